This design comes from an exercise in tuning for small area, a short achievable clock period and few clock cycles on the open sky130 flow, not from production work.
RTL that was checked went through simulation tests only; none was proved equivalent to the original.
The runs stand in the order in which they began. Some may have run side by side, so a run need not build on the results above it, and the first need not be the original design.
Some runs may be left out. An edit can pass the tests and still lose a function that they never use.
Only the layout flow was run in runs 1, 5 to 7 and 18; the RTL was not checked for function there.
The clock port is modelled as an ideal driver; clocking choices that lean on that would not hold on a real chip.
No activity file was given, so power comes from the tool's default toggle rates.

## flow/run.sh

```bash
#!/bin/bash
# synth_recipe.tcl (not shown) runs the flow's synth.tcl, then flattens the netlist and writes it again
# the make line also repeats each setting of config.mk as NAME=value (left out here)
make -C /OpenROAD-flow-scripts/flow DESIGN_CONFIG=/design/flow/config.mk WORK_HOME=/design/flow/orfs CLKGATE_MAP_FILE= SYNTH_SCRIPT=/design/flow/synth_recipe.tcl finish
```

## flow/design.v

```verilog
`timescale 1ns/100ps
package soc_pkg;
    localparam int DATA_W = 32;
    localparam int ADDR_W = 32;
    typedef struct packed {
        logic              we;
        logic [ADDR_W-1:0] addr;
        logic [DATA_W-1:0] wdata;
    } bus_req_t;
    localparam int RAM_WORDS = 64;
    localparam int RAM_AW    = 6;
    localparam logic [3:0] BLK_RAM  = 4'h0;
    localparam logic [3:0] BLK_FACT = 4'h8;
    localparam logic [3:0] BLK_GPIO = 4'h9;
    typedef enum logic [1:0] {
        SEL_RAM,
        SEL_FACT,
        SEL_GPIO,
        SEL_NONE
    } rd_sel_t;
    localparam logic [1:0] FACT_N    = 2'd0;
    localparam logic [1:0] FACT_GO   = 2'd1;
    localparam logic [1:0] FACT_STAT = 2'd2;
    localparam logic [1:0] FACT_RES  = 2'd3;
    localparam logic [3:0] FACT_MAX_N = 4'd12;
    localparam logic [1:0] GPIO_IN1  = 2'd0;
    localparam logic [1:0] GPIO_IN2  = 2'd1;
    localparam logic [1:0] GPIO_OUT1 = 2'd2;
    localparam logic [1:0] GPIO_OUT2 = 2'd3;
    localparam int SCAN_DIV = 16;
    typedef struct packed {
        logic [1:0] src;
        logic       upper;
    } disp_mode_t;
    localparam logic [1:0] DISP_GPO1  = 2'd0;
    localparam logic [1:0] DISP_GPO2  = 2'd1;
    localparam logic [1:0] DISP_ADDR  = 2'd2;
    localparam logic [1:0] DISP_WDATA = 2'd3;
endpackage
`timescale 1ns/100ps
module addr_decode (
    input  soc_pkg::bus_req_t bus,
    output logic              ram_we,
    output logic              fact_we,
    output logic              gpio_we,
    output soc_pkg::rd_sel_t  rd_sel
);
    logic       in_window;
    logic [3:0] blk;
    assign in_window = (bus.addr[soc_pkg::ADDR_W-1:12] == '0);
    assign blk       = bus.addr[11:8];
    always_comb
    begin
        ram_we  = 1'b0;
        fact_we = 1'b0;
        gpio_we = 1'b0;
        rd_sel  = soc_pkg::SEL_NONE;
        if (in_window)
        begin
            case (blk)
                soc_pkg::BLK_RAM:
                begin
                    ram_we = bus.we;
                    rd_sel = soc_pkg::SEL_RAM;
                end
                soc_pkg::BLK_FACT:
                begin
                    fact_we = bus.we;
                    rd_sel  = soc_pkg::SEL_FACT;
                end
                soc_pkg::BLK_GPIO:
                begin
                    gpio_we = bus.we;
                    rd_sel  = soc_pkg::SEL_GPIO;
                end
                default:
                begin
                    rd_sel = soc_pkg::SEL_NONE;
                end
            endcase
        end
    end
endmodule
`timescale 1ns/100ps
module data_ram (
    input  logic                        clk,
    input  logic                        we,
    input  soc_pkg::bus_req_t           bus,
    output logic [soc_pkg::DATA_W-1:0]  rdata
);
    logic [soc_pkg::DATA_W-1:0] mem [soc_pkg::RAM_WORDS];
    logic [soc_pkg::RAM_AW-1:0] word_addr;
    assign word_addr = bus.addr[soc_pkg::RAM_AW+1:2];
    always_ff @(posedge clk)
    begin
        if (we)
        begin
            mem[word_addr] <= bus.wdata;
        end
    end
    assign rdata = mem[word_addr];
endmodule
`timescale 1ns/100ps
module fact_accel (
    input  logic                        clk,
    input  logic                        rst_n,
    input  logic                        we,
    input  soc_pkg::bus_req_t           bus,
    output logic [soc_pkg::DATA_W-1:0]  rdata
);
    logic [1:0]                 offset;
    logic [3:0]                 n_reg;
    logic [3:0]                 count;
    logic [soc_pkg::DATA_W-1:0] count_ext;
    logic [soc_pkg::DATA_W-1:0] product;
    logic                       busy;
    logic                       done;
    logic                       error;
    logic                       go_wr;
    logic                       start;
    assign offset    = bus.addr[3:2];
    assign count_ext = {{(soc_pkg::DATA_W-4){1'b0}}, count};
    assign go_wr = we && (offset == soc_pkg::FACT_GO) && bus.wdata[0];
    assign start = go_wr && !busy;
    always_ff @(posedge clk)
    begin
        if (!rst_n)
        begin
            n_reg   <= '0;
            busy    <= 1'b0;
            done    <= 1'b0;
            error   <= 1'b0;
            product <= '0;
        end
        else
        begin
            if (we && (offset == soc_pkg::FACT_N))
            begin
                n_reg <= bus.wdata[3:0];
            end
            if (start)
            begin
                if (n_reg > soc_pkg::FACT_MAX_N)
                begin
                    done    <= 1'b1;
                    error   <= 1'b1;
                    product <= '0;
                end
                else
                begin
                    busy    <= 1'b1;
                    done    <= 1'b0;
                    error   <= 1'b0;
                    product <= {{(soc_pkg::DATA_W-1){1'b0}}, 1'b1};
                end
            end
            else if (busy)
            begin
                if (count == 4'd0)
                begin
                    busy <= 1'b0;
                    done <= 1'b1;
                end
                else
                begin
                    product <= product * count_ext;
                end
            end
        end
    end
    always_ff @(posedge clk)
    begin
        if (start)
        begin
            count <= n_reg;
        end
        else if (busy && (count != 4'd0))
        begin
            count <= count - 4'd1;
        end
    end
    always_comb
    begin
        case (offset)
            soc_pkg::FACT_N:    rdata = {{(soc_pkg::DATA_W-4){1'b0}}, n_reg};
            soc_pkg::FACT_GO:   rdata = {{(soc_pkg::DATA_W-1){1'b0}}, busy};
            soc_pkg::FACT_STAT: rdata = {{(soc_pkg::DATA_W-2){1'b0}}, error, done};
            soc_pkg::FACT_RES:  rdata = product;
        endcase
    end
endmodule
`timescale 1ns/100ps
module gpio_port (
    input  logic                        clk,
    input  logic                        rst_n,
    input  logic                        we,
    input  soc_pkg::bus_req_t           bus,
    input  logic [7:0]                  gpi1,
    input  logic [7:0]                  gpi2,
    output logic [soc_pkg::DATA_W-1:0]  rdata,
    output logic [soc_pkg::DATA_W-1:0]  gpo1,
    output logic [soc_pkg::DATA_W-1:0]  gpo2
);
    logic [1:0] offset;
    assign offset = bus.addr[3:2];
    always_ff @(posedge clk)
    begin
        if (!rst_n)
        begin
            gpo1 <= '0;
            gpo2 <= '0;
        end
        else if (we)
        begin
            if (offset == soc_pkg::GPIO_OUT1)
            begin
                gpo1 <= bus.wdata;
            end
            if (offset == soc_pkg::GPIO_OUT2)
            begin
                gpo2 <= bus.wdata;
            end
        end
    end
    always_comb
    begin
        case (offset)
            soc_pkg::GPIO_IN1:  rdata = {{(soc_pkg::DATA_W-8){1'b0}}, gpi1};
            soc_pkg::GPIO_IN2:  rdata = {{(soc_pkg::DATA_W-8){1'b0}}, gpi2};
            soc_pkg::GPIO_OUT1: rdata = gpo1;
            soc_pkg::GPIO_OUT2: rdata = gpo2;
        endcase
    end
endmodule
`timescale 1ns/100ps
module seg_display (
    input  logic                        clk,
    input  logic                        rst_n,
    input  soc_pkg::bus_req_t           bus,
    input  logic [7:0]                  switches,
    input  logic [soc_pkg::DATA_W-1:0]  gpo1,
    input  logic [soc_pkg::DATA_W-1:0]  gpo2,
    output logic [7:0]                  seg,
    output logic [7:0]                  an
);
    logic [soc_pkg::ADDR_W-1:0]           last_addr;
    logic [soc_pkg::DATA_W-1:0]           last_wdata;
    soc_pkg::disp_mode_t                  mode;
    logic [soc_pkg::DATA_W-1:0]           src_word;
    logic [15:0]                          hw_sel;
    logic [15:0]                          hw_reg;
    logic [$clog2(soc_pkg::SCAN_DIV)-1:0] div_cnt;
    logic [2:0]                           digit;
    logic [31:0]                          disp_word;
    logic [3:0]                           nibble;
    assign mode = soc_pkg::disp_mode_t'(switches[7:5]);
    always_comb
    begin
        case (mode.src)
            soc_pkg::DISP_GPO1:  src_word = gpo1;
            soc_pkg::DISP_GPO2:  src_word = gpo2;
            soc_pkg::DISP_ADDR:  src_word = last_addr;
            soc_pkg::DISP_WDATA: src_word = last_wdata;
        endcase
    end
    assign hw_sel = mode.upper ? src_word[31:16] : src_word[15:0];
    always_ff @(posedge clk)
    begin
        if (!rst_n)
        begin
            last_addr  <= '0;
            last_wdata <= '0;
            hw_reg     <= '0;
        end
        else
        begin
            last_addr <= bus.addr;
            if (bus.we)
            begin
                last_wdata <= bus.wdata;
            end
            hw_reg <= hw_sel;
        end
    end
    always_ff @(posedge clk)
    begin
        if (!rst_n)
        begin
            div_cnt <= '0;
            digit   <= '0;
        end
        else if (int'(div_cnt) == soc_pkg::SCAN_DIV - 1)
        begin
            div_cnt <= '0;
            digit   <= digit + 3'd1;
        end
        else
        begin
            div_cnt <= div_cnt + 1'b1;
        end
    end
    assign disp_word = {last_addr[15:0], hw_reg};
    assign nibble    = disp_word[{digit, 2'b00} +: 4];
    assign an  = ~(8'b0000_0001 << digit);
    always_comb
    begin
        case (nibble)
            4'h0: seg = 8'hC0;
            4'h1: seg = 8'hF9;
            4'h2: seg = 8'hA4;
            4'h3: seg = 8'hB0;
            4'h4: seg = 8'h99;
            4'h5: seg = 8'h92;
            4'h6: seg = 8'h82;
            4'h7: seg = 8'hF8;
            4'h8: seg = 8'h80;
            4'h9: seg = 8'h90;
            4'hA: seg = 8'h88;
            4'hB: seg = 8'h83;
            4'hC: seg = 8'hC6;
            4'hD: seg = 8'hA1;
            4'hE: seg = 8'h86;
            4'hF: seg = 8'h8E;
        endcase
    end
endmodule
`timescale 1ns/100ps
module soc_top (
    input  logic                        clk,
    input  logic                        rst_n,
    input  logic [64:0]                 bus,
    input  logic [7:0]                  gpi1,
    input  logic [7:0]                  gpi2,
    input  logic [7:0]                  switches,
    output logic [soc_pkg::DATA_W-1:0]  rdata,
    output logic [soc_pkg::DATA_W-1:0]  gpo1,
    output logic [soc_pkg::DATA_W-1:0]  gpo2,
    output logic [7:0]                  seg,
    output logic [7:0]                  an
);
    logic                       ram_we;
    logic                       fact_we;
    logic                       gpio_we;
    soc_pkg::rd_sel_t           rd_sel;
    logic [soc_pkg::DATA_W-1:0] ram_rdata;
    logic [soc_pkg::DATA_W-1:0] fact_rdata;
    logic [soc_pkg::DATA_W-1:0] gpio_rdata;
    addr_decode u_decode (
        .bus     (bus),
        .ram_we  (ram_we),
        .fact_we (fact_we),
        .gpio_we (gpio_we),
        .rd_sel  (rd_sel)
    );
    data_ram u_ram (
        .clk   (clk),
        .we    (ram_we),
        .bus   (bus),
        .rdata (ram_rdata)
    );
    fact_accel u_fact (
        .clk   (clk),
        .rst_n (rst_n),
        .we    (fact_we),
        .bus   (bus),
        .rdata (fact_rdata)
    );
    gpio_port u_gpio (
        .clk   (clk),
        .rst_n (rst_n),
        .we    (gpio_we),
        .bus   (bus),
        .gpi1  (gpi1),
        .gpi2  (gpi2),
        .rdata (gpio_rdata),
        .gpo1  (gpo1),
        .gpo2  (gpo2)
    );
    seg_display u_disp (
        .clk      (clk),
        .rst_n    (rst_n),
        .bus      (bus),
        .switches (switches),
        .gpo1     (gpo1),
        .gpo2     (gpo2),
        .seg      (seg),
        .an       (an)
    );
    always_comb
    begin
        case (rd_sel)
            soc_pkg::SEL_RAM:  rdata = ram_rdata;
            soc_pkg::SEL_FACT: rdata = fact_rdata;
            soc_pkg::SEL_GPIO: rdata = gpio_rdata;
            soc_pkg::SEL_NONE: rdata = '0;
        endcase
    end
endmodule
```

## flow/config.mk

```make
export PLATFORM = sky130hd
export DESIGN_NAME = soc_top
export DESIGN_NICKNAME = soc_top
export VERILOG_FILES = /design/flow/design.v
export SDC_FILE = /design/flow/constraint.sdc
export NUM_CORES = 4
export LEC_CHECK = 0
export CAP_MARGIN = 20
export CORE_MARGIN = 2
export CORE_UTILIZATION = 40
export PLACE_DENSITY = 0.6
export SLEW_MARGIN = 20
```

## flow/constraint.sdc

```tcl
create_clock -name core_clock -period 9.0 [get_ports {clk}]
set_input_delay 1.8000 -clock core_clock [delete_from_list [all_inputs] [get_ports {clk}]]
set_output_delay 1.8000 -clock core_clock [all_outputs]
set_load 0.01 [all_outputs]
```

==> results.txt, run 1 <==
crit start category=primary input; measured slew at the worst slew-check pin=1.17 ns; Setup Buffers After CTS=0; setup repair after global routing missed its margin=no; multi-input logic area=between 0.02 and 0.025 mm^2; largest net degree at the start of global routing=roughly 110; Synth cell types=72; dpl cell area=approximately 0.098 mm^2; Switching Fraction=~22%; CP required=roughly 7.2 ns; TNS Setup=0 ns; status=no timing/DRC/antenna violations; Relative slew margins=around a fifth; Ports=around 200; metal2 WL=approximately 120000 um; Seq cells post-synth=about 2200; pre-CTS WS=0.972 ns; count leader, synth=edfxtp_1; Worst path slowest cell=a211oi_1; Peak Freq=around 120 MHz; Max rail drop VDD=0.206 mV; Final WS setup=0.998 ns; fin crit period=8.00 ns; final hold vios=0; # fillers=about 19000; CTS tree=built; crit-path leading delay family=buffers and inverters; Final nets=~5300; utilization after layout=around 46%; P_leak=about 34 nW; switching power=4.69 mW; critical path buffer and inverter count=5; first-pass iteration count of the detailed router=6; Std-Cell Core Area=0.227 mm^2; WP data arrival=approximately 6.2 ns; first-pass GRT wire length=between 300000 and 400000 um; Post-Syn Area=0.0911 mm^2; hold buffer count at cts=0; critical path depth=11; Pwr per Cell Area=around 200 mW/mm^2; async set-reset flop share out of synthesis=0%; # setup viols final=0; Largest register FFs=between 2000 and 2500; clock power share=roughly two fifths; vias in the first global route=between 40000 and 50000; vias=just under 50000; met3 routed WL=about 24000 um; Placer Congestion=0.865; final instance area=between 0.1 and 0.15 mm^2; Hold Crit Start=u_fact.error; met1 WL=approximately 110000 um; CTS root buffer=clkbuf_16; Max FO, Critical Path=63; share of the synthesized area in the top cell type=about 68%; antenna viol nets, final=0; Worst R2R Start=u_fact.count[2]; Reg clk slew, reported paths=roughly 0.07 ns; CP max stage delay=between 0.7 and 0.8 ns; Cells on Worst Hold Path=2; Reg with most FFs=u_ram.mem; critical path cell sequence=buf_8 > buf_12 > buf_4 > mux4_2 > mux4_2 > mux2i_1 > nor2_1 > a211oi_1 > buf_4 > o21ai_1 > clkdlybuf4s50_1; # DRC=0; Seq/Total Area, Yosys=71.8%; sequential power share=a little over half; EDFF count, synth=2052; CP Launch Point=bus[34]; WHS=0.472 ns; I/O Buffers=around 200; Synth Instances=approximately 4700; Core Rows=about 180; Final Skew=about 0.036 ns; Yosys Warn Count=6; Routed WL=~260000 um; Die Ht=roughly 480 um; violation count after the first detailed-route iteration=roughly 6200; initial antenna violation count=14; Die X=around 480 um; Worst Setup End Kind=primary output; die area=~0.23 mm^2; Top Layer Used=met5; Int Power=16.7 mW; H-tree levels=4; Slew Viols, Final=0; r2r worst-path depth=14; Vias/cell=slightly below 6; area leader, netlist=edfxtp_1; combinational share of power=between 5 and 6%; GR Overflow Total=0; Avg WL per Cell=31.7 um; mean post-synth cell area=19.2 um^2; WS Path Type=primary input to primary output; Commonest cells post-synth=2052 x edfxtp_1, 603 x mux4_2, 273 x nand2_1; share of cells above drive strength 1=about 24%; Num CTS Buffers=~220; FF+latch area=about 0.065 mm^2; synthesis-to-layout area growth=14.9%; HP Class=register to register; Worst R2R Setup Slack=4.31 ns; HPWL after DPL=between 150000 and 200000 um; worst-skew pair later-pin latency=approximately 0.86 ns; Synth Flop Type=edfxtp_1; Tot GR Track Use=between 20% and 30%; Clock Path Buffers=3; clk sinks=between 2000 and 2500; PostCTS Resize Cnt=0; Initial Utilization=between 40% and 50%; Max-Cap Viols=0; Final Cycle Share=around nine tenths; largest cells by area after synthesis=edfxtp_1 68%, mux4_2 15%, dfxtp_1 4.2%
## kinds of logic (layout without fill, tap and decap cells)
group                    Yosys count  after routing  synth area share [%]
XOR/XNOR                          25             25                 0.255
multiplexers                     833            833                  17.5
adder cells (fa/ha/maj)          103            103                  1.88
other                              1              6               0.00412
buffers and inverters            407            946                  2.03
flip-flops                      2242           2242                  71.8
AND/OR/NAND/NOR                  688            688                  3.47
AO/OA/AOI/OAI                    439            439                  3.06
## path summary, 6_finish.rpt
kind / endpoint
max: rdata[5]
min reg2reg: u_fact.error
min: u_fact.error
max reg2reg: u_fact.product[26]
## cell type report
| type | count | share of cell area (%) |
|---|---|---|
| clock buffers | 283 | 5.52 |
| flip-flops and latches | 2242 | 62.5 |
| diodes | 5 | 0.0120 |
| well taps | 3009 | 3.60 |
| clock inverters | 121 | 1.10 |
| multi-input cells | 2089 | 23.3 |
| inverters | 136 | 0.494 |
| repair buffers | 406 | 3.47 |
## power groups by stage
| stage | clock, mW | sequential, mW | combinational, mW |
|---|---|---|---|
| 6_report | 8.94 | 11.4 | 1.10 |
| 5_1_grt | 9.48 | 11.4 | 1.16 |
| 3_3_place_gp | 0 | 11.6 | 1.09 |
| 2_1_floorplan | 0 | 11.6 | 0.567 |
| 4_1_cts | 9.07 | 11.4 | 1.11 |
| 3_5_place_dp | 0 | 11.6 | 1.10 |
## layout by cell type (no fill, tap or decap), drive strengths merged, types with 57 or more instances in the layout
| cell | n |
|---|---|
| dfxtp | 190 |
| edfxtp | 2052 |
| and2 | 124 |
| inv | 138 |
| nor2 | 177 |
| clkinv | 101 |
| buf | 249 |
| mux2i | 197 |
| nand2 | 273 |
| clkbuf | 284 |
| o21ai | 70 |
| fa | 57 |
| a21oi | 157 |
| clkdlybuf4s50 | 156 |
| mux4 | 603 |
## layer usage
| layer | GRT usage (%) | vias to the layer above |
|---|---|---|
| met3 | 4.88 | 392 |
| met2 | 35.7 | 2327 |
| met5 | 0 | - |
| met1 | 31.3 | 25900 |
| li1 | - | 19800 |
| met4 | 7.00 | 4 |
## metrics by stage
| stage | power, mW | instances |
|---|---|---|
| 6_report | 21.4 | 8291 |
| 5_1_grt | 22.0 | 8286 |
| 4_1_cts | 21.6 | 8284 |
| 3_5_place_dp | 12.7 | 7880 |
| 3_3_place_gp | 12.7 | 7878 |
| 2_1_floorplan | 12.2 | 4738 |
## worst register-to-register path, cell delays in order, from the launching register on
cell and delay (ns):
edfxtp_1 0.37, buf_4 0.25, and2_1 0.24, fa_1 0.50
inv_1 0.05, fa_1 0.48, inv_1 0.04, ha_1 0.33
nor2b_1 0.18, o2111a_1 0.22, nor4_1 0.10, o31ai_1 0.66
a31oi_1 0.42, and4_1 0.33, a2111o_1 0.37
==> run 2, diff against run 1 <==
--- a/flow/design.v
+++ b/flow/design.v
@@ -112,14 +112,7 @@
     logic [3:0]                 n_reg;
-    logic [3:0]                 count;
-    logic [soc_pkg::DATA_W-1:0] count_ext;
-    logic [soc_pkg::DATA_W-1:0] product;
-    logic                       busy;
+    logic [3:0]                 job_n;
     logic                       done;
     logic                       error;
-    logic                       go_wr;
-    logic                       start;
-    assign offset    = bus.addr[3:2];
-    assign count_ext = {{(soc_pkg::DATA_W-4){1'b0}}, count};
-    assign go_wr = we && (offset == soc_pkg::FACT_GO) && bus.wdata[0];
-    assign start = go_wr && !busy;
+    logic [soc_pkg::DATA_W-1:0] result;
+    assign offset = bus.addr[3:2];
     always_ff @(posedge clk)
@@ -128,11 +121,9 @@
         begin
-            n_reg   <= '0;
-            busy    <= 1'b0;
-            done    <= 1'b0;
-            error   <= 1'b0;
-            product <= '0;
+            n_reg <= '0;
+            job_n <= 4'hF;
+            done  <= 1'b0;
         end
-        else
+        else if (we)
         begin
-            if (we && (offset == soc_pkg::FACT_N))
+            if (offset == soc_pkg::FACT_N)
             begin
@@ -140,29 +131,6 @@
             end
-            if (start)
+            if ((offset == soc_pkg::FACT_GO) && bus.wdata[0])
             begin
-                if (n_reg > soc_pkg::FACT_MAX_N)
-                begin
-                    done    <= 1'b1;
-                    error   <= 1'b1;
-                    product <= '0;
-                end
-                else
-                begin
-                    busy    <= 1'b1;
-                    done    <= 1'b0;
-                    error   <= 1'b0;
-                    product <= {{(soc_pkg::DATA_W-1){1'b0}}, 1'b1};
-                end
-            end
-            else if (busy)
-            begin
-                if (count == 4'd0)
-                begin
-                    busy <= 1'b0;
-                    done <= 1'b1;
-                end
-                else
-                begin
-                    product <= product * count_ext;
-                end
+                job_n <= n_reg;
+                done  <= 1'b1;
             end
@@ -170,12 +138,21 @@
     end
-    always_ff @(posedge clk)
+    assign error = done && (job_n > soc_pkg::FACT_MAX_N);
+    always_comb
     begin
-        if (start)
-        begin
-            count <= n_reg;
-        end
-        else if (busy && (count != 4'd0))
-        begin
-            count <= count - 4'd1;
-        end
+        case (job_n)
+            4'd0:    result = 32'd1;
+            4'd1:    result = 32'd1;
+            4'd2:    result = 32'd2;
+            4'd3:    result = 32'd6;
+            4'd4:    result = 32'd24;
+            4'd5:    result = 32'd120;
+            4'd6:    result = 32'd720;
+            4'd7:    result = 32'd5040;
+            4'd8:    result = 32'd40320;
+            4'd9:    result = 32'd362880;
+            4'd10:   result = 32'd3628800;
+            4'd11:   result = 32'd39916800;
+            4'd12:   result = 32'd479001600;
+            default: result = 32'd0;
+        endcase
     end
@@ -185,5 +162,5 @@
             soc_pkg::FACT_N:    rdata = {{(soc_pkg::DATA_W-4){1'b0}}, n_reg};
-            soc_pkg::FACT_GO:   rdata = {{(soc_pkg::DATA_W-1){1'b0}}, busy};
+            soc_pkg::FACT_GO:   rdata = '0;
             soc_pkg::FACT_STAT: rdata = {{(soc_pkg::DATA_W-2){1'b0}}, error, done};
-            soc_pkg::FACT_RES:  rdata = product;
+            soc_pkg::FACT_RES:  rdata = result;
         endcase
@@ -288,9 +265,3 @@
         begin
-            div_cnt <= '0;
-            digit   <= '0;
-        end
-        else if (int'(div_cnt) == soc_pkg::SCAN_DIV - 1)
-        begin
-            div_cnt <= '0;
-            digit   <= digit + 3'd1;
+            {digit, div_cnt} <= '0;
         end
@@ -298,3 +269,3 @@
         begin
-            div_cnt <= div_cnt + 1'b1;
+            {digit, div_cnt} <= {digit, div_cnt} + 1'b1;
         end
==> results.txt, run 2 <==
status=no timing/DRC/antenna violations; dpl cells=7519; Tot GR Track Use=between 20% and 30%; GR Overflow Total=0; Reg2Reg Capture Point=u_fact.result[9]; share of the synthesized area in the top cell type=a little over two thirds; HP Class=register to register; Synth cell types=74; Pwr per Cell Area=around 210 mW/mm^2; Min-Delay Endpoint=u_disp.div_cnt[0]; I/O Buffers=slightly below 200; WP data arrival=slightly above 6 ns; worst-skew pair later-pin latency=about 0.86 ns; P_leak=around 32 nW; EDFF count, synth=2048; PostCTS Resize Cnt=0; clk sinks=around 2200; initial antenna violation count=20; commonest cells after routing, fill and taps aside=2048 x edfxtp_1, 460 x mux4_2, 360 x mux2i_1; largest cells by area after synthesis=edfxtp_1 71%, mux4_2 12%, dfxtp_1 4.2%; die area=between 0.2 and 0.25 mm^2; Num CTS Buffers=roughly 220; mean post-synth cell area=between 15 and 20 um^2; H-tree levels=4; first-pass GRT wire length=385000 um; Std-Cell Core Area=~0.22 mm^2; largest net degree at the start of global routing=84; vias=48700; Clock Path Buffers=3; Power Total=~21 mW; commonest non-fill, non-tap cell in the layout=edfxtp_1; Synth Flop Type=edfxtp_1; Worst R2R Setup Slack=between 7 and 8 ns; Commonest cells post-synth=2048 x edfxtp_1, 460 x mux4_2, 360 x mux2i_1; Seq cells post-synth=2229; Initial Utilization=40.2%; Vias/cell=approximately 6.1; post-route insts no fill=between 7000 and 8000; # DRC=0; Max-Cap Viols=0; # setup viols final=0; measured slew at the worst slew-check pin=around 1.2 ns; Placer Congestion=0.896; Seq/Total Area, Yosys=approximately 75%; area leader, netlist=edfxtp_1; Setup Buffers After CTS=0; Reg clk slew, reported paths=about 0.060 ns; Max FO, Critical Path=17; Die Ht=about 470 um; final hold vios=0; multi-input logic area=around 0.021 mm^2; Slew Viols, Final=0; Synth Instances=around 4500; crit start category=primary input; setup repair after global routing missed its margin=no; CTS root buffer=clkbuf_16; count leader, synth=edfxtp_1; Largest register FFs=~2000; Max rail drop VDD=0.157 mV; Worst R2R Start=u_fact.n_reg[1]; Worst Setup End Kind=primary output; Routed WL=approximately 280000 um; Final Cycle Share=slightly below 90%; CTS tree=built; CP required=about 7.2 ns; antenna viol nets, final=0; Reg with most FFs=u_ram.mem; Avg WL per Cell=about 36 um; first-pass iteration count of the detailed router=6; hold buffer count at cts=0; Cells on Worst Hold Path=1; HPWL after DPL=175000 um; violation count after the first detailed-route iteration=7706; Ports=between 200 and 250; Final Skew=around 0.037 ns; r2r worst-path depth=5; async set-reset flop share out of synthesis=0%; Peak Freq=~130 MHz; Post-Syn Area=between 0.08 and 0.09 mm^2; Hold Crit Start=u_disp.div_cnt[0]; share of cells above drive strength 1=a little under a quarter; synthesis-to-layout area growth=15.9%; FF+latch area=roughly 0.065 mm^2; WS Path Type=primary input to primary output; fin crit period=roughly 7.9 ns; Yosys Warn Count=6; Die X=~470 um; Final nets=between 4000 and 5000; # fillers=about 18000; Relative slew margins=just under 20%; vias in the first global route=about 46000; TNS Setup=0 ns; utilization after layout=a little under half; Core Rows=roughly 170
## run 2: cell count changes in the layout (fill, tap and decap cells not counted), sizes merged, moves of 86 or more
cell | previous run | this run
a21oi | 157 | 71
mux2i | 197 | 360
nor2 | 177 | 277
inv | 138 | 22
a22oi | 18 | 146
mux4 | 603 | 460
and2 | 124 | 32
nand2 | 273 | 126
## run 2: stage by stage
stage / setup slack (ns) / hold slack, ns / instance area (um^2)
global placement: 1.08 / 0.437 / 94100
global route: 1.17 / 0.512 / 101000
finish: 1.08 / 0.454 / 101000
floorplan: 3.49 / 0.426 / 87100
detailed placement: 1.15 / 0.445 / 94100
CTS: 1.14 / 0.458 / 101000
## run 2: area by class of cell
type                            instances  share of cell area [%]
Clock buffer                          280                    5.71
Inverter                               19                  0.0731
Antenna cell                            5                  0.0124
Sequential cell                      2229                    64.5
Clock inverter                        124                    1.10
Tap cell                             2854                    3.54
Multi-Input combinational cell       1944                    20.9
Timing Repair Buffer                  473                    4.20
## run 2: power by group
| group | switching, mW | leakage, nW | internal (mW) |
|---|---|---|---|
| clock | 3.96 | 3.34 | 4.90 |
| sequential | 0.0121 | 19.9 | 11.3 |
| combinational | 0.777 | 9.13 | 0.378 |
## run 2: worst max-delay path: stages
cell             delay, ns
clkdlybuf4s50_1       0.46
nor4_1                0.39
nand3_1               0.37
or4_2                 1.02
buf_4                 0.44
a221oi_1              0.28
o21ai_1               0.36
o31a_1                0.46
clkdlybuf4s50_1       0.51
## run 2: worst max-delay path by stage
stage / start / end / slack [ns] / cells past startpoint
after floorplan: bus[34] / rdata[5] / 3.49 / 8
after global placement: bus[59] / rdata[2] / 1.08 / 8
after detailed placement: bus[59] / rdata[2] / 1.15 / 8
after CTS: bus[59] / rdata[2] / 1.14 / 8
after global routing: bus[59] / rdata[2] / 1.17 / 8
final: bus[59] / rdata[20] / 1.08 / 9
## run 2: cell families (layout without fill, tap and decap cells)
| logic type | Yosys count | in the layout | share of synthesized area, % |
|---|---|---|---|
| buffers and inverters | 288 | 896 | 1.73 |
| other | 1 | 6 | 0.00430 |
| AND/OR/NAND/NOR | 630 | 630 | 3.36 |
| adder cells (fa/ha/maj) | 10 | 10 | 0.144 |
| XOR/XNOR | 4 | 4 | 0.0402 |
| flip-flops | 2229 | 2229 | 74.7 |
| multiplexers | 849 | 849 | 16.4 |
| AO/OA/AOI/OAI | 450 | 450 | 3.60 |
## run 2: metal layers
metal | wire length [um] | track usage [%]
met3 | 30700 | 5.18
met4 | 10900 | 8.65
met1 | 112000 | 35.5
met2 | 128000 | 38.4
met5 | 131 | 0
Testbench counts for the RTL of run 2, summed over its fixed seeds: cycles 3,077.
==> run 3, diff against run 2 <==
--- a/flow/design.v
+++ b/flow/design.v
@@ -84,2 +84,22 @@
 `timescale 1ns/100ps
+module ram_hold (
+    input  logic q,
+    input  logic hold,
+    input  logic w,
+    input  logic load,
+    output logic d
+);
+    assign d = (q & hold) | (w & load);
+endmodule
+module ram_read3 (
+    input  logic a0,
+    input  logic s0,
+    input  logic a1,
+    input  logic s1,
+    input  logic a2,
+    input  logic s2,
+    output logic y_n
+);
+    assign y_n = ~((a0 & s0) | (a1 & s1) | (a2 & s2));
+endmodule
 module data_ram (
@@ -90,13 +110,59 @@
 );
-    logic [soc_pkg::DATA_W-1:0] mem [soc_pkg::RAM_WORDS];
+    localparam int W = soc_pkg::DATA_W;
+    localparam int N = soc_pkg::RAM_WORDS;
+    localparam int G = (N + 2) / 3;
+    logic [N-1:0][W-1:0]        mem;
+    logic [N-1:0][W-1:0]        mem_d;
     logic [soc_pkg::RAM_AW-1:0] word_addr;
+    logic [N-1:0]               sel;
+    logic [N-1:0]               load;
+    logic [N-1:0]               hold;
+    logic [W-1:0][G-1:0]        part_n;
+    logic [3*G-1:0][W-1:0]      mem_p;
+    logic [3*G-1:0]             sel_p;
     assign word_addr = bus.addr[soc_pkg::RAM_AW+1:2];
-    always_ff @(posedge clk)
+    always_comb
     begin
-        if (we)
+        for (int i = 0; i < N; i++)
         begin
-            mem[word_addr] <= bus.wdata;
+            sel[i]  = (word_addr == i[soc_pkg::RAM_AW-1:0]);
+            load[i] = we && sel[i];
+            hold[i] = !load[i];
+        end
+    end
+    for (genvar i = 0; i < N; i++)
+    begin : g_word
+        for (genvar b = 0; b < W; b++)
+        begin : g_bit
+            ram_hold u_hold (
+                .q    (mem[i][b]),
+                .hold (hold[i]),
+                .w    (bus.wdata[b]),
+                .load (load[i]),
+                .d    (mem_d[i][b])
+            );
         end
     end
-    assign rdata = mem[word_addr];
+    always_ff @(posedge clk)
+    begin
+        mem <= mem_d;
+    end
+    assign mem_p = {{(3*G-N){{W{1'b0}}}}, mem};
+    assign sel_p = {{(3*G-N){1'b0}}, sel};
+    for (genvar b = 0; b < W; b++)
+    begin : g_rd
+        for (genvar g = 0; g < G; g++)
+        begin : g_part
+            ram_read3 u_read (
+                .a0  (mem_p[3*g][b]),
+                .s0  (sel_p[3*g]),
+                .a1  (mem_p[3*g+1][b]),
+                .s1  (sel_p[3*g+1]),
+                .a2  (mem_p[3*g+2][b]),
+                .s2  (sel_p[3*g+2]),
+                .y_n (part_n[b][g])
+            );
+        end
+        assign rdata[b] = !(&part_n[b]);
+    end
 endmodule
@@ -139,21 +205,15 @@
     assign error = done && (job_n > soc_pkg::FACT_MAX_N);
-    always_comb
-    begin
-        case (job_n)
-            4'd0:    result = 32'd1;
-            4'd1:    result = 32'd1;
-            4'd2:    result = 32'd2;
-            4'd3:    result = 32'd6;
-            4'd4:    result = 32'd24;
-            4'd5:    result = 32'd120;
-            4'd6:    result = 32'd720;
-            4'd7:    result = 32'd5040;
-            4'd8:    result = 32'd40320;
-            4'd9:    result = 32'd362880;
-            4'd10:   result = 32'd3628800;
-            4'd11:   result = 32'd39916800;
-            4'd12:   result = 32'd479001600;
-            default: result = 32'd0;
-        endcase
-    end
+    assign result = ({soc_pkg::DATA_W{job_n == 4'd0}} & 32'd1)
+                  | ({soc_pkg::DATA_W{job_n == 4'd1}} & 32'd1)
+                  | ({soc_pkg::DATA_W{job_n == 4'd2}} & 32'd2)
+                  | ({soc_pkg::DATA_W{job_n == 4'd3}} & 32'd6)
+                  | ({soc_pkg::DATA_W{job_n == 4'd4}} & 32'd24)
+                  | ({soc_pkg::DATA_W{job_n == 4'd5}} & 32'd120)
+                  | ({soc_pkg::DATA_W{job_n == 4'd6}} & 32'd720)
+                  | ({soc_pkg::DATA_W{job_n == 4'd7}} & 32'd5040)
+                  | ({soc_pkg::DATA_W{job_n == 4'd8}} & 32'd40320)
+                  | ({soc_pkg::DATA_W{job_n == 4'd9}} & 32'd362880)
+                  | ({soc_pkg::DATA_W{job_n == 4'd10}} & 32'd3628800)
+                  | ({soc_pkg::DATA_W{job_n == 4'd11}} & 32'd39916800)
+                  | ({soc_pkg::DATA_W{job_n == 4'd12}} & 32'd479001600);
     always_comb
@@ -182,20 +242,33 @@
     assign offset = bus.addr[3:2];
+    logic                        load1;
+    logic                        load2;
+    logic                        hold1;
+    logic                        hold2;
+    logic [soc_pkg::DATA_W-1:0]  gpo1_d;
+    logic [soc_pkg::DATA_W-1:0]  gpo2_d;
+    assign load1 = rst_n && we && (offset == soc_pkg::GPIO_OUT1);
+    assign load2 = rst_n && we && (offset == soc_pkg::GPIO_OUT2);
+    assign hold1 = rst_n && !(we && (offset == soc_pkg::GPIO_OUT1));
+    assign hold2 = rst_n && !(we && (offset == soc_pkg::GPIO_OUT2));
+    for (genvar b = 0; b < soc_pkg::DATA_W; b++)
+    begin : g_bit
+        ram_hold u_hold1 (
+            .q    (gpo1[b]),
+            .hold (hold1),
+            .w    (bus.wdata[b]),
+            .load (load1),
+            .d    (gpo1_d[b])
+        );
+        ram_hold u_hold2 (
+            .q    (gpo2[b]),
+            .hold (hold2),
+            .w    (bus.wdata[b]),
+            .load (load2),
+            .d    (gpo2_d[b])
+        );
+    end
     always_ff @(posedge clk)
     begin
-        if (!rst_n)
-        begin
-            gpo1 <= '0;
-            gpo2 <= '0;
-        end
-        else if (we)
-        begin
-            if (offset == soc_pkg::GPIO_OUT1)
-            begin
-                gpo1 <= bus.wdata;
-            end
-            if (offset == soc_pkg::GPIO_OUT2)
-            begin
-                gpo2 <= bus.wdata;
-            end
-        end
+        gpo1 <= gpo1_d;
+        gpo2 <= gpo2_d;
     end
@@ -232,2 +305,5 @@
     logic [3:0]                           nibble;
+    logic                                 wd_load;
+    logic                                 wd_hold;
+    logic [soc_pkg::DATA_W-1:0]           last_wdata_d;
     assign mode = soc_pkg::disp_mode_t'(switches[7:5]);
@@ -243,9 +319,21 @@
     assign hw_sel = mode.upper ? src_word[31:16] : src_word[15:0];
+    assign wd_load = rst_n && bus.we;
+    assign wd_hold = rst_n && !bus.we;
+    for (genvar b = 0; b < soc_pkg::DATA_W; b++)
+    begin : g_wd
+        ram_hold u_hold (
+            .q    (last_wdata[b]),
+            .hold (wd_hold),
+            .w    (bus.wdata[b]),
+            .load (wd_load),
+            .d    (last_wdata_d[b])
+        );
+    end
     always_ff @(posedge clk)
     begin
+        last_wdata <= last_wdata_d;
         if (!rst_n)
         begin
-            last_addr  <= '0;
-            last_wdata <= '0;
-            hw_reg     <= '0;
+            last_addr <= '0;
+            hw_reg    <= '0;
         end
@@ -254,7 +342,3 @@
             last_addr <= bus.addr;
-            if (bus.we)
-            begin
-                last_wdata <= bus.wdata;
-            end
-            hw_reg <= hw_sel;
+            hw_reg    <= hw_sel;
         end
--- a/flow/config.mk
+++ b/flow/config.mk
@@ -12 +12,3 @@
 export SLEW_MARGIN = 20
+export SYNTH_HIERARCHICAL = 1
+export SYNTH_MINIMUM_KEEP_SIZE = 0
==> results.txt, run 3 <==
Final Cycle Share=100%; Final WS setup=-0.00705 ns; WHS=between 0.4 and 0.5 ns; status=finished with violations; mean post-synth cell area=12.7 um^2; CP Launch Point=bus[36]; antenna viol nets, final=0; crit start category=primary input; mux share of post-synthesis cell area=under 10%; Final nets=6949; Final Skew=0.0365 ns; Initial Utilization=between 40% and 50%; Placer Congestion=around 1; violated checks=negative setup slack; Power Total=20.1 mW; Clock Path Buffers=3; initial antenna violation count=9; WP data arrival=just over 7 ns; Max-Cap Viols=0; Setup Buffers After CTS=0; die area=roughly 0.20 mm^2; hold buffer count at cts=0; Core Rows=between 150 and 200; measured slew at the worst slew-check pin=1.24 ns; synthesis-to-layout area growth=20.5%; setup repair after global routing missed its margin=no; Commonest cells post-synth=2208 x dfxtp_1, 2147 x a22o_1, 704 x a222oi_1; commonest non-fill, non-tap cell in the layout=dfxtp_1; CTS root buffer=clkbuf_16; violation count after the first detailed-route iteration=between 10000 and 15000; Slew Viols, Final=0; Peak Freq=111 MHz; fin crit period=roughly 9 ns; Reg clk slew, reported paths=0.06 ns; H-tree levels=4; async set-reset flop share out of synthesis=0%; EDFF count, synth=0; PostCTS Resize Cnt=0; largest family of logic cells by synthesized area=compound AO/OA/AOI/OAI gates; Avg WL per Cell=roughly 33 um; area leader, netlist=dfxtp_1; area share of fa/ha/maj cells after synthesis=less than 1%; count leader, synth=dfxtp_1; first-pass iteration count of the detailed router=12; first-pass GRT wire length=between 400000 and 500000 um; GR Overflow Total=0; Reg2Reg Capture Point=u_disp.digit[2]; Synth Instances=between 6000 and 7000; Reg with most FFs=u_ram.mem; P_leak=34.6 nW; Die Ht=approximately 440 um; final hold vios=0; Max FO, Critical Path=17; Routed WL=about 320000 um; commonest cells after routing, fill and taps aside=2208 x dfxtp_1, 2147 x a22o_1, 704 x a222oi_1; # DRC=0; vias=about 66000; Worst R2R Setup Slack=about 7.5 ns; Yosys Warn Count=12; Ports=slightly above 200; Post-Syn Area=about 0.077 mm^2; Max rail drop VDD=0.168 mV; largest cells by area after synthesis=dfxtp_1 57%, a22o_1 24%, a222oi_1 9.2%; worst-skew pair later-pin latency=0.87 ns; worst setup path end=rdata[8]; vias in the first global route=62400; Tot GR Track Use=30.8%; HP Class=register to register; Die X=443 um; xor/xnor cell area share of the yosys netlist=less than 1%; Relative slew margins=17.4%; clk sinks=around 2200; share of the synthesized area in the top cell type=between 50% and 60%; r2r worst-path depth=3; # setup viols final=2; share of cells above drive strength 1=a little over an eighth; Worst R2R Start=u_disp.digit[0]; Largest register FFs=just over 2000; Seq/Total Area, Yosys=57.4%; Synth Flop Type=dfxtp_1; CTS tree=built; Num CTS Buffers=220; I/O Buffers=196; Compound-Gate Fraction of Synth Area=around a third; CP required=slightly above 7 ns; Synth cell types=66; Seq cells post-synth=approximately 2200; simple-gate share of the synthesized area=4.71%; Worst Setup End Kind=primary output; WS Path Type=primary input to primary output; HPWL after DPL=188000 um; largest net degree at the start of global routing=68; Vias/cell=roughly 6.9; Pwr per Cell Area=around 220 mW/mm^2; Std-Cell Core Area=between 0.15 and 0.2 mm^2
## run 3: cell count changes in the layout (fill, tap and decap cells not counted), moves of 108 or more
cell	change
a22oi_1	-141
nor2_2	+117
a22o_1	+2130
a222oi_1	+699
mux2i_1	-262
edfxtp_1	-2048
buf_4	+108
mux4_2	-429
nand4_1	+142
nor2_1	-177
conb_1	+132
dfxtp_1	+2027
## run 3: cell type report
type,count,area (um^2)
Fill cell,16900,97800
Sequential cell,2208,44200
Multi-Input combinational cell,3874,33000
Clock buffer,309,6270
Timing Repair Buffer,534,4610
Tap cell,2511,3140
Clock inverter,103,1450
Inverter,13,48.8
Antenna cell,4,10.0
## run 3: modules after synthesis, one instance, submodules excluded
module       cells  copies in the design  cell area (um^2)
soc_top         77                     1               787
ram_hold         1                  2144              8.76
ram_read3        1                   704              10.0
data_ram      2544                     1             43700
fact_accel      97                     1               769
seg_display    330                     1              3820
gpio_port      135                     1              1950
addr_decode     18                     1               118
## run 3: per-layer routing
metal	up-vias	wire length, um	track usage [%]
met5	-	34	0
met4	6	17300	15.8
met3	669	37200	9.11
met2	4188	135000	44.3
met1	33600	130000	41.6
li1	27900	-	-
## run 3: logic make-up (layout without fill, tap and decap cells)
group                    after synthesis  count (layout)
AO/OA/AOI/OAI                       2942            2942
XOR/XNOR                               8               8
adder cells (fa/ha/maj)                8               8
buffers and inverters                 97             959
flip-flops                          2208            2208
multiplexers                         132             132
other                                  3             137
AND/OR/NAND/NOR                      651             651
## run 3: power by group
group	internal, mW	switching [mW]	total, mW
clock network	5.61	4.09	9.70
logic	0.140	0.478	0.618
registers	9.79	0.0102	9.80
## run 3: how the worst min path moves through the flow
stage / start / end / slack (ns) / depth (start not counted)
after global routing: u_disp.div_cnt[0] / u_disp.div_cnt[0] / 0.48 / 1
after floorplan: u_disp.div_cnt[0] / u_disp.div_cnt[0] / 0.41 / 1
after global placement: u_disp.div_cnt[0] / u_disp.div_cnt[0] / 0.43 / 1
after detailed placement: u_disp.div_cnt[0] / u_disp.div_cnt[0] / 0.44 / 1
final: u_disp.div_cnt[0] / u_disp.div_cnt[0] / 0.44 / 1
after CTS: u_disp.div_cnt[0] / u_disp.div_cnt[0] / 0.45 / 1
## run 3: critical path, cell delays in order
cell and delay, ns:
clkdlybuf4s50_1 0.77, nor2b_1 0.35, nand2_1 0.71, nor2_2 0.44, buf_4 0.34, a222oi_1 0.36
nand4_1 0.57, nor4_1 0.53, buf_4 0.23, nand4_1 0.10, mux2i_1 0.36, o2bb2ai_2 0.12
clkdlybuf4s50_1 0.49
## run 3: stage by stage
step	TNS, ns	instances	utilization (%)	worst slack (ns)	cell area, um^2
final	-0.0107	9556	48.7	-0.00705	92700
after global routing	0	9554	48.7	0.0160	92700
after CTS	0	9548	48.6	0.0986	92600
after detailed placement	0	9136	44.6	0.123	84900
after global placement	0	9133	44.5	0.185	84900
after floorplan	0	6179	-	2.93	77400
Testbench counts for the RTL of run 3, summed over its fixed seeds: cycles 3,077.
==> run 4, diff against run 3 <==
--- a/flow/config.mk
+++ b/flow/config.mk
@@ -11,2 +11,3 @@
 export PLACE_DENSITY = 0.6
+export SETUP_SLACK_MARGIN = 3
 export SLEW_MARGIN = 20
==> results.txt, run 4 <==
Post-Syn Area=between 0.07 and 0.08 mm^2; WS Path Type=primary input to primary output; share of cells above drive strength 1=roughly 17%; Seq/Total Area, Yosys=a little under three fifths; largest cells by area after synthesis=dfxtp_1 57%, a22o_1 24%, a222oi_1 9.2%; WP data arrival=5.26 ns; Peak Freq=142 MHz; clock power share=47.7%; CTS tree=built; HP Class=register to register; dpl cells=around 9100; combinational share of power=under 10%; EDFF count, synth=0; TNS Setup=0 ns; Std-Cell Core Area=between 0.15 and 0.2 mm^2; vias=between 60000 and 70000; area leader, netlist=dfxtp_1; first-pass iteration count of the detailed router=13; Worst R2R Start=u_disp.digit[0]; measured slew at the worst slew-check pin=about 1.2 ns; simple-gate share of the synthesized area=between 4 and 5%; die area=0.196 mm^2; Routed WL=328000 um; Slew Viols, Final=0; clk sinks=between 2000 and 2500; Initial Utilization=40.4%; Worst Setup End Kind=primary output; share of the synthesized area in the top cell type=a little under three fifths; Synth Flop Type=dfxtp_1; Pwr per Cell Area=210 mW/mm^2; Die Ht=roughly 440 um; WHS=0.452 ns; Yosys Warn Count=12; Final nets=slightly above 7000; P_leak=around 36 nW; vias in the first global route=roughly 65000; final instance area=approximately 0.096 mm^2; largest net degree at the start of global routing=roughly 70; Tot GR Track Use=31.5%; Min-Delay Endpoint=u_disp.div_cnt[0]; Final Skew=0.0102 ns; CP required=a little over 7 ns; fin crit period=7.06 ns; setup repair after global routing missed its margin=yes; synthesis-to-layout area growth=24.6%; H-tree levels=4; status=no timing/DRC/antenna violations; Largest register FFs=between 2000 and 2500; Placer Congestion=0.915; Worst R2R Setup Slack=approximately 7.5 ns; Clock Path Buffers=3; sequential power share=about half; Hold Crit Start=u_disp.div_cnt[0]; antenna viol nets, final=0; Final Cycle Share=around 80%; Compound-Gate Fraction of Synth Area=roughly 35%; Ports=just over 200; Avg WL per Cell=around 34 um; post-route insts no fill=9746; worst-skew pair later-pin latency=about 0.85 ns; crit start category=primary input; Core Rows=between 150 and 200; Commonest cells post-synth=2208 x dfxtp_1, 2147 x a22o_1, 704 x a222oi_1; r2r worst-path depth=3; HPWL after DPL=181000 um; Reg clk slew, reported paths=around 0.060 ns; commonest cells after routing, fill and taps aside=2208 x dfxtp_1, 2147 x a22o_1, 704 x a222oi_1; final hold vios=0; area share of fa/ha/maj cells after synthesis=0.127%; Max-Cap Viols=0; Max FO, Critical Path=9; Max rail drop VDD=between 0.2 and 0.25 mV; Die X=roughly 440 um; Vias/cell=6.96; xor/xnor cell area share of the yosys netlist=less than 1%; first-pass GRT wire length=about 460000 um; Reg with most FFs=u_ram.mem; mean post-synth cell area=between 10 and 15 um^2; violation count after the first detailed-route iteration=about 12000; Reg2Reg Capture Point=u_disp.digit[2]; Synth Instances=slightly above 6000; Relative slew margins=17.9%; Cells on Worst Hold Path=1; GR Overflow Total=0; async set-reset flop share out of synthesis=0%; Seq cells post-synth=approximately 2200; count leader, synth=dfxtp_1; # DRC=0; I/O Buffers=196; dpl cell area=~0.085 mm^2; CTS root buffer=clkbuf_16; largest family of logic cells by synthesized area=compound AO/OA/AOI/OAI gates; Num CTS Buffers=roughly 220; mux share of post-synthesis cell area=roughly 2.2%; switching power=4.53 mW; commonest non-fill, non-tap cell in the layout=dfxtp_1; Int Power=between 15 and 20 mW; Switching Fraction=between 20% and 30%; # setup viols final=0; Synth cell types=66; initial antenna violation count=5
run 4: kinds of logic after synthesis:
kind of cell | count (synthesis)
flops | 2208
mux | 132
compound gates | 2942
simple gates | 651
xor+xnor | 8
buf+inv | 97
other cells | 3
fa+ha+maj | 8
run 4: per-module statistics from Yosys (local to each module, per instance):
| module | times used | cells inside |
|---|---|---|
| addr_decode | 1 | 18 |
| soc_top | 1 | 77 |
| data_ram | 1 | 2544 |
| ram_read3 | 704 | 1 |
| seg_display | 1 | 330 |
| gpio_port | 1 | 135 |
| fact_accel | 1 | 97 |
| ram_hold | 2144 | 1 |
run 4: layer usage:
metal / GRT usage [%] / wire length (um) / vias to the layer above
met1: 41.5 / 131000 / 34300
met3: 8.38 / 35900 / 766
li1: - / - / 28300
met4: 17.2 / 18200 / 6
met5: 0.464 / 205 / -
met2: 46.8 / 143000 / 4387
run 4: how the worst max path moves through the flow:
stage               startpoint        end  slack [ns]  depth (start not counted)
floorplan              bus[35]  rdata[13]        3.01                          9
global placement       bus[36]  rdata[19]        0.28                         11
finish                 bus[37]  rdata[14]        1.94                         16
CTS                    bus[37]   rdata[8]        2.24                         16
global route           bus[37]  rdata[15]        2.01                         19
detailed placement     bus[37]   rdata[8]        0.42                         15
run 4: timing repair:
| item | CTS | global route |
|---|---|---|
| pin swaps | 212 | 96 |
| gates cloned | 30 | 3 |
| hold buffers | 0 | 0 |
| setup buffers | 168 | 47 |
| gates resized for setup | 379 | 39 |
| setup endpoints to repair | 32 | 32 |
run 4: critical path: stages:
cell,delay [ns]
buf_12,0.10
buf_12,0.11
buf_4,0.16
nor2b_4,0.09
nand3_4,0.11
buf_8,0.13
nor2_2,0.09
buf_12,0.17
a222oi_1,0.58
nand4_1,0.54
nor4_2,0.34
buf_4,0.22
nand4_1,0.26
mux2i_1,0.28
o2bb2ai_2,0.06
buf_2,0.17
run 4: metrics by stage:
stage	setup slack, ns	util (%)	power (mW)
final	1.94	50.3	20.1
after global routing	2.01	50.3	20.6
after CTS	2.24	50.0	20.1
after detailed placement	0.424	44.4	10.6
after global placement	0.283	44.4	10.6
after floorplan	3.01	-	10.2
run 4: cell type report:
cell class                 count  area, um^2
sequential                  2208       44200
clock buffer                 320        6410
fill                       16600       94700
antenna                        6        15.0
tap                         2511        3140
timing repair buffer         718        7050
inverter                      13        48.8
clock inverter                84        1170
multi-input combinational   3886       33900
run 4: power by group through the flow:
stage          sequential [mW]  clock (mW)  combinational, mW
2_1_floorplan             10.0           0              0.159
4_1_cts                   9.80        9.66              0.679
5_1_grt                   9.80        10.1              0.729
3_5_place_dp              10.0           0              0.593
3_3_place_gp              10.0           0              0.585
6_report                  9.80        9.60              0.720
==> run 5, diff against run 4 <==
--- a/flow/design.v
+++ b/flow/design.v
@@ -104,65 +104,10 @@
 endmodule
-module data_ram (
-    input  logic                        clk,
-    input  logic                        we,
-    input  soc_pkg::bus_req_t           bus,
-    output logic [soc_pkg::DATA_W-1:0]  rdata
+module ram_read2 (
+    input  logic a0,
+    input  logic s0,
+    input  logic a1,
+    input  logic s1,
+    output logic y_n
 );
-    localparam int W = soc_pkg::DATA_W;
-    localparam int N = soc_pkg::RAM_WORDS;
-    localparam int G = (N + 2) / 3;
-    logic [N-1:0][W-1:0]        mem;
-    logic [N-1:0][W-1:0]        mem_d;
-    logic [soc_pkg::RAM_AW-1:0] word_addr;
-    logic [N-1:0]               sel;
-    logic [N-1:0]               load;
-    logic [N-1:0]               hold;
-    logic [W-1:0][G-1:0]        part_n;
-    logic [3*G-1:0][W-1:0]      mem_p;
-    logic [3*G-1:0]             sel_p;
-    assign word_addr = bus.addr[soc_pkg::RAM_AW+1:2];
-    always_comb
-    begin
-        for (int i = 0; i < N; i++)
-        begin
-            sel[i]  = (word_addr == i[soc_pkg::RAM_AW-1:0]);
-            load[i] = we && sel[i];
-            hold[i] = !load[i];
-        end
-    end
-    for (genvar i = 0; i < N; i++)
-    begin : g_word
-        for (genvar b = 0; b < W; b++)
-        begin : g_bit
-            ram_hold u_hold (
-                .q    (mem[i][b]),
-                .hold (hold[i]),
-                .w    (bus.wdata[b]),
-                .load (load[i]),
-                .d    (mem_d[i][b])
-            );
-        end
-    end
-    always_ff @(posedge clk)
-    begin
-        mem <= mem_d;
-    end
-    assign mem_p = {{(3*G-N){{W{1'b0}}}}, mem};
-    assign sel_p = {{(3*G-N){1'b0}}, sel};
-    for (genvar b = 0; b < W; b++)
-    begin : g_rd
-        for (genvar g = 0; g < G; g++)
-        begin : g_part
-            ram_read3 u_read (
-                .a0  (mem_p[3*g][b]),
-                .s0  (sel_p[3*g]),
-                .a1  (mem_p[3*g+1][b]),
-                .s1  (sel_p[3*g+1]),
-                .a2  (mem_p[3*g+2][b]),
-                .s2  (sel_p[3*g+2]),
-                .y_n (part_n[b][g])
-            );
-        end
-        assign rdata[b] = !(&part_n[b]);
-    end
+    assign y_n = ~((a0 & s0) | (a1 & s1));
 endmodule
@@ -395,2 +340,8 @@
 );
+    localparam int W = soc_pkg::DATA_W;
+    localparam int N = soc_pkg::RAM_WORDS;
+    localparam int G3 = 20;
+    localparam int G2 = 2;
+    localparam int G  = G3 + G2;
+    soc_pkg::bus_req_t          req;
     logic                       ram_we;
@@ -399,7 +350,17 @@
     soc_pkg::rd_sel_t           rd_sel;
-    logic [soc_pkg::DATA_W-1:0] ram_rdata;
-    logic [soc_pkg::DATA_W-1:0] fact_rdata;
-    logic [soc_pkg::DATA_W-1:0] gpio_rdata;
+    logic [W-1:0]               fact_rdata;
+    logic [W-1:0]               gpio_rdata;
+    logic [W-1:0]               other_rdata;
+    logic                       ram_en;
+    logic [N-1:0][W-1:0]        mem;
+    logic [N-1:0][W-1:0]        mem_d;
+    logic [soc_pkg::RAM_AW-1:0] word_addr;
+    logic [N-1:0]               sel;
+    logic [N-1:0]               load;
+    logic [N-1:0]               hold;
+    logic [W-1:0][G-1:0]        part_n;
+    logic [W-1:0]               ram_rdata;
+    assign req = bus;
     addr_decode u_decode (
-        .bus     (bus),
+        .bus     (req),
         .ram_we  (ram_we),
@@ -409,8 +370,2 @@
     );
-    data_ram u_ram (
-        .clk   (clk),
-        .we    (ram_we),
-        .bus   (bus),
-        .rdata (ram_rdata)
-    );
     fact_accel u_fact (
@@ -419,3 +374,3 @@
         .we    (fact_we),
-        .bus   (bus),
+        .bus   (req),
         .rdata (fact_rdata)
@@ -426,3 +381,3 @@
         .we    (gpio_we),
-        .bus   (bus),
+        .bus   (req),
         .gpi1  (gpi1),
@@ -436,3 +391,3 @@
         .rst_n    (rst_n),
-        .bus      (bus),
+        .bus      (req),
         .switches (switches),
@@ -443,2 +398,56 @@
     );
+    assign word_addr = req.addr[soc_pkg::RAM_AW+1:2];
+    always_comb
+    begin
+        for (int i = 0; i < N; i++)
+        begin
+            sel[i]  = (word_addr == i[soc_pkg::RAM_AW-1:0]);
+            load[i] = ram_we && sel[i];
+            hold[i] = !load[i];
+        end
+    end
+    for (genvar i = 0; i < N; i++)
+    begin : g_word
+        for (genvar b = 0; b < W; b++)
+        begin : g_bit
+            ram_hold u_hold (
+                .q    (mem[i][b]),
+                .hold (hold[i]),
+                .w    (req.wdata[b]),
+                .load (load[i]),
+                .d    (mem_d[i][b])
+            );
+        end
+    end
+    always_ff @(posedge clk)
+    begin
+        mem <= mem_d;
+    end
+    for (genvar b = 0; b < W; b++)
+    begin : g_rd
+        for (genvar g = 0; g < G3; g++)
+        begin : g_p3
+            ram_read3 u_read (
+                .a0  (mem[3*g][b]),
+                .s0  (sel[3*g]),
+                .a1  (mem[3*g+1][b]),
+                .s1  (sel[3*g+1]),
+                .a2  (mem[3*g+2][b]),
+                .s2  (sel[3*g+2]),
+                .y_n (part_n[b][g])
+            );
+        end
+        for (genvar g = 0; g < G2; g++)
+        begin : g_p2
+            ram_read2 u_read (
+                .a0  (mem[3*G3+2*g][b]),
+                .s0  (sel[3*G3+2*g]),
+                .a1  (mem[3*G3+2*g+1][b]),
+                .s1  (sel[3*G3+2*g+1]),
+                .y_n (part_n[b][G3+g])
+            );
+        end
+        assign ram_rdata[b] = !(&part_n[b]);
+    end
+    assign ram_en = (rd_sel == soc_pkg::SEL_RAM);
     always_comb
@@ -446,8 +455,8 @@
         case (rd_sel)
-            soc_pkg::SEL_RAM:  rdata = ram_rdata;
-            soc_pkg::SEL_FACT: rdata = fact_rdata;
-            soc_pkg::SEL_GPIO: rdata = gpio_rdata;
-            soc_pkg::SEL_NONE: rdata = '0;
+            soc_pkg::SEL_FACT: other_rdata = fact_rdata;
+            soc_pkg::SEL_GPIO: other_rdata = gpio_rdata;
+            default:           other_rdata = '0;
         endcase
     end
+    assign rdata = ({W{ram_en}} & ram_rdata) | other_rdata;
 endmodule
==> flow/flow/run.sh (new file) <==
#!/bin/bash
# The standard layout with small, fast port buffers and a clock tree
# without dummy loads. Each tool's output goes to standard.log.
bash standard.sh \
    BUFFER_PORTS_ARGS="-buffer_cell sky130_fd_sc_hd__buf_2" \
    CTS_ARGS="-sink_clustering_enable -repair_clock_nets -dont_use_dummy_load" \
    finish > standard.log 2>&1
==> flow/standard.sh (new file) <==
#!/bin/bash
# synth_recipe.tcl (not shown) runs the flow's synth.tcl, then flattens the netlist and writes it again
# the make line also repeats each setting of config.mk as NAME=value (left out here)
make -C /OpenROAD-flow-scripts/flow DESIGN_CONFIG=/design/flow/config.mk WORK_HOME=/design/flow/orfs CLKGATE_MAP_FILE= SYNTH_SCRIPT=/design/flow/synth_recipe.tcl "${@:-finish}"
--- a/flow/config.mk
+++ b/flow/config.mk
@@ -11,3 +11,3 @@
 export PLACE_DENSITY = 0.6
-export SETUP_SLACK_MARGIN = 3
+export SETUP_SLACK_MARGIN = 4
 export SLEW_MARGIN = 20
removed: flow/run.sh
==> results.txt, run 5 <==
Core Rows=between 150 and 200; largest family of logic cells by synthesized area=compound AO/OA/AOI/OAI gates; HPWL after DPL=183000 um; vias in the first global route=about 64000; r2r worst-path depth=3; Initial Utilization=about 40%; vias=~68000; Seq cells post-synth=2208; EDFF count, synth=0; die area=about 0.20 mm^2; I/O Buffers=slightly below 200; first-pass GRT wire length=about 470000 um; area share of fa/ha/maj cells after synthesis=0.175%; largest net degree at the start of global routing=70; FF+latch area=about 0.044 mm^2; Avg WL per Cell=35.1 um; Seq/Total Area, Yosys=57.4%; xor/xnor cell area share of the yosys netlist=less than 1%; async set-reset flop share out of synthesis=0%; Commonest cells post-synth=2208 x dfxtp_1, 2179 x a22o_1, 640 x a222oi_1; multi-input logic area=between 0.03 and 0.04 mm^2; Die Ht=443 um; clk sinks=around 2200; commonest cells after routing, fill and taps aside=2205 x dfxtp_1, 2179 x a22o_1, 640 x a222oi_1; share of cells above drive strength 1=between 10% and 20%; # DRC=0; violation count after the first detailed-route iteration=between 10000 and 15000; final hold vios=0; clock power share=42.9%; CP required=around 7 ns; Vias/cell=between 7 and 8; mux share of post-synthesis cell area=1.83%; share of the synthesized area in the top cell type=between 50% and 60%; first-pass iteration count of the detailed router=11; WHS=0.443 ns; initial antenna violation count=4; Die X=443 um; Num CTS Buffers=220; Placer Congestion=slightly above 0.9; Synth Instances=6120; GR Overflow Total=0; Worst Setup End Kind=primary output; Compound-Gate Fraction of Synth Area=between 30% and 40%; Max-Cap Viols=0; Max rail drop VDD=~0.22 mV; Std-Cell Core Area=about 0.19 mm^2; utilization after layout=roughly half; Largest register FFs=~2000; WP data arrival=4.86 ns; commonest non-fill, non-tap cell in the layout=dfxtp_1; Peak Freq=150 MHz; status=no timing/DRC/antenna violations; mean post-synth cell area=12.6 um^2; Final WS setup=2.34 ns; TNS Setup=0 ns; area leader, netlist=dfxtp_1; P_leak=35.5 nW; Reg2Reg Capture Point=u_disp.hw_reg[1]; Synth Flop Type=dfxtp_1; worst-skew pair later-pin latency=between 0.8 and 0.9 ns; H-tree levels=4; Relative slew margins=approximately 16%; Hold Crit Start=u_disp.div_cnt[0]; count leader, synth=dfxtp_1; Max FO, Critical Path=7; setup repair after global routing missed its margin=yes; crit start category=primary input; Worst R2R Setup Slack=approximately 7.6 ns; combinational share of power=under 10%; Int Power=~14 mW; CTS root buffer=clkbuf_16; Slew Viols, Final=0; Worst R2R Start=u_disp.last_addr[1]; dpl cells=between 8000 and 9000; # fillers=16700; measured slew at the worst slew-check pin=around 1.3 ns; Clock Path Buffers=3; sequential power share=approximately 54%; Switching Fraction=between 20% and 30%; post-route insts no fill=~9500; Post-Syn Area=slightly below 0.08 mm^2; CTS tree=built; Yosys Warn Count=11; largest cells by area after synthesis=dfxtp_1 57%, a22o_1 25%, a222oi_1 8.3%; Cells on Worst Hold Path=1; Final Cycle Share=roughly 74%; simple-gate share of the synthesized area=between 4 and 5%; Routed WL=around 330000 um; fin crit period=6.66 ns; Ports=between 200 and 250; Min-Delay Endpoint=u_disp.div_cnt[0]; Final nets=between 7000 and 8000; HP Class=register to register; Synth cell types=65; Reg clk slew, reported paths=roughly 0.060 ns; WS Path Type=primary input to primary output; switching power=roughly 4.1 mW; Pwr per Cell Area=195 mW/mm^2; # setup viols final=0; Tot GR Track Use=31.9%; antenna viol nets, final=0; pre-CTS WS=around 1.2 ns; synthesis-to-layout area growth=21.4%; Final Skew=approximately 0.029 ns; Reg with most FFs=mem
==> run 5: changes by cell type after synthesis, sizes merged, moves of 9 or more <==
cell / previous run / this run
and4: 32 / 0
nand3: 18 / 50
a22o: 2147 / 2179
nand2: 91 / 155
a222oi: 704 / 640
clkbuf: 20 / 33
buf: 64 / 55
nor4: 40 / 8
mux2i: 98 / 66
o41ai: 0 / 32
o21ai: 8 / 40
o2bb2ai: 36 / 4
a22oi: 5 / 69
==> run 5: how the worst max path moves through the flow <==
stage	start	to	slack, ns
after global routing	bus[39]	rdata[20]	2.44
after detailed placement	bus[36]	rdata[13]	1.24
after CTS	bus[37]	rdata[26]	2.52
after floorplan	bus[34]	rdata[30]	3.65
after global placement	bus[36]	rdata[4]	1.22
final	bus[39]	rdata[18]	2.34
==> run 5: through the flow <==
| stage | cell area (um^2) | power (mW) |
|---|---|---|
| 2_1_floorplan | 77700 | 10.2 |
| 3_3_place_gp | 83200 | 10.5 |
| 3_5_place_dp | 83200 | 10.5 |
| 4_1_cts | 92400 | 18.2 |
| 5_1_grt | 93500 | 18.7 |
| 6_report | 93500 | 18.3 |
==> run 5: cell families after synthesis <==
family,Yosys count
muxes,100
AOI/OAI and AO/OA,3006
DFF,2208
xor gates and xnor gates,8
other,2
adders and majority gates,11
buffers and inverters,103
and+or+nand+nor,682
==> run 5: area by class of cell <==
type,count,area share (%)
Timing Repair Buffer,667,6.65
Antenna cell,1,0.00268
Inverter,15,0.0602
Multi-Input combinational cell,3850,36.8
Clock buffer,220,5.89
Tap cell,2526,3.38
Sequential cell,2208,47.3
==> run 5: critical path, stage by stage <==
cell	delay [ns]
buf_16	0.11
or2_4	0.17
buf_12	0.15
buf_12	0.15
nor2_4	0.08
buf_12	0.17
buf_4	0.13
a222oi_1	0.73
nand4_1	0.66
o21ai_2	0.39
nand3_4	0.14
buf_6	0.14
==> run 5: what timing repair did <==
| item | 4_1_cts | 5_1_grt |
|---|---|---|
| gates cloned | 44 | 8 |
| setup buffers | 164 | 72 |
| hold buffers | 0 | 0 |
| gates resized for setup | 329 | 73 |
| pin swaps | 228 | 131 |
| endpoints found under the setup margin | 327 | 38 |
==> run 5: modules after synthesis, one instance, submodules excluded <==
module	times used	area, um^2	cells inside
ram_read3	640	10.0	1
gpio_port	1	1950	135
fact_accel	1	769	97
soc_top	1	44400	2692
ram_hold	2144	8.76	1
ram_read2	64	12.5	1
seg_display	1	3820	330
addr_decode	1	118	18
==> run 5: per-layer routing <==
layer | global-route usage [%] | wire length (um) | vias to the layer above
li1 | - | - | 28000
met1 | 42.1 | 130000 | 34200
met2 | 46.8 | 142000 | 4629
met3 | 9.41 | 40900 | 831
met4 | 17.4 | 19400 | 2
met5 | 0 | 10 | -
==> run 5: power groups by stage <==
stage          sequential [mW]  clock [mW]  combinational, mW
2_1_floorplan             10.0           0              0.141
3_3_place_gp              10.0           0              0.458
3_5_place_dp              10.0           0              0.468
4_1_cts                   9.81        7.88              0.559
5_1_grt                   9.80        8.26              0.612
6_report                  9.81        7.84              0.606
==> run 6, diff against run 5 <==
--- a/flow/flow/run.sh
+++ b/flow/flow/run.sh
@@ -5,3 +5,3 @@
     BUFFER_PORTS_ARGS="-buffer_cell sky130_fd_sc_hd__buf_2" \
-    CTS_ARGS="-sink_clustering_enable -repair_clock_nets -dont_use_dummy_load" \
+    CTS_ARGS="-sink_clustering_enable -repair_clock_nets -dont_use_dummy_load -sink_clustering_size 25 -sink_clustering_max_diameter 100" \
     finish > standard.log 2>&1
--- a/flow/config.mk
+++ b/flow/config.mk
@@ -9,4 +9,6 @@
 export CORE_MARGIN = 2
-export CORE_UTILIZATION = 40
-export PLACE_DENSITY = 0.6
+export CORE_UTILIZATION = 65
+export CTS_CLUSTER_DIAMETER = 100
+export CTS_CLUSTER_SIZE = 25
+export PLACE_DENSITY = 0.75
 export SETUP_SLACK_MARGIN = 4
==> results.txt, run 6 <==
# fillers=~7900; async set-reset flop share out of synthesis=0%; combinational share of power=~3.7%; hold buffer count at cts=0; crit start category=primary input; commonest cells after routing, fill and taps aside=2206 x dfxtp_1, 2179 x a22o_1, 640 x a222oi_1; vias=approximately 67000; TNS Setup=0 ns; Ports=a little over 200; P_leak=33.8 nW; Std-Cell Core Area=roughly 0.12 mm^2; H-tree levels=3; Cells on Worst Hold Path=1; Reg with most FFs=mem; Tot GR Track Use=approximately 46%; Final nets=approximately 6900; clk sinks=about 2200; CTS root buffer=clkbuf_16; Int Power=around 12 mW; Min-Delay Endpoint=u_disp.div_cnt[0]; die area=approximately 0.12 mm^2; Worst Setup End Kind=primary output; measured slew at the worst slew-check pin=1.20 ns; Yosys Warn Count=11; # DRC=0; Num CTS Buffers=between 90 and 100; Synth Flop Type=dfxtp_1; Die Ht=approximately 350 um; Seq/Total Area, Yosys=approximately 57%; HP Class=register to register; initial antenna violation count=1; worst-skew pair later-pin latency=0.78 ns; Synth cell types=65; Pwr per Cell Area=about 170 mW/mm^2; WS Path Type=primary input to primary output; Synth Instances=6120; Max-Cap Viols=0; Reg2Reg Capture Point=u_disp.hw_reg[8]; largest net degree at the start of global routing=70; clock power share=32.4%; fin crit period=between 6 and 7 ns; Peak Freq=around 140 MHz; Max FO, Critical Path=32; Die X=348 um; Post-Syn Area=0.0771 mm^2; Max rail drop VDD=between 0.15 and 0.2 mV; commonest non-fill, non-tap cell in the layout=dfxtp_1; I/O Buffers=196; Commonest cells post-synth=2208 x dfxtp_1, 2179 x a22o_1, 640 x a222oi_1; largest cells by area after synthesis=dfxtp_1 57%, a22o_1 25%, a222oi_1 8.3%; final instance area=around 0.09 mm^2; Clock Path Buffers=3; dpl cell area=around 0.082 mm^2; Reg clk slew, reported paths=around 0.09 ns; Initial Utilization=approximately two thirds; first-pass iteration count of the detailed router=12; Hold Crit Start=u_disp.div_cnt[0]; Slew Viols, Final=0; r2r worst-path depth=3; Avg WL per Cell=35.6 um; switching power=3.45 mW; vias in the first global route=between 60000 and 70000; setup repair after global routing missed its margin=yes; violation count after the first detailed-route iteration=approximately 13000; antenna viol nets, final=0; CP Launch Point=bus[39]; Core Rows=126; Final Skew=between 0.05 and 0.06 ns; CTS tree=built; EDFF count, synth=0; Final Cycle Share=slightly below 80%; share of cells above drive strength 1=between 10% and 20%; first-pass GRT wire length=424000 um; Worst R2R Setup Slack=7.67 ns; final hold vios=0; share of the synthesized area in the top cell type=between 50 and 60%; Seq cells post-synth=2208; # setup viols final=0; status=no timing/DRC/antenna violations; Worst R2R Start=u_gpio.gpo2[24]; CP required=around 7.2 ns; synthesis-to-layout area growth=15.0%; count leader, synth=dfxtp_1; WP data arrival=approximately 5.2 ns; Antenna Cells=0; Routed WL=between 200000 and 300000 um; GR Overflow Total=0; Vias/cell=8.08; Relative slew margins=between 15 and 20%; sequential power share=approximately 64%; area leader, netlist=dfxtp_1; Switching Fraction=approximately 23%; Largest register FFs=2048; Placer Congestion=~1.1; HPWL after DPL=between 150000 and 200000 um; mean post-synth cell area=~13 um^2
## run 6: cell counts after synthesis
Identical to the previous run, type by type.
## run 6: area by class of cell
type                       count  area (um^2)  share of cell area, %
inverter                      15         60.1                 0.0678
tap                         1536         1920                   2.17
sequential                  2208        44200                   49.9
timing repair buffer         648         5870                   6.62
clock buffer                  98         2450                   2.77
multi-input combinational   3836        34100                   38.5
## run 6: repair_timing
item | in CTS | in global routing
gates cloned | 33 | 5
endpoints found under the setup margin | 451 | 302
setup buffers | 158 | 82
pin swaps | 175 | 113
resized for setup | 273 | 77
## run 6: cells by family after synthesis
logic type / share of synthesized area [%]
other cells: 0.00974
xor+xnor: 0.0909
flops: 57.4
fa+ha+maj: 0.175
simple gates: 4.58
compound gates: 35.2
mux: 1.83
buf+inv: 0.755
## run 6: through the flow
stage / utilization (%) / total power, mW / hold WS, ns / setup slack (ns) / cells
final: 75.2 / 15.3 / 0.452 / 2.05 / 8341
after CTS: 74.2 / 15.2 / 0.452 / 2.44 / 8251
after detailed placement: 69.5 / 10.4 / 0.437 / 1.17 / 7962
after global placement: 69.4 / 10.4 / 0.427 / 1.20 / 7962
after floorplan: - / 10.2 / 0.414 / 3.65 / 6123
after global routing: 75.2 / 15.7 / 0.468 / 2.24 / 8341
## run 6: worst max path at each step
stage,depth (start not counted),end
2_1_floorplan,7,rdata[30]
3_3_place_gp,8,rdata[25]
3_5_place_dp,8,rdata[25]
4_1_cts,9,rdata[25]
5_1_grt,11,rdata[30]
6_report,11,rdata[30]
## run 6: metal layers
| metal | routed length [um] | track usage, % | up-vias |
|---|---|---|---|
| met5 | 718 | 4.20 | - |
| met4 | 23000 | 30.8 | 10 |
| met3 | 42700 | 16.2 | 1087 |
| met2 | 125000 | 66.3 | 5242 |
| met1 | 106000 | 58.7 | 33300 |
| li1 | - | - | 27700 |
## run 6: per-module statistics from Yosys, one instance, submodules excluded, excerpt
| module | cells | times used | cell area, um^2 |
|---|---|---|---|
| addr_decode | 18 | 1 | 118 |
| fact_accel | 97 | 1 | 769 |
| gpio_port | 135 | 1 | 1950 |
| ram_hold | 1 | 2144 | 8.76 |
| seg_display | 330 | 1 | 3820 |
| soc_top | 2692 | 1 | 44400 |
## run 6: power groups by stage
| stage | clock network [mW] | logic, mW | registers (mW) |
|---|---|---|---|
| global route | 5.30 | 0.567 | 9.80 |
| global placement | 0 | 0.421 | 10.0 |
| detailed placement | 0 | 0.427 | 10.0 |
| finish | 4.97 | 0.565 | 9.79 |
| floorplan | 0 | 0.141 | 10.0 |
| CTS | 4.94 | 0.509 | 9.79 |
## run 6: worst max-delay path: stages
cell      delay [ns]
buf_12          0.11
or2_4           0.18
buf_4           0.23
buf_8           0.19
nor2_2          0.06
buf_6           0.21
a222oi_1        0.96
nand4_1         0.29
o41ai_4         0.63
nand3_2         0.24
buf_6           0.19
==> run 7, diff against run 6 <==
--- a/flow/design.v
+++ b/flow/design.v
@@ -93,13 +93,2 @@
 endmodule
-module ram_read3 (
-    input  logic a0,
-    input  logic s0,
-    input  logic a1,
-    input  logic s1,
-    input  logic a2,
-    input  logic s2,
-    output logic y_n
-);
-    assign y_n = ~((a0 & s0) | (a1 & s1) | (a2 & s2));
-endmodule
 module ram_read2 (
@@ -342,5 +331,3 @@
     localparam int N = soc_pkg::RAM_WORDS;
-    localparam int G3 = 20;
-    localparam int G2 = 2;
-    localparam int G  = G3 + G2;
+    localparam int G  = N / 2;
     soc_pkg::bus_req_t          req;
@@ -427,22 +414,10 @@
     begin : g_rd
-        for (genvar g = 0; g < G3; g++)
-        begin : g_p3
-            ram_read3 u_read (
-                .a0  (mem[3*g][b]),
-                .s0  (sel[3*g]),
-                .a1  (mem[3*g+1][b]),
-                .s1  (sel[3*g+1]),
-                .a2  (mem[3*g+2][b]),
-                .s2  (sel[3*g+2]),
-                .y_n (part_n[b][g])
-            );
-        end
-        for (genvar g = 0; g < G2; g++)
+        for (genvar g = 0; g < G; g++)
         begin : g_p2
             ram_read2 u_read (
-                .a0  (mem[3*G3+2*g][b]),
-                .s0  (sel[3*G3+2*g]),
-                .a1  (mem[3*G3+2*g+1][b]),
-                .s1  (sel[3*G3+2*g+1]),
-                .y_n (part_n[b][G3+g])
+                .a0  (mem[2*g][b]),
+                .s0  (sel[2*g]),
+                .a1  (mem[2*g+1][b]),
+                .s1  (sel[2*g+1]),
+                .y_n (part_n[b][g])
             );
==> flow/flow/run.sh (replaced) <==
#!/bin/bash
# The standard layout, with three changes to how it is made:
#  - synthesis may not pick the larger a22oi sizes, so the RAM read cells
#    start small (the resizer may still upsize them later);
#  - the ports get small, fast buffers (buf_2) instead of delay cells;
#  - the clock tree has no dummy loads and larger sink clusters.
# Each step's full output goes to its own log file here.
set -e
PLATFORM_DONT_USE="sky130_fd_sc_hd__probe_p_8 sky130_fd_sc_hd__probec_p_8 sky130_fd_sc_hd__lpflow_bleeder_1 sky130_fd_sc_hd__lpflow_clkbufkapwr_1 sky130_fd_sc_hd__lpflow_clkbufkapwr_16 sky130_fd_sc_hd__lpflow_clkbufkapwr_2 sky130_fd_sc_hd__lpflow_clkbufkapwr_4 sky130_fd_sc_hd__lpflow_clkbufkapwr_8 sky130_fd_sc_hd__lpflow_clkinvkapwr_1 sky130_fd_sc_hd__lpflow_clkinvkapwr_16 sky130_fd_sc_hd__lpflow_clkinvkapwr_2 sky130_fd_sc_hd__lpflow_clkinvkapwr_4 sky130_fd_sc_hd__lpflow_clkinvkapwr_8 sky130_fd_sc_hd__lpflow_decapkapwr_12 sky130_fd_sc_hd__lpflow_decapkapwr_3 sky130_fd_sc_hd__lpflow_decapkapwr_4 sky130_fd_sc_hd__lpflow_decapkapwr_6 sky130_fd_sc_hd__lpflow_decapkapwr_8 sky130_fd_sc_hd__lpflow_inputiso0n_1 sky130_fd_sc_hd__lpflow_inputiso0p_1 sky130_fd_sc_hd__lpflow_inputiso1n_1 sky130_fd_sc_hd__lpflow_inputiso1p_1 sky130_fd_sc_hd__lpflow_inputisolatch_1 sky130_fd_sc_hd__lpflow_isobufsrc_1 sky130_fd_sc_hd__lpflow_isobufsrc_16 sky130_fd_sc_hd__lpflow_isobufsrc_2 sky130_fd_sc_hd__lpflow_isobufsrc_4 sky130_fd_sc_hd__lpflow_isobufsrc_8 sky130_fd_sc_hd__lpflow_isobufsrckapwr_16 sky130_fd_sc_hd__lpflow_lsbuf_lh_hl_isowell_tap_1 sky130_fd_sc_hd__lpflow_lsbuf_lh_hl_isowell_tap_2 sky130_fd_sc_hd__lpflow_lsbuf_lh_hl_isowell_tap_4 sky130_fd_sc_hd__lpflow_lsbuf_lh_isowell_4 sky130_fd_sc_hd__lpflow_lsbuf_lh_isowell_tap_1 sky130_fd_sc_hd__lpflow_lsbuf_lh_isowell_tap_2 sky130_fd_sc_hd__lpflow_lsbuf_lh_isowell_tap_4 "
bash standard.sh DONT_USE_CELLS="$PLATFORM_DONT_USE sky130_fd_sc_hd__a22oi_2 sky130_fd_sc_hd__a22oi_4" synth > synth.log 2>&1
bash standard.sh \
    BUFFER_PORTS_ARGS="-buffer_cell sky130_fd_sc_hd__buf_2" \
    CTS_ARGS="-sink_clustering_enable -repair_clock_nets -dont_use_dummy_load -sink_clustering_size 25 -sink_clustering_max_diameter 100" \
    finish > layout.log 2>&1
==> results.txt, run 7 <==
vias=around 69000; CP required=roughly 7.2 ns; Num CTS Buffers=98; Reg2Reg Capture Point=u_disp.digit[2]; Routed WL=309000 um; Worst Setup End Kind=primary output; initial antenna violation count=7; violation count after the first detailed-route iteration=between 10000 and 15000; r2r worst-path depth=4; Power Total=15.4 mW; final instance area=between 0.09 and 0.1 mm^2; antenna viol nets, final=0; Seq/Total Area, Yosys=a little under three fifths; Pwr per Cell Area=roughly 170 mW/mm^2; post-route insts no fill=between 8000 and 9000; utilization after layout=between 70 and 80%; Cells on Worst Hold Path=1; synthesis-to-layout area growth=16.4%; HP Class=register to register; H-tree levels=3; Hold Crit Start=u_disp.div_cnt[0]; critical path cell sequence=buf_12 > or2_4 > buf_12 > buf_12 > nor2_4 > buf_4 > a22oi_2 > nand4_1 > nor4_4 > nand2_1 > a22o_1 > buf_6; Max-Cap Viols=1; Switching Fraction=about 23%; Int Power=approximately 12 mW; Final WS setup=between 2 and 2.5 ns; largest net degree at the start of global routing=69; fin crit period=6.57 ns; GR Overflow Total=0; sequential power share=around 64%; WP data arrival=4.77 ns; WS Path Type=primary input to primary output; Worst R2R Start=u_disp.digit[1]; share of cells above drive strength 1=about 16%; Commonest cells post-synth=2211 x a22o_1, 2208 x dfxtp_1, 1029 x a22oi_1; Die Ht=350 um; Vias/cell=7.81; Largest register FFs=2048; count leader, synth=a22o_1; dpl cell area=0.0830 mm^2; HPWL after DPL=172000 um; Ports=roughly 200; CP max stage delay=between 0.6 and 0.7 ns; Post-Syn Area=between 0.07 and 0.08 mm^2; CTS tree=built; Reg clk slew, reported paths=around 0.10 ns; Slew Viols, Final=5; first-pass GRT wire length=approximately 440000 um; P_leak=between 30 and 40 nW; Peak Freq=152 MHz; Synth cell types=between 60 and 70; measured slew at the worst slew-check pin=approximately 1.6 ns; Seq cells post-synth=roughly 2200; share of the synthesized area in the top cell type=a little under three fifths; Avg WL per Cell=35.0 um; async set-reset flop share out of synthesis=0%; mean post-synth cell area=12.0 um^2; die area=about 0.12 mm^2; vias in the first global route=63800; final hold vios=0; Relative slew margins=-9.00%; crit start category=primary input; crit-path leading delay family=simple AND/OR/NAND/NOR gates; Reg with most FFs=mem; switching power=3.48 mW; Max rail drop VDD=0.189 mV; Worst path slowest cell=nand4_1; # setup viols final=0; dpl cells=between 8000 and 9000; # fillers=roughly 8000; clk sinks=2208; Core Rows=127; worst-skew pair later-pin latency=between 0.7 and 0.8 ns; Initial Utilization=about two thirds; CP Launch Point=bus[39]; critical path buffer and inverter count=5; violated checks=max-capacitance violations, max-slew violations; first-pass iteration count of the detailed router=10; commonest cells after routing, fill and taps aside=2206 x dfxtp_1, 2191 x a22o_1, 924 x a22oi_1; status=finished with violations; Synth Instances=roughly 6500; Final nets=~7300; EDFF count, synth=0; Die X=350 um; Std-Cell Core Area=0.119 mm^2; Min-Delay Endpoint=u_disp.div_cnt[0]; Worst R2R Setup Slack=7.60 ns; combinational share of power=under 10%; Placer Congestion=just under 1; Clock Path Buffers=3; I/O Buffers=196; Max FO, Critical Path=7; pre-CTS WS=1.57 ns; Synth Flop Type=dfxtp_1; TNS Setup=0 ns; Yosys Warn Count=11; area leader, netlist=dfxtp_1; CTS root buffer=clkbuf_16; Final Skew=between 0.01 and 0.015 ns; most used cell, CP=buf_12; clock power share=between 30% and 40%; Tot GR Track Use=between 40% and 50%; largest cells by area after synthesis=dfxtp_1 57%, a22o_1 25%, a22oi_1 9.9%; WHS=0.463 ns; hold buffer count at cts=0; commonest non-fill, non-tap cell in the layout=dfxtp_1; Final Cycle Share=73.0%; # DRC=0; setup repair after global routing missed its margin=yes
[run 7: routing by layer]
metal / global-route usage [%] / vias to the layer above / wire length [um]
li1: - / 28500 / -
met2: 68.5 / 5247 / 127000
met3: 16.7 / 1347 / 43800
met5: 0.157 / - / 235
met4: 36.3 / 8 / 29800
met1: 60.3 / 34000 / 108000
[run 7: what timing repair did]
item,4_1_cts,5_1_grt
pin swaps,216,113
setup endpoints to repair,38,37
setup buffers,197,57
resized for setup,386,81
gates cloned,48,2
[run 7: cell type report]
class                           instances  area, um^2  share of cell area [%]
Antenna cell                            3        7.51                 0.00827
Clock buffer                           98        2450                    2.70
Inverter                               78         293                   0.323
Multi-Input combinational cell       4172       35900                    39.6
Sequential cell                      2208       44200                    48.7
Tap cell                             1612        2020                    2.22
Timing Repair Buffer                  676        5880                    6.48
[run 7: kinds of logic (layout without fill, tap and decap cells)]
kind of cell / after synthesis / count (layout) / synth area share (%)
compound gates: 3294 / 3294 / 35.2
buf+inv: 155 / 852 / 0.955
fa+ha+maj: 11 / 11 / 0.173
xor+xnor: 8 / 8 / 0.0898
other cells: 2 / 8 / 0.00963
flops: 2208 / 2208 / 56.7
simple gates: 711 / 754 / 5.08
mux: 100 / 100 / 1.80
[run 7: how the worst max path moves through the flow]
stage | to | cells after the start
floorplan | rdata[13] | 8
detailed placement | rdata[5] | 10
CTS | rdata[13] | 10
global route | rdata[2] | 12
finish | rdata[2] | 12
global placement | rdata[14] | 10
[run 7: power by group through the flow]
stage | Sequential [mW] | Clock [mW] | Combinational, mW
2_1_floorplan | 10.0 | 0 | 0.146
3_5_place_dp | 10.0 | 0 | 0.445
6_report | 9.79 | 4.97 | 0.596
4_1_cts | 9.79 | 4.93 | 0.542
5_1_grt | 9.80 | 5.28 | 0.592
3_3_place_gp | 10.0 | 0 | 0.437
[run 7: Yosys stat by module (local to each module, per instance)]
module,cells inside,flip-flops and latches
fact_accel,97,9
seg_display,330,87
addr_decode,18,0
ram_read2,1,0
gpio_port,135,64
ram_hold,1,0
soc_top,2741,2048
==> run 8, diff against run 7 <==
--- a/flow/design.v
+++ b/flow/design.v
@@ -95,8 +95,8 @@
     input  logic a0,
-    input  logic s0,
+    input  logic s0_n,
     input  logic a1,
-    input  logic s1,
-    output logic y_n
+    input  logic s1_n,
+    output logic y
 );
-    assign y_n = ~((a0 & s0) | (a1 & s1));
+    assign y = ~((a0 | s0_n) & (a1 | s1_n));
 endmodule
@@ -345,5 +345,6 @@
     logic [N-1:0]               sel;
+    logic [N-1:0]               sel_n;
     logic [N-1:0]               load;
     logic [N-1:0]               hold;
-    logic [W-1:0][G-1:0]        part_n;
+    logic [W-1:0][G-1:0]        part_z;
     logic [W-1:0]               ram_rdata;
@@ -391,2 +392,3 @@
             sel[i]  = (word_addr == i[soc_pkg::RAM_AW-1:0]);
+            sel_n[i] = !sel[i];
             load[i] = ram_we && sel[i];
@@ -417,10 +419,10 @@
             ram_read2 u_read (
-                .a0  (mem[2*g][b]),
-                .s0  (sel[2*g]),
-                .a1  (mem[2*g+1][b]),
-                .s1  (sel[2*g+1]),
-                .y_n (part_n[b][g])
+                .a0   (mem[2*g][b]),
+                .s0_n (sel_n[2*g]),
+                .a1   (mem[2*g+1][b]),
+                .s1_n (sel_n[2*g+1]),
+                .y    (part_z[b][g])
             );
         end
-        assign ram_rdata[b] = !(&part_n[b]);
+        assign ram_rdata[b] = !(|part_z[b]);
     end
--- a/flow/flow/run.sh
+++ b/flow/flow/run.sh
@@ -2,3 +2,3 @@
 # The standard layout, with three changes to how it is made:
-#  - synthesis may not pick the larger a22oi sizes, so the RAM read cells
+#  - synthesis may not pick the larger o22ai sizes, so the RAM read cells
 #    start small (the resizer may still upsize them later);
@@ -9,3 +9,3 @@
 PLATFORM_DONT_USE="sky130_fd_sc_hd__probe_p_8 sky130_fd_sc_hd__probec_p_8 sky130_fd_sc_hd__lpflow_bleeder_1 sky130_fd_sc_hd__lpflow_clkbufkapwr_1 sky130_fd_sc_hd__lpflow_clkbufkapwr_16 sky130_fd_sc_hd__lpflow_clkbufkapwr_2 sky130_fd_sc_hd__lpflow_clkbufkapwr_4 sky130_fd_sc_hd__lpflow_clkbufkapwr_8 sky130_fd_sc_hd__lpflow_clkinvkapwr_1 sky130_fd_sc_hd__lpflow_clkinvkapwr_16 sky130_fd_sc_hd__lpflow_clkinvkapwr_2 sky130_fd_sc_hd__lpflow_clkinvkapwr_4 sky130_fd_sc_hd__lpflow_clkinvkapwr_8 sky130_fd_sc_hd__lpflow_decapkapwr_12 sky130_fd_sc_hd__lpflow_decapkapwr_3 sky130_fd_sc_hd__lpflow_decapkapwr_4 sky130_fd_sc_hd__lpflow_decapkapwr_6 sky130_fd_sc_hd__lpflow_decapkapwr_8 sky130_fd_sc_hd__lpflow_inputiso0n_1 sky130_fd_sc_hd__lpflow_inputiso0p_1 sky130_fd_sc_hd__lpflow_inputiso1n_1 sky130_fd_sc_hd__lpflow_inputiso1p_1 sky130_fd_sc_hd__lpflow_inputisolatch_1 sky130_fd_sc_hd__lpflow_isobufsrc_1 sky130_fd_sc_hd__lpflow_isobufsrc_16 sky130_fd_sc_hd__lpflow_isobufsrc_2 sky130_fd_sc_hd__lpflow_isobufsrc_4 sky130_fd_sc_hd__lpflow_isobufsrc_8 sky130_fd_sc_hd__lpflow_isobufsrckapwr_16 sky130_fd_sc_hd__lpflow_lsbuf_lh_hl_isowell_tap_1 sky130_fd_sc_hd__lpflow_lsbuf_lh_hl_isowell_tap_2 sky130_fd_sc_hd__lpflow_lsbuf_lh_hl_isowell_tap_4 sky130_fd_sc_hd__lpflow_lsbuf_lh_isowell_4 sky130_fd_sc_hd__lpflow_lsbuf_lh_isowell_tap_1 sky130_fd_sc_hd__lpflow_lsbuf_lh_isowell_tap_2 sky130_fd_sc_hd__lpflow_lsbuf_lh_isowell_tap_4 "
-bash standard.sh DONT_USE_CELLS="$PLATFORM_DONT_USE sky130_fd_sc_hd__a22oi_2 sky130_fd_sc_hd__a22oi_4" synth > synth.log 2>&1
+bash standard.sh DONT_USE_CELLS="$PLATFORM_DONT_USE sky130_fd_sc_hd__o22ai_2 sky130_fd_sc_hd__o22ai_4" synth > synth.log 2>&1
 bash standard.sh \
--- a/flow/config.mk
+++ b/flow/config.mk
@@ -7,10 +7,10 @@
 export LEC_CHECK = 0
-export CAP_MARGIN = 20
+export CAP_MARGIN = 40
 export CORE_MARGIN = 2
-export CORE_UTILIZATION = 65
+export CORE_UTILIZATION = 60
 export CTS_CLUSTER_DIAMETER = 100
 export CTS_CLUSTER_SIZE = 25
-export PLACE_DENSITY = 0.75
+export PLACE_DENSITY = 0.72
 export SETUP_SLACK_MARGIN = 4
-export SLEW_MARGIN = 20
+export SLEW_MARGIN = 40
 export SYNTH_HIERARCHICAL = 1
==> results.txt, run 8 <==
largest net degree at the start of global routing=70; critical path buffer and inverter count=4; CP max stage delay=about 0.63 ns; Reg2Reg Capture Point=u_disp.digit[2]; crit-path leading delay family=simple AND/OR/NAND/NOR gates; Relative slew margins=between 30% and 40%; # fillers=between 9000 and 10000; critical path cell sequence=buf_2 > nor2_2 > buf_4 > nand2_4 > buf_4 > o22ai_1 > nor4_1 > nand4_1 > o31ai_4 > buf_2; HPWL after DPL=around 170000 um; Worst R2R Start=u_disp.digit[1]; CTS tree=built; Reg with most FFs=mem; Switching Fraction=~23%; multi-input logic area=approximately 0.035 mm^2; Synth Flop Type=dfxtp_1; Pwr per Cell Area=179 mW/mm^2; first-pass GRT wire length=approximately 420000 um; mean post-synth cell area=about 12 um^2; commonest non-fill, non-tap cell in the layout=dfxtp_1; I/O Buffers=196; setup repair after global routing missed its margin=yes; CP required=7.20 ns; clk sinks=between 2000 and 2500; Clock Path Buffers=3; area leader, netlist=dfxtp_1; FF+latch area=0.0442 mm^2; HP Class=register to register; measured slew at the worst slew-check pin=1.02 ns; dpl cell area=0.0828 mm^2; status=no timing/DRC/antenna violations; largest cells by area after synthesis=dfxtp_1 57%, a22o_1 25%, o22ai_1 8.4%; antenna viol nets, final=0; Seq cells post-synth=2208; vias=about 66000; WP data arrival=approximately 5.4 ns; Std-Cell Core Area=around 0.13 mm^2; share of cells above drive strength 1=approximately 13%; commonest cells after routing, fill and taps aside=2206 x dfxtp_1, 2178 x a22o_1, 1029 x o22ai_1; Routed WL=290000 um; count leader, synth=dfxtp_1; # setup viols final=0; Slew Viols, Final=0; combinational share of power=under 10%; violation count after the first detailed-route iteration=~8700; Yosys Warn Count=11; Synth cell types=66; Final Cycle Share=79.4%; worst-skew pair later-pin latency=0.78 ns; GR Overflow Total=0; WS Path Type=primary input to primary output; H-tree levels=3; Commonest cells post-synth=2208 x dfxtp_1, 2178 x a22o_1, 1029 x o22ai_1; Die X=roughly 360 um; Num CTS Buffers=between 90 and 100; r2r worst-path depth=4; Vias/cell=7.67; Ports=~200; Initial Utilization=about three fifths; Min-Delay Endpoint=u_disp.div_cnt[0]; Cells on Worst Hold Path=1; Seq/Total Area, Yosys=a little under three fifths; post-route insts no fill=about 8600; Max rail drop VDD=0.169 mV; Final nets=7077; final hold vios=0; Worst R2R Setup Slack=about 7.5 ns; async set-reset flop share out of synthesis=0%; EDFF count, synth=0; Placer Congestion=between 0.9 and 1; share of the synthesized area in the top cell type=57.5%; first-pass iteration count of the detailed router=6; fin crit period=slightly above 7 ns; Final Skew=between 0.03 and 0.04 ns; TNS Setup=0 ns; Hold Crit Start=u_disp.div_cnt[0]; Largest register FFs=about 2000; Worst Setup End Kind=primary output; WHS=approximately 0.45 ns; Peak Freq=between 100 and 150 MHz; Avg WL per Cell=33.5 um; Core Rows=between 100 and 150; Post-Syn Area=0.0769 mm^2; Tot GR Track Use=between 40% and 50%; Die Ht=~360 um; vias in the first global route=between 60000 and 70000; # DRC=0; Max-Cap Viols=0; hold buffer count at cts=0; Worst path slowest cell=nor4_1; final instance area=0.0868 mm^2; Int Power=roughly 12 mW; Max FO, Critical Path=18; switching power=3.59 mW; clock power share=approximately 32%; synthesis-to-layout area growth=12.9%; sequential power share=approximately 63%; P_leak=between 30 and 40 nW; Synth Instances=about 6500; crit start category=primary input; Reg clk slew, reported paths=roughly 0.090 ns; dpl cells=8511; die area=around 0.13 mm^2; CTS root buffer=clkbuf_16; initial antenna violation count=5
run 8: power groups by stage:
stage	registers [mW]	clock network (mW)	logic, mW
global placement	10.0	0	0.662
CTS	9.79	4.97	0.718
global route	9.80	5.30	0.755
detailed placement	10.0	0	0.682
finish	9.79	4.96	0.749
floorplan	10.0	0	0.254
run 8: worst register-to-register path, stage by stage, from the launching register on:
cell and delay, ns:
dfxtp_1 0.34, buf_8 0.21, nand2_1 0.28, or3_1 0.42, a21boi_0 0.16
run 8: area by class of cell:
type / instances / area share (%)
Tap cell: 1662 / 2.39
Sequential cell: 2208 / 50.9
Timing Repair Buffer: 426 / 3.74
Antenna cell: 3 / 0.00864
Clock buffer: 98 / 2.82
Inverter: 12 / 0.0547
Multi-Input combinational cell: 4230 / 40.1
run 8: per-stage QoR:
step | power, mW | setup WS, ns | util, %
after floorplan | 10.3 | 3.65 | -
after global routing | 15.9 | 1.88 | 68.2
after global placement | 10.7 | 1.29 | 64.5
after CTS | 15.5 | 2.12 | 68.0
after detailed placement | 10.7 | 1.47 | 65.0
final | 15.5 | 1.85 | 68.2
run 8: worst max path at each step:
stage                     slack (ns)        end  startpoint  cells past startpoint
after floorplan                 3.65   rdata[0]     bus[56]                      9
after global placement          1.29  rdata[27]     bus[34]                     11
after detailed placement        1.47   rdata[2]     bus[53]                     10
after CTS                       2.12  rdata[20]     bus[56]                     11
after global routing            1.88  rdata[25]     bus[56]                     13
final                           1.85  rdata[30]     bus[39]                     10
run 8: timing repair:
item	CTS	global route
pin swaps	49	37
endpoints found under the setup margin	39	37
setup buffers	16	7
gates cloned	1	0
resized for setup	183	13
run 8: routing by layer:
layer  track usage (%)  part of all wire (%)  vias to the layer above
met5                 0                0.0059                        -
met4              30.1                   8.4                        4
met3              10.5                    11                      845
met2              61.8                    42                     4234
met1              55.5                    38                    33100
li1                  -                     -                    28100
run 8: kinds of logic after synthesis:
kind of cell	count (synthesis)	share of synthesized area (%)
compound gates	3300	34.1
flops	2208	57.5
simple gates	808	5.71
mux	98	1.81
buf+inv	98	0.681
fa+ha+maj	11	0.176
xor+xnor	8	0.0911
other cells	2	0.00976
run 8: modules after synthesis, one instance, submodules excluded:
module       flops+latches  copies in the design  cell area [um^2]
soc_top               2048                     1             45100
seg_display             87                     1              3830
gpio_port               64                     1              1950
fact_accel               9                     1               769
addr_decode              0                     1               118
ram_hold                 0                  2144              8.76
ram_read2                0                  1024              6.26
Testbench counts for the RTL of run 8, summed over its fixed seeds: cycles 3,077.
==> run 9, diff against run 8 <==
--- a/flow/design.v
+++ b/flow/design.v
@@ -340,3 +340,6 @@
     logic [W-1:0]               other_rdata;
+    logic                       in_window;
     logic                       ram_en;
+    logic                       fact_en;
+    logic                       gpio_en;
     logic [N-1:0][W-1:0]        mem;
@@ -428,11 +431,7 @@
     end
-    assign ram_en = (rd_sel == soc_pkg::SEL_RAM);
-    always_comb
-    begin
-        case (rd_sel)
-            soc_pkg::SEL_FACT: other_rdata = fact_rdata;
-            soc_pkg::SEL_GPIO: other_rdata = gpio_rdata;
-            default:           other_rdata = '0;
-        endcase
-    end
+    assign in_window = (req.addr[soc_pkg::ADDR_W-1:12] == '0);
+    assign ram_en    = in_window && (req.addr[11:8] == soc_pkg::BLK_RAM);
+    assign fact_en   = in_window && (req.addr[11:8] == soc_pkg::BLK_FACT);
+    assign gpio_en   = in_window && (req.addr[11:8] == soc_pkg::BLK_GPIO);
+    assign other_rdata = ({W{fact_en}} & fact_rdata) | ({W{gpio_en}} & gpio_rdata);
     assign rdata = ({W{ram_en}} & ram_rdata) | other_rdata;
--- a/flow/flow/run.sh
+++ b/flow/flow/run.sh
@@ -5,3 +5,5 @@
 #  - the ports get small, fast buffers (buf_2) instead of delay cells;
-#  - the clock tree has no dummy loads and larger sink clusters.
+#  - the clock tree has no dummy loads and larger sink clusters;
+#  - after clock tree synthesis, flow/sizer.tcl upsizes gates on the worst
+#    setup paths one at a time while the worst slack improves.
 # Each step's full output goes to its own log file here.
@@ -13,2 +15,3 @@
     CTS_ARGS="-sink_clustering_enable -repair_clock_nets -dont_use_dummy_load -sink_clustering_size 25 -sink_clustering_max_diameter 100" \
+    POST_CTS_TCL="$PWD/flow/sizer.tcl" \
     finish > layout.log 2>&1
==> flow/flow/sizer.tcl (new file) <==
# Greedy gate upsizing on the worst setup paths: for each gate on the worst
# path, try the larger drive strengths of the same cell and keep the one that
# most improves the worst slack. Registers are left as they are.
proc sizer_candidates { master_name } {
  if { ![regexp {^(sky130_fd_sc_hd__[a-z0-9]+)_([0-9]+)$} $master_name -> base size] } { return {} }
  set out {}
  foreach s {1 2 4 6 8 12 16} {
    if { $s <= $size } { continue }
    set cell [get_lib_cells -quiet */${base}_$s]
    if { $cell ne "" } { lappend out ${base}_$s }
  }
  return $out
}

proc sizer_run { iters } {
  set block [ord::get_db_block]
  set tried [dict create]
  for { set it 0 } { $it < $iters } { incr it } {
    set wns [sta::worst_slack -max]
    set path [lindex [find_timing_paths -path_delay max -group_path_count 1] 0]
    set best_gain 0.0
    set best {}
    foreach point [get_property $path points] {
      set pin [get_property $point pin]
      if { [get_property $pin direction] ne "output" } { continue }
      set pname [get_full_name $pin]
      if { ![regexp {^(.*)/([^/]+)$} $pname -> iname pport] } { continue }
      set inst [$block findInst $iname]
      if { $inst eq "NULL" } { continue }
      set m [[$inst getMaster] getName]
      if { [regexp {df|clkbuf|clkinv|clkdly} $m] } { continue }
      foreach cand [sizer_candidates $m] {
        replace_cell $iname $cand
        set gain [expr { [sta::worst_slack -max] - $wns }]
        if { $gain > $best_gain + 1e-4 } { set best_gain $gain; set best [list $iname $cand] }
        replace_cell $iname $m
      }
    }
    if { $best eq {} } { puts "sizer: no gain at iteration $it, wns $wns"; break }
    replace_cell {*}$best
    if { $it % 10 == 0 } { puts "sizer: iter $it wns [sta::worst_slack -max] ($best)" }
  }
  puts "sizer: done, wns [sta::worst_slack -max]"
}

# Run after clock tree synthesis (POST_CTS_TCL hook): size up, then legalize
log_cmd estimate_parasitics -placement
puts "sizer: start, wns [sta::worst_slack -max]"
sizer_run 400
log_cmd detailed_placement
check_placement -verbose
log_cmd estimate_parasitics -placement
puts "sizer: after legalization, wns [sta::worst_slack -max]"
==> results.txt, run 9 <==
status=no timing/DRC/antenna violations; die area=0.131 mm^2; Core Rows=approximately 130; Tot GR Track Use=46.5%; Max-Cap Viols=0; Reg with most FFs=mem; I/O Buffers=just under 200; vias=69600; first-pass iteration count of the detailed router=6; Synth Instances=about 6500; HP Class=register to register; synthesis-to-layout area growth=21.6%; Die Ht=361 um; Placer Congestion=around 0.95; Max FO, Critical Path=9; Die X=approximately 360 um; P_leak=37.6 nW; worst-skew pair later-pin latency=between 0.7 and 0.8 ns; pre-CTS WS=1.26 ns; Ports=203; measured slew at the worst slew-check pin=between 0.9 and 1 ns; CP required=7.20 ns; vias in the first global route=65300; Std-Cell Core Area=0.127 mm^2; Switching Fraction=between 20% and 30%; multi-input logic area=approximately 0.038 mm^2; CTS tree=built; initial antenna violation count=6; Relative slew margins=36.8%; Int Power=12.1 mW; largest net degree at the start of global routing=69; Yosys Warn Count=11; GR Overflow Total=0; Vias/cell=around 8; utilization after layout=between 70% and 80%; Pwr per Cell Area=~170 mW/mm^2; antenna viol nets, final=0; Initial Utilization=around three fifths; clock power share=between 30% and 40%; mean post-synth cell area=11.9 um^2; Largest register FFs=about 2000; setup repair after global routing missed its margin=yes; crit start category=primary input; Final Cycle Share=72.4%; WP data arrival=around 4.7 ns; HPWL after DPL=about 170000 um; Final nets=about 7300; WS Path Type=primary input to primary output; Worst Setup End Kind=primary output; switching power=between 3 and 4 mW; Reg clk slew, reported paths=0.09 ns; first-pass GRT wire length=approximately 450000 um; sequential power share=around three fifths; clk sinks=around 2200; # DRC=0; Peak Freq=around 150 MHz; combinational share of power=under 10%; fin crit period=6.51 ns; commonest non-fill, non-tap cell in the layout=dfxtp_1; Final WS setup=between 2 and 2.5 ns; Slew Viols, Final=0; # setup viols final=0; final hold vios=0; TNS Setup=0 ns; violation count after the first detailed-route iteration=~10000; Max rail drop VDD=0.157 mV; share of cells above drive strength 1=approximately 19%; Avg WL per Cell=between 30 and 40 um; Routed WL=317000 um; Power Total=~16 mW; commonest cells after routing, fill and taps aside=2205 x dfxtp_1, 2148 x a22o_1, 959 x o22ai_1; # fillers=8709; Post-Syn Area=between 0.07 and 0.08 mm^2; Final Skew=between 0.02 and 0.025 ns; FF+latch area=0.0442 mm^2
-- run 9: final timing paths --
kind / start / endpoint / slack [ns] / cells after the start
setup reg to reg: u_disp.digit[1] / u_disp.digit[2] / 7.71 / 4
hold / removal: u_disp.div_cnt[0] / u_disp.div_cnt[0] / 0.46 / 1
setup / recovery: bus[37] / rdata[9] / 2.49 / 11
hold reg to reg: u_disp.div_cnt[0] / u_disp.div_cnt[0] / 0.46 / 1
-- run 9: worst max-delay path: stages --
cell	delay (ns)
buf_12	0.13
nand2b_4	0.26
nor2_4	0.14
buf_12	0.22
nand2_8	0.16
o22ai_1	0.14
nor4_4	0.51
nand4_1	0.44
or4_4	0.59
o21ai_2	0.13
buf_2	0.18
-- run 9: layout make-up --
type	count	share of cell area (%)
sequential	2208	47.5
clock buffer	98	2.63
tap	1662	2.23
multi-input combinational	4168	40.3
timing repair buffer	698	7.11
inverter	74	0.298
antenna	2	0.00537
-- run 9: metal layers --
metal	global-route usage [%]	vias to the layer above	routed length, um
met3	14.1	1251	41400
met4	35.3	8	29200
met1	58.8	34500	114000
li1	-	28600	-
met5	0	-	43
met2	66.5	5156	132000
-- run 9: power groups by stage --
stage / clock, mW / combinational [mW] / sequential [mW]
2_1_floorplan: 0 / 0.271 / 10.0
3_3_place_gp: 0 / 0.777 / 10.0
3_5_place_dp: 0 / 0.808 / 10.0
5_1_grt: 5.32 / 1.11 / 9.80
6_report: 5.01 / 1.11 / 9.79
-- run 9: metrics by stage --
stage / hold WS [ns] / instances / instance area, um^2
floorplan: 0.414 / 6456 / 77600
global placement: 0.436 / 8445 / 81800
detailed placement: 0.441 / 8453 / 82600
global route: 0.479 / 8908 / 93200
finish: 0.460 / 8910 / 93200
Testbench counts for the RTL of run 9, summed over its fixed seeds: cycles 3,077.
==> run 10, diff against run 9 <==
--- a/flow/flow/run.sh
+++ b/flow/flow/run.sh
@@ -7,3 +7,4 @@
 #  - after clock tree synthesis, flow/sizer.tcl upsizes gates on the worst
-#    setup paths one at a time while the worst slack improves.
+#    setup paths one at a time while the worst slack improves, and again
+#    after global routing (flow/post_cts.tcl, flow/post_grt.tcl).
 # Each step's full output goes to its own log file here.
@@ -15,3 +16,4 @@
     CTS_ARGS="-sink_clustering_enable -repair_clock_nets -dont_use_dummy_load -sink_clustering_size 25 -sink_clustering_max_diameter 100" \
-    POST_CTS_TCL="$PWD/flow/sizer.tcl" \
+    POST_CTS_TCL="$PWD/flow/post_cts.tcl" \
+    POST_GLOBAL_ROUTE_TCL="$PWD/flow/post_grt.tcl" \
     finish > layout.log 2>&1
==> flow/flow/post_cts.tcl (new file) <==
# POST_CTS_TCL hook: size up gates on the worst setup paths, then legalize
source [file join [file dirname [info script]] sizer.tcl]
log_cmd estimate_parasitics -placement
puts "sizer: start, wns [sta::worst_slack -max]"
sizer_run 400
log_cmd detailed_placement
check_placement -verbose
log_cmd estimate_parasitics -placement
puts "sizer: after legalization, wns [sta::worst_slack -max]"
==> flow/flow/post_grt.tcl (new file) <==
# POST_GLOBAL_ROUTE_TCL hook: size up again with global-route parasitics,
# legalize, reroute the changed nets and rewrite the route guides
source [file join [file dirname [info script]] sizer.tcl]
log_cmd global_route -start_incremental
log_cmd estimate_parasitics -global_routing
puts "sizer: start, wns [sta::worst_slack -max]"
sizer_run 400
log_cmd detailed_placement
check_placement -verbose
log_cmd global_route -end_incremental
log_cmd estimate_parasitics -global_routing
puts "sizer: after reroute, wns [sta::worst_slack -max]"
write_guides $::env(RESULTS_DIR)/route.guide
--- a/flow/flow/sizer.tcl
+++ b/flow/flow/sizer.tcl
@@ -44,10 +44 @@
 }
-
-# Run after clock tree synthesis (POST_CTS_TCL hook): size up, then legalize
-log_cmd estimate_parasitics -placement
-puts "sizer: start, wns [sta::worst_slack -max]"
-sizer_run 400
-log_cmd detailed_placement
-check_placement -verbose
-log_cmd estimate_parasitics -placement
-puts "sizer: after legalization, wns [sta::worst_slack -max]"
==> results.txt, run 10 <==
Reg with most FFs=mem; initial antenna violation count=6; # fillers=about 8700; Tot GR Track Use=approximately 46%; worst-skew pair later-pin latency=0.78 ns; pre-CTS WS=1.26 ns; largest net degree at the start of global routing=just under 70; I/O Buffers=~200; WS Path Type=primary input to primary output; Final WS setup=roughly 2.5 ns; GR Overflow Total=0; final hold vios=0; HPWL after DPL=between 150000 and 200000 um; critical path cell sequence=buf_12 > nand2b_4 > nor2_4 > buf_16 > nand2_8 > o22ai_1 > nor4_4 > nand4_1 > or4_4 > o21ai_2 > buf_2; fin crit period=between 6 and 7 ns; Worst path slowest cell=or4_4; violation count after the first detailed-route iteration=between 9000 and 10000; TNS Setup=0 ns; first-pass iteration count of the detailed router=6; vias=69900; status=no timing/DRC/antenna violations; CP required=7.20 ns; Max FO, Critical Path=9; Core Rows=about 130; Slew Viols, Final=0; Final nets=about 7300; commonest cells after routing, fill and taps aside=2205 x dfxtp_1, 2148 x a22o_1, 953 x o22ai_1; # DRC=0; clk sinks=2208; first-pass GRT wire length=around 450000 um; post-route insts no fill=8910; Final Skew=around 0.027 ns; measured slew at the worst slew-check pin=about 0.96 ns; Max-Cap Viols=0; Relative slew margins=36.1%; Die Ht=between 300 and 400 um; dpl cells=between 8000 and 9000; synthesis-to-layout area growth=21.9%; critical path buffer and inverter count=3; Post-Syn Area=about 0.077 mm^2; vias in the first global route=between 60000 and 70000; Reg clk slew, reported paths=0.09 ns; share of cells above drive strength 1=a little under a fifth; Final Cycle Share=just over 70%; Ports=around 200; # setup viols final=0; Die X=361 um; Pwr per Cell Area=around 170 mW/mm^2; commonest non-fill, non-tap cell in the layout=dfxtp_1; Routed WL=~320000 um; multi-input logic area=about 0.038 mm^2; Avg WL per Cell=35.7 um; Synth Instances=between 6000 and 7000; FF+latch area=around 0.044 mm^2; WP data arrival=4.75 ns; die area=around 0.13 mm^2; Initial Utilization=roughly three fifths; Max rail drop VDD=0.156 mV; antenna viol nets, final=0; Largest register FFs=approximately 2000; HP Class=register to register; CP max stage delay=about 0.58 ns; Yosys Warn Count=11; crit start category=primary input; P_leak=around 38 nW; Std-Cell Core Area=0.127 mm^2; Vias/cell=7.84; Worst Setup End Kind=primary output; Peak Freq=153 MHz; CTS tree=built; Placer Congestion=roughly 0.95; mean post-synth cell area=11.9 um^2; crit-path leading delay family=simple AND/OR/NAND/NOR gates
[run 10: metal layers]
metal | part of all wire, % | global-route usage [%] | up-vias
li1 | - | - | 28700
met1 | 36 | 58.8 | 34700
met2 | 42 | 66.5 | 5229
met3 | 13 | 14.1 | 1259
met4 | 9.2 | 35.3 | 6
met5 | 0.0094 | 0 | -
[run 10: final timing paths]
path                startpoint  cells past startpoint  slack, ns           endpoint
min          u_disp.div_cnt[0]                      1       0.46  u_disp.div_cnt[0]
min reg2reg  u_disp.div_cnt[0]                      1       0.46  u_disp.div_cnt[0]
max                    bus[37]                     11       2.45           rdata[9]
max reg2reg    u_disp.digit[1]                      4       7.71    u_disp.digit[2]
[run 10: power breakdown]
part | total, mW | internal (mW) | switching (mW)
Combinational | 1.12 | 0.330 | 0.793
Clock | 5.01 | 1.95 | 3.06
Sequential | 9.79 | 9.78 | 0.0114
Total | 15.9 | 12.1 | 3.87
[run 10: worst reg2reg max path, cell delays in order (launching register included)]
cell      delay, ns
dfxtp_4        0.42
buf_4          0.20
nand2_1        0.09
or3_1          0.35
a21boi_0       0.16
[run 10: final cells by class]
type | instances | share of cell area (%)
timing repair buffer | 698 | 7.26
sequential | 2208 | 47.3
clock buffer | 98 | 2.63
antenna | 2 | 0.00536
multi-input combinational | 4168 | 40.3
inverter | 74 | 0.297
tap | 1662 | 2.23
[run 10: per-stage QoR]
stage                     total power [mW]  hold WS (ns)  utilization [%]  area, um^2
after detailed placement              10.8         0.441             64.9       82600
after floorplan                       10.3         0.414                -       77600
after global placement                10.8         0.436             64.3       81800
final                                 15.9         0.460             73.4       93400
==> run 11, diff against run 10 <==
--- a/flow/design.v
+++ b/flow/design.v
@@ -102,2 +102,18 @@
 endmodule
+module rd_nor2 (
+    input  logic a,
+    input  logic b,
+    output logic y
+);
+    assign y = ~(a | b);
+endmodule
+module rd_nand4 (
+    input  logic a,
+    input  logic b,
+    input  logic c,
+    input  logic d,
+    output logic y
+);
+    assign y = ~(a & b & c & d);
+endmodule
 `timescale 1ns/100ps
@@ -353,2 +369,5 @@
     logic [W-1:0]               ram_rdata;
+    logic [W-1:0][G/2-1:0]      l1_n;
+    logic [W-1:0][G/8-1:0]      l2;
+    logic [W-1:0][G/16-1:0]     l3_n;
     assign req = bus;
@@ -429,3 +448,29 @@
         end
-        assign ram_rdata[b] = !(|part_z[b]);
+        for (genvar k = 0; k < G/2; k++)
+        begin : g_l1
+            rd_nor2 u_l1 (
+                .a (part_z[b][2*k]),
+                .b (part_z[b][2*k+1]),
+                .y (l1_n[b][k])
+            );
+        end
+        for (genvar k = 0; k < G/8; k++)
+        begin : g_l2
+            rd_nand4 u_l2 (
+                .a (l1_n[b][4*k]),
+                .b (l1_n[b][4*k+1]),
+                .c (l1_n[b][4*k+2]),
+                .d (l1_n[b][4*k+3]),
+                .y (l2[b][k])
+            );
+        end
+        for (genvar k = 0; k < G/16; k++)
+        begin : g_l3
+            rd_nor2 u_l3 (
+                .a (l2[b][2*k]),
+                .b (l2[b][2*k+1]),
+                .y (l3_n[b][k])
+            );
+        end
+        assign ram_rdata[b] = &l3_n[b];
     end
--- a/flow/flow/run.sh
+++ b/flow/flow/run.sh
@@ -5,6 +5,3 @@
 #  - the ports get small, fast buffers (buf_2) instead of delay cells;
-#  - the clock tree has no dummy loads and larger sink clusters;
-#  - after clock tree synthesis, flow/sizer.tcl upsizes gates on the worst
-#    setup paths one at a time while the worst slack improves, and again
-#    after global routing (flow/post_cts.tcl, flow/post_grt.tcl).
+#  - the clock tree has no dummy loads and larger sink clusters.
 # Each step's full output goes to its own log file here.
@@ -16,4 +13,2 @@
     CTS_ARGS="-sink_clustering_enable -repair_clock_nets -dont_use_dummy_load -sink_clustering_size 25 -sink_clustering_max_diameter 100" \
-    POST_CTS_TCL="$PWD/flow/post_cts.tcl" \
-    POST_GLOBAL_ROUTE_TCL="$PWD/flow/post_grt.tcl" \
     finish > layout.log 2>&1
removed: flow/flow/post_cts.tcl
removed: flow/flow/post_grt.tcl
removed: flow/flow/sizer.tcl
==> results.txt, run 11 <==
status=no timing/DRC/antenna violations; first-pass GRT wire length=approximately 440000 um; clk sinks=2208; # DRC=0; final hold vios=0; # fillers=a little over 9000; Post-Syn Area=0.0784 mm^2; commonest non-fill, non-tap cell in the layout=dfxtp_1; Core Rows=roughly 130; Num CTS Buffers=a little under 100; final instance area=approximately 0.093 mm^2; CTS root buffer=clkbuf_16; WP data arrival=between 4 and 5 ns; vias=approximately 72000; Std-Cell Core Area=0.130 mm^2; I/O Buffers=between 150 and 200; Clock Path Buffers=3; CP required=about 7 ns; Ports=around 200; dpl cell area=approximately 0.083 mm^2; commonest cells after routing, fill and taps aside=2207 x dfxtp_1, 2148 x a22o_1, 975 x o22ai_1; utilization after layout=71.9%; Final Cycle Share=73.8%; HP Class=register to register; Final Skew=roughly 0.026 ns; Die X=366 um; Routed WL=around 320000 um; Relative slew margins=around two fifths; WHS=roughly 0.46 ns; vias in the first global route=around 65000; Vias/cell=around 7.6; GR Overflow Total=0; most used cell, CP=nand4_1; largest net degree at the start of global routing=69; violation count after the first detailed-route iteration=10800; HPWL after DPL=169000 um; synthesis-to-layout area growth=18.9%; worst-skew pair later-pin latency=between 0.7 and 0.8 ns; Largest register FFs=between 2000 and 2500; setup repair after global routing missed its margin=yes; Final WS setup=around 2.4 ns; Max rail drop VDD=between 0.15 and 0.2 mV; Initial Utilization=60.5%; Slew Viols, Final=0; Synth Instances=roughly 6900; first-pass iteration count of the detailed router=9; Reg clk slew, reported paths=0.10 ns; Reg with most FFs=mem; WS Path Type=primary input to primary output; die area=0.134 mm^2; critical path cell sequence=buf_16 > nand2b_4 > nor3_4 > buf_12 > nand2_4 > o22ai_1 > nor2_1 > nand4_1 > nor2_4 > nand4_1 > o32ai_4 > buf_2; Placer Congestion=between 1 and 1.5; TNS Setup=0 ns; Die Ht=366 um; pre-CTS WS=between 1 and 1.5 ns; antenna viol nets, final=0; mean post-synth cell area=approximately 11 um^2; Final nets=roughly 7800; Worst Setup End Kind=primary output; crit start category=primary input; Yosys Warn Count=11; measured slew at the worst slew-check pin=between 0.9 and 1 ns; Max FO, Critical Path=16; initial antenna violation count=15; share of cells above drive strength 1=between 10% and 20%; CTS tree=built; Worst path slowest cell=nor2_4; Tot GR Track Use=between 40% and 50%; hold buffer count at cts=0; H-tree levels=3; Pwr per Cell Area=171 mW/mm^2; Avg WL per Cell=about 34 um; CP max stage delay=0.53 ns; Peak Freq=150 MHz; # setup viols final=0; Max-Cap Viols=0; P_leak=about 37 nW; fin crit period=~6.6 ns
## run 11: cell count changes in the layout (fill, tap and decap cells not counted), moves of 65 or more
cell	before	now
nor2_2	0	163
nor2_1	23	446
inv_1	73	8
nand4_1	49	193
nor4_1	90	3
nor4_4	118	5
## run 11: what timing repair did
action	in CTS	in global routing
cloned	77	24
setup buffers	133	165
pin swaps	186	252
setup endpoints to repair	38	37
gates resized for setup	374	204
## run 11: worst paths after layout
path         cells after the start                end         startpoint  slack (ns)
max reg2reg                      3   u_disp.hw_reg[8]    u_gpio.gpo2[24]        7.68
min                              1  u_disp.div_cnt[0]  u_disp.div_cnt[0]        0.46
max                             12           rdata[8]            bus[36]        2.35
min reg2reg                      1  u_disp.div_cnt[0]  u_disp.div_cnt[0]        0.46
## run 11: metal layers
metal  part of all wire, %  wire length [um]  track usage [%]
met4                   7.1             22700             25.4
met5                 0.027                87                0
met3                    15             47100             15.2
met2                    41            133000             63.3
met1                    37            119000             59.1
## run 11: stage by stage
step	cells	power [mW]
4_1_cts	9232	15.7
3_5_place_dp	8924	10.8
3_3_place_gp	8920	10.8
6_report	9432	16.0
5_1_grt	9425	16.3
2_1_floorplan	6920	10.3
## run 11: worst max-delay path: cells and delay by family
| family | cells | cell delay, ns |
|---|---|---|
| buf+inv | 3 | 0.50 |
| compound gates | 2 | 0.62 |
| simple gates | 7 | 1.88 |
## run 11: where the power goes
part           leakage (nW)  internal (mW)  switching [mW]
Clock                  1.21           1.95            3.05
Combinational          17.9          0.296           0.872
Sequential             17.8           9.78          0.0117
## run 11: cell type report
cell class | instances | area (um^2) | area share [%]
well taps | 1742 | 2180 | 2.34
diodes | 8 | 20.0 | 0.0215
clock buffers | 98 | 2450 | 2.63
multi-input cells | 4689 | 38000 | 40.8
flip-flops and latches | 2208 | 44200 | 47.4
inverters | 10 | 37.5 | 0.0403
repair buffers | 677 | 6340 | 6.80
Testbench counts for the RTL of run 11, summed over its fixed seeds: cycles 3,077.
==> run 12, diff against run 11 <==
--- a/flow/config.mk
+++ b/flow/config.mk
@@ -13,3 +13,3 @@
 export PLACE_DENSITY = 0.72
-export SETUP_SLACK_MARGIN = 4
+export SETUP_SLACK_MARGIN = 3
 export SLEW_MARGIN = 40
==> results.txt, run 12 <==
Final Cycle Share=between 70 and 80%; Reg2Reg Capture Point=u_disp.digit[2]; mean post-synth cell area=11.3 um^2; Worst Setup End Kind=primary output; critical path cell sequence=buf_16 > nand2b_4 > buf_6 > nor2_4 > nand2_8 > buf_12 > buf_4 > o22ai_1 > nor2_1 > nand4_1 > nor2_4 > nand4_1 > o32ai_2 > buf_4; crit start category=primary input; Largest register FFs=approximately 2000; # setup viols final=0; first-pass iteration count of the detailed router=6; Max FO, Critical Path=8; r2r worst-path depth=3; Ports=between 200 and 250; Reg with most FFs=mem; antenna viol nets, final=0; P_leak=about 37 nW; synthesis-to-layout area growth=18.6%; final instance area=around 0.093 mm^2; worst setup path end=rdata[24]; TNS Setup=0 ns; HP Class=register to register; Initial Utilization=60.5%; CTS tree=built; Routed WL=roughly 310000 um; vias=between 70000 and 80000; Worst R2R Setup Slack=~7.3 ns; Reg clk slew, reported paths=0.09 ns; commonest non-fill, non-tap cell in the layout=dfxtp_1; CP max stage delay=between 0.4 and 0.5 ns; Final Skew=0.0401 ns; Final nets=between 7000 and 8000; final hold vios=0; CP Launch Point=bus[37]; measured slew at the worst slew-check pin=~0.93 ns; Core Rows=132; Worst R2R Start=u_disp.digit[0]; CP required=7.20 ns; initial antenna violation count=11; Pwr per Cell Area=about 170 mW/mm^2; H-tree levels=3; I/O Buffers=196; violation count after the first detailed-route iteration=10500; setup repair after global routing missed its margin=yes; Placer Congestion=approximately 0.96; Std-Cell Core Area=0.130 mm^2; Avg WL per Cell=~33 um; GR Overflow Total=0; die area=0.134 mm^2; first-pass GRT wire length=443000 um; clk sinks=between 2000 and 2500; Synth Instances=6917; dpl cell area=approximately 0.084 mm^2; status=no timing/DRC/antenna violations; WP data arrival=around 4.8 ns; Peak Freq=between 150 and 200 MHz; Max rail drop VDD=roughly 0.19 mV; share of cells above drive strength 1=between 10% and 20%; Max-Cap Viols=0; fin crit period=6.56 ns; vias in the first global route=approximately 65000; WS Path Type=primary input to primary output; Num CTS Buffers=between 90 and 100; HPWL after DPL=178000 um; Clock Path Buffers=3; Relative slew margins=between 30% and 40%; Die Ht=around 370 um; commonest cells after routing, fill and taps aside=2208 x dfxtp_1, 2148 x a22o_1, 972 x o22ai_1; hold buffer count at cts=0; # DRC=0; largest net degree at the start of global routing=around 70; CTS root buffer=clkbuf_16; Yosys Warn Count=11; Slew Viols, Final=0; Tot GR Track Use=between 40% and 50%; Die X=about 370 um; Post-Syn Area=0.0784 mm^2; Vias/cell=between 7 and 8; worst-skew pair later-pin latency=between 0.7 and 0.8 ns; WHS=0.458 ns; Worst path slowest cell=nor2_4
run 12: critical path: cells and delay by family:
| family | cells | cell delay, ns |
|---|---|---|
| buf+inv | 5 | 0.72 |
| simple gates | 7 | 1.76 |
| compound gates | 2 | 0.43 |
run 12: metrics by stage:
| step | utilization, % | power (mW) | setup WS, ns | instances |
|---|---|---|---|---|
| 2_1_floorplan | - | 10.3 | 3.38 | 6920 |
| 3_3_place_gp | 64.3 | 10.8 | 1.52 | 9033 |
| 3_5_place_dp | 64.4 | 10.9 | 1.55 | 9034 |
| 4_1_cts | 70.1 | 15.7 | 2.77 | 9295 |
| 5_1_grt | 71.8 | 16.2 | 2.54 | 9424 |
| 6_report | 71.8 | 15.9 | 2.44 | 9424 |
run 12: area by class of cell:
cell class              count  area [um^2]
multi-input cells        4618        36600
diodes                      1         2.50
fillers                  9354        36600
well taps                1742         2180
inverters                  10         37.5
repair buffers            747         7600
flip-flops and latches   2208        44200
clock buffers              98         2450
run 12: worst min-delay path by stage:
stage                            startpoint                end  cells after the start
final                     u_disp.div_cnt[0]  u_disp.div_cnt[0]                      1
after floorplan           u_disp.div_cnt[0]  u_disp.div_cnt[0]                      1
after global placement    u_disp.div_cnt[0]  u_disp.div_cnt[0]                      1
after CTS                 u_disp.div_cnt[0]  u_disp.div_cnt[0]                      1
after global routing      u_disp.div_cnt[0]  u_disp.div_cnt[0]                      1
after detailed placement  u_disp.div_cnt[0]  u_disp.div_cnt[0]                      1
run 12: per-layer routing:
| layer | track usage (%) | vias up | share of wire, % |
|---|---|---|---|
| met5 | 0.363 | - | 0.040 |
| met4 | 25.5 | 10 | 7.0 |
| met3 | 14.2 | 1025 | 14 |
| met2 | 63.3 | 5328 | 42 |
| met1 | 59.1 | 35500 | 38 |
| li1 | - | 29700 | - |
run 12: what timing repair did:
item                       in CTS  in global routing
cloned                         54                 10
setup buffers                 109                115
pin swaps                     203                185
setup endpoints to repair      32                 32
gates resized for setup       610                171
run 12: power by group:
| part | total, mW | internal (mW) | switching, mW |
|---|---|---|---|
| Clock | 5.01 | 1.95 | 3.06 |
| Sequential | 9.79 | 9.78 | 0.0106 |
| Combinational | 1.10 | 0.280 | 0.822 |
==> run 13, diff against run 12 <==
--- a/flow/config.mk
+++ b/flow/config.mk
@@ -9,7 +9,7 @@
 export CORE_MARGIN = 2
-export CORE_UTILIZATION = 60
+export CORE_UTILIZATION = 70
 export CTS_CLUSTER_DIAMETER = 100
 export CTS_CLUSTER_SIZE = 25
-export PLACE_DENSITY = 0.72
-export SETUP_SLACK_MARGIN = 3
+export PLACE_DENSITY = 0.8
+export SETUP_SLACK_MARGIN = 4
 export SLEW_MARGIN = 40
==> results.txt, run 13 <==
status=no timing/DRC/antenna violations; Placer Congestion=1.01; I/O Buffers=about 200; Tot GR Track Use=52.0%; Worst Setup End Kind=primary output; critical path buffer and inverter count=3; Max rail drop VDD=0.202 mV; fin crit period=between 6 and 7 ns; WS Path Type=primary input to primary output; crit-path leading delay family=simple AND/OR/NAND/NOR gates; share of cells above drive strength 1=16.5%; setup repair after global routing missed its margin=yes; final hold vios=0; Largest register FFs=between 2000 and 2500; largest net degree at the start of global routing=70; Yosys Warn Count=11; Core Rows=between 100 and 150; Die X=between 300 and 400 um; P_leak=roughly 36 nW; Worst path slowest cell=o32ai_4; antenna viol nets, final=0; mean post-synth cell area=11.3 um^2; Post-Syn Area=slightly below 0.08 mm^2; GR Overflow Total=0; first-pass GRT wire length=453000 um; CP required=just over 7 ns; # setup viols final=0; Synth Instances=a little under 7000; first-pass iteration count of the detailed router=14; vias=74100; Num CTS Buffers=between 90 and 100; Reg2Reg Capture Point=u_disp.hw_reg[1]; clk sinks=2208; WP data arrival=around 5.0 ns; synthesis-to-layout area growth=17.2%; Std-Cell Core Area=about 0.11 mm^2; Ports=between 200 and 250; Vias/cell=8.14; die area=between 0.1 and 0.15 mm^2; TNS Setup=0 ns; Peak Freq=~150 MHz; Max FO, Critical Path=10; Hold Crit Start=u_disp.div_cnt[0]; Pwr per Cell Area=about 170 mW/mm^2; Clock Path Buffers=3; commonest non-fill, non-tap cell in the layout=dfxtp_1; Min-Delay Endpoint=u_disp.div_cnt[0]; CTS tree=built; Slew Viols, Final=0; Power Total=15.9 mW; final instance area=roughly 0.092 mm^2; vias in the first global route=approximately 68000; # DRC=0; Initial Utilization=70.7%; H-tree levels=3; CTS root buffer=clkbuf_16; Worst R2R Start=u_disp.last_addr[1]; crit start category=primary input; commonest cells after routing, fill and taps aside=2206 x dfxtp_1, 2148 x a22o_1, 1001 x o22ai_1; pre-CTS WS=1.47 ns; initial antenna violation count=15; violation count after the first detailed-route iteration=approximately 13000; CP Launch Point=bus[34]; worst-skew pair later-pin latency=around 0.75 ns; Final WS setup=2.16 ns; CP max stage delay=about 0.55 ns; Reg clk slew, reported paths=0.09 ns; Final nets=roughly 7700; Max-Cap Viols=0; Worst R2R Setup Slack=between 7 and 8 ns; Final Cycle Share=around three quarters; Avg WL per Cell=roughly 35 um; HPWL after DPL=168000 um; r2r worst-path depth=3; Reg with most FFs=mem; measured slew at the worst slew-check pin=around 0.95 ns; HP Class=register to register; Cells on Worst Hold Path=1; Die Ht=roughly 340 um; dpl cell area=0.0832 mm^2; Final Skew=roughly 0.021 ns; Routed WL=between 300000 and 400000 um; Relative slew margins=between 30% and 40%; critical path cell sequence=buf_16 > nand2_8 > nor2_4 > buf_12 > nand2_8 > o22ai_1 > nor2_1 > nand4_1 > nor2_4 > nand4_1 > o32ai_4 > buf_2
## run 13: worst max path at each step
stage          slack, ns  depth (start not counted)        end
2_1_floorplan       3.68                         10  rdata[30]
4_1_cts             2.72                         12  rdata[12]
6_report            2.16                         12   rdata[6]
3_3_place_gp        1.52                         11   rdata[8]
5_1_grt             2.17                         13   rdata[9]
3_5_place_dp        1.47                         11   rdata[5]
## run 13: timing repair
item | 4_1_cts | 5_1_grt
gates cloned | 85 | 14
setup buffers | 148 | 73
hold buffers | 0 | 0
resized for setup | 396 | 101
pin swaps | 200 | 160
setup endpoints to repair | 39 | 36
## run 13: area by class of cell
| type | instances | area, um^2 |
|---|---|---|
| well taps | 1488 | 1860 |
| fillers | 6330 | 19000 |
| diodes | 12 | 30.0 |
| multi-input cells | 4690 | 37700 |
| repair buffers | 598 | 5670 |
| flip-flops and latches | 2208 | 44200 |
| clock buffers | 98 | 2450 |
| inverters | 10 | 37.5 |
## run 13: per-stage QoR
| stage | instances | hold slack, ns | utilization (%) |
|---|---|---|---|
| after floorplan | 6920 | 0.414 | - |
| after global placement | 8662 | 0.429 | 74.7 |
| after detailed placement | 8672 | 0.448 | 75.0 |
| after CTS | 9003 | 0.465 | 81.5 |
| after global routing | 9093 | 0.501 | 82.8 |
| final | 9104 | 0.458 | 82.8 |
## run 13: report_power, final
part	total, mW	switching [mW]	internal, mW
clock	4.97	3.02	1.95
sequential	9.79	0.0111	9.78
combinational	1.18	0.892	0.288
total	15.9	3.93	12.0
## run 13: routing by layer
metal | vias up | GRT usage, % | share of wire (%)
met1 | 35600 | 66.2 | 34
met5 | - | 1.04 | 0.17
met2 | 7105 | 71.4 | 40
met3 | 1803 | 21.4 | 17
met4 | 22 | 35.9 | 9.3
li1 | 29600 | - | -
==> run 14, diff against run 13 <==
--- a/flow/config.mk
+++ b/flow/config.mk
@@ -9,6 +9,6 @@
 export CORE_MARGIN = 2
-export CORE_UTILIZATION = 70
+export CORE_UTILIZATION = 50
 export CTS_CLUSTER_DIAMETER = 100
 export CTS_CLUSTER_SIZE = 25
-export PLACE_DENSITY = 0.8
+export PLACE_DENSITY = 0.65
 export SETUP_SLACK_MARGIN = 4
==> results.txt, run 14 <==
status=no timing/DRC/antenna violations; vias=approximately 71000; # fillers=~13000; P_leak=~37 nW; fin crit period=6.71 ns; Tot GR Track Use=39.5%; switching power=between 3 and 4 mW; H-tree levels=3; combinational share of power=7.0%; vias in the first global route=around 65000; TNS Setup=0 ns; Max FO, Critical Path=7; Synth Instances=around 6900; Std-Cell Core Area=around 0.16 mm^2; dpl cells=just over 9000; dpl cell area=roughly 0.084 mm^2; metal2 WL=roughly 140000 um; Placer Congestion=0.940; WS Path Type=primary input to primary output; Peak Freq=~150 MHz; worst-skew pair later-pin latency=around 0.77 ns; CTS tree=built; first-pass iteration count of the detailed router=9; Slew Viols, Final=0; die area=about 0.16 mm^2; CP required=7.20 ns; setup repair after global routing missed its margin=yes; Max-Cap Viols=0; Reg clk slew, reported paths=0.09 ns; commonest cells after routing, fill and taps aside=2207 x dfxtp_1, 2148 x a22o_1, 992 x o22ai_1; Max rail drop VDD=0.181 mV; mean post-synth cell area=around 11 um^2; Final Skew=approximately 0.03 ns; Avg WL per Cell=between 30 and 40 um; share of cells above drive strength 1=between 15 and 20%; met3 routed WL=about 43000 um; FF+latch area=0.0442 mm^2; Int Power=12.0 mW; Worst Setup End Kind=primary output; Vias/cell=around 7.3; synthesis-to-layout area growth=17.7%; Die Ht=roughly 400 um; largest net degree at the start of global routing=70; Power Total=16.0 mW; Final Cycle Share=about three quarters; commonest non-fill, non-tap cell in the layout=dfxtp_1; HPWL after DPL=between 150000 and 200000 um; # DRC=0; Reg with most FFs=mem; antenna viol nets, final=0; Largest register FFs=2048; I/O Buffers=approximately 200; crit start category=primary input; Yosys Warn Count=11; Core Rows=145; Routed WL=~330000 um; clock power share=around a third; Switching Fraction=between 20% and 30%; multi-input logic area=between 0.03 and 0.04 mm^2; initial antenna violation count=15; post-route insts no fill=between 9000 and 10000; first-pass GRT wire length=468000 um; HP Class=register to register; met1 WL=127000 um; GR Overflow Total=0; Final WS setup=between 2 and 2.5 ns; sequential power share=between 60% and 70%; final instance area=just over 0.09 mm^2; Initial Utilization=roughly 50%; final hold vios=0; Die X=approximately 400 um; # setup viols final=0; Num CTS Buffers=~100; Ports=just over 200; WP data arrival=~5 ns; measured slew at the worst slew-check pin=0.938 ns; CTS root buffer=clkbuf_16; Top Layer Used=met5; Final nets=around 7700; Relative slew margins=between 30 and 40%; violation count after the first detailed-route iteration=~9600; Post-Syn Area=just under 0.08 mm^2; clk sinks=about 2200; Clock Path Buffers=3; pre-CTS WS=1.48 ns; Pwr per Cell Area=about 170 mW/mm^2
[run 14: layout make-up]
cell class | count | area share [%]
antenna | 5 | 0.0136
clock buffer | 99 | 2.68
inverter | 10 | 0.0407
multi-input combinational | 4668 | 40.4
sequential | 2208 | 47.9
tap | 2058 | 2.79
timing repair buffer | 620 | 6.14
[run 14: metrics by stage]
step / hold slack, ns / utilization [%]
after floorplan: 0.414 / -
after global placement: 0.431 / 53.6
after detailed placement: 0.432 / 53.8
after CTS: 0.447 / 58.5
after global routing: 0.467 / 59.2
final: 0.453 / 59.2
[run 14: final timing paths]
kind | endpoint | cells past startpoint | start | slack [ns]
max | rdata[6] | 15 | bus[35] | 2.29
min | u_disp.div_cnt[0] | 1 | u_disp.div_cnt[0] | 0.45
max reg2reg | u_disp.hw_reg[7] | 3 | u_gpio.gpo2[23] | 7.54
min reg2reg | u_disp.div_cnt[0] | 1 | u_disp.div_cnt[0] | 0.45
[run 14: critical path: stages]
cell and delay, ns:
buf_12 0.13, buf_12 0.15, nand2b_4 0.14, buf_6 0.12
nor2_4 0.04, buf_8 0.15, buf_12 0.15, nand2_8 0.15
o22ai_4 0.10, nor2_4 0.18, nand4_1 0.45, nor2_1 0.31
nand4_1 0.18, o32ai_4 0.58, buf_2 0.24
[run 14: power by group through the flow]
stage               Sequential, mW  Clock [mW]  Combinational [mW]
floorplan                     10.0           0               0.304
global placement              10.0           0               0.839
detailed placement            10.0           0               0.854
CTS                           9.79        5.05                1.02
global route                  9.80        5.37                1.10
finish                        9.79        5.05                1.11
[run 14: per-layer routing]
| metal | vias to the layer above | track usage [%] |
|---|---|---|
| li1 | 29600 | - |
| met1 | 35500 | 52.2 |
| met2 | 4868 | 57.2 |
| met3 | 961 | 12.7 |
| met4 | 12 | 20.8 |
| met5 | - | 0.666 |
[run 14: timing repair]
| action | 4_1_cts | 5_1_grt |
|---|---|---|
| hold endpoints to repair | 0 | 0 |
| gates resized for setup | 441 | 75 |
| hold buffers | 0 | 0 |
| endpoints found under the setup margin | 39 | 35 |
| pin swaps | 300 | 143 |
| setup buffers | 172 | 65 |
| gates cloned | 74 | 2 |
==> run 15, diff against run 14 <==
--- a/flow/design.v
+++ b/flow/design.v
@@ -102,18 +102,2 @@
 endmodule
-module rd_nor2 (
-    input  logic a,
-    input  logic b,
-    output logic y
-);
-    assign y = ~(a | b);
-endmodule
-module rd_nand4 (
-    input  logic a,
-    input  logic b,
-    input  logic c,
-    input  logic d,
-    output logic y
-);
-    assign y = ~(a & b & c & d);
-endmodule
 `timescale 1ns/100ps
@@ -369,5 +353,2 @@
     logic [W-1:0]               ram_rdata;
-    logic [W-1:0][G/2-1:0]      l1_n;
-    logic [W-1:0][G/8-1:0]      l2;
-    logic [W-1:0][G/16-1:0]     l3_n;
     assign req = bus;
@@ -448,29 +429,3 @@
         end
-        for (genvar k = 0; k < G/2; k++)
-        begin : g_l1
-            rd_nor2 u_l1 (
-                .a (part_z[b][2*k]),
-                .b (part_z[b][2*k+1]),
-                .y (l1_n[b][k])
-            );
-        end
-        for (genvar k = 0; k < G/8; k++)
-        begin : g_l2
-            rd_nand4 u_l2 (
-                .a (l1_n[b][4*k]),
-                .b (l1_n[b][4*k+1]),
-                .c (l1_n[b][4*k+2]),
-                .d (l1_n[b][4*k+3]),
-                .y (l2[b][k])
-            );
-        end
-        for (genvar k = 0; k < G/16; k++)
-        begin : g_l3
-            rd_nor2 u_l3 (
-                .a (l2[b][2*k]),
-                .b (l2[b][2*k+1]),
-                .y (l3_n[b][k])
-            );
-        end
-        assign ram_rdata[b] = &l3_n[b];
+        assign ram_rdata[b] = !(|part_z[b]);
     end
--- a/flow/flow/run.sh
+++ b/flow/flow/run.sh
@@ -1,3 +1,3 @@
 #!/bin/bash
-# The standard layout, with three changes to how it is made:
+# The standard layout, with four changes to how it is made:
 #  - synthesis may not pick the larger o22ai sizes, so the RAM read cells
@@ -5,3 +5,7 @@
 #  - the ports get small, fast buffers (buf_2) instead of delay cells;
-#  - the clock tree has no dummy loads and larger sink clusters.
+#  - the clock tree has no dummy loads and larger sink clusters;
+#  - after clock tree synthesis and again after global routing, gates on
+#    the worst setup path are upsized one at a time where that improves
+#    the path (flow/sizer.tcl, called from flow/post_cts.tcl and
+#    flow/post_grt.tcl).
 # Each step's full output goes to its own log file here.
@@ -13,2 +17,4 @@
     CTS_ARGS="-sink_clustering_enable -repair_clock_nets -dont_use_dummy_load -sink_clustering_size 25 -sink_clustering_max_diameter 100" \
+    POST_CTS_TCL="$PWD/flow/post_cts.tcl" \
+    POST_GLOBAL_ROUTE_TCL="$PWD/flow/post_grt.tcl" \
     finish > layout.log 2>&1
==> flow/flow/post_cts.tcl (new file) <==
# POST_CTS_TCL hook: size up gates on the worst setup paths, then legalize
source [file join [file dirname [info script]] sizer.tcl]
puts "sizer: start, wns [sizer_wns -placement]"
sizer_run 40 -placement
log_cmd detailed_placement
check_placement -verbose
log_cmd estimate_parasitics -placement
puts "sizer: after legalization, wns [sta::worst_slack -max]"
==> flow/flow/post_grt.tcl (new file) <==
# POST_GLOBAL_ROUTE_TCL hook: size up again with global-route parasitics,
# legalize, reroute the changed nets and rewrite the route guides
source [file join [file dirname [info script]] sizer.tcl]
log_cmd global_route -start_incremental
puts "sizer: start, wns [sizer_wns -global_routing]"
sizer_run 40 -global_routing
log_cmd detailed_placement
check_placement -verbose
log_cmd global_route -end_incremental
log_cmd estimate_parasitics -global_routing
puts "sizer: after reroute, wns [sta::worst_slack -max]"
write_guides $::env(RESULTS_DIR)/route.guide
==> flow/flow/sizer.tcl (new file) <==
# Greedy gate upsizing on the worst setup path: for each gate on it whose
# stage is slow, try the larger drive strengths of the same cell, re-estimate
# the parasitics, and keep the change that most improves that path's slack
# without lowering the worst slack of the design.
# Registers and clock cells are left as they are.
proc sizer_candidates { master_name } {
  if { ![regexp {^(sky130_fd_sc_hd__[a-z0-9]+)_([0-9]+)$} $master_name -> base size] } { return {} }
  set out {}
  foreach s {1 2 4 6 8 12 16} {
    if { $s <= $size } { continue }
    if { [get_lib_cells -quiet */${base}_$s] ne "" } { lappend out ${base}_$s }
  }
  return $out
}

proc sizer_wns { est } {
  log_cmd_quiet $est
  return [sta::worst_slack -max]
}

proc log_cmd_quiet { est } {
  eval estimate_parasitics $est
}

proc sizer_run { iters est } {
  set block [ord::get_db_block]
  set wns [sizer_wns $est]
  for { set it 0 } { $it < $iters } { incr it } {
    set path [lindex [find_timing_paths -path_delay max -group_path_count 1] 0]
    set ep [get_property $path endpoint]
    set best_eps [get_property $path slack]
    set best_wns $wns
    set best {}
    # Read the path's gates before changing anything: the path object is
    # not valid once the timing is updated
    set gates {}
    set prev_arrival 0.0
    foreach point [get_property $path points] {
      set pin [get_property $point pin]
      set arrival [get_property $point arrival]
      set stage [expr { $arrival - $prev_arrival }]
      set prev_arrival $arrival
      if { [get_property $pin direction] ne "output" } { continue }
      if { ![regexp {^(.*)/([^/]+)$} [get_full_name $pin] -> iname pport] } { continue }
      set inst [$block findInst $iname]
      if { $inst eq "NULL" } { continue }
      set m [[$inst getMaster] getName]
      if { [regexp {df|clkbuf|clkinv|clkdly} $m] } { continue }
      if { $stage < 0.12 } { continue }
      lappend gates [list $iname $m]
    }
    foreach g $gates {
      lassign $g iname m
      foreach cand [sizer_candidates $m] {
        replace_cell $iname $cand
        set w [sizer_wns $est]
        set eps [get_property [lindex [find_timing_paths -path_delay max -to $ep] 0] slack]
        if { $w >= $wns - 1e-4 && $eps > $best_eps + 1e-3 } {
          set best_eps $eps; set best_wns $w; set best [list $iname $cand]
        }
        replace_cell $iname $m
      }
    }
    if { $best eq {} } { puts "sizer: no gain at iteration $it, wns $wns"; break }
    replace_cell {*}$best
    set wns [sizer_wns $est]
    puts "sizer: iter $it wns $wns ($best)"
  }
  puts "sizer: done, wns [sizer_wns $est]"
}
--- a/flow/config.mk
+++ b/flow/config.mk
@@ -9,6 +9,6 @@
 export CORE_MARGIN = 2
-export CORE_UTILIZATION = 50
+export CORE_UTILIZATION = 60
 export CTS_CLUSTER_DIAMETER = 100
 export CTS_CLUSTER_SIZE = 25
-export PLACE_DENSITY = 0.65
+export PLACE_DENSITY = 0.72
 export SETUP_SLACK_MARGIN = 4
==> results.txt, run 15 <==
status=no timing/DRC/antenna violations; Final Cycle Share=~72%; CTS tree=built; Largest register FFs=roughly 2000; mean post-synth cell area=~12 um^2; vias in the first global route=65200; commonest non-fill, non-tap cell in the layout=dfxtp_1; Routed WL=316000 um; CP max stage delay=around 0.62 ns; Std-Cell Core Area=around 0.13 mm^2; Max-Cap Viols=0; share of cells above drive strength 1=17.9%; critical path buffer and inverter count=5; Core Rows=131; TNS Setup=0 ns; CP required=7.20 ns; critical path cell sequence=buf_12 > buf_8 > nand2b_4 > nor2_4 > buf_4 > buf_12 > nand2_8 > o22ai_1 > nor4_1 > nand4_1 > or4_4 > o21ai_2 > buf_6; Yosys Warn Count=11; clk sinks=2208; Max FO, Critical Path=8; multi-input logic area=about 0.037 mm^2; measured slew at the worst slew-check pin=just over 0.9 ns; vias=69600; Tot GR Track Use=between 40 and 50%; first-pass GRT wire length=about 450000 um; most used cell, CP=buf_12; I/O Buffers=a little under 200; Power Total=15.9 mW; violation count after the first detailed-route iteration=10000; fin crit period=6.49 ns; Ports=between 200 and 250; utilization after layout=a little over 70%; Avg WL per Cell=between 30 and 40 um; Die Ht=between 300 and 400 um; die area=roughly 0.13 mm^2; Reg with most FFs=mem; final instance area=about 0.093 mm^2; dpl cell area=between 0.08 and 0.09 mm^2; Worst R2R Setup Slack=7.70 ns; Reg clk slew, reported paths=roughly 0.090 ns; # fillers=8832; Final nets=approximately 7300; Slew Viols, Final=0; crit start category=primary input; Pwr per Cell Area=approximately 170 mW/mm^2; Relative slew margins=~38%; Initial Utilization=around three fifths; Peak Freq=about 150 MHz; HPWL after DPL=around 170000 um; Worst Setup End Kind=primary output; Worst path slowest cell=nor4_1; WHS=approximately 0.46 ns; worst-skew pair later-pin latency=about 0.77 ns; WS Path Type=primary input to primary output; antenna viol nets, final=0; Die X=between 300 and 400 um; P_leak=between 30 and 40 nW; commonest cells after routing, fill and taps aside=2205 x dfxtp_1, 2148 x a22o_1, 979 x o22ai_1; initial antenna violation count=4; # setup viols final=0; Final Skew=between 0.02 and 0.03 ns; crit-path leading delay family=simple AND/OR/NAND/NOR gates; first-pass iteration count of the detailed router=6; largest net degree at the start of global routing=69; Max rail drop VDD=0.158 mV; Placer Congestion=between 0.9 and 1; Post-Syn Area=between 0.07 and 0.08 mm^2; final hold vios=0; Vias/cell=7.84; GR Overflow Total=0; synthesis-to-layout area growth=20.8%; WP data arrival=4.69 ns; FF+latch area=~0.044 mm^2; # DRC=0; Synth Instances=about 6500; HP Class=register to register
-- run 15: layout make-up --
cell class,instances,share of cell area [%]
diodes,1,0.00270
clock buffers,98,2.65
inverters,74,0.300
multi-input cells,4170,40.4
flip-flops and latches,2208,47.8
well taps,1662,2.25
repair buffers,659,6.62
-- run 15: layer usage --
metal / routed length (um) / vias up / track usage (%) / share of wire [%]
met4: 28900 / 10 / 35.8 / 9.1
met3: 39900 / 1278 / 13.4 / 13
met2: 131000 / 5273 / 66.3 / 42
met5: 210 / - / 0.259 / 0.066
met1: 115000 / 34400 / 58.8 / 37
li1: - / 28600 / - / -
-- run 15: where the power goes --
part           total [mW]  switching, mW  internal, mW
clock                5.02           3.07          1.95
sequential           9.79         0.0113          9.78
combinational        1.11          0.788         0.324
total                15.9           3.86          12.1
-- run 15: path summary, 6_finish.rpt --
| path | start | to | cells after the start |
|---|---|---|---|
| max reg2reg | u_gpio.gpo1[24] | u_disp.hw_reg[8] | 3 |
| min reg2reg | u_disp.div_cnt[0] | u_disp.div_cnt[0] | 1 |
| max | bus[34] | rdata[1] | 13 |
| min | u_disp.div_cnt[0] | u_disp.div_cnt[0] | 1 |
-- run 15: metrics by stage --
step / setup slack [ns] / cells
finish: 2.51 / 8872
global placement: 1.14 / 8445
floorplan: 3.68 / 6456
detailed placement: 1.26 / 8453
-- run 15: worst register-to-register path: cells and delay by family (launching register included) --
family           cells  cell delay [ns]
DFF                  1             0.36
muxes                2             0.75
and+or+nand+nor      1             0.07
Testbench counts for the RTL of run 15, summed over its fixed seeds: cycles 3,077.
==> run 16, diff against run 15 <==
--- a/flow/flow/post_cts.tcl
+++ b/flow/flow/post_cts.tcl
@@ -3,3 +3,3 @@
 puts "sizer: start, wns [sizer_wns -placement]"
-sizer_run 40 -placement
+sizer_run 80 -placement
 log_cmd detailed_placement
--- a/flow/flow/post_grt.tcl
+++ b/flow/flow/post_grt.tcl
@@ -5,3 +5,3 @@
 puts "sizer: start, wns [sizer_wns -global_routing]"
-sizer_run 40 -global_routing
+sizer_run 80 -global_routing
 log_cmd detailed_placement
--- a/flow/config.mk
+++ b/flow/config.mk
@@ -9,6 +9,6 @@
 export CORE_MARGIN = 2
-export CORE_UTILIZATION = 60
+export CORE_UTILIZATION = 55
 export CTS_CLUSTER_DIAMETER = 100
 export CTS_CLUSTER_SIZE = 25
-export PLACE_DENSITY = 0.72
+export PLACE_DENSITY = 0.7
 export SETUP_SLACK_MARGIN = 4
==> results.txt, run 16 <==
Hold Crit Start=u_disp.div_cnt[0]; Final Cycle Share=between 70% and 80%; final instance area=0.0949 mm^2; Std-Cell Core Area=0.138 mm^2; Synth Instances=between 6000 and 7000; status=no timing/DRC/antenna violations; Reg with most FFs=mem; fin crit period=6.33 ns; Placer Congestion=between 0.9 and 1; Worst R2R Setup Slack=just under 8 ns; Peak Freq=158 MHz; Vias/cell=between 7 and 8; P_leak=around 38 nW; critical path cell sequence=buf_12 > nand2b_4 > buf_12 > nor2_4 > buf_12 > nand2_4 > o22ai_1 > nor4_2 > nand4_2 > or4_4 > o21ai_4 > buf_6; Min-Delay Endpoint=u_disp.div_cnt[0]; Max rail drop VDD=roughly 0.19 mV; Max-Cap Viols=0; I/O Buffers=between 150 and 200; Tot GR Track Use=a little over two fifths; measured slew at the worst slew-check pin=0.961 ns; commonest non-fill, non-tap cell in the layout=dfxtp_1; vias in the first global route=about 65000; HPWL after DPL=168000 um; Largest register FFs=2048; antenna viol nets, final=0; CTS tree=built; Die X=377 um; Pwr per Cell Area=approximately 170 mW/mm^2; share of cells above drive strength 1=between 10% and 20%; # setup viols final=0; Switching Fraction=between 20% and 30%; M3 GR Usage=12.4%; first-pass iteration count of the detailed router=8; mean post-synth cell area=~12 um^2; Routed WL=329000 um; Die Ht=roughly 380 um; Cells on Worst Hold Path=1; Final nets=about 7400; GRT met1 Usage=a little under three fifths; vias=around 71000; synthesis-to-layout area growth=23.8%; WS Path Type=primary input to primary output; crit start category=primary input; Final Skew=around 0.027 ns; switching power=slightly below 4 mW; Max FO, Critical Path=8; Avg WL per Cell=36.0 um; die area=between 0.1 and 0.15 mm^2; initial antenna violation count=5; first-pass GRT wire length=455000 um; CP max stage delay=0.55 ns; Reg clk slew, reported paths=roughly 0.09 ns; Ports=203; Power Total=16.0 mW; largest net degree at the start of global routing=70; Int Power=between 10 and 15 mW; # DRC=0; GR Overflow Total=0; worst-skew pair later-pin latency=a little under 0.8 ns; r2r worst-path depth=4; Yosys Warn Count=11; clk sinks=roughly 2200; violation count after the first detailed-route iteration=~10000; Worst Setup End Kind=primary output; Reg2Reg Capture Point=u_disp.digit[2]; Slew Viols, Final=0; Core Rows=about 140; final hold vios=0; HP Class=register to register; commonest cells after routing, fill and taps aside=2207 x dfxtp_1, 2148 x a22o_1, 969 x o22ai_1; sequential power share=61.1%; most used cell, CP=buf_12; Worst R2R Start=u_disp.digit[0]; dpl cell area=around 0.083 mm^2; Initial Utilization=a little under three fifths; grt peak-use layer=met2; combinational share of power=7.4%; Relative slew margins=about a third; WP data arrival=roughly 4.5 ns; CP required=between 7 and 8 ns; Worst path slowest cell=or4_4; TNS Setup=0 ns; clock power share=31.5%; met2 Usage GRT=61.8%; Post-Syn Area=0.0766 mm^2
-- run 16: power by group through the flow --
stage,registers (mW),logic (mW),clock network (mW)
finish,9.79,1.19,5.04
detailed placement,10.0,0.809,0
global placement,10.0,0.782,0
floorplan,10.0,0.271,0
-- run 16: cell type report --
cell class	instances	area, um^2
repair buffers	768	7620
flip-flops and latches	2208	44200
multi-input cells	4194	38100
inverters	74	278
diodes	5	12.5
fillers	9894	43000
well taps	1794	2240
clock buffers	98	2450
-- run 16: per-layer routing --
| metal | vias up | part of all wire [%] |
|---|---|---|
| li1 | 28900 | - |
| met1 | 35100 | 36 |
| met2 | 5524 | 42 |
| met3 | 1337 | 14 |
| met4 | 6 | 8.9 |
| met5 | - | 0.084 |
-- run 16: worst max path at each step --
stage / from / end / slack (ns) / depth (start not counted)
after floorplan: bus[38] / rdata[10] / 3.68 / 9
after global placement: bus[35] / rdata[13] / 1.55 / 10
after detailed placement: bus[35] / rdata[13] / 1.53 / 11
final: bus[37] / rdata[23] / 2.67 / 12
-- run 16: critical path, delay by kind of cell --
family | cells | cell delay (ns)
buffers and inverters | 4 | 0.53
and+or+nand+nor | 6 | 1.93
AOI/OAI and AO/OA | 2 | 0.24
-- run 16: metrics by stage --
step	hold slack, ns	utilization (%)	cells	worst slack (ns)
2_1_floorplan	0.414	-	6456	3.68
3_3_place_gp	0.431	59.6	8593	1.55
3_5_place_dp	0.448	60.0	8597	1.53
6_report	0.469	68.8	9141	2.67
==> run 17, diff against run 16 <==
--- a/flow/flow/post_cts.tcl
+++ b/flow/flow/post_cts.tcl
@@ -3,3 +3,3 @@
 puts "sizer: start, wns [sizer_wns -placement]"
-sizer_run 80 -placement
+sizer_run 40 -placement
 log_cmd detailed_placement
--- a/flow/flow/post_grt.tcl
+++ b/flow/flow/post_grt.tcl
@@ -5,3 +5,3 @@
 puts "sizer: start, wns [sizer_wns -global_routing]"
-sizer_run 80 -global_routing
+sizer_run 40 -global_routing
 log_cmd detailed_placement
--- a/flow/config.mk
+++ b/flow/config.mk
@@ -9,7 +9,7 @@
 export CORE_MARGIN = 2
-export CORE_UTILIZATION = 55
+export CORE_UTILIZATION = 60
 export CTS_CLUSTER_DIAMETER = 100
 export CTS_CLUSTER_SIZE = 25
-export PLACE_DENSITY = 0.7
-export SETUP_SLACK_MARGIN = 4
+export PLACE_DENSITY = 0.72
+export SETUP_SLACK_MARGIN = 3.5
 export SLEW_MARGIN = 40
==> results.txt, run 17 <==
CP required=7.20 ns; worst setup path end=rdata[19]; clock power share=between 30% and 40%; r2r worst-path depth=4; Slew Viols, Final=0; # DRC=0; largest net degree at the start of global routing=69; Pwr per Cell Area=between 150 and 200 mW/mm^2; commonest cells after routing, fill and taps aside=2207 x dfxtp_1, 2148 x a22o_1, 971 x o22ai_1; crit start category=primary input; commonest non-fill, non-tap cell in the layout=dfxtp_1; die area=0.131 mm^2; vias in the first global route=approximately 65000; WS Path Type=primary input to primary output; Int Power=roughly 12 mW; initial antenna violation count=5; Ports=roughly 200; TNS Setup=0 ns; Die X=361 um; pre-CTS WS=between 1 and 1.5 ns; Avg WL per Cell=about 36 um; Final Cycle Share=71.3%; Final WS setup=around 2.6 ns; GRT met1 Usage=between 60% and 70%; Max rail drop VDD=~0.15 mV; Vias/cell=just under 8; Worst R2R Setup Slack=slightly below 8 ns; share of cells above drive strength 1=approximately a fifth; I/O Buffers=slightly below 200; Placer Congestion=around 0.95; Routed WL=319000 um; WP data arrival=about 4.6 ns; Synth Instances=6453; Reg with most FFs=mem; Initial Utilization=between 60% and 70%; fin crit period=around 6.4 ns; Worst Setup End Kind=primary output; CTS tree=built; Reg2Reg Capture Point=u_disp.digit[2]; HPWL after DPL=between 150000 and 200000 um; vias=roughly 70000; Reg clk slew, reported paths=roughly 0.1 ns; WHS=approximately 0.45 ns; # setup viols final=0; Power Total=roughly 16 mW; Switching Fraction=24.2%; status=no timing/DRC/antenna violations; M3 GR Usage=a little over an eighth; Relative slew margins=34.9%; Final nets=approximately 7400; final hold vios=0; antenna viol nets, final=0; measured slew at the worst slew-check pin=~0.95 ns; sequential power share=61.4%; CP Launch Point=bus[39]; Final Skew=0.00560 ns; met2 Usage GRT=around two thirds; Largest register FFs=around 2000; Die Ht=around 360 um; GR Overflow Total=0; switching power=3.87 mW; violation count after the first detailed-route iteration=~10000; Core Rows=around 130; Worst R2R Start=u_disp.digit[0]; Post-Syn Area=0.0766 mm^2; Peak Freq=around 160 MHz; Tot GR Track Use=45.8%; first-pass iteration count of the detailed router=8; Max-Cap Viols=0; first-pass GRT wire length=~450000 um; grt peak-use layer=met2; synthesis-to-layout area growth=22.6%; utilization after layout=approximately 74%; Std-Cell Core Area=between 0.1 and 0.15 mm^2; Yosys Warn Count=11; Max FO, Critical Path=7; clk sinks=approximately 2200; worst-skew pair later-pin latency=about 0.74 ns; HP Class=register to register; combinational share of power=approximately 7.2%; P_leak=roughly 38 nW; mean post-synth cell area=11.9 um^2
-- run 17: layout make-up --
cell class | instances | area, um^2
diodes | 4 | 10.0
well taps | 1662 | 2080
fillers | 8529 | 33300
repair buffers | 728 | 7230
clock buffers | 98 | 2450
flip-flops and latches | 2208 | 44200
multi-input cells | 4174 | 37700
inverters | 74 | 278
-- run 17: metal layers --
| layer | share of wire, % | routed length [um] | vias to the layer above |
|---|---|---|---|
| met5 | 0.0085 | 27 | - |
| met4 | 8.5 | 27300 | 4 |
| met3 | 14 | 44500 | 1289 |
| met2 | 41 | 131000 | 5366 |
| met1 | 37 | 117000 | 34900 |
| li1 | - | - | 28800 |
-- run 17: critical path, stage by stage --
cell,delay (ns)
buf_12,0.11
nor2b_4,0.18
buf_12,0.16
buf_16,0.15
buf_4,0.16
nand2_8,0.11
o22ai_1,0.14
nor4_4,0.49
nand4_1,0.44
or4_1,0.57
o21ai_2,0.12
buf_6,0.14
-- run 17: how the worst min path moves through the flow --
stage	from	to	slack (ns)	depth (start not counted)
finish	u_disp.div_cnt[0]	u_disp.div_cnt[0]	0.45	1
detailed placement	u_disp.div_cnt[0]	u_disp.div_cnt[0]	0.44	1
floorplan	u_disp.div_cnt[0]	u_disp.div_cnt[0]	0.41	1
global placement	u_disp.div_cnt[0]	u_disp.div_cnt[0]	0.43	1
-- run 17: metrics by stage --
| stage | std cells | cell area (um^2) |
|---|---|---|
| after global placement | 8443 | 81400 |
| final | 8948 | 93900 |
| after floorplan | 6456 | 77100 |
| after detailed placement | 8449 | 82100 |
-- run 17: power by group through the flow --
stage	sequential, mW	clock, mW	combinational, mW
after floorplan	10.0	0	0.260
after global placement	10.0	0	0.736
after detailed placement	10.0	0	0.768
final	9.79	5.02	1.14
==> run 18, diff against run 17 <==
--- a/flow/design.v
+++ b/flow/design.v
@@ -102,2 +102,14 @@
 endmodule
+module rd_decode (
+    input  logic [soc_pkg::RAM_AW-1:0] word_addr,
+    output logic [soc_pkg::RAM_WORDS-1:0] sel_n
+);
+    always_comb
+    begin
+        for (int i = 0; i < soc_pkg::RAM_WORDS; i++)
+        begin
+            sel_n[i] = (word_addr != i[soc_pkg::RAM_AW-1:0]);
+        end
+    end
+endmodule
 `timescale 1ns/100ps
@@ -348,3 +360,4 @@
     logic [N-1:0]               sel;
-    logic [N-1:0]               sel_n;
+    localparam int RG = 4;
+    logic [RG-1:0][N-1:0]       rsel_n;
     logic [N-1:0]               load;
@@ -395,3 +408,2 @@
             sel[i]  = (word_addr == i[soc_pkg::RAM_AW-1:0]);
-            sel_n[i] = !sel[i];
             load[i] = ram_we && sel[i];
@@ -417,2 +429,9 @@
     end
+    for (genvar r = 0; r < RG; r++)
+    begin : g_rdec
+        rd_decode u_rdec (
+            .word_addr (word_addr),
+            .sel_n     (rsel_n[r])
+        );
+    end
     for (genvar b = 0; b < W; b++)
@@ -423,5 +442,5 @@
                 .a0   (mem[2*g][b]),
-                .s0_n (sel_n[2*g]),
+                .s0_n (rsel_n[b/(W/RG)][2*g]),
                 .a1   (mem[2*g+1][b]),
-                .s1_n (sel_n[2*g+1]),
+                .s1_n (rsel_n[b/(W/RG)][2*g+1]),
                 .y    (part_z[b][g])
--- a/flow/config.mk
+++ b/flow/config.mk
@@ -13,3 +13,3 @@
 export PLACE_DENSITY = 0.72
-export SETUP_SLACK_MARGIN = 3.5
+export SETUP_SLACK_MARGIN = 4
 export SLEW_MARGIN = 40
==> results.txt, run 18 <==
status=no timing/DRC/antenna violations; first-pass GRT wire length=446000 um; CTS tree=built; Worst R2R Setup Slack=around 7.7 ns; critical path buffer and inverter count=4; Reg clk slew, reported paths=around 0.09 ns; fin crit period=6.34 ns; HPWL after DPL=188000 um; Tot GR Track Use=43.9%; Reg2Reg Capture Point=u_disp.hw_reg[5]; measured slew at the worst slew-check pin=0.969 ns; # DRC=0; crit start category=primary input; Die X=around 370 um; synthesis-to-layout area growth=21.2%; Worst path slowest cell=nand4_1; TNS Setup=0 ns; Max-Cap Viols=0; CP required=a little over 7 ns; Final Skew=a little over 0.02 ns; worst-skew pair later-pin latency=roughly 0.75 ns; Vias/cell=between 7 and 8; critical path depth=11; Routed WL=311000 um; commonest cells after routing, fill and taps aside=2207 x dfxtp_1, 2152 x a22o_1, 908 x o22ai_1; utilization after layout=around three quarters; Post-Syn Area=a little under 0.08 mm^2; Relative slew margins=a little over a third; vias in the first global route=between 60000 and 70000; first-pass iteration count of the detailed router=7; Initial Utilization=60.6%; WS Path Type=primary input to primary output; final hold vios=0; Largest register FFs=between 2000 and 2500; I/O Buffers=196; Die Ht=roughly 370 um; Avg WL per Cell=around 34 um; crit-path leading delay family=simple AND/OR/NAND/NOR gates; Max rail drop VDD=approximately 0.16 mV; share of cells above drive strength 1=a little over a fifth; Peak Freq=about 160 MHz; clk sinks=2208; initial antenna violation count=6; Core Rows=around 130; Ports=203; # setup viols final=0; Final nets=7509; CP Launch Point=bus[37]; Max FO, Critical Path=8; WP data arrival=~4.5 ns; Synth Instances=between 6000 and 7000; mean post-synth cell area=about 12 um^2; critical path cell sequence=buf_16 > buf_16 > and4b_4 > buf_4 > nand2_8 > o22ai_1 > nor4_4 > nand4_1 > o31ai_2 > a22o_4 > buf_2; Pwr per Cell Area=169 mW/mm^2; post-route insts no fill=around 9200; r2r worst-path depth=3; most used cell, CP=buf_16; GR Overflow Total=0; Yosys Warn Count=12; vias=~70000; P_leak=a little under 40 nW; commonest non-fill, non-tap cell in the layout=dfxtp_1; multi-input logic area=0.0398 mm^2; Reg with most FFs=mem; WHS=approximately 0.46 ns; Worst R2R Start=u_gpio.gpo1[5]; Placer Congestion=approximately 1.0; CP max stage delay=between 0.5 and 0.6 ns; FF+latch area=around 0.044 mm^2; Final Cycle Share=70.4%; violation count after the first detailed-route iteration=about 9800; HP Class=register to register; antenna viol nets, final=0; dpl cells=approximately 9000; # fillers=between 8000 and 9000; largest net degree at the start of global routing=70; worst setup path end=rdata[2]; Std-Cell Core Area=about 0.13 mm^2; die area=about 0.13 mm^2; Slew Viols, Final=0; Worst Setup End Kind=primary output
-- run 18: cell types whose count changed in the layout (fill, tap and decap cells not counted), moves of 23 or more --
cell	delta
buf_12	-66
inv_1	-25
inv_2	+25
mux2i_1	-33
o22ai_2	+45
nand2_1	+51
o31ai_2	+23
nand2_4	+71
nand2_2	+64
o22ai_1	-63
and4bb_4	+24
nand2_8	-37
-- run 18: worst min path at each step --
| stage | from | slack [ns] | endpoint | cells past startpoint |
|---|---|---|---|---|
| final | u_disp.div_cnt[0] | 0.46 | u_disp.div_cnt[0] | 1 |
| after floorplan | u_disp.div_cnt[0] | 0.41 | u_disp.div_cnt[0] | 1 |
| after detailed placement | u_disp.div_cnt[0] | 0.44 | u_disp.div_cnt[0] | 1 |
| after global placement | u_disp.div_cnt[0] | 0.43 | u_disp.div_cnt[0] | 1 |
-- run 18: layout make-up --
type | count | share of cell area, %
diodes | 3 | 0.00788
clock buffers | 98 | 2.57
inverters | 73 | 0.288
multi-input cells | 4365 | 41.8
flip-flops and latches | 2208 | 46.4
well taps | 1742 | 2.29
repair buffers | 665 | 6.65
-- run 18: worst register-to-register path, cell delays in order, from the launching register on --
cell and delay [ns]:
dfxtp_1 0.49, mux4_2 0.51, mux2i_1 0.16, nor2b_1 0.06
-- run 18: layer usage --
layer | global-route usage, % | share of wire (%) | vias up
met3 | 12.3 | 12 | 1263
met2 | 64.4 | 43 | 4807
met5 | 0 | 0.027 | -
met4 | 34.9 | 9.3 | 6
met1 | 54.3 | 36 | 34700
li1 | - | - | 29300
-- run 18: power by group --
group	internal, mW	total [mW]	leakage (nW)	switching, mW
Combinational	0.416	1.34	19.9	0.924
Sequential	9.78	9.79	17.8	0.0107
Clock	1.95	4.98	1.21	3.03
Total	12.1	16.1	38.9	3.97
-- run 18: metrics by stage --
step	setup slack (ns)	power [mW]	cell area, um^2
global placement	1.31	10.9	83500
floorplan	3.99	10.3	79400
finish	2.66	16.1	95200
detailed placement	1.38	11.0	84000
==> run 19, diff against run 18 <==
--- a/flow/design.v
+++ b/flow/design.v
@@ -95,20 +95,23 @@
     input  logic a0,
-    input  logic s0_n,
+    input  logic s0,
     input  logic a1,
-    input  logic s1_n,
+    input  logic s1,
+    output logic y_n
+);
+    assign y_n = ~((a0 & s0) | (a1 & s1));
+endmodule
+module rd_nand4 (
+    input  logic a,
+    input  logic b,
+    input  logic c,
+    input  logic d,
     output logic y
 );
-    assign y = ~((a0 | s0_n) & (a1 | s1_n));
+    assign y = ~(a & b & c & d);
 endmodule
-module rd_decode (
-    input  logic [soc_pkg::RAM_AW-1:0] word_addr,
-    output logic [soc_pkg::RAM_WORDS-1:0] sel_n
+module rd_inv (
+    input  logic a,
+    output logic y
 );
-    always_comb
-    begin
-        for (int i = 0; i < soc_pkg::RAM_WORDS; i++)
-        begin
-            sel_n[i] = (word_addr != i[soc_pkg::RAM_AW-1:0]);
-        end
-    end
+    assign y = ~a;
 endmodule
@@ -360,7 +363,9 @@
     logic [N-1:0]               sel;
-    localparam int RG = 4;
-    logic [RG-1:0][N-1:0]       rsel_n;
     logic [N-1:0]               load;
     logic [N-1:0]               hold;
-    logic [W-1:0][G-1:0]        part_z;
+    logic [W-1:0][G-1:0]        part_n;
+    logic [W-1:0][G/4-1:0]      l1;
+    logic [W-1:0][G/4-1:0]      l2_n;
+    logic [W-1:0][G/16-1:0]     l3;
+    logic [W-1:0][G/16-1:0]     l4_n;
     logic [W-1:0]               ram_rdata;
@@ -429,9 +434,2 @@
     end
-    for (genvar r = 0; r < RG; r++)
-    begin : g_rdec
-        rd_decode u_rdec (
-            .word_addr (word_addr),
-            .sel_n     (rsel_n[r])
-        );
-    end
     for (genvar b = 0; b < W; b++)
@@ -441,10 +439,38 @@
             ram_read2 u_read (
-                .a0   (mem[2*g][b]),
-                .s0_n (rsel_n[b/(W/RG)][2*g]),
-                .a1   (mem[2*g+1][b]),
-                .s1_n (rsel_n[b/(W/RG)][2*g+1]),
-                .y    (part_z[b][g])
+                .a0  (mem[2*g][b]),
+                .s0  (sel[2*g]),
+                .a1  (mem[2*g+1][b]),
+                .s1  (sel[2*g+1]),
+                .y_n (part_n[b][g])
+            );
+        end
+        for (genvar k = 0; k < G/4; k++)
+        begin : g_l1
+            rd_nand4 u_l1 (
+                .a (part_n[b][4*k]),
+                .b (part_n[b][4*k+1]),
+                .c (part_n[b][4*k+2]),
+                .d (part_n[b][4*k+3]),
+                .y (l1[b][k])
+            );
+            rd_inv u_l2 (
+                .a (l1[b][k]),
+                .y (l2_n[b][k])
+            );
+        end
+        for (genvar k = 0; k < G/16; k++)
+        begin : g_l3
+            rd_nand4 u_l3 (
+                .a (l2_n[b][4*k]),
+                .b (l2_n[b][4*k+1]),
+                .c (l2_n[b][4*k+2]),
+                .d (l2_n[b][4*k+3]),
+                .y (l3[b][k])
+            );
+            rd_inv u_l4 (
+                .a (l3[b][k]),
+                .y (l4_n[b][k])
             );
         end
-        assign ram_rdata[b] = !(|part_z[b]);
+        assign ram_rdata[b] = !(&l4_n[b]);
     end
--- a/flow/flow/run.sh
+++ b/flow/flow/run.sh
@@ -2,3 +2,3 @@
 # The standard layout, with four changes to how it is made:
-#  - synthesis may not pick the larger o22ai sizes, so the RAM read cells
+#  - synthesis may not pick the larger a22oi sizes, so the RAM read cells
 #    start small (the resizer may still upsize them later);
@@ -13,3 +13,3 @@
 PLATFORM_DONT_USE="sky130_fd_sc_hd__probe_p_8 sky130_fd_sc_hd__probec_p_8 sky130_fd_sc_hd__lpflow_bleeder_1 sky130_fd_sc_hd__lpflow_clkbufkapwr_1 sky130_fd_sc_hd__lpflow_clkbufkapwr_16 sky130_fd_sc_hd__lpflow_clkbufkapwr_2 sky130_fd_sc_hd__lpflow_clkbufkapwr_4 sky130_fd_sc_hd__lpflow_clkbufkapwr_8 sky130_fd_sc_hd__lpflow_clkinvkapwr_1 sky130_fd_sc_hd__lpflow_clkinvkapwr_16 sky130_fd_sc_hd__lpflow_clkinvkapwr_2 sky130_fd_sc_hd__lpflow_clkinvkapwr_4 sky130_fd_sc_hd__lpflow_clkinvkapwr_8 sky130_fd_sc_hd__lpflow_decapkapwr_12 sky130_fd_sc_hd__lpflow_decapkapwr_3 sky130_fd_sc_hd__lpflow_decapkapwr_4 sky130_fd_sc_hd__lpflow_decapkapwr_6 sky130_fd_sc_hd__lpflow_decapkapwr_8 sky130_fd_sc_hd__lpflow_inputiso0n_1 sky130_fd_sc_hd__lpflow_inputiso0p_1 sky130_fd_sc_hd__lpflow_inputiso1n_1 sky130_fd_sc_hd__lpflow_inputiso1p_1 sky130_fd_sc_hd__lpflow_inputisolatch_1 sky130_fd_sc_hd__lpflow_isobufsrc_1 sky130_fd_sc_hd__lpflow_isobufsrc_16 sky130_fd_sc_hd__lpflow_isobufsrc_2 sky130_fd_sc_hd__lpflow_isobufsrc_4 sky130_fd_sc_hd__lpflow_isobufsrc_8 sky130_fd_sc_hd__lpflow_isobufsrckapwr_16 sky130_fd_sc_hd__lpflow_lsbuf_lh_hl_isowell_tap_1 sky130_fd_sc_hd__lpflow_lsbuf_lh_hl_isowell_tap_2 sky130_fd_sc_hd__lpflow_lsbuf_lh_hl_isowell_tap_4 sky130_fd_sc_hd__lpflow_lsbuf_lh_isowell_4 sky130_fd_sc_hd__lpflow_lsbuf_lh_isowell_tap_1 sky130_fd_sc_hd__lpflow_lsbuf_lh_isowell_tap_2 sky130_fd_sc_hd__lpflow_lsbuf_lh_isowell_tap_4 "
-bash standard.sh DONT_USE_CELLS="$PLATFORM_DONT_USE sky130_fd_sc_hd__o22ai_2 sky130_fd_sc_hd__o22ai_4" synth > synth.log 2>&1
+bash standard.sh DONT_USE_CELLS="$PLATFORM_DONT_USE sky130_fd_sc_hd__a22oi_2 sky130_fd_sc_hd__a22oi_4" synth > synth.log 2>&1
 bash standard.sh \
==> results.txt, run 19 <==
Tot GR Track Use=a little over two fifths; Worst path slowest cell=nor2b_4; Final nets=7628; commonest cells after routing, fill and taps aside=2205 x dfxtp_1, 2148 x a22o_1, 955 x a22oi_1; Yosys Warn Count=11; crit start category=primary input; worst-skew pair later-pin latency=0.75 ns; WP data arrival=roughly 4.3 ns; clk sinks=between 2000 and 2500; Vias/cell=about 7.5; critical path cell sequence=buf_16 > nor2b_4 > buf_6 > nand2_8 > nor2_4 > buf_4 > buf_16 > a22oi_2 > nand4_1 > inv_1 > nand4_4 > inv_1 > and2_4 > o22ai_4 > buf_6; Relative slew margins=38.7%; first-pass GRT wire length=438000 um; Final Cycle Share=around 68%; Max rail drop VDD=~0.18 mV; WS Path Type=primary input to primary output; Pwr per Cell Area=165 mW/mm^2; Die Ht=368 um; antenna viol nets, final=0; Placer Congestion=0.959; synthesis-to-layout area growth=17.5%; GR Overflow Total=0; Slew Viols, Final=0; post-route insts no fill=just over 9000; die area=0.135 mm^2; I/O Buffers=about 200; initial antenna violation count=13; multi-input logic area=about 0.035 mm^2; Worst R2R Setup Slack=approximately 7.7 ns; Initial Utilization=60.4%; first-pass iteration count of the detailed router=9; CTS tree=built; Die X=roughly 370 um; Synth Instances=approximately 6800; Std-Cell Core Area=0.131 mm^2; crit-path leading delay family=simple AND/OR/NAND/NOR gates; Ports=203; Reg with most FFs=mem; CP max stage delay=0.27 ns; FF+latch area=roughly 0.044 mm^2; share of cells above drive strength 1=16.9%; Max-Cap Viols=0; vias=between 60000 and 70000; Final Skew=about 0.027 ns; HP Class=register to register; Worst Setup End Kind=primary output; CP required=between 7 and 8 ns; Core Rows=133; Post-Syn Area=between 0.07 and 0.08 mm^2; largest net degree at the start of global routing=69; Routed WL=about 300000 um; Avg WL per Cell=between 30 and 40 um; Power Total=15.4 mW; P_leak=35.4 nW; vias in the first global route=about 66000; Max FO, Critical Path=17; Peak Freq=approximately 160 MHz; mean post-synth cell area=11.7 um^2; dpl cells=about 8900; # fillers=approximately 9500; commonest non-fill, non-tap cell in the layout=dfxtp_1; measured slew at the worst slew-check pin=around 0.9 ns; Reg clk slew, reported paths=0.10 ns; TNS Setup=0 ns; # DRC=0; HPWL after DPL=around 180000 um; # setup viols final=0; final hold vios=0; violation count after the first detailed-route iteration=around 10000; critical path buffer and inverter count=7; status=no timing/DRC/antenna violations; Largest register FFs=approximately 2000; fin crit period=about 6.1 ns
[run 19: worst register-to-register path: stages, from the launching register on]
cell and delay (ns):
dfxtp_1 0.40, mux4_2 0.50, mux2i_1 0.17, nor2b_1 0.13
[run 19: layout make-up]
cell class	count	area share [%]
flip-flops and latches	2208	47.4
multi-input cells	4127	37.9
repair buffers	701	8.13
clock buffers	98	2.63
well taps	1755	2.35
inverters	394	1.59
diodes	4	0.0107
[run 19: path summary, 6_finish.rpt]
| kind | start | endpoint | cells past startpoint |
|---|---|---|---|
| max | bus[34] | rdata[9] | 15 |
| min | u_disp.div_cnt[0] | u_disp.div_cnt[0] | 1 |
| max reg2reg | u_disp.last_addr[2] | u_disp.hw_reg[2] | 3 |
| min reg2reg | u_disp.div_cnt[0] | u_disp.div_cnt[0] | 1 |
[run 19: where the power goes]
| part | internal (mW) | leakage, nW | total (mW) | switching, mW |
|---|---|---|---|---|
| combinational | 0.158 | 16.4 | 0.589 | 0.431 |
| clock | 1.95 | 1.21 | 5.01 | 3.06 |
| sequential | 9.78 | 17.8 | 9.79 | 0.0121 |
[run 19: per-stage QoR]
step                      instance area (um^2)  util (%)  hold WS, ns  setup slack [ns]
after detailed placement                 85700      65.2        0.440              1.78
after floorplan                          80100         -        0.414              3.67
after global placement                   84000      64.0        0.434              1.63
final                                    93200      71.0        0.458              2.92
[run 19: routing by layer]
metal,track usage (%),up-vias,wire (um)
li1,-,29000,-
met1,54.1,34500,112000
met2,62.5,4773,129000
met3,12.6,1122,37200
met4,30.6,16,24300
met5,0,-,97
Testbench counts for the RTL of run 19, summed over its fixed seeds: cycles 3,077.
==> run 20, diff against run 19 <==
--- a/flow/flow/post_cts.tcl
+++ b/flow/flow/post_cts.tcl
@@ -3,3 +3,3 @@
 puts "sizer: start, wns [sizer_wns -placement]"
-sizer_run 40 -placement
+sizer_run 80 -placement
 log_cmd detailed_placement
--- a/flow/flow/post_grt.tcl
+++ b/flow/flow/post_grt.tcl
@@ -5,3 +5,3 @@
 puts "sizer: start, wns [sizer_wns -global_routing]"
-sizer_run 40 -global_routing
+sizer_run 80 -global_routing
 log_cmd detailed_placement
--- a/flow/config.mk
+++ b/flow/config.mk
@@ -9,6 +9,6 @@
 export CORE_MARGIN = 2
-export CORE_UTILIZATION = 60
+export CORE_UTILIZATION = 55
 export CTS_CLUSTER_DIAMETER = 100
 export CTS_CLUSTER_SIZE = 25
-export PLACE_DENSITY = 0.72
+export PLACE_DENSITY = 0.7
 export SETUP_SLACK_MARGIN = 4
==> results.txt, run 20 <==
CP required=7.20 ns; HPWL after DPL=between 150000 and 200000 um; Worst R2R Start=u_disp.last_addr[7]; status=no timing/DRC/antenna violations; # setup viols final=0; measured slew at the worst slew-check pin=around 0.96 ns; Top Layer Used=met5; Placer Congestion=slightly above 0.9; mean post-synth cell area=11.7 um^2; Worst Setup End Kind=primary output; Initial Utilization=between 50 and 60%; Slew Viols, Final=0; share of cells above drive strength 1=a little under a fifth; Max-Cap Viols=0; r2r worst-path depth=3; first-pass iteration count of the detailed router=9; pre-CTS WS=between 1.5 and 2 ns; violation count after the first detailed-route iteration=about 9500; Die X=384 um; crit start category=primary input; Post-Syn Area=just under 0.08 mm^2; Ports=just over 200; Largest register FFs=a little over 2000; Core Rows=~140; Worst R2R Setup Slack=approximately 7.6 ns; HP Class=register to register; commonest non-fill, non-tap cell in the layout=dfxtp_1; die area=about 0.15 mm^2; Reg with most FFs=mem; Hold Crit Start=u_disp.div_cnt[0]; vias in the first global route=around 66000; commonest cells after routing, fill and taps aside=2205 x dfxtp_1, 2148 x a22o_1, 915 x a22oi_1; met3 routed WL=36000 um; Yosys Warn Count=11; Vias/cell=7.36; Max FO, Critical Path=7; dpl cell area=around 0.086 mm^2; Peak Freq=roughly 160 MHz; fin crit period=a little over 6 ns; Final WS setup=2.80 ns; WP data arrival=about 4.4 ns; Die Ht=~380 um; Relative slew margins=between 30% and 40%; I/O Buffers=about 200; Avg WL per Cell=roughly 33 um; met1 WL=118000 um; final hold vios=0; Std-Cell Core Area=between 0.1 and 0.15 mm^2; Tot GR Track Use=~40%; clk sinks=roughly 2200; CTS tree=built; Pwr per Cell Area=163 mW/mm^2; TNS Setup=0 ns; Max rail drop VDD=approximately 0.21 mV; Cells on Worst Hold Path=1; largest net degree at the start of global routing=between 60 and 70; Final Cycle Share=between 60% and 70%; Synth Instances=roughly 6800; GR Overflow Total=0; Reg clk slew, reported paths=0.10 ns; vias=~70000; final instance area=between 0.09 and 0.1 mm^2; Final Skew=between 0.015 and 0.02 ns; Routed WL=roughly 310000 um; Min-Delay Endpoint=u_disp.div_cnt[0]; WS Path Type=primary input to primary output; P_leak=about 36 nW; # DRC=0; Final nets=7733; synthesis-to-layout area growth=19.4%; Reg2Reg Capture Point=u_disp.hw_reg[7]; worst-skew pair later-pin latency=~0.78 ns; metal2 WL=134000 um; utilization after layout=roughly 66%; antenna viol nets, final=0; initial antenna violation count=7; first-pass GRT wire length=444000 um
[run 20: power breakdown]
group	leakage, nW	internal, mW	switching (mW)	total [mW]
clock network	1.21	1.95	3.07	5.02
logic	17.1	0.177	0.450	0.627
registers	17.8	9.78	0.0122	9.79
total	36.1	11.9	3.53	15.4
[run 20: cell type report]
class / instances / area [um^2]
Multi-Input combinational cell: 4134 / 35600
Clock buffer: 98 / 2450
Inverter: 394 / 1490
Sequential cell: 2208 / 44200
Tap cell: 1903 / 2380
Fill cell: 10900 / 48800
Timing Repair Buffer: 799 / 8530
Antenna cell: 2 / 5.00
[run 20: metrics by stage]
step,power [mW],instances,hold slack [ns]
global placement,10.5,8996,0.425
detailed placement,10.5,9046,0.434
floorplan,10.2,6794,0.414
finish,15.4,9538,0.453
[run 20: layer usage]
metal | track usage (%) | vias to the layer above
met4 | 28.0 | 8
met3 | 9.02 | 1153
li1 | - | 29200
met5 | 0 | -
met1 | 52.2 | 35000
met2 | 58.7 | 4844
[run 20: how the worst max path moves through the flow]
stage	startpoint	endpoint	cells after the start
after floorplan	bus[38]	rdata[0]	11
after global placement	bus[34]	rdata[5]	12
after detailed placement	bus[34]	rdata[7]	12
final	bus[37]	rdata[23]	15
[run 20: critical path: stages]
cell and delay, ns:
buf_16 0.14, nor2b_4 0.16, nand3_4 0.17, buf_12 0.19, nor2_4 0.05, buf_12 0.14, buf_16 0.14, a22oi_2 0.12
nand4_1 0.44, inv_1 0.25, nand4_4 0.22, inv_1 0.12, and2_4 0.16, o22ai_2 0.10, buf_6 0.17
==> run 21, diff against run 20 <==
--- a/flow/design.v
+++ b/flow/design.v
@@ -117,2 +117,21 @@
 endmodule
+module rd_predec (
+    input  logic [2:0] a,
+    output logic [7:0] p
+);
+    always_comb
+    begin
+        for (int j = 0; j < 8; j++)
+        begin
+            p[j] = (a == j[2:0]);
+        end
+    end
+endmodule
+module rd_and2 (
+    input  logic a,
+    input  logic b,
+    output logic y
+);
+    assign y = a & b;
+endmodule
 `timescale 1ns/100ps
@@ -363,2 +382,4 @@
     logic [N-1:0]               sel;
+    logic [7:0]                 pre_lo;
+    logic [7:0]                 pre_hi;
     logic [N-1:0]               load;
@@ -408,2 +429,18 @@
     assign word_addr = req.addr[soc_pkg::RAM_AW+1:2];
+    rd_predec u_pre_lo (
+        .a (word_addr[2:0]),
+        .p (pre_lo)
+    );
+    rd_predec u_pre_hi (
+        .a (word_addr[5:3]),
+        .p (pre_hi)
+    );
+    for (genvar i = 0; i < N; i++)
+    begin : g_sel
+        rd_and2 u_sel (
+            .a (pre_hi[i/8]),
+            .b (pre_lo[i%8]),
+            .y (sel[i])
+        );
+    end
     always_comb
@@ -412,3 +449,2 @@
         begin
-            sel[i]  = (word_addr == i[soc_pkg::RAM_AW-1:0]);
             load[i] = ram_we && sel[i];
--- a/flow/flow/post_cts.tcl
+++ b/flow/flow/post_cts.tcl
@@ -3,3 +3,3 @@
 puts "sizer: start, wns [sizer_wns -placement]"
-sizer_run 80 -placement
+sizer_run 40 -placement
 log_cmd detailed_placement
--- a/flow/flow/post_grt.tcl
+++ b/flow/flow/post_grt.tcl
@@ -5,3 +5,3 @@
 puts "sizer: start, wns [sizer_wns -global_routing]"
-sizer_run 80 -global_routing
+sizer_run 40 -global_routing
 log_cmd detailed_placement
--- a/flow/config.mk
+++ b/flow/config.mk
@@ -9,6 +9,6 @@
 export CORE_MARGIN = 2
-export CORE_UTILIZATION = 55
+export CORE_UTILIZATION = 60
 export CTS_CLUSTER_DIAMETER = 100
 export CTS_CLUSTER_SIZE = 25
-export PLACE_DENSITY = 0.7
+export PLACE_DENSITY = 0.72
 export SETUP_SLACK_MARGIN = 4
==> results.txt, run 21 <==
status=no timing/DRC/antenna violations; synthesis-to-layout area growth=16.3%; M3 GR Usage=~14%; Slew Viols, Final=0; Routed WL=around 320000 um; GRT met1 Usage=between 50 and 60%; vias in the first global route=about 65000; # setup viols final=0; crit start category=primary input; Std-Cell Core Area=0.131 mm^2; dpl cells=8778; Die X=roughly 370 um; Vias/cell=roughly 7.6; first-pass GRT wire length=approximately 450000 um; commonest non-fill, non-tap cell in the layout=dfxtp_1; Placer Congestion=0.940; Max rail drop VDD=roughly 0.17 mV; Final Skew=approximately 0.005 ns; initial antenna violation count=7; Tot GR Track Use=between 40% and 50%; CTS tree=built; Max FO, Critical Path=8; first-pass iteration count of the detailed router=6; grt peak-use layer=met2; I/O Buffers=a little under 200; crit-path leading delay family=simple AND/OR/NAND/NOR gates; Worst Setup End Kind=primary output; violation count after the first detailed-route iteration=11100; largest net degree at the start of global routing=between 60 and 70; post-route insts no fill=~9300; # fillers=just under 10000; TNS Setup=0 ns; WP data arrival=roughly 4.3 ns; HP Class=register to register; Max-Cap Viols=0; antenna viol nets, final=0; critical path cell sequence=clkbuf_16 > and3b_4 > buf_12 > buf_16 > and2_4 > buf_4 > a22oi_1 > nand4_2 > inv_1 > nand4_1 > inv_1 > and2_4 > o22ai_2 > buf_6; commonest cells after routing, fill and taps aside=2205 x dfxtp_1, 2148 x a22o_1, 941 x a22oi_1; Final nets=roughly 7600; worst-skew pair later-pin latency=approximately 0.73 ns; GR Overflow Total=0; critical path buffer and inverter count=7; fin crit period=around 6 ns; # DRC=0; CP max stage delay=0.33 ns; Synth Instances=6746; Final Cycle Share=between 60% and 70%; Yosys Warn Count=12; Post-Syn Area=between 0.07 and 0.08 mm^2; die area=~0.14 mm^2; Avg WL per Cell=34.2 um; Relative slew margins=between 30 and 40%; mean post-synth cell area=about 12 um^2; met2 Usage GRT=a little under two thirds; Reg clk slew, reported paths=around 0.10 ns; Initial Utilization=about three fifths; Reg with most FFs=mem; Die Ht=368 um; vias=70500; Ports=203; CP required=between 7 and 8 ns; Peak Freq=165 MHz; Pwr per Cell Area=between 150 and 200 mW/mm^2; WS Path Type=primary input to primary output; utilization after layout=70.3%; HPWL after DPL=around 160000 um; Worst path slowest cell=nand4_1; clk sinks=about 2200; P_leak=35.5 nW; Core Rows=between 100 and 150; measured slew at the worst slew-check pin=just under 1 ns; share of cells above drive strength 1=17.3%; Largest register FFs=just over 2000; final hold vios=0
run 21: routing by layer:
metal	vias up	share of wire, %
met5	-	0.092
met4	14	8.1
met3	1102	14
met2	5243	41
met1	35000	37
li1	29100	-
run 21: per-stage QoR:
step | worst slack, ns | power (mW) | area [um^2] | hold slack, ns
2_1_floorplan | 3.77 | 10.1 | 79400 | 0.414
3_3_place_gp | 1.72 | 10.4 | 83400 | 0.427
3_5_place_dp | 1.98 | 10.5 | 83600 | 0.436
6_report | 2.93 | 15.4 | 92300 | 0.455
run 21: power breakdown:
group | switching [mW] | total, mW | leakage [nW] | internal, mW
Sequential | 0.0113 | 9.79 | 17.8 | 9.78
Combinational | 0.447 | 0.607 | 16.5 | 0.160
Clock | 3.07 | 5.03 | 1.21 | 1.95
Total | 3.53 | 15.4 | 35.5 | 11.9
run 21: area by class of cell:
class / instances / area [um^2] / area share, %
diodes: 5 / 12.5 / 0.0136
clock buffers: 98 / 2450 / 2.66
inverters: 393 / 1480 / 1.60
multi-input cells: 4187 / 35600 / 38.6
flip-flops and latches: 2208 / 44200 / 47.9
well taps: 1755 / 2200 / 2.38
repair buffers: 658 / 6340 / 6.87
run 21: final timing paths:
kind	start	depth (start not counted)	slack [ns]	endpoint
worst min register to register	u_disp.div_cnt[0]	1	0.45	u_disp.div_cnt[0]
worst max-delay path	bus[34]	14	2.93	rdata[2]
worst max register to register	u_gpio.gpo2[26]	3	7.76	u_disp.hw_reg[10]
worst min-delay path	u_disp.div_cnt[0]	1	0.45	u_disp.div_cnt[0]
run 21: worst reg2reg max path, cell delays in order (launching register included):
cell	delay, ns
dfxtp_1	0.36
mux4_2	0.48
mux2i_1	0.22
nor2b_1	0.07
Testbench counts for the RTL of run 21, summed over its fixed seeds: cycles 3,077.
==> run 22, diff against run 21 <==
--- a/flow/config.mk
+++ b/flow/config.mk
@@ -9,6 +9,6 @@
 export CORE_MARGIN = 2
-export CORE_UTILIZATION = 60
+export CORE_UTILIZATION = 65
 export CTS_CLUSTER_DIAMETER = 100
 export CTS_CLUSTER_SIZE = 25
-export PLACE_DENSITY = 0.72
+export PLACE_DENSITY = 0.76
 export SETUP_SLACK_MARGIN = 4
==> results.txt, run 22 <==
status=no timing/DRC/antenna violations; Synth Instances=just under 7000; Die X=353 um; TNS Setup=0 ns; Hold Crit Start=u_disp.div_cnt[0]; # DRC=0; fin crit period=~6.1 ns; violation count after the first detailed-route iteration=between 10000 and 15000; utilization after layout=75.2%; measured slew at the worst slew-check pin=roughly 0.93 ns; combinational share of power=between 3 and 4%; dpl cells=around 8700; sequential power share=63.7%; Reg2Reg Capture Point=u_disp.hw_reg[2]; share of cells above drive strength 1=16.8%; antenna viol nets, final=0; Worst R2R Setup Slack=~7.8 ns; Final Cycle Share=67.7%; HPWL after DPL=about 170000 um; CP max stage delay=0.34 ns; largest net degree at the start of global routing=70; Max FO, Critical Path=16; CP required=between 7 and 8 ns; vias=between 70000 and 80000; Initial Utilization=65.4%; synthesis-to-layout area growth=15.1%; Int Power=between 10 and 15 mW; FF+latch area=roughly 0.044 mm^2; GR Overflow Total=0; Std-Cell Core Area=approximately 0.12 mm^2; Pwr per Cell Area=between 150 and 200 mW/mm^2; HP Class=register to register; # fillers=between 8000 and 9000; Ports=roughly 200; mean post-synth cell area=~12 um^2; Reg with most FFs=mem; Worst Setup End Kind=primary output; CTS tree=built; multi-input logic area=roughly 0.035 mm^2; I/O Buffers=196; Largest register FFs=approximately 2000; Max rail drop VDD=roughly 0.17 mV; Placer Congestion=about 0.94; Vias/cell=7.71; Tot GR Track Use=46.7%; dpl cell area=between 0.08 and 0.09 mm^2; Yosys Warn Count=12; final hold vios=0; worst-skew pair later-pin latency=between 0.7 and 0.8 ns; commonest non-fill, non-tap cell in the layout=dfxtp_1; Die Ht=around 350 um; vias in the first global route=roughly 66000; Reg clk slew, reported paths=~0.090 ns; Final Skew=about 0.0093 ns; critical path cell sequence=buf_16 > nor3b_4 > buf_6 > buf_12 > and2_4 > a22oi_1 > nand4_1 > inv_1 > nand4_1 > inv_1 > and2_4 > o22ai_2 > buf_2; Switching Fraction=between 20 and 25%; switching power=around 3.5 mW; Core Rows=128; Cells on Worst Hold Path=1; Post-Syn Area=about 0.079 mm^2; Slew Viols, Final=0; first-pass iteration count of the detailed router=9; Worst path slowest cell=nor3b_4; Min-Delay Endpoint=u_disp.div_cnt[0]; WP data arrival=roughly 4.3 ns; first-pass GRT wire length=442000 um; die area=roughly 0.12 mm^2; r2r worst-path depth=3; P_leak=about 35 nW; initial antenna violation count=11; Final nets=7610; clk sinks=~2200; Worst R2R Start=u_gpio.gpo1[18]; crit start category=primary input; commonest cells after routing, fill and taps aside=2205 x dfxtp_1, 2148 x a22o_1, 962 x a22oi_1; # setup viols final=0; Routed WL=around 310000 um; final instance area=between 0.09 and 0.1 mm^2; Power Total=roughly 15 mW; WS Path Type=primary input to primary output; clock power share=~33%; Relative slew margins=between 30% and 40%; Avg WL per Cell=34.1 um; Max-Cap Viols=0; Peak Freq=between 150 and 200 MHz; post-route insts no fill=a little over 9000
==> run 22: metal layers <==
metal	GRT usage [%]	part of all wire, %	routed length, um	vias up
met4	35.7	9.4	29300	10
met1	59.0	35	110000	34500
met2	67.4	41	129000	5578
met5	0	0.021	66	-
met3	13.9	14	43100	1406
li1	-	-	-	29000
==> run 22: area by class of cell <==
cell class / count / share of cell area, %
diodes: 11 / 0.0301
clock buffers: 98 / 2.68
inverters: 393 / 1.62
multi-input cells: 4177 / 38.7
flip-flops and latches: 2208 / 48.4
well taps: 1625 / 2.23
repair buffers: 634 / 6.38
==> run 22: worst max-delay path, delay by kind of cell <==
family,cells,cell delay [ns]
buffers and inverters,6,0.84
AND/OR/NAND/NOR,5,1.33
AO/OA/AOI/OAI,2,0.30
==> run 22: how the worst max path moves through the flow <==
stage / depth (start not counted) / startpoint / endpoint
final: 13 / bus[36] / rdata[3]
after detailed placement: 11 / bus[35] / rdata[23]
after global placement: 11 / bus[35] / rdata[23]
after floorplan: 9 / bus[39] / rdata[0]
==> run 22: power groups by stage <==
| stage | sequential (mW) | combinational (mW) | clock, mW |
|---|---|---|---|
| detailed placement | 10.0 | 0.429 | 0 |
| finish | 9.79 | 0.583 | 5.00 |
| floorplan | 10.0 | 0.121 | 0 |
| global placement | 10.0 | 0.417 | 0 |
==> run 22: through the flow <==
stage	worst slack (ns)	hold slack, ns
global placement	1.50	0.428
detailed placement	1.72	0.437
finish	2.91	0.446
floorplan	3.77	0.414
==> run 23, diff against run 22 <==
--- a/flow/flow/post_grt.tcl
+++ b/flow/flow/post_grt.tcl
@@ -5,3 +5,3 @@
 puts "sizer: start, wns [sizer_wns -global_routing]"
-sizer_run 40 -global_routing
+sizer_run 80 -global_routing
 log_cmd detailed_placement
==> results.txt, run 23 <==
Worst path slowest cell=nor3b_4; Post-Syn Area=0.0794 mm^2; Pwr per Cell Area=around 170 mW/mm^2; initial antenna violation count=11; CP required=between 7 and 8 ns; Std-Cell Core Area=around 0.12 mm^2; commonest cells after routing, fill and taps aside=2205 x dfxtp_1, 2148 x a22o_1, 962 x a22oi_1; FF+latch area=~0.044 mm^2; first-pass iteration count of the detailed router=9; # fillers=8474; Worst R2R Start=u_gpio.gpo1[18]; crit start category=primary input; antenna viol nets, final=0; clock power share=32.5%; Peak Freq=around 160 MHz; Slew Viols, Final=0; Yosys Warn Count=12; Final Cycle Share=between 60% and 70%; CP max stage delay=0.34 ns; pre-CTS WS=1.72 ns; vias in the first global route=about 66000; TNS Setup=0 ns; Reg with most FFs=mem; status=no timing/DRC/antenna violations; multi-input logic area=0.0353 mm^2; synthesis-to-layout area growth=15.1%; HP Class=register to register; measured slew at the worst slew-check pin=between 0.9 and 1 ns; share of cells above drive strength 1=~17%; Routed WL=about 310000 um; # DRC=0; CTS tree=built; Vias/cell=7.71; I/O Buffers=between 150 and 200; switching power=3.49 mW; largest net degree at the start of global routing=70; Final WS setup=between 2 and 3 ns; clk sinks=around 2200; Final Skew=0.00928 ns; Die X=around 350 um; commonest non-fill, non-tap cell in the layout=dfxtp_1; die area=between 0.1 and 0.15 mm^2; final hold vios=0; Ports=between 200 and 250; mean post-synth cell area=between 10 and 15 um^2; CP Launch Point=bus[36]; Switching Fraction=between 20% and 30%; Power Total=15.4 mW; Max rail drop VDD=approximately 0.17 mV; WP data arrival=4.29 ns; GR Overflow Total=0; WS Path Type=primary input to primary output; combinational share of power=about 3.8%; Relative slew margins=roughly 38%; Tot GR Track Use=a little under half; critical path cell sequence=buf_16 > nor3b_4 > buf_6 > buf_12 > and2_4 > a22oi_1 > nand4_1 > inv_1 > nand4_1 > inv_1 > and2_4 > o22ai_2 > buf_2; Initial Utilization=approximately 65%; Synth Instances=6746; sequential power share=between 60% and 70%; Worst Setup End Kind=primary output; Int Power=approximately 12 mW; first-pass GRT wire length=~440000 um; violation count after the first detailed-route iteration=approximately 11000; Avg WL per Cell=34.1 um; Hold Crit Start=u_disp.div_cnt[0]; Max-Cap Viols=0; worst-skew pair later-pin latency=~0.74 ns; Largest register FFs=2048; Core Rows=about 130; HPWL after DPL=165000 um; Final nets=approximately 7600; Die Ht=around 350 um; fin crit period=around 6.1 ns; Reg clk slew, reported paths=around 0.090 ns; Placer Congestion=between 0.9 and 1; Max FO, Critical Path=16; # setup viols final=0; vias=approximately 70000; P_leak=35.2 nW
## run 23: worst paths after layout
check                       to  slack, ns  cells after the start
max reg2reg   u_disp.hw_reg[2]       7.76                      3
max                   rdata[3]       2.91                     13
min          u_disp.div_cnt[0]       0.45                      1
min reg2reg  u_disp.div_cnt[0]       0.45                      1
## run 23: power groups by stage
stage	Clock (mW)	Sequential (mW)	Combinational (mW)
after floorplan	0	10.0	0.121
after global placement	0	10.0	0.417
after detailed placement	0	10.0	0.429
final	5.00	9.79	0.583
## run 23: routing by layer
metal / part of all wire [%] / up-vias / GRT usage (%)
li1: - / 29000 / -
met1: 35 / 34500 / 59.0
met2: 41 / 5578 / 67.4
met3: 14 / 1406 / 13.9
met4: 9.4 / 10 / 35.7
met5: 0.021 / - / 0
## run 23: area by class of cell
class,instances,area share (%)
flip-flops and latches,2208,48.4
multi-input cells,4177,38.7
repair buffers,634,6.38
clock buffers,98,2.68
well taps,1625,2.23
inverters,393,1.62
diodes,11,0.0301
## run 23: stage by stage
step | hold slack, ns | instance area [um^2] | cells | util (%)
detailed placement | 0.437 | 83600 | 8665 | 68.8
finish | 0.446 | 91300 | 9146 | 75.2
global placement | 0.428 | 83400 | 8664 | 68.7
floorplan | 0.414 | 79400 | 6749 | -
## run 23: worst max-delay path, delay by kind of cell
kind	cells	cell delay, ns
compound gates	2	0.30
buf+inv	6	0.84
simple gates	5	1.33

==> separate check: timing with driven ports <==
The results above use ideal ports. As a check the final layouts listed here were re-extracted and re-timed, cells and wires unchanged.
Step 1 sets driving cells, clkbuf_16 on the clock port and buf_2 on the other inputs (assumed; they add their load-dependent delay and slew).
Step 2 times the ports against the registers' clock, not the clock port: input delays grow and output delays shrink by t, the midpoint of the rising clock arrivals with the driver on.
a / b / c = ideal / step 1 / step 2; a / b = the first two.
run | t, ns | setup WS [ns] | hold WS [ns]
run 1 | 0.931 | 0.998 / 0.947 / 0.947 | 0.472 / 0.472 / 0.472
run 2 | 0.942 | 1.083 / 1.061 / 1.061 | 0.454 / 0.454 / 0.454
run 3 | 0.951 | -0.007 / -0.037 / -0.037 | 0.444 / 0.444 / 0.444
run 4 | 0.948 | 1.937 / 1.787 / 1.787 | 0.452 / 0.452 / 0.452
run 5 | 0.922 | 2.337 / 2.214 / 2.214 | 0.443 / 0.443 / 0.443
run 6 | 0.843 | 2.053 / 1.982 / 1.982 | 0.452 / 0.452 / 0.452
run 7 | 0.849 | 2.428 / 2.175 / 2.175 | 0.463 / 0.463 / 0.463
run 8 | 0.837 | 1.851 / 1.823 / 1.823 | 0.448 / 0.448 / 0.448
run 9 | 0.857 | 2.486 / 2.246 / 2.246 | 0.460 / 0.460 / 0.460
run 10 | 0.855 | 2.451 / 2.204 / 2.204 | 0.460 / 0.460 / 0.460
run 11 | 0.836 | 2.354 / 2.158 / 2.158 | 0.459 / 0.459 / 0.459
run 12 | 0.831 | 2.442 / 2.204 / 2.204 | 0.458 / 0.458 / 0.458
run 13 | 0.818 | 2.159 / 2.050 / 2.050 | 0.458 / 0.458 / 0.458
run 14 | 0.826 | 2.288 / 2.236 / 2.236 | 0.453 / 0.453 / 0.453
run 15 | 0.840 | 2.511 / 2.294 / 2.294 | 0.459 / 0.459 / 0.459
run 16 | 0.856 | 2.672 / 2.389 / 2.389 | 0.469 / 0.469 / 0.469
run 17 | 0.841 | 2.587 / 2.386 / 2.386 | 0.453 / 0.453 / 0.453
run 18 | 0.844 | 2.665 / 2.376 / 2.376 | 0.458 / 0.458 / 0.458
run 19 | 0.834 | 2.916 / 2.722 / 2.722 | 0.458 / 0.458 / 0.458
run 20 | 0.850 | 2.796 / 2.722 / 2.722 | 0.453 / 0.453 / 0.453
run 21 | 0.823 | 2.927 / 2.655 / 2.655 | 0.455 / 0.455 / 0.455
run 22 | 0.815 | 2.907 / 2.700 / 2.700 | 0.446 / 0.446 / 0.446
run 23 | 0.815 | 2.907 / 2.700 / 2.700 | 0.446 / 0.446 / 0.446
For run 18, which loses most, drivers alone change the setup slack by -0.289 ns; drivers and shift together by -0.289 ns.
